Background: an optimization exercise with open tools, aiming at small area, a short achievable clock period and few clock cycles. Do not read the settings as production practice.
In this exercise RTL edits were held to simulation tests only and were not proved equivalent to the original.
Runs are listed by start time; runs that overlapped did not see each other's results, and the first one shown may already differ from the original design.
Not every run is shown, and edits may drop behaviour that the tests do not exercise.
Power figures rest on the tool's default switching activity, not on a simulated workload.

--- design/flow/design.v ---
`default_nettype none
package chm_pkg;
  localparam int unsigned PT_W = 12;
  typedef enum logic [4:0] {
    OP_LOAD,
    OP_SORT_INIT,
    OP_SORT_RD,
    OP_SORT_LD,
    OP_SORT_CMP,
    OP_SORT_WR,
    OP_DED_INIT,
    OP_DED_RD,
    OP_DED_PR,
    OP_CH_INIT,
    OP_CH_RD,
    OP_CH_LD,
    OP_CH_SIDE,
    OP_UP_CHK,
    OP_UP_WAIT,
    OP_UP_POP,
    OP_UP_RLD,
    OP_UP_PUSH,
    OP_LO_CHK,
    OP_LO_WAIT,
    OP_LO_POP,
    OP_LO_RLD,
    OP_LO_PUSH,
    OP_NEXT,
    OP_EM_FIRST,
    OP_EM_FIRST_OUT,
    OP_EM_RD,
    OP_EM_OUT,
    OP_NO_EDGE
  } chm_op_e;
  typedef struct packed {
    logic last_acc;    
    logic sort_end;    
    logic gt;          
    logic j_one;       
    logic ded_end;     
    logic few;         
    logic ori_done;    
    logic ori_neg;     
    logic ori_pos;     
    logic want_up;     
    logic want_lo;     
    logic un_ge2;      
    logic ln_ge2;      
    logic last_i;      
    logic out_free;    
    logic k_last;      
  } chm_sts_t;
endpackage
`default_nettype wire
`default_nettype none
module chm_ctrl (
  input  wire                 clk_i,
  input  wire                 rst_ni,
  input  chm_pkg::chm_sts_t   sts_i,
  output chm_pkg::chm_op_e    cmd_o
);
  typedef enum logic [4:0] {
    S_LOAD, S_SORT_INIT, S_SORT_RD, S_SORT_LD, S_SORT_CMP, S_SORT_WR,
    S_DED_INIT, S_DED_RD, S_DED_PR,
    S_CH_INIT, S_CH_RD, S_CH_LD, S_CH_SIDE,
    S_UP_CHK, S_UP_WAIT, S_UP_POP, S_UP_RLD, S_UP_PUSH,
    S_LO_CHK, S_LO_WAIT, S_LO_POP, S_LO_RLD, S_LO_PUSH,
    S_NEXT, S_EM_FIRST, S_EM_FIRST_OUT, S_EM_RD, S_EM_OUT, S_NO_EDGE
  } state_e;
  state_e state_q, state_d;
  always_comb begin
    state_d = state_q;
    case (state_q)
      S_LOAD:      if (sts_i.last_acc) state_d = S_SORT_INIT;
      S_SORT_INIT: state_d = S_SORT_RD;
      S_SORT_RD:   state_d = sts_i.sort_end ? S_DED_INIT : S_SORT_LD;
      S_SORT_LD:   state_d = S_SORT_CMP;
      S_SORT_CMP:  if (!(sts_i.gt && !sts_i.j_one)) state_d = S_SORT_WR;
      S_SORT_WR:   state_d = S_SORT_RD;
      S_DED_INIT:  state_d = S_DED_RD;
      S_DED_RD:    state_d = S_DED_PR;
      S_DED_PR:    state_d = sts_i.ded_end ? S_CH_INIT : S_DED_RD;
      S_CH_INIT:   state_d = sts_i.few ? S_NO_EDGE : S_CH_RD;
      S_CH_RD:     state_d = S_CH_LD;
      S_CH_LD:     state_d = S_CH_SIDE;
      S_CH_SIDE:   if (sts_i.ori_done) state_d = S_UP_CHK;
      S_UP_CHK: begin
        if (!sts_i.want_up)     state_d = S_LO_CHK;
        else if (!sts_i.un_ge2) state_d = S_UP_PUSH;
        else                    state_d = S_UP_WAIT;
      end
      S_UP_WAIT:   if (sts_i.ori_done) state_d = sts_i.ori_neg ? S_UP_PUSH : S_UP_POP;
      S_UP_POP:    state_d = S_UP_RLD;
      S_UP_RLD:    state_d = S_UP_CHK;
      S_UP_PUSH:   state_d = S_LO_CHK;
      S_LO_CHK: begin
        if (!sts_i.want_lo)     state_d = S_NEXT;
        else if (!sts_i.ln_ge2) state_d = S_LO_PUSH;
        else                    state_d = S_LO_WAIT;
      end
      S_LO_WAIT:   if (sts_i.ori_done) state_d = sts_i.ori_pos ? S_LO_PUSH : S_LO_POP;
      S_LO_POP:    state_d = S_LO_RLD;
      S_LO_RLD:    state_d = S_LO_CHK;
      S_LO_PUSH:   state_d = S_NEXT;
      S_NEXT:      state_d = sts_i.last_i ? S_EM_FIRST : S_CH_RD;
      S_EM_FIRST:  state_d = S_EM_FIRST_OUT;
      S_EM_FIRST_OUT: if (sts_i.out_free) state_d = S_EM_RD;
      S_EM_RD:     state_d = S_EM_OUT;
      S_EM_OUT:    if (sts_i.out_free) state_d = sts_i.k_last ? S_LOAD : S_EM_RD;
      S_NO_EDGE:   if (sts_i.out_free) state_d = S_LOAD;
      default:     state_d = S_LOAD;
    endcase
  end
  always_ff @(posedge clk_i or negedge rst_ni) begin
    if (!rst_ni) begin
      state_q <= S_LOAD;
    end else begin
      state_q <= state_d;
    end
  end
  always_comb begin
    case (state_q)
      S_LOAD:         cmd_o = chm_pkg::OP_LOAD;
      S_SORT_INIT:    cmd_o = chm_pkg::OP_SORT_INIT;
      S_SORT_RD:      cmd_o = chm_pkg::OP_SORT_RD;
      S_SORT_LD:      cmd_o = chm_pkg::OP_SORT_LD;
      S_SORT_CMP:     cmd_o = chm_pkg::OP_SORT_CMP;
      S_SORT_WR:      cmd_o = chm_pkg::OP_SORT_WR;
      S_DED_INIT:     cmd_o = chm_pkg::OP_DED_INIT;
      S_DED_RD:       cmd_o = chm_pkg::OP_DED_RD;
      S_DED_PR:       cmd_o = chm_pkg::OP_DED_PR;
      S_CH_INIT:      cmd_o = chm_pkg::OP_CH_INIT;
      S_CH_RD:        cmd_o = chm_pkg::OP_CH_RD;
      S_CH_LD:        cmd_o = chm_pkg::OP_CH_LD;
      S_CH_SIDE:      cmd_o = chm_pkg::OP_CH_SIDE;
      S_UP_CHK:       cmd_o = chm_pkg::OP_UP_CHK;
      S_UP_WAIT:      cmd_o = chm_pkg::OP_UP_WAIT;
      S_UP_POP:       cmd_o = chm_pkg::OP_UP_POP;
      S_UP_RLD:       cmd_o = chm_pkg::OP_UP_RLD;
      S_UP_PUSH:      cmd_o = chm_pkg::OP_UP_PUSH;
      S_LO_CHK:       cmd_o = chm_pkg::OP_LO_CHK;
      S_LO_WAIT:      cmd_o = chm_pkg::OP_LO_WAIT;
      S_LO_POP:       cmd_o = chm_pkg::OP_LO_POP;
      S_LO_RLD:       cmd_o = chm_pkg::OP_LO_RLD;
      S_LO_PUSH:      cmd_o = chm_pkg::OP_LO_PUSH;
      S_NEXT:         cmd_o = chm_pkg::OP_NEXT;
      S_EM_FIRST:     cmd_o = chm_pkg::OP_EM_FIRST;
      S_EM_FIRST_OUT: cmd_o = chm_pkg::OP_EM_FIRST_OUT;
      S_EM_RD:        cmd_o = chm_pkg::OP_EM_RD;
      S_EM_OUT:       cmd_o = chm_pkg::OP_EM_OUT;
      S_NO_EDGE:      cmd_o = chm_pkg::OP_NO_EDGE;
      default:        cmd_o = chm_pkg::OP_LOAD;
    endcase
  end
endmodule
`default_nettype wire
`default_nettype none
module chm_datapath #(
  parameter int unsigned MAX_POINTS = 64,
  parameter int unsigned COORD_BITS = 12
) (
  input  wire                 clk_i,
  input  wire                 rst_ni,
  input  chm_pkg::chm_op_e    cmd_i,
  output chm_pkg::chm_sts_t   sts_o,
  input  wire                       point_valid_i,
  output logic                      point_ready_o,
  input  wire [chm_pkg::PT_W-1:0]   point_x_i,
  input  wire [chm_pkg::PT_W-1:0]   point_y_i,
  input  wire                       point_last_i,
  output logic                      edge_valid_o,
  input  wire                       edge_ready_i,
  output logic [chm_pkg::PT_W-1:0]  edge_start_x_o,
  output logic [chm_pkg::PT_W-1:0]  edge_start_y_o,
  output logic [chm_pkg::PT_W-1:0]  edge_end_x_o,
  output logic [chm_pkg::PT_W-1:0]  edge_end_y_o,
  output logic                      edge_no_edge_o,
  output logic                      edge_overflow_o,
  output logic                      edge_last_o
);
  localparam int unsigned CW  = (COORD_BITS < chm_pkg::PT_W) ? COORD_BITS : chm_pkg::PT_W;
  localparam int unsigned PW  = 2 * CW;
  localparam int unsigned AW  = $clog2(MAX_POINTS);
  localparam int unsigned NW  = $clog2(MAX_POINTS + 1);
  localparam int unsigned HW  = NW + 1;
  localparam int unsigned DW  = CW + 1;
  localparam int unsigned PRW = 2 * DW;
  logic [PW-1:0] pts_mem [MAX_POINTS];
  logic [PW-1:0] up_mem  [MAX_POINTS];
  logic [PW-1:0] lo_mem  [MAX_POINTS];
  logic [PW-1:0] rd_q, urd_q, lrd_q;
  logic [NW-1:0] cnt_q, i_q, j_q, n_q, un_q, ln_q;
  logic [HW-1:0] k_q;
  logic          ovf_q;
  logic [PW-1:0] v_q, last_q, p0_q, cur_q, prev_q;
  logic [PW-1:0] ut1_q, ut2_q, lt1_q, lt2_q;
  logic          want_up_q, want_lo_q, sel_up_q;
  logic [PW-1:0]          oa_q, ob_q, oc_q;
  logic                   s0_q, s1_q, s2_q;
  logic signed [PRW-1:0]  p1_q, p2_q;
  logic                   neg_q, pos_q;
  logic                      ov_q;
  logic [chm_pkg::PT_W-1:0]  sx_q, sy_q, ex_q, ey_q;
  logic                      ne_q, of_q, le_q;
  logic          acc, gt, new_pt, out_free, k_last, last_i;
  logic [NW-1:0] im1, jm2, unm3, lnm3;
  logic [HW-1:0] h, hidx, lidx;
  logic          hup;
  logic [PW-1:0] sel_pt;
  logic          pw_en;
  logic [AW-1:0] pw_addr, pr_addr, ur_addr, lr_addr;
  logic [PW-1:0] pw_data;
  logic          ori_go;
  logic [PW-1:0] ga, gb, gc;
  logic signed [DW-1:0]  dx1, dy1, dx2, dy2;
  logic signed [PRW-1:0] df;
  assign acc      = (cmd_i == chm_pkg::OP_LOAD) && point_valid_i;
  assign point_ready_o = (cmd_i == chm_pkg::OP_LOAD);
  assign gt       = rd_q > v_q;
  assign new_pt   = (n_q == '0) || (rd_q != last_q);
  assign out_free = !ov_q || edge_ready_i;
  assign im1      = i_q - NW'(1);
  assign jm2      = j_q - NW'(2);
  assign unm3     = un_q - NW'(3);
  assign lnm3     = ln_q - NW'(3);
  assign last_i   = (i_q == n_q - NW'(1));
  assign h      = HW'(un_q) + HW'(ln_q) - HW'(2);
  assign hidx   = (cmd_i == chm_pkg::OP_EM_FIRST || cmd_i == chm_pkg::OP_EM_FIRST_OUT)
                  ? h - HW'(1) : k_q;
  assign hup    = hidx < HW'(un_q);
  assign lidx   = h - hidx;
  assign sel_pt = sel_up_q ? urd_q : lrd_q;
  assign k_last = (k_q == h - HW'(1));
  always_comb begin
    pw_en   = 1'b0;
    pw_addr = j_q[AW-1:0];
    pw_data = rd_q;
    pr_addr = i_q[AW-1:0];
    case (cmd_i)
      chm_pkg::OP_LOAD: begin
        pw_en   = acc && (cnt_q < NW'(MAX_POINTS));
        pw_addr = cnt_q[AW-1:0];
        pw_data = {point_x_i[CW-1:0], point_y_i[CW-1:0]};
      end
      chm_pkg::OP_SORT_LD: begin
        pr_addr = im1[AW-1:0];
      end
      chm_pkg::OP_SORT_CMP: begin
        pw_en   = gt;
        pr_addr = jm2[AW-1:0];
      end
      chm_pkg::OP_SORT_WR: begin
        pw_en   = 1'b1;
        pw_data = v_q;
      end
      chm_pkg::OP_DED_PR: begin
        pw_en   = new_pt;
        pw_addr = n_q[AW-1:0];
      end
      default: begin
      end
    endcase
  end
  assign ur_addr = (cmd_i == chm_pkg::OP_UP_POP) ? unm3[AW-1:0] : hidx[AW-1:0];
  assign lr_addr = (cmd_i == chm_pkg::OP_LO_POP) ? lnm3[AW-1:0] : lidx[AW-1:0];
  always_ff @(posedge clk_i) begin
    if (pw_en) begin
      pts_mem[pw_addr] <= pw_data;
    end
    rd_q <= pts_mem[pr_addr];
  end
  always_ff @(posedge clk_i) begin
    if (cmd_i == chm_pkg::OP_CH_INIT) begin
      up_mem[0] <= p0_q;
      lo_mem[0] <= p0_q;
    end
    if (cmd_i == chm_pkg::OP_UP_PUSH) begin
      up_mem[un_q[AW-1:0]] <= cur_q;
    end
    if (cmd_i == chm_pkg::OP_LO_PUSH) begin
      lo_mem[ln_q[AW-1:0]] <= cur_q;
    end
    urd_q    <= up_mem[ur_addr];
    lrd_q    <= lo_mem[lr_addr];
    sel_up_q <= hup;
  end
  always_comb begin
    ori_go = 1'b0;
    ga     = p0_q;
    gb     = rd_q;
    gc     = last_q;
    case (cmd_i)
      chm_pkg::OP_CH_LD: begin
        ori_go = 1'b1;
      end
      chm_pkg::OP_UP_CHK: begin
        ori_go = want_up_q && (un_q >= NW'(2));
        ga     = ut2_q;
        gb     = ut1_q;
        gc     = cur_q;
      end
      chm_pkg::OP_LO_CHK: begin
        ori_go = want_lo_q && (ln_q >= NW'(2));
        ga     = lt2_q;
        gb     = lt1_q;
        gc     = cur_q;
      end
      default: begin
      end
    endcase
  end
  assign dx1 = $signed({1'b0, ob_q[PW-1:CW]}) - $signed({1'b0, oa_q[PW-1:CW]});
  assign dy1 = $signed({1'b0, ob_q[CW-1:0]})  - $signed({1'b0, oa_q[CW-1:0]});
  assign dx2 = $signed({1'b0, oc_q[PW-1:CW]}) - $signed({1'b0, oa_q[PW-1:CW]});
  assign dy2 = $signed({1'b0, oc_q[CW-1:0]})  - $signed({1'b0, oa_q[CW-1:0]});
  assign df  = p1_q - p2_q;
  always_ff @(posedge clk_i or negedge rst_ni) begin
    if (!rst_ni) begin
      s0_q <= 1'b0;
      s1_q <= 1'b0;
      s2_q <= 1'b0;
    end else begin
      s0_q <= ori_go;
      s1_q <= s0_q;
      s2_q <= s1_q;
    end
  end
  always_ff @(posedge clk_i) begin
    if (ori_go) begin
      oa_q <= ga;
      ob_q <= gb;
      oc_q <= gc;
    end
    p1_q <= dx1 * dy2;
    p2_q <= dy1 * dx2;
    if (s1_q) begin
      neg_q <= df[PRW-1];
      pos_q <= !df[PRW-1] && (df != '0);
    end
  end
  always_ff @(posedge clk_i or negedge rst_ni) begin
    if (!rst_ni) begin
      cnt_q <= '0;
      ovf_q <= 1'b0;
      i_q   <= '0;
      j_q   <= '0;
      n_q   <= '0;
      un_q  <= '0;
      ln_q  <= '0;
      k_q   <= '0;
      ov_q  <= 1'b0;
    end else begin
      if (edge_ready_i) begin
        ov_q <= 1'b0;
      end
      case (cmd_i)
        chm_pkg::OP_LOAD: begin
          if (acc) begin
            if (cnt_q < NW'(MAX_POINTS)) begin
              cnt_q <= cnt_q + NW'(1);
            end else begin
              ovf_q <= 1'b1;
            end
          end
        end
        chm_pkg::OP_SORT_INIT: i_q <= NW'(1);
        chm_pkg::OP_SORT_LD:   j_q <= i_q;
        chm_pkg::OP_SORT_CMP: begin
          if (gt) begin
            j_q <= j_q - NW'(1);
          end
        end
        chm_pkg::OP_SORT_WR: i_q <= i_q + NW'(1);
        chm_pkg::OP_DED_INIT: begin
          i_q <= '0;
          n_q <= '0;
        end
        chm_pkg::OP_DED_PR: begin
          i_q <= i_q + NW'(1);
          if (new_pt) begin
            n_q <= n_q + NW'(1);
          end
        end
        chm_pkg::OP_CH_INIT: begin
          un_q <= NW'(1);
          ln_q <= NW'(1);
          i_q  <= NW'(1);
        end
        chm_pkg::OP_UP_POP:  un_q <= un_q - NW'(1);
        chm_pkg::OP_UP_PUSH: un_q <= un_q + NW'(1);
        chm_pkg::OP_LO_POP:  ln_q <= ln_q - NW'(1);
        chm_pkg::OP_LO_PUSH: ln_q <= ln_q + NW'(1);
        chm_pkg::OP_NEXT:    i_q  <= i_q + NW'(1);
        chm_pkg::OP_EM_FIRST_OUT: begin
          if (out_free) begin
            ov_q <= 1'b1;
            k_q  <= HW'(1);
          end
        end
        chm_pkg::OP_EM_OUT: begin
          if (out_free) begin
            ov_q <= 1'b1;
            k_q  <= k_q + HW'(1);
            if (k_last) begin
              cnt_q <= '0;
              ovf_q <= 1'b0;
            end
          end
        end
        chm_pkg::OP_NO_EDGE: begin
          if (out_free) begin
            ov_q  <= 1'b1;
            cnt_q <= '0;
            ovf_q <= 1'b0;
          end
        end
        default: begin
        end
      endcase
    end
  end
  always_ff @(posedge clk_i) begin
    case (cmd_i)
      chm_pkg::OP_SORT_LD: v_q <= rd_q;
      chm_pkg::OP_DED_PR: begin
        if (new_pt) begin
          last_q <= rd_q;
          if (n_q == '0) begin
            p0_q <= rd_q;
          end
        end
      end
      chm_pkg::OP_CH_INIT: begin
        ut1_q <= p0_q;
        lt1_q <= p0_q;
      end
      chm_pkg::OP_CH_LD: cur_q <= rd_q;
      chm_pkg::OP_CH_SIDE: begin
        if (s2_q) begin
          want_up_q <= last_i || neg_q;
          want_lo_q <= last_i || pos_q;
        end
      end
      chm_pkg::OP_UP_POP:  ut1_q <= ut2_q;
      chm_pkg::OP_UP_RLD:  ut2_q <= urd_q;
      chm_pkg::OP_UP_PUSH: begin
        ut2_q <= ut1_q;
        ut1_q <= cur_q;
      end
      chm_pkg::OP_LO_POP:  lt1_q <= lt2_q;
      chm_pkg::OP_LO_RLD:  lt2_q <= lrd_q;
      chm_pkg::OP_LO_PUSH: begin
        lt2_q <= lt1_q;
        lt1_q <= cur_q;
      end
      chm_pkg::OP_EM_FIRST_OUT: begin
        if (out_free) begin
          prev_q <= p0_q;
          sx_q   <= chm_pkg::PT_W'(p0_q[PW-1:CW]);
          sy_q   <= chm_pkg::PT_W'(p0_q[CW-1:0]);
          ex_q   <= chm_pkg::PT_W'(sel_pt[PW-1:CW]);
          ey_q   <= chm_pkg::PT_W'(sel_pt[CW-1:0]);
          ne_q   <= 1'b0;
          of_q   <= ovf_q;
          le_q   <= 1'b0;
        end
      end
      chm_pkg::OP_EM_OUT: begin
        if (out_free) begin
          prev_q <= sel_pt;
          sx_q   <= chm_pkg::PT_W'(prev_q[PW-1:CW]);
          sy_q   <= chm_pkg::PT_W'(prev_q[CW-1:0]);
          ex_q   <= chm_pkg::PT_W'(sel_pt[PW-1:CW]);
          ey_q   <= chm_pkg::PT_W'(sel_pt[CW-1:0]);
          ne_q   <= 1'b0;
          of_q   <= ovf_q;
          le_q   <= k_last;
        end
      end
      chm_pkg::OP_NO_EDGE: begin
        if (out_free) begin
          sx_q <= '0;
          sy_q <= '0;
          ex_q <= '0;
          ey_q <= '0;
          ne_q <= 1'b1;
          of_q <= ovf_q;
          le_q <= 1'b1;
        end
      end
      default: begin
      end
    endcase
  end
  assign edge_valid_o     = ov_q;
  assign edge_start_x_o   = sx_q;
  assign edge_start_y_o   = sy_q;
  assign edge_end_x_o     = ex_q;
  assign edge_end_y_o     = ey_q;
  assign edge_no_edge_o   = ne_q;
  assign edge_overflow_o  = of_q;
  assign edge_last_o      = le_q;
  assign sts_o.last_acc = acc && point_last_i;
  assign sts_o.sort_end = i_q >= cnt_q;
  assign sts_o.gt       = gt;
  assign sts_o.j_one    = (j_q == NW'(1));
  assign sts_o.ded_end  = (i_q == cnt_q - NW'(1));
  assign sts_o.few      = n_q < NW'(2);
  assign sts_o.ori_done = s2_q;
  assign sts_o.ori_neg  = neg_q;
  assign sts_o.ori_pos  = pos_q;
  assign sts_o.want_up  = want_up_q;
  assign sts_o.want_lo  = want_lo_q;
  assign sts_o.un_ge2   = un_q >= NW'(2);
  assign sts_o.ln_ge2   = ln_q >= NW'(2);
  assign sts_o.last_i   = last_i;
  assign sts_o.out_free = out_free;
  assign sts_o.k_last   = k_last;
endmodule
`default_nettype wire
`default_nettype none
module convex_hull_monotone_chain #(
  parameter int unsigned MAX_POINTS = 64,
  parameter int unsigned COORD_BITS = 12
) (
  input  wire          clk_i,
  input  wire          rst_ni,
  input  wire          point_valid_i,
  output wire          point_ready_o,
  input  wire [11:0]   point_x_i,
  input  wire [11:0]   point_y_i,
  input  wire          point_last_i,
  output wire          edge_valid_o,
  input  wire          edge_ready_i,
  output wire [11:0]   edge_start_x_o,
  output wire [11:0]   edge_start_y_o,
  output wire [11:0]   edge_end_x_o,
  output wire [11:0]   edge_end_y_o,
  output wire          edge_no_edge_o,
  output wire          edge_overflow_o,
  output wire          edge_last_o
);
  chm_pkg::chm_op_e   cmd;
  chm_pkg::chm_sts_t  sts;
  chm_ctrl u_ctrl (
    .clk_i  (clk_i),
    .rst_ni (rst_ni),
    .sts_i  (sts),
    .cmd_o  (cmd)
  );
  chm_datapath #(
    .MAX_POINTS (MAX_POINTS),
    .COORD_BITS (COORD_BITS)
  ) u_datapath (
    .clk_i   (clk_i),
    .rst_ni  (rst_ni),
    .cmd_i   (cmd),
    .sts_o   (sts),
    .point_valid_i   (point_valid_i),
    .point_ready_o   (point_ready_o),
    .point_x_i       (point_x_i),
    .point_y_i       (point_y_i),
    .point_last_i    (point_last_i),
    .edge_valid_o    (edge_valid_o),
    .edge_ready_i    (edge_ready_i),
    .edge_start_x_o  (edge_start_x_o),
    .edge_start_y_o  (edge_start_y_o),
    .edge_end_x_o    (edge_end_x_o),
    .edge_end_y_o    (edge_end_y_o),
    .edge_no_edge_o  (edge_no_edge_o),
    .edge_overflow_o (edge_overflow_o),
    .edge_last_o     (edge_last_o)
  );
endmodule
`default_nettype wire
--- design/flow/run.sh ---
#!/bin/bash
# synth_recipe.tcl (not shown) runs the flow's synth.tcl, then flattens the netlist and writes it again
# the make line also repeats each setting of config.mk as NAME=value (left out here)
make -C /OpenROAD-flow-scripts/flow DESIGN_CONFIG=/design/flow/config.mk WORK_HOME=/design/flow/orfs CLKGATE_MAP_FILE= SYNTH_SCRIPT=/design/flow/synth_recipe.tcl finish
--- design/flow/config.mk ---
export PLATFORM = sky130hd
export DESIGN_NAME = convex_hull_monotone_chain
export DESIGN_NICKNAME = convex_hull_monotone_chain
export VERILOG_FILES = /design/flow/design.v
export SDC_FILE = /design/flow/constraint.sdc
export NUM_CORES = 4
export LEC_CHECK = 0
export CAP_MARGIN = 20
export CORE_MARGIN = 2
export CORE_UTILIZATION = 45
export PLACE_DENSITY = 0.6
export SLEW_MARGIN = 20
--- design/flow/constraint.sdc ---
create_clock -name core_clock -period 10.0 [get_ports {clk_i}]
set_input_delay 2.0000 -clock core_clock [delete_from_list [all_inputs] [get_ports {clk_i}]]
set_output_delay 2.0000 -clock core_clock [all_outputs]
set_load 0.01 [all_outputs]
==> qor.yml, run 1 <==
status:
  status: "complete, no violations"
hold_path:
  min_from: "u_datapath.s0_q"
  holdCritPathClass: "flop to flop"
logic_synthesis:
  ys_warn_count: 2
  synth_nets: 16500
  avgSynthCellArea_sq_um: 13.9
  synthesis.area_sq_um: 222000
  ys.flop_type: "edfxtp_1"
  synth.distinct_cells: 93
  synth_area_leaders: "edfxtp_1 67%, nand2_1 6.2%, mux4_2 3.9%"
  yosysTopAreaCell: "edfxtp_1"
  seq_area_frac_synth_pct: 68.9
  yosysTopAreaCellShare_pct: 67.1
  synthCells: 15900
  synth_seq_cells: 5136
  synth_edf_count: 4951
  async_reset_ff_share_pct: 1.17
route:
  totalWireLength_um: 621000
  viasPerCell: 5.88
  first_pass_iters: 9
  drc_errors: 0
  wl_per_cell_um: 27.1
  ant_nets: 0
  dr.first_iter.drc_count: 16700
  vias: 135000
sta:
  tightest_slew_ns: 1.23
  setup-tns-final_ns: 0
  setup_viol: 0
  rsz0062_at_grt: "false"
  post-route-period-util_pct: 85.3
  setup_ws_ns: 1.47
  hold_viol_final: 0
  drv_slew: 0
  relSlewSlack_pct: 18.2
  max_clock_freq_ghz: 0.117
  fin_worst_skew_ns: 0.0592
  fin_crit_ns: 8.53
global_routing:
  track_usage_pct: 24.3
  overflow: 0
  antenna_found_initial: 37
  grt_pass1_wl_um: 900000
  grt_max_degree: 169
  grt_pass1_vias: 129000
critical_path:
  critPathMaxStageDelay_ns: 0.66
  cp_common_cell: "fa_1"
  crit_start: "u_datapath.ob_q[12]"
  crit_arrival_ns: 9.44
  slowest_stage: "a2111oi_0"
  critPathLaunchType: "flop"
  path_max_fanout: 6
  critPathRequiredTime_ns: 10.91
  path_class: "flop to flop"
  r2r_slack_ns: 1.47
  r2r-start: "u_datapath.ob_q[12]"
  end_kind: "flop"
die:
  die_area_sq_um: 498000
  core-area_sq_um: 490000
  die_w_um: 706
  die_y_um: 706
  io_pins: 82
  start_util_pct: 45.2
  row_count: 257
placed_design:
  dpl.hpwl_um: 358000
  port_buffers: 81
  place.gp.congestion: 0.856
  pre_cts_ws_ns: 1.50
clocking:
  clk_path_buf_depth: 4
  ctsRootBufferMaster: "clkbuf_16"
  cts_tree: "built"
  numCtsBuffers: 548
  clk_transition_reported_paths_ns: 0.06
  cts_sinks: 5136
  ctsHoldBuffers: 0
  post_cts_buffers: 0
  insertion_delay_ns: 1.09
  cts_resized: 0
  htree_levels: 6
final_layout:
  fillCellCount: 41100
  multi_input_area_sq_um: 63700
  fin_nets: 16700
  fin_util_pct: 50.6
  seqCellArea_sq_um: 153000
  drive_gt1_share_pct: 11.8
  syn2layout_area_growth_pct: 12.0
job:
  maxCapViolations: 0
## per-layer routing
metal	track usage (%)	wire length (um)	share of wire (%)
met1	35.6	262000	42
met2	37.5	282000	45
met3	4.24	57400	9.2
met4	7.22	19700	3.2
met5	0	57	0.0092
## worst max-delay path: cells and delay by family, from the launching register on
kind | cells | cell delay, ns
adders and majority gates | 9 | 3.61
buffers and inverters | 3 | 0.17
AOI/OAI and AO/OA | 12 | 3.11
DFF | 1 | 0.35
xor gates and xnor gates | 2 | 0.56
and+or+nand+nor | 4 | 0.57
## Yosys cell counts (32+ instances only)
library cell / n
clkbuf_1: 460
ha_1: 296
a22oi_1: 100
fa_1: 335
xnor2_1: 143
a21o_1: 56
inv_1: 505
o211ai_1: 107
nor2_1: 649
o21ai_0: 199
edfxtp_1: 4951
nand2_1: 3680
and2_0: 38
dfrtp_1: 60
buf_2: 357
dfxtp_1: 125
buf_4: 54
a311oi_1: 482
o221ai_1: 49
a21oi_1: 204
and2_1: 276
nand4_1: 32
nand3_1: 663
xor2_1: 76
o31ai_1: 59
nor2b_1: 41
mux4_2: 384
buf_1: 62
a311o_1: 48
nor3_1: 101
a31oi_1: 215
a211oi_1: 347
nand2b_1: 58
and3_1: 211
a22o_1: 32
mux2i_1: 123
## area by class of cell
class	instances	share of cell area [%]
diodes	10	0.0101
clock buffers	700	5.86
clock inverters	290	1.00
inverters	509	0.770
multi-input cells	9291	25.7
flip-flops and latches	5136	61.6
well taps	6475	3.27
repair buffers	516	1.83
## state kept, by name, summed over array words and instances (netlist names), 26 cells and up
| signal | flops |
|---|---|
| u_datapath.up_mem | 1536 |
| u_datapath.pts_mem | 1536 |
| u_datapath.lo_mem | 1536 |
| u_datapath.p1_q | 26 |
| u_datapath.p2_q | 26 |
## layout by cell type (no fill, tap or decap), drive strengths merged, types with 143 or more instances in the layout
cell type	count
a21oi	207
ha	296
and3	211
inv	541
nor2	652
edfxtp	4951
nand3	664
mux4	384
clkbuf	700
a211oi	347
nand2	3680
o21ai	223
and2	314
clkinv	226
buf	436
fa	335
xnor2	143
a311oi	483
a31oi	215
## final timing paths
| path | endpoint | cells after the start |
|---|---|---|
| max | u_datapath.p1_q[25] | 30 |
| min | u_datapath.s1_q | 0 |
| max reg2reg | u_datapath.p1_q[25] | 30 |
| min reg2reg | u_datapath.s1_q | 0 |
| max in group asynchronous | u_datapath.j_q[0] | 2 |
| min in group asynchronous | u_datapath.k_q[3] | 2 |
## logic make-up after synthesis
logic type / count (synthesis) / synth area share [%]
AOI/OAI and AO/OA: 2056 / 6.82
xor gates and xnor gates: 222 / 0.896
adders and majority gates: 631 / 4.70
buffers and inverters: 1455 / 2.80
DFF: 5136 / 68.9
muxes: 536 / 4.61
and+or+nand+nor: 5846 / 11.2
## stage by stage
| stage | instance area [sq um] | instances | hold slack, ns |
|---|---|---|---|
| after detailed placement | 231000 | 21900 | 0.339 |
| final | 248000 | 22900 | 0.353 |
| after global placement | 231000 | 21900 | 0.341 |
| after global routing | 248000 | 22900 | 0.358 |
| after floorplan | 222000 | 15900 | 0.331 |
| after CTS | 248000 | 22900 | 0.355 |
Testbench counts, summed over its fixed seeds: cycles 85,727.
Power of run 1 is not shown: the default activity estimate is doubtful for this run.
==> run 2, diff against run 1 <==
==> design/flow/design.v (replaced) <==
`default_nettype none
module chm_cross_csa (
  input  wire [11:0] a1_i,
  input  wire [12:0] b1_i,
  input  wire [11:0] a2_i,
  input  wire [12:0] b2_i,
  output wire [27:0] r1_o,
  output wire [27:0] r2_o
);
  wire s1, c2, s3, c4, s5, c6, s7, c8, s9, c10, s11, c12, s13, c14, s15, c16;
  wire s17, c18, s19, c20, s21, c22, s23, c24, s25, c26, s27, c28, s29, c30, s31, c32;
  wire s33, c34, s35, c36, s37, c38, s39, c40, s41, c42, s43, c44, s45, c46, s47, c48;
  wire s49, c50, s51, c52, s53, c54, s55, c56, s57, c58, s59, c60, s61, c62, s63, c64;
  wire s65, c66, s67, c68, s69, c70, s71, c72, s73, c74, s75, c76, s77, c78, s79, c80;
  wire s81, c82, s83, c84, s85, c86, s87, c88, s89, c90, s91, c92, s93, c94, s95, c96;
  wire s97, c98, s99, c100, s101, c102, s103, c104, s105, c106, s107, c108, s109, c110, s111, c112;
  wire s113, c114, s115, c116, s117, c118, s119, c120, s121, c122, s123, c124, s125, c126, s127, c128;
  wire s129, c130, s131, c132, s133, c134, s135, c136, s137, c138, s139, c140, s141, c142, s143, c144;
  wire s145, c146, s147, c148, s149, c150, s151, c152, s153, c154, s155, c156, s157, c158, s159, c160;
  wire s161, c162, s163, c164, s165, c166, s167, c168, s169, c170, s171, c172, s173, c174, s175, c176;
  wire s177, c178, s179, c180, s181, c182, s183, c184, s185, c186, s187, c188, s189, c190, s191, c192;
  wire s193, c194, s195, c196, s197, c198, s199, c200, s201, c202, s203, c204, s205, c206, s207, c208;
  wire s209, c210, s211, c212, s213, c214, s215, c216, s217, c218, s219, c220, s221, c222, s223, c224;
  wire s225, c226, s227, c228, s229, c230, s231, c232, s233, c234, s235, c236, s237, c238, s239, c240;
  wire s241, c242, s243, c244, s245, c246, s247, c248, s249, c250, s251, c252, s253, c254, s255, c256;
  wire s257, c258, s259, c260, s261, c262, s263, c264, s265, c266, s267, c268, s269, c270, s271, c272;
  wire s273, c274, s275, c276, s277, c278, s279, c280, s281, c282, s283, c284, s285, c286, s287, c288;
  wire s289, c290, s291, c292, s293, c294, s295, c296, s297, c298, s299, c300, s301, c302, s303, c304;
  wire s305, c306, s307, c308, s309, c310, s311, c312, s313, c314, s315, c316, s317, c318, s319, c320;
  wire s321, c322, s323, c324, s325, c326, s327, c328, s329, c330, s331, c332, s333, c334, s335, c336;
  wire s337, c338, s339, c340, s341, c342, s343, c344, s345, c346, s347, c348, s349, c350, s351, c352;
  wire s353, c354, s355, c356, s357, c358, s359, c360, s361, c362, s363, c364, s365, c366;
  wire [13:0] m0  = {b1_i[12], b1_i};
  wire [13:0] m0x2 = {b1_i, 1'b0};
  wire one0_0 = a1_i[0] ^ 1'b0;
  wire two0_0 = (a1_i[1] & ~a1_i[0] & ~1'b0) | (~a1_i[1] & a1_i[0] & 1'b0);
  wire neg0_0 = a1_i[1];
  wire [13:0] pp0_0 = (({14{one0_0}} & m0) | ({14{two0_0}} & m0x2)) ^ {14{neg0_0}};
  wire one0_1 = a1_i[2] ^ a1_i[1];
  wire two0_1 = (a1_i[3] & ~a1_i[2] & ~a1_i[1]) | (~a1_i[3] & a1_i[2] & a1_i[1]);
  wire neg0_1 = a1_i[3];
  wire [13:0] pp0_1 = (({14{one0_1}} & m0) | ({14{two0_1}} & m0x2)) ^ {14{neg0_1}};
  wire one0_2 = a1_i[4] ^ a1_i[3];
  wire two0_2 = (a1_i[5] & ~a1_i[4] & ~a1_i[3]) | (~a1_i[5] & a1_i[4] & a1_i[3]);
  wire neg0_2 = a1_i[5];
  wire [13:0] pp0_2 = (({14{one0_2}} & m0) | ({14{two0_2}} & m0x2)) ^ {14{neg0_2}};
  wire one0_3 = a1_i[6] ^ a1_i[5];
  wire two0_3 = (a1_i[7] & ~a1_i[6] & ~a1_i[5]) | (~a1_i[7] & a1_i[6] & a1_i[5]);
  wire neg0_3 = a1_i[7];
  wire [13:0] pp0_3 = (({14{one0_3}} & m0) | ({14{two0_3}} & m0x2)) ^ {14{neg0_3}};
  wire one0_4 = a1_i[8] ^ a1_i[7];
  wire two0_4 = (a1_i[9] & ~a1_i[8] & ~a1_i[7]) | (~a1_i[9] & a1_i[8] & a1_i[7]);
  wire neg0_4 = a1_i[9];
  wire [13:0] pp0_4 = (({14{one0_4}} & m0) | ({14{two0_4}} & m0x2)) ^ {14{neg0_4}};
  wire one0_5 = a1_i[10] ^ a1_i[9];
  wire two0_5 = (a1_i[11] & ~a1_i[10] & ~a1_i[9]) | (~a1_i[11] & a1_i[10] & a1_i[9]);
  wire neg0_5 = a1_i[11];
  wire [13:0] pp0_5 = (({14{one0_5}} & m0) | ({14{two0_5}} & m0x2)) ^ {14{neg0_5}};
  wire one0_6 = 1'b0 ^ a1_i[11];
  wire two0_6 = (1'b0 & ~1'b0 & ~a1_i[11]) | (~1'b0 & 1'b0 & a1_i[11]);
  wire neg0_6 = 1'b0;
  wire [13:0] pp0_6 = (({14{one0_6}} & m0) | ({14{two0_6}} & m0x2)) ^ {14{neg0_6}};
  wire [13:0] m1  = {b2_i[12], b2_i};
  wire [13:0] m1x2 = {b2_i, 1'b0};
  wire one1_0 = a2_i[0] ^ 1'b0;
  wire two1_0 = (a2_i[1] & ~a2_i[0] & ~1'b0) | (~a2_i[1] & a2_i[0] & 1'b0);
  wire neg1_0 = ~a2_i[1];
  wire [13:0] pp1_0 = (({14{one1_0}} & m1) | ({14{two1_0}} & m1x2)) ^ {14{neg1_0}};
  wire one1_1 = a2_i[2] ^ a2_i[1];
  wire two1_1 = (a2_i[3] & ~a2_i[2] & ~a2_i[1]) | (~a2_i[3] & a2_i[2] & a2_i[1]);
  wire neg1_1 = ~a2_i[3];
  wire [13:0] pp1_1 = (({14{one1_1}} & m1) | ({14{two1_1}} & m1x2)) ^ {14{neg1_1}};
  wire one1_2 = a2_i[4] ^ a2_i[3];
  wire two1_2 = (a2_i[5] & ~a2_i[4] & ~a2_i[3]) | (~a2_i[5] & a2_i[4] & a2_i[3]);
  wire neg1_2 = ~a2_i[5];
  wire [13:0] pp1_2 = (({14{one1_2}} & m1) | ({14{two1_2}} & m1x2)) ^ {14{neg1_2}};
  wire one1_3 = a2_i[6] ^ a2_i[5];
  wire two1_3 = (a2_i[7] & ~a2_i[6] & ~a2_i[5]) | (~a2_i[7] & a2_i[6] & a2_i[5]);
  wire neg1_3 = ~a2_i[7];
  wire [13:0] pp1_3 = (({14{one1_3}} & m1) | ({14{two1_3}} & m1x2)) ^ {14{neg1_3}};
  wire one1_4 = a2_i[8] ^ a2_i[7];
  wire two1_4 = (a2_i[9] & ~a2_i[8] & ~a2_i[7]) | (~a2_i[9] & a2_i[8] & a2_i[7]);
  wire neg1_4 = ~a2_i[9];
  wire [13:0] pp1_4 = (({14{one1_4}} & m1) | ({14{two1_4}} & m1x2)) ^ {14{neg1_4}};
  wire one1_5 = a2_i[10] ^ a2_i[9];
  wire two1_5 = (a2_i[11] & ~a2_i[10] & ~a2_i[9]) | (~a2_i[11] & a2_i[10] & a2_i[9]);
  wire neg1_5 = ~a2_i[11];
  wire [13:0] pp1_5 = (({14{one1_5}} & m1) | ({14{two1_5}} & m1x2)) ^ {14{neg1_5}};
  wire one1_6 = 1'b0 ^ a2_i[11];
  wire two1_6 = (1'b0 & ~1'b0 & ~a2_i[11]) | (~1'b0 & 1'b0 & a2_i[11]);
  wire neg1_6 = ~1'b0;
  wire [13:0] pp1_6 = (({14{one1_6}} & m1) | ({14{two1_6}} & m1x2)) ^ {14{neg1_6}};
  assign s1 = pp0_0[10] ^ pp0_1[8];
  assign c2 = pp0_0[10] & pp0_1[8];
  assign s3 = pp0_0[12] ^ pp0_1[10] ^ pp0_2[8];
  assign c4 = (pp0_0[12] & pp0_1[10]) | (pp0_0[12] & pp0_2[8]) | (pp0_1[10] & pp0_2[8]);
  assign s5 = pp0_3[6] ^ pp0_4[4];
  assign c6 = pp0_3[6] & pp0_4[4];
  assign s7 = ~pp0_0[13] ^ pp0_1[11] ^ pp0_2[9];
  assign c8 = (~pp0_0[13] & pp0_1[11]) | (~pp0_0[13] & pp0_2[9]) | (pp0_1[11] & pp0_2[9]);
  assign s9 = pp0_3[7] ^ pp0_4[5];
  assign c10 = pp0_3[7] & pp0_4[5];
  assign s11 = pp0_1[12] ^ pp0_2[10] ^ pp0_3[8];
  assign c12 = (pp0_1[12] & pp0_2[10]) | (pp0_1[12] & pp0_3[8]) | (pp0_2[10] & pp0_3[8]);
  assign s13 = ~pp0_1[13] ^ pp0_2[11];
  assign c14 = ~pp0_1[13] & pp0_2[11];
  assign s15 = pp0_0[6] ^ pp0_1[4];
  assign c16 = pp0_0[6] & pp0_1[4];
  assign s17 = pp0_0[8] ^ pp0_1[6] ^ pp0_2[4];
  assign c18 = (pp0_0[8] & pp0_1[6]) | (pp0_0[8] & pp0_2[4]) | (pp0_1[6] & pp0_2[4]);
  assign s19 = pp0_3[2] ^ pp0_4[0];
  assign c20 = pp0_3[2] & pp0_4[0];
  assign s21 = pp0_0[9] ^ pp0_1[7] ^ pp0_2[5];
  assign c22 = (pp0_0[9] & pp0_1[7]) | (pp0_0[9] & pp0_2[5]) | (pp0_1[7] & pp0_2[5]);
  assign s23 = pp0_3[3] ^ pp0_4[1];
  assign c24 = pp0_3[3] & pp0_4[1];
  assign s25 = pp0_2[6] ^ pp0_3[4] ^ pp0_4[2];
  assign c26 = (pp0_2[6] & pp0_3[4]) | (pp0_2[6] & pp0_4[2]) | (pp0_3[4] & pp0_4[2]);
  assign s27 = pp0_5[0] ^ neg0_5 ^ pp1_0[10];
  assign c28 = (pp0_5[0] & neg0_5) | (pp0_5[0] & pp1_0[10]) | (neg0_5 & pp1_0[10]);
  assign s29 = pp1_1[8] ^ pp1_2[6] ^ pp1_3[4];
  assign c30 = (pp1_1[8] & pp1_2[6]) | (pp1_1[8] & pp1_3[4]) | (pp1_2[6] & pp1_3[4]);
  assign s31 = pp0_0[11] ^ pp0_1[9] ^ pp0_2[7];
  assign c32 = (pp0_0[11] & pp0_1[9]) | (pp0_0[11] & pp0_2[7]) | (pp0_1[9] & pp0_2[7]);
  assign s33 = pp0_3[5] ^ pp0_4[3] ^ pp0_5[1];
  assign c34 = (pp0_3[5] & pp0_4[3]) | (pp0_3[5] & pp0_5[1]) | (pp0_4[3] & pp0_5[1]);
  assign s35 = pp1_0[11] ^ pp1_1[9] ^ pp1_2[7];
  assign c36 = (pp1_0[11] & pp1_1[9]) | (pp1_0[11] & pp1_2[7]) | (pp1_1[9] & pp1_2[7]);
  assign s37 = pp1_3[5] ^ pp1_4[3];
  assign c38 = pp1_3[5] & pp1_4[3];
  assign s39 = pp0_5[2] ^ pp0_6[0] ^ neg0_6;
  assign c40 = (pp0_5[2] & pp0_6[0]) | (pp0_5[2] & neg0_6) | (pp0_6[0] & neg0_6);
  assign s41 = pp1_0[12] ^ pp1_1[10] ^ pp1_2[8];
  assign c42 = (pp1_0[12] & pp1_1[10]) | (pp1_0[12] & pp1_2[8]) | (pp1_1[10] & pp1_2[8]);
  assign s43 = pp1_3[6] ^ pp1_4[4] ^ pp1_5[2];
  assign c44 = (pp1_3[6] & pp1_4[4]) | (pp1_3[6] & pp1_5[2]) | (pp1_4[4] & pp1_5[2]);
  assign s45 = pp1_6[0] ^ neg1_6 ^ s3;
  assign c46 = (pp1_6[0] & neg1_6) | (pp1_6[0] & s3) | (neg1_6 & s3);
  assign s47 = pp0_5[3] ^ pp0_6[1] ^ ~pp1_0[13];
  assign c48 = (pp0_5[3] & pp0_6[1]) | (pp0_5[3] & ~pp1_0[13]) | (pp0_6[1] & ~pp1_0[13]);
  assign s49 = pp1_1[11] ^ pp1_2[9] ^ pp1_3[7];
  assign c50 = (pp1_1[11] & pp1_2[9]) | (pp1_1[11] & pp1_3[7]) | (pp1_2[9] & pp1_3[7]);
  assign s51 = pp1_4[5] ^ pp1_5[3] ^ pp1_6[1];
  assign c52 = (pp1_4[5] & pp1_5[3]) | (pp1_4[5] & pp1_6[1]) | (pp1_5[3] & pp1_6[1]);
  assign s53 = c4 ^ c6 ^ s7;
  assign c54 = (c4 & c6) | (c4 & s7) | (c6 & s7);
  assign s55 = pp0_4[6] ^ pp0_5[4] ^ pp0_6[2];
  assign c56 = (pp0_4[6] & pp0_5[4]) | (pp0_4[6] & pp0_6[2]) | (pp0_5[4] & pp0_6[2]);
  assign s57 = pp1_1[12] ^ pp1_2[10] ^ pp1_3[8];
  assign c58 = (pp1_1[12] & pp1_2[10]) | (pp1_1[12] & pp1_3[8]) | (pp1_2[10] & pp1_3[8]);
  assign s59 = pp1_4[6] ^ pp1_5[4] ^ pp1_6[2];
  assign c60 = (pp1_4[6] & pp1_5[4]) | (pp1_4[6] & pp1_6[2]) | (pp1_5[4] & pp1_6[2]);
  assign s61 = 1'b1 ^ c8 ^ c10;
  assign c62 = (1'b1 & c8) | (1'b1 & c10) | (c8 & c10);
  assign s63 = pp0_3[9] ^ pp0_4[7] ^ pp0_5[5];
  assign c64 = (pp0_3[9] & pp0_4[7]) | (pp0_3[9] & pp0_5[5]) | (pp0_4[7] & pp0_5[5]);
  assign s65 = pp0_6[3] ^ ~pp1_1[13] ^ pp1_2[11];
  assign c66 = (pp0_6[3] & ~pp1_1[13]) | (pp0_6[3] & pp1_2[11]) | (~pp1_1[13] & pp1_2[11]);
  assign s67 = pp1_3[9] ^ pp1_4[7] ^ pp1_5[5];
  assign c68 = (pp1_3[9] & pp1_4[7]) | (pp1_3[9] & pp1_5[5]) | (pp1_4[7] & pp1_5[5]);
  assign s69 = pp1_6[3] ^ 1'b1 ^ c12;
  assign c70 = (pp1_6[3] & 1'b1) | (pp1_6[3] & c12) | (1'b1 & c12);
  assign s71 = pp0_2[12] ^ pp0_3[10] ^ pp0_4[8];
  assign c72 = (pp0_2[12] & pp0_3[10]) | (pp0_2[12] & pp0_4[8]) | (pp0_3[10] & pp0_4[8]);
  assign s73 = pp0_5[6] ^ pp0_6[4] ^ pp1_2[12];
  assign c74 = (pp0_5[6] & pp0_6[4]) | (pp0_5[6] & pp1_2[12]) | (pp0_6[4] & pp1_2[12]);
  assign s75 = pp1_3[10] ^ pp1_4[8] ^ pp1_5[6];
  assign c76 = (pp1_3[10] & pp1_4[8]) | (pp1_3[10] & pp1_5[6]) | (pp1_4[8] & pp1_5[6]);
  assign s77 = ~pp0_2[13] ^ pp0_3[11] ^ pp0_4[9];
  assign c78 = (~pp0_2[13] & pp0_3[11]) | (~pp0_2[13] & pp0_4[9]) | (pp0_3[11] & pp0_4[9]);
  assign s79 = pp0_5[7] ^ pp0_6[5] ^ ~pp1_2[13];
  assign c80 = (pp0_5[7] & pp0_6[5]) | (pp0_5[7] & ~pp1_2[13]) | (pp0_6[5] & ~pp1_2[13]);
  assign s81 = pp1_3[11] ^ pp1_4[9];
  assign c82 = pp1_3[11] & pp1_4[9];
  assign s83 = pp0_3[12] ^ pp0_4[10] ^ pp0_5[8];
  assign c84 = (pp0_3[12] & pp0_4[10]) | (pp0_3[12] & pp0_5[8]) | (pp0_4[10] & pp0_5[8]);
  assign s85 = ~pp0_3[13] ^ pp0_4[11];
  assign c86 = ~pp0_3[13] & pp0_4[11];
  assign s87 = pp0_0[4] ^ pp0_1[2] ^ pp0_2[0];
  assign c88 = (pp0_0[4] & pp0_1[2]) | (pp0_0[4] & pp0_2[0]) | (pp0_1[2] & pp0_2[0]);
  assign s89 = pp0_0[5] ^ pp0_1[3];
  assign c90 = pp0_0[5] & pp0_1[3];
  assign s91 = pp0_2[2] ^ pp0_3[0] ^ neg0_3;
  assign c92 = (pp0_2[2] & pp0_3[0]) | (pp0_2[2] & neg0_3) | (pp0_3[0] & neg0_3);
  assign s93 = pp1_0[6] ^ pp1_1[4] ^ pp1_2[2];
  assign c94 = (pp1_0[6] & pp1_1[4]) | (pp1_0[6] & pp1_2[2]) | (pp1_1[4] & pp1_2[2]);
  assign s95 = pp0_0[7] ^ pp0_1[5] ^ pp0_2[3];
  assign c96 = (pp0_0[7] & pp0_1[5]) | (pp0_0[7] & pp0_2[3]) | (pp0_1[5] & pp0_2[3]);
  assign s97 = pp0_3[1] ^ pp1_0[7] ^ pp1_1[5];
  assign c98 = (pp0_3[1] & pp1_0[7]) | (pp0_3[1] & pp1_1[5]) | (pp1_0[7] & pp1_1[5]);
  assign s99 = pp1_2[3] ^ pp1_3[1];
  assign c100 = pp1_2[3] & pp1_3[1];
  assign s101 = neg0_4 ^ pp1_0[8] ^ pp1_1[6];
  assign c102 = (neg0_4 & pp1_0[8]) | (neg0_4 & pp1_1[6]) | (pp1_0[8] & pp1_1[6]);
  assign s103 = pp1_2[4] ^ pp1_3[2] ^ pp1_4[0];
  assign c104 = (pp1_2[4] & pp1_3[2]) | (pp1_2[4] & pp1_4[0]) | (pp1_3[2] & pp1_4[0]);
  assign s105 = neg1_4 ^ s17 ^ s19;
  assign c106 = (neg1_4 & s17) | (neg1_4 & s19) | (s17 & s19);
  assign s107 = pp1_0[9] ^ pp1_1[7] ^ pp1_2[5];
  assign c108 = (pp1_0[9] & pp1_1[7]) | (pp1_0[9] & pp1_2[5]) | (pp1_1[7] & pp1_2[5]);
  assign s109 = pp1_3[3] ^ pp1_4[1] ^ c18;
  assign c110 = (pp1_3[3] & pp1_4[1]) | (pp1_3[3] & c18) | (pp1_4[1] & c18);
  assign s111 = c20 ^ s21 ^ s23;
  assign c112 = (c20 & s21) | (c20 & s23) | (s21 & s23);
  assign s113 = pp1_4[2] ^ pp1_5[0] ^ neg1_5;
  assign c114 = (pp1_4[2] & pp1_5[0]) | (pp1_4[2] & neg1_5) | (pp1_5[0] & neg1_5);
  assign s115 = s1 ^ c22 ^ c24;
  assign c116 = (s1 & c22) | (s1 & c24) | (c22 & c24);
  assign s117 = s25 ^ s27 ^ s29;
  assign c118 = (s25 & s27) | (s25 & s29) | (s27 & s29);
  assign s119 = pp1_5[1] ^ c2 ^ c26;
  assign c120 = (pp1_5[1] & c2) | (pp1_5[1] & c26) | (c2 & c26);
  assign s121 = c28 ^ c30 ^ s31;
  assign c122 = (c28 & c30) | (c28 & s31) | (c30 & s31);
  assign s123 = s33 ^ s35 ^ s37;
  assign c124 = (s33 & s35) | (s33 & s37) | (s35 & s37);
  assign s125 = s5 ^ c32 ^ c34;
  assign c126 = (s5 & c32) | (s5 & c34) | (c32 & c34);
  assign s127 = c36 ^ c38 ^ s39;
  assign c128 = (c36 & c38) | (c36 & s39) | (c38 & s39);
  assign s129 = s41 ^ s43 ^ s45;
  assign c130 = (s41 & s43) | (s41 & s45) | (s43 & s45);
  assign s131 = s9 ^ c40 ^ c42;
  assign c132 = (s9 & c40) | (s9 & c42) | (c40 & c42);
  assign s133 = c44 ^ c46 ^ s47;
  assign c134 = (c44 & c46) | (c44 & s47) | (c46 & s47);
  assign s135 = s49 ^ s51 ^ s53;
  assign c136 = (s49 & s51) | (s49 & s53) | (s51 & s53);
  assign s137 = s11 ^ c48 ^ c50;
  assign c138 = (s11 & c48) | (s11 & c50) | (c48 & c50);
  assign s139 = c52 ^ c54 ^ s55;
  assign c140 = (c52 & c54) | (c52 & s55) | (c54 & s55);
  assign s141 = s57 ^ s59 ^ s61;
  assign c142 = (s57 & s59) | (s57 & s61) | (s59 & s61);
  assign s143 = s13 ^ c56 ^ c58;
  assign c144 = (s13 & c56) | (s13 & c58) | (c56 & c58);
  assign s145 = c60 ^ c62 ^ s63;
  assign c146 = (c60 & c62) | (c60 & s63) | (c62 & s63);
  assign s147 = s65 ^ s67 ^ s69;
  assign c148 = (s65 & s67) | (s65 & s69) | (s67 & s69);
  assign s149 = pp1_6[4] ^ c14 ^ c64;
  assign c150 = (pp1_6[4] & c14) | (pp1_6[4] & c64) | (c14 & c64);
  assign s151 = c66 ^ c68 ^ c70;
  assign c152 = (c66 & c68) | (c66 & c70) | (c68 & c70);
  assign s153 = s71 ^ s73 ^ s75;
  assign c154 = (s71 & s73) | (s71 & s75) | (s73 & s75);
  assign s155 = pp1_5[7] ^ pp1_6[5] ^ 1'b1;
  assign c156 = (pp1_5[7] & pp1_6[5]) | (pp1_5[7] & 1'b1) | (pp1_6[5] & 1'b1);
  assign s157 = c72 ^ c74 ^ c76;
  assign c158 = (c72 & c74) | (c72 & c76) | (c74 & c76);
  assign s159 = s77 ^ s79 ^ s81;
  assign c160 = (s77 & s79) | (s77 & s81) | (s79 & s81);
  assign s161 = pp0_6[6] ^ pp1_3[12] ^ pp1_4[10];
  assign c162 = (pp0_6[6] & pp1_3[12]) | (pp0_6[6] & pp1_4[10]) | (pp1_3[12] & pp1_4[10]);
  assign s163 = pp1_5[8] ^ pp1_6[6] ^ c78;
  assign c164 = (pp1_5[8] & pp1_6[6]) | (pp1_5[8] & c78) | (pp1_6[6] & c78);
  assign s165 = c80 ^ c82 ^ s83;
  assign c166 = (c80 & c82) | (c80 & s83) | (c82 & s83);
  assign s167 = pp0_5[9] ^ pp0_6[7] ^ ~pp1_3[13];
  assign c168 = (pp0_5[9] & pp0_6[7]) | (pp0_5[9] & ~pp1_3[13]) | (pp0_6[7] & ~pp1_3[13]);
  assign s169 = pp1_4[11] ^ pp1_5[9] ^ pp1_6[7];
  assign c170 = (pp1_4[11] & pp1_5[9]) | (pp1_4[11] & pp1_6[7]) | (pp1_5[9] & pp1_6[7]);
  assign s171 = 1'b1 ^ c84 ^ s85;
  assign c172 = (1'b1 & c84) | (1'b1 & s85) | (c84 & s85);
  assign s173 = pp0_4[12] ^ pp0_5[10] ^ pp0_6[8];
  assign c174 = (pp0_4[12] & pp0_5[10]) | (pp0_4[12] & pp0_6[8]) | (pp0_5[10] & pp0_6[8]);
  assign s175 = pp1_4[12] ^ pp1_5[10] ^ pp1_6[8];
  assign c176 = (pp1_4[12] & pp1_5[10]) | (pp1_4[12] & pp1_6[8]) | (pp1_5[10] & pp1_6[8]);
  assign s177 = ~pp0_4[13] ^ pp0_5[11] ^ pp0_6[9];
  assign c178 = (~pp0_4[13] & pp0_5[11]) | (~pp0_4[13] & pp0_6[9]) | (pp0_5[11] & pp0_6[9]);
  assign s179 = ~pp1_4[13] ^ pp1_5[11];
  assign c180 = ~pp1_4[13] & pp1_5[11];
  assign s181 = pp0_0[2] ^ pp0_1[0] ^ neg0_1;
  assign c182 = (pp0_0[2] & pp0_1[0]) | (pp0_0[2] & neg0_1) | (pp0_1[0] & neg0_1);
  assign s183 = pp0_0[3] ^ pp0_1[1];
  assign c184 = pp0_0[3] & pp0_1[1];
  assign s185 = neg0_2 ^ pp1_0[4] ^ pp1_1[2];
  assign c186 = (neg0_2 & pp1_0[4]) | (neg0_2 & pp1_1[2]) | (pp1_0[4] & pp1_1[2]);
  assign s187 = pp1_2[0] ^ neg1_2;
  assign c188 = pp1_2[0] & neg1_2;
  assign s189 = pp0_2[1] ^ pp1_0[5] ^ pp1_1[3];
  assign c190 = (pp0_2[1] & pp1_0[5]) | (pp0_2[1] & pp1_1[3]) | (pp1_0[5] & pp1_1[3]);
  assign s191 = pp1_2[1] ^ c88 ^ s89;
  assign c192 = (pp1_2[1] & c88) | (pp1_2[1] & s89) | (c88 & s89);
  assign s193 = pp1_3[0] ^ neg1_3 ^ s15;
  assign c194 = (pp1_3[0] & neg1_3) | (pp1_3[0] & s15) | (neg1_3 & s15);
  assign s195 = c90 ^ s91 ^ s93;
  assign c196 = (c90 & s91) | (c90 & s93) | (s91 & s93);
  assign s197 = c16 ^ c92 ^ c94;
  assign c198 = (c16 & c92) | (c16 & c94) | (c92 & c94);
  assign s199 = s95 ^ s97 ^ s99;
  assign c200 = (s95 & s97) | (s95 & s99) | (s97 & s99);
  assign s201 = c96 ^ c98 ^ c100;
  assign c202 = (c96 & c98) | (c96 & c100) | (c98 & c100);
  assign s203 = s101 ^ s103 ^ s105;
  assign c204 = (s101 & s103) | (s101 & s105) | (s103 & s105);
  assign s205 = c102 ^ c104 ^ c106;
  assign c206 = (c102 & c104) | (c102 & c106) | (c104 & c106);
  assign s207 = s107 ^ s109 ^ s111;
  assign c208 = (s107 & s109) | (s107 & s111) | (s109 & s111);
  assign s209 = c108 ^ c110 ^ c112;
  assign c210 = (c108 & c110) | (c108 & c112) | (c110 & c112);
  assign s211 = s113 ^ s115 ^ s117;
  assign c212 = (s113 & s115) | (s113 & s117) | (s115 & s117);
  assign s213 = c114 ^ c116 ^ c118;
  assign c214 = (c114 & c116) | (c114 & c118) | (c116 & c118);
  assign s215 = s119 ^ s121 ^ s123;
  assign c216 = (s119 & s121) | (s119 & s123) | (s121 & s123);
  assign s217 = c120 ^ c122 ^ c124;
  assign c218 = (c120 & c122) | (c120 & c124) | (c122 & c124);
  assign s219 = s125 ^ s127 ^ s129;
  assign c220 = (s125 & s127) | (s125 & s129) | (s127 & s129);
  assign s221 = c126 ^ c128 ^ c130;
  assign c222 = (c126 & c128) | (c126 & c130) | (c128 & c130);
  assign s223 = s131 ^ s133 ^ s135;
  assign c224 = (s131 & s133) | (s131 & s135) | (s133 & s135);
  assign s225 = c132 ^ c134 ^ c136;
  assign c226 = (c132 & c134) | (c132 & c136) | (c134 & c136);
  assign s227 = s137 ^ s139 ^ s141;
  assign c228 = (s137 & s139) | (s137 & s141) | (s139 & s141);
  assign s229 = c138 ^ c140 ^ c142;
  assign c230 = (c138 & c140) | (c138 & c142) | (c140 & c142);
  assign s231 = s143 ^ s145 ^ s147;
  assign c232 = (s143 & s145) | (s143 & s147) | (s145 & s147);
  assign s233 = c144 ^ c146 ^ c148;
  assign c234 = (c144 & c146) | (c144 & c148) | (c146 & c148);
  assign s235 = s149 ^ s151 ^ s153;
  assign c236 = (s149 & s151) | (s149 & s153) | (s151 & s153);
  assign s237 = c150 ^ c152 ^ c154;
  assign c238 = (c150 & c152) | (c150 & c154) | (c152 & c154);
  assign s239 = s155 ^ s157 ^ s159;
  assign c240 = (s155 & s157) | (s155 & s159) | (s157 & s159);
  assign s241 = c156 ^ c158 ^ c160;
  assign c242 = (c156 & c158) | (c156 & c160) | (c158 & c160);
  assign s243 = s161 ^ s163 ^ s165;
  assign c244 = (s161 & s163) | (s161 & s165) | (s163 & s165);
  assign s245 = c162 ^ c164 ^ c166;
  assign c246 = (c162 & c164) | (c162 & c166) | (c164 & c166);
  assign s247 = s167 ^ s169 ^ s171;
  assign c248 = (s167 & s169) | (s167 & s171) | (s169 & s171);
  assign s249 = c86 ^ c168 ^ c170;
  assign c250 = (c86 & c168) | (c86 & c170) | (c168 & c170);
  assign s251 = c172 ^ s173 ^ s175;
  assign c252 = (c172 & s173) | (c172 & s175) | (s173 & s175);
  assign s253 = pp1_6[9] ^ 1'b1 ^ c174;
  assign c254 = (pp1_6[9] & 1'b1) | (pp1_6[9] & c174) | (1'b1 & c174);
  assign s255 = c176 ^ s177 ^ s179;
  assign c256 = (c176 & s177) | (c176 & s179) | (s177 & s179);
  assign s257 = pp0_5[12] ^ pp0_6[10] ^ pp1_5[12];
  assign c258 = (pp0_5[12] & pp0_6[10]) | (pp0_5[12] & pp1_5[12]) | (pp0_6[10] & pp1_5[12]);
  assign s259 = pp1_6[10] ^ c178 ^ c180;
  assign c260 = (pp1_6[10] & c178) | (pp1_6[10] & c180) | (c178 & c180);
  assign s261 = ~pp0_5[13] ^ pp0_6[11] ^ ~pp1_5[13];
  assign c262 = (~pp0_5[13] & pp0_6[11]) | (~pp0_5[13] & ~pp1_5[13]) | (pp0_6[11] & ~pp1_5[13]);
  assign s263 = pp1_6[11] ^ 1'b1;
  assign c264 = pp1_6[11] & 1'b1;
  assign s265 = pp0_0[0] ^ neg0_0;
  assign c266 = pp0_0[0] & neg0_0;
  assign s267 = pp1_0[2] ^ pp1_1[0];
  assign c268 = pp1_0[2] & pp1_1[0];
  assign s269 = pp1_0[3] ^ pp1_1[1] ^ c182;
  assign c270 = (pp1_0[3] & pp1_1[1]) | (pp1_0[3] & c182) | (pp1_1[1] & c182);
  assign s271 = s87 ^ c184 ^ s185;
  assign c272 = (s87 & c184) | (s87 & s185) | (c184 & s185);
  assign s273 = c186 ^ c188 ^ s189;
  assign c274 = (c186 & c188) | (c186 & s189) | (c188 & s189);
  assign s275 = c190 ^ c192 ^ s193;
  assign c276 = (c190 & c192) | (c190 & s193) | (c192 & s193);
  assign s277 = c194 ^ c196 ^ s197;
  assign c278 = (c194 & c196) | (c194 & s197) | (c196 & s197);
  assign s279 = c198 ^ c200 ^ s201;
  assign c280 = (c198 & c200) | (c198 & s201) | (c200 & s201);
  assign s281 = c202 ^ c204 ^ s205;
  assign c282 = (c202 & c204) | (c202 & s205) | (c204 & s205);
  assign s283 = c206 ^ c208 ^ s209;
  assign c284 = (c206 & c208) | (c206 & s209) | (c208 & s209);
  assign s285 = c210 ^ c212 ^ s213;
  assign c286 = (c210 & c212) | (c210 & s213) | (c212 & s213);
  assign s287 = c214 ^ c216 ^ s217;
  assign c288 = (c214 & c216) | (c214 & s217) | (c216 & s217);
  assign s289 = c218 ^ c220 ^ s221;
  assign c290 = (c218 & c220) | (c218 & s221) | (c220 & s221);
  assign s291 = c222 ^ c224 ^ s225;
  assign c292 = (c222 & c224) | (c222 & s225) | (c224 & s225);
  assign s293 = c226 ^ c228 ^ s229;
  assign c294 = (c226 & c228) | (c226 & s229) | (c228 & s229);
  assign s295 = c230 ^ c232 ^ s233;
  assign c296 = (c230 & c232) | (c230 & s233) | (c232 & s233);
  assign s297 = c234 ^ c236 ^ s237;
  assign c298 = (c234 & c236) | (c234 & s237) | (c236 & s237);
  assign s299 = c238 ^ c240 ^ s241;
  assign c300 = (c238 & c240) | (c238 & s241) | (c240 & s241);
  assign s301 = c242 ^ c244 ^ s245;
  assign c302 = (c242 & c244) | (c242 & s245) | (c244 & s245);
  assign s303 = c246 ^ c248 ^ s249;
  assign c304 = (c246 & c248) | (c246 & s249) | (c248 & s249);
  assign s305 = c250 ^ c252 ^ s253;
  assign c306 = (c250 & c252) | (c250 & s253) | (c252 & s253);
  assign s307 = c254 ^ c256 ^ s257;
  assign c308 = (c254 & c256) | (c254 & s257) | (c256 & s257);
  assign s309 = c258 ^ c260 ^ s261;
  assign c310 = (c258 & c260) | (c258 & s261) | (c260 & s261);
  assign s311 = pp0_6[12] ^ pp1_6[12] ^ c262;
  assign c312 = (pp0_6[12] & pp1_6[12]) | (pp0_6[12] & c262) | (pp1_6[12] & c262);
  assign s313 = ~pp0_6[13] ^ ~pp1_6[13];
  assign c314 = ~pp0_6[13] & ~pp1_6[13];
  assign s315 = pp1_0[0] ^ neg1_0;
  assign c316 = pp1_0[0] & neg1_0;
  assign s317 = pp0_0[1] ^ pp1_0[1] ^ c266;
  assign c318 = (pp0_0[1] & pp1_0[1]) | (pp0_0[1] & c266) | (pp1_0[1] & c266);
  assign s319 = neg1_1 ^ s181 ^ s267;
  assign c320 = (neg1_1 & s181) | (neg1_1 & s267) | (s181 & s267);
  assign s321 = s183 ^ c268 ^ s269;
  assign c322 = (s183 & c268) | (s183 & s269) | (c268 & s269);
  assign s323 = s187 ^ c270 ^ s271;
  assign c324 = (s187 & c270) | (s187 & s271) | (c270 & s271);
  assign s325 = s191 ^ c272 ^ s273;
  assign c326 = (s191 & c272) | (s191 & s273) | (c272 & s273);
  assign s327 = s195 ^ c274 ^ s275;
  assign c328 = (s195 & c274) | (s195 & s275) | (c274 & s275);
  assign s329 = s199 ^ c276 ^ s277;
  assign c330 = (s199 & c276) | (s199 & s277) | (c276 & s277);
  assign s331 = s203 ^ c278 ^ s279;
  assign c332 = (s203 & c278) | (s203 & s279) | (c278 & s279);
  assign s333 = s207 ^ c280 ^ s281;
  assign c334 = (s207 & c280) | (s207 & s281) | (c280 & s281);
  assign s335 = s211 ^ c282 ^ s283;
  assign c336 = (s211 & c282) | (s211 & s283) | (c282 & s283);
  assign s337 = s215 ^ c284 ^ s285;
  assign c338 = (s215 & c284) | (s215 & s285) | (c284 & s285);
  assign s339 = s219 ^ c286 ^ s287;
  assign c340 = (s219 & c286) | (s219 & s287) | (c286 & s287);
  assign s341 = s223 ^ c288 ^ s289;
  assign c342 = (s223 & c288) | (s223 & s289) | (c288 & s289);
  assign s343 = s227 ^ c290 ^ s291;
  assign c344 = (s227 & c290) | (s227 & s291) | (c290 & s291);
  assign s345 = s231 ^ c292 ^ s293;
  assign c346 = (s231 & c292) | (s231 & s293) | (c292 & s293);
  assign s347 = s235 ^ c294 ^ s295;
  assign c348 = (s235 & c294) | (s235 & s295) | (c294 & s295);
  assign s349 = s239 ^ c296 ^ s297;
  assign c350 = (s239 & c296) | (s239 & s297) | (c296 & s297);
  assign s351 = s243 ^ c298 ^ s299;
  assign c352 = (s243 & c298) | (s243 & s299) | (c298 & s299);
  assign s353 = s247 ^ c300 ^ s301;
  assign c354 = (s247 & c300) | (s247 & s301) | (c300 & s301);
  assign s355 = s251 ^ c302 ^ s303;
  assign c356 = (s251 & c302) | (s251 & s303) | (c302 & s303);
  assign s357 = s255 ^ c304 ^ s305;
  assign c358 = (s255 & c304) | (s255 & s305) | (c304 & s305);
  assign s359 = s259 ^ c306 ^ s307;
  assign c360 = (s259 & c306) | (s259 & s307) | (c306 & s307);
  assign s361 = s263 ^ c308 ^ s309;
  assign c362 = (s263 & c308) | (s263 & s309) | (c308 & s309);
  assign s363 = c264 ^ c310 ^ s311;
  assign c364 = (c264 & c310) | (c264 & s311) | (c310 & s311);
  assign s365 = 1'b1 ^ c312 ^ s313;
  assign c366 = (1'b1 & c312) | (1'b1 & s313) | (c312 & s313);
  assign r1_o = {1'b1, c314, c364, c362, c360, c358, c356, c354, c352, c350, c348, c346, c344, c342, c340, c338, c336, c334, c332, c330, c328, c326, c324, c322, c320, c318, c316, s265};
  assign r2_o = {1'b0, c366, s365, s363, s361, s359, s357, s355, s353, s351, s349, s347, s345, s343, s341, s339, s337, s335, s333, s331, s329, s327, s325, s323, s321, s319, s317, s315};
endmodule
`default_nettype wire
`default_nettype none
module chm_chain #(
  parameter bit UP = 1'b1            
) (
  input  wire         clk_i,
  input  wire         rst_ni,
  input  wire         init_i,        
  input  wire [23:0]  p0_i,
  input  wire [5:0]   p0_idx_i,
  input  wire         mine_i,        
  output logic        req_o,
  output logic        req_below_o,   
  output logic [5:0]  req_idx_o,
  input  wire         rsp_found_i,
  input  wire [5:0]   rsp_idx_i,
  input  wire [23:0]  rsp_data_i,
  output logic        decide_o,
  output logic [49:0] dn_o,
  input  wire         cr_neg_i,
  input  wire         cr_zero_i,
  output logic [63:0] mask_o,
  output logic [5:0]  top_idx_o,
  output logic        done_o
);
  localparam logic [1:0] OP_NONE = 2'd0, OP_CHECK = 2'd1, OP_PUSH = 2'd2;
  logic [23:0] t1_q, t2_q, t3_q, c_q, cn_q;
  logic [5:0]  t1i_q, t2i_q, t3i_q, ci_q, cni_q, fi_q;
  logic        t2v_q, t3v_q, cv_q, cnv_q;
  logic        need_t3_q, exh_q;
  logic [1:0]  op_q;
  logic [63:0] m_q;
  wire decide = !mine_i && (op_q != OP_NONE);
  wire pop    = (op_q == OP_CHECK) && (UP ? !cr_neg_i : (cr_neg_i || cr_zero_i));
  assign req_o       = mine_i && (need_t3_q || (!exh_q && (!cv_q || !cnv_q)));
  assign req_below_o = need_t3_q;
  assign req_idx_o   = need_t3_q ? t2i_q : fi_q;
  assign decide_o = decide;
  assign dn_o = pop ? {po_d1x, po_d1y, po_d2x, po_d2y} : {pu_d1x, pu_d1y, pu_d2x, pu_d2y};
  assign mask_o    = m_q;
  assign top_idx_o = t1i_q;
  assign done_o    = exh_q && !cv_q && (op_q == OP_NONE) && !need_t3_q;
  wire [11:0] pu_d1x = c_q[23:12]  - t1_q[23:12];
  wire [12:0] pu_d1y = {1'b0, c_q[11:0]}  - {1'b0, t1_q[11:0]};
  wire [11:0] pu_d2x = cn_q[23:12] - t1_q[23:12];
  wire [12:0] pu_d2y = {1'b0, cn_q[11:0]} - {1'b0, t1_q[11:0]};
  wire [11:0] po_d1x = t2_q[23:12] - t3_q[23:12];
  wire [12:0] po_d1y = {1'b0, t2_q[11:0]} - {1'b0, t3_q[11:0]};
  wire [11:0] po_d2x = c_q[23:12]  - t3_q[23:12];
  wire [12:0] po_d2y = {1'b0, c_q[11:0]}  - {1'b0, t3_q[11:0]};
  always_ff @(posedge clk_i or negedge rst_ni) begin
    if (!rst_ni) begin
      t2v_q     <= 1'b0;
      t3v_q     <= 1'b0;
      cv_q      <= 1'b0;
      cnv_q     <= 1'b0;
      need_t3_q <= 1'b0;
      exh_q     <= 1'b1;
      op_q      <= OP_NONE;
      m_q       <= '0;
      t1i_q     <= '0;
      fi_q      <= '0;
    end else if (init_i) begin
      t2v_q     <= 1'b0;
      t3v_q     <= 1'b0;
      cv_q      <= 1'b0;
      cnv_q     <= 1'b0;
      need_t3_q <= 1'b0;
      exh_q     <= 1'b0;
      op_q      <= OP_NONE;
      m_q       <= 64'd1 << p0_idx_i;
      t1i_q     <= p0_idx_i;
      fi_q      <= p0_idx_i;
    end else if (mine_i) begin
      if (req_o) begin
        if (need_t3_q) begin
          t3v_q     <= rsp_found_i;
          need_t3_q <= 1'b0;
        end else if (!cv_q) begin
          cv_q  <= rsp_found_i;
          exh_q <= !rsp_found_i;
          fi_q  <= rsp_idx_i;
        end else begin
          cnv_q <= rsp_found_i;
          exh_q <= !rsp_found_i;
          fi_q  <= rsp_idx_i;
        end
      end
      op_q <= !cv_q ? OP_NONE : (t2v_q ? OP_CHECK : OP_PUSH);
    end else if (decide) begin
      op_q <= OP_NONE;
      if (pop) begin
        m_q[t1i_q] <= 1'b0;
        t1i_q      <= t2i_q;
        t2v_q      <= t3v_q;
        t3v_q      <= 1'b0;
        need_t3_q  <= t3v_q;
      end else begin
        m_q[ci_q] <= 1'b1;
        t3v_q     <= t2v_q;
        t2v_q     <= 1'b1;
        t1i_q     <= ci_q;
        cv_q      <= cnv_q;
        cnv_q     <= 1'b0;
      end
    end
  end
  always_ff @(posedge clk_i) begin
    if (init_i) begin
      t1_q <= p0_i;
    end else if (mine_i) begin
      if (req_o) begin
        if (need_t3_q) begin
          t3_q  <= rsp_data_i;
          t3i_q <= rsp_idx_i;
        end else if (!cv_q) begin
          c_q  <= rsp_data_i;
          ci_q <= rsp_idx_i;
        end else begin
          cn_q  <= rsp_data_i;
          cni_q <= rsp_idx_i;
        end
      end
    end else if (decide) begin
      if (pop) begin
        t1_q  <= t2_q;
        t2_q  <= t3_q;
        t2i_q <= t3i_q;
      end else begin
        t3_q  <= t2_q;
        t3i_q <= t2i_q;
        t2_q  <= t1_q;
        t2i_q <= t1i_q;
        t1_q  <= c_q;
        c_q   <= cn_q;
        ci_q  <= cni_q;
      end
    end
  end
endmodule
`default_nettype wire
`default_nettype none
module chm_store (
  input  wire               clk_i,
  input  wire               rst_ni,
  input  wire               clr_bot_i,    
  input  wire               clr_top_i,    
  input  wire               ins_i,        
  input  wire               ins_last_i,   
  input  wire               ld_top_i,     
  input  wire  [23:0]       ins_p_i,
  output logic              rm_o,         
  output logic [64*24-1:0]  s_o,          
  output logic [63:0]       vb_o,         
  output logic [63:0]       vt_o,         
  output logic [63:0]       cu_o,         
  output logic [63:0]       cl_o,         
  output logic [23:0]       s0_next_o,    
  output logic [23:0]       s63_next_o    
);
  localparam int N = 64;
  logic [23:0]  s_q [N];
  logic [3:0]   f_q [N];      
  logic [N-1:0] vb_q, vt_q;
  logic         rm_q;
  logic [23:0]  rp_q;
  logic [N-1:0] ge_q;
  logic [N-1:0] rg, g, gx, gp, gxn, rn, gep, nxt, lst, eq, in_ne, in_nw, in_sw, in_se;
  logic [N-1:0] sel_p, sel_n, sel_new, sel_hold, sel_lo, sel_hi;
  logic [3:0]   fu [N];
  logic [3:0]   fnew;
  logic [23:0]  s_d [N];
  logic [3:0]   f_d [N];
  logic         case_a;       
  wire [11:0] px = ins_p_i[23:12];
  wire [11:0] py = ins_p_i[11:0];
  always_comb begin
    for (int i = 0; i < N; i++) begin
      logic xg, xe, yg, ye;
      xg = s_q[i][23:12] > px;
      xe = s_q[i][23:12] == px;
      yg = s_q[i][11:0] > py;
      ye = s_q[i][11:0] == py;
      rg[i]    = ld_top_i ? vt_q[i] : vb_q[i];
      g[i]     = rg[i] && (xg || (xe && yg));
      gx[i]    = g[i] || !rg[i];
      eq[i]    = rg[i] && xe && ye;
      in_ne[i] = rg[i] && !(xe && ye) && (xg || xe) && (yg || ye);
      in_nw[i] = rg[i] && !(xe && ye) && !xg && (yg || ye);
      in_sw[i] = rg[i] && !(xe && ye) && !xg && !yg;
      in_se[i] = rg[i] && !(xe && ye) && (xg || xe) && !yg;
      fu[i] = f_q[i] | ({4{ins_i}} & {in_nw[i], in_ne[i], in_se[i], in_sw[i]});
    end
    fnew = {|in_se, |in_sw, |in_nw, |in_ne} | {4{|eq}};
    case_a = ({rp_q[23:12], rp_q[11:0]} <= ins_p_i);
    for (int i = 0; i < N; i++) begin
      if (ld_top_i) begin
        gp[i]  = (i == N - 1) ? 1'b0 : g[(i + 1) % N];
        gep[i] = (i == N - 1) ? 1'b0 : ge_q[(i + 1) % N];
        gxn[i] = (i == 0)     ? 1'b1 : gx[(i + N - 1) % N];
        rn[i]  = (i == 0)     ? 1'b0 : rg[(i + N - 1) % N];
        nxt[i] = !rg[i] && ((i == N - 1) ? 1'b1 : rg[(i + 1) % N]);
      end else begin
        gp[i]  = (i == 0)     ? 1'b0 : g[(i + N - 1) % N];
        gep[i] = (i == 0)     ? 1'b0 : ge_q[(i + N - 1) % N];
        gxn[i] = (i == N - 1) ? 1'b1 : gx[(i + 1) % N];
        rn[i]  = (i == N - 1) ? 1'b0 : rg[(i + 1) % N];
        nxt[i] = !rg[i] && ((i == 0) ? 1'b1 : rg[(i + N - 1) % N]);
      end
      lst[i] = rg[i] && !rn[i];
    end
    for (int i = 0; i < N; i++) begin
      if (!rm_q) begin
        sel_p[i]   = ins_i && gp[i];
        sel_n[i]   = 1'b0;
        sel_new[i] = ins_i && (g[i] || nxt[i]) && !gp[i];
      end else if (!ins_i) begin
        sel_p[i]   = 1'b0;
        sel_n[i]   = ge_q[i] && rn[i];
        sel_new[i] = 1'b0;
      end else if (case_a) begin
        sel_p[i]   = 1'b0;
        sel_n[i]   = ge_q[i] && !gxn[i];
        sel_new[i] = ge_q[i] && !gx[i] && gxn[i];
      end else begin
        sel_p[i]   = gp[i] && !gep[i];
        sel_n[i]   = 1'b0;
        sel_new[i] = g[i] && !gp[i];
      end
      sel_hold[i] = !(sel_p[i] || sel_n[i] || sel_new[i]);
      sel_lo[i]   = ld_top_i ? sel_n[i] : sel_p[i];
      sel_hi[i]   = ld_top_i ? sel_p[i] : sel_n[i];
    end
    for (int i = 0; i < N; i++) begin
      s_d[i] = ({24{sel_lo[i]}}   & s_q[(i + N - 1) % N])
             | ({24{sel_hi[i]}}   & s_q[(i + 1) % N])
             | ({24{sel_new[i]}}  & ins_p_i)
             | ({24{sel_hold[i]}} & s_q[i]);
      f_d[i] = ({4{sel_lo[i]}}   & fu[(i + N - 1) % N])
             | ({4{sel_hi[i]}}   & fu[(i + 1) % N])
             | ({4{sel_new[i]}}  & fnew)
             | ({4{sel_hold[i]}} & fu[i]);
    end
  end
  wire grow   = ins_i && !rm_q;
  wire shrink = rm_q && !ins_i;
  always_ff @(posedge clk_i or negedge rst_ni) begin
    if (!rst_ni) begin
      vb_q <= '0;
      vt_q <= '0;
      rm_q <= 1'b0;
    end else begin
      if (clr_bot_i)                   vb_q <= '0;
      else if (grow && !ld_top_i)      vb_q <= vb_q | nxt;
      else if (shrink && !ld_top_i)    vb_q <= vb_q & ~lst;
      if (clr_top_i)                   vt_q <= '0;
      else if (grow && ld_top_i)       vt_q <= vt_q | nxt;
      else if (shrink && ld_top_i)     vt_q <= vt_q & ~lst;
      rm_q <= ins_i && !ins_last_i && (&fnew);
    end
  end
  always_ff @(posedge clk_i) begin
    for (int i = 0; i < N; i++) begin
      s_q[i] <= s_d[i];
      f_q[i] <= f_d[i];
    end
    rp_q <= ins_p_i;
    ge_q <= (rm_q && case_a) ? gxn : gx;
  end
  assign rm_o       = rm_q;
  assign s0_next_o  = s_d[0];
  assign s63_next_o = s_d[N-1];
  always_comb begin
    for (int i = 0; i < N; i++) begin
      s_o[24*i +: 24] = s_q[i];
      cu_o[i] = !(f_q[i][0] && f_q[i][1]);
      cl_o[i] = !(f_q[i][2] && f_q[i][3]);
    end
    vb_o = vb_q;
    vt_o = vt_q;
  end
endmodule
`default_nettype wire
`default_nettype none
module convex_hull_monotone_chain #(
  parameter int unsigned MAX_POINTS = 64,
  parameter int unsigned COORD_BITS = 12
) (
  input  wire          clk_i,
  input  wire          rst_ni,
  input  wire          point_valid_i,
  output wire          point_ready_o,
  input  wire [11:0]   point_x_i,
  input  wire [11:0]   point_y_i,
  input  wire          point_last_i,
  output wire          edge_valid_o,
  input  wire          edge_ready_i,
  output wire [11:0]   edge_start_x_o,
  output wire [11:0]   edge_start_y_o,
  output wire [11:0]   edge_end_x_o,
  output wire [11:0]   edge_end_y_o,
  output wire          edge_no_edge_o,
  output wire          edge_overflow_o,
  output wire          edge_last_o
);
  localparam logic [2:0] E_IDLE = 3'd0, E_HULL = 3'd1, E_EMIT = 3'd2, E_NOEDGE = 3'd3, E_DONE = 3'd4;
  localparam logic [1:0] EM_B0 = 2'd0, EM_U = 2'd1, EM_L = 2'd2;
  logic [2:0]  eng_q;
  logic        set_done;
  logic        rdy_q;
  logic [6:0]  cnt_q;         
  logic        ovf_q;
  logic        ld_top_q;      
  logic        wait_q;        
  logic [6:0]  room_q;
  logic        in_v_q, in_last_q;
  logic [23:0] in_p_q;
  logic        hs_top_q;      
  logic        hs_ovf_q;
  logic [6:0]  hs_k_q;        
  logic [6:0]  ld_cells_q;    
  logic        rm;            
  wire acc      = point_valid_i && rdy_q;
  wire eng_free = (eng_q == E_IDLE) || (eng_q == E_DONE);
  wire handover = (in_last_q || wait_q) && eng_free;
  wire [6:0] cnt_b = handover ? 7'd0 : cnt_q;
  wire       keep  = acc && !cnt_b[6];
  logic [6:0] room_0, cnt_0;
  logic       wait_0, ovf_0;
  always_comb begin
    room_0 = room_q + (set_done ? hs_k_q : 7'd0) + {6'd0, rm};
    cnt_0  = cnt_b;
    ovf_0  = handover ? 1'b0 : ovf_q;
    wait_0 = (in_last_q || wait_q) && !eng_free;
  end
  wire rdy_if_none = !wait_0 && (cnt_0[6] || (room_0 != 7'd0));
  wire [6:0] room_1 = room_0 - 7'd1;
  wire [6:0] cnt_1  = cnt_0 + 7'd1;
  wire eng_free_next = eng_free && !handover;
  wire rdy_if_keep = point_last_i ? (eng_free_next && room_1 != 7'd0)
                                  : (cnt_1[6] || (room_1 != 7'd0));
  wire rdy_if_drop = point_last_i ? (eng_free_next && room_0 != 7'd0)
                                  : rdy_if_none;
  always_ff @(posedge clk_i or negedge rst_ni) begin
    if (!rst_ni) begin
      rdy_q     <= 1'b1;
      cnt_q     <= '0;
      ovf_q     <= 1'b0;
      ld_top_q  <= 1'b0;
      wait_q    <= 1'b0;
      room_q    <= 7'd64;
      in_v_q    <= 1'b0;
      in_last_q <= 1'b0;
      hs_top_q  <= 1'b0;
      hs_ovf_q  <= 1'b0;
      hs_k_q    <= '0;
      ld_cells_q <= '0;
    end else begin
      ld_cells_q <= handover ? 7'd0 : ld_cells_q + {6'd0, in_v_q} - {6'd0, rm};
      in_v_q    <= keep;
      in_last_q <= acc && point_last_i;
      wait_q    <= wait_0;
      if (!acc) begin
        rdy_q  <= rdy_if_none;
        cnt_q  <= cnt_0;
        ovf_q  <= ovf_0;
        room_q <= room_0;
      end else if (keep) begin
        rdy_q  <= rdy_if_keep;
        cnt_q  <= cnt_1;
        ovf_q  <= ovf_0;
        room_q <= room_1;
      end else begin
        rdy_q  <= rdy_if_drop;
        cnt_q  <= cnt_0;
        ovf_q  <= 1'b1;
        room_q <= room_0;
      end
      if (set_done) begin
        hs_k_q <= '0;
      end
      if (handover) begin
        ld_top_q <= !ld_top_q;
        hs_top_q <= ld_top_q;
        hs_ovf_q <= ovf_q;
        hs_k_q   <= ld_cells_q + {6'd0, in_v_q} - {6'd0, rm};
      end
    end
  end
  always_ff @(posedge clk_i) begin
    in_p_q <= {point_x_i, point_y_i};
  end
  assign point_ready_o = rdy_q;
  logic [64*24-1:0] s_flat;
  logic [63:0]      vb, vt, cu, cl;
  logic [23:0]      s0_next, s63_next;
  chm_store u_store (
    .clk_i      (clk_i),
    .rst_ni     (rst_ni),
    .clr_bot_i  (set_done && !hs_top_q),
    .clr_top_i  (set_done &&  hs_top_q),
    .ins_i      (in_v_q),
    .ins_last_i (in_last_q),
    .rm_o       (rm),
    .ld_top_i   (ld_top_q),
    .ins_p_i    (in_p_q),
    .s_o        (s_flat),
    .vb_o       (vb),
    .vt_o       (vt),
    .cu_o       (cu),
    .cl_o       (cl),
    .s0_next_o  (s0_next),
    .s63_next_o (s63_next)
  );
  wire [63:0] hreg    = hs_top_q ? vt : vb;
  wire [63:0] p0_cell = hs_top_q ? {1'b1, 63'd0} : 64'd1;
  wire [5:0]  p0_idx  = hs_top_q ? 6'd63 : 6'd0;
  wire [63:0] pm_cell = hs_top_q ? (vt & ~{vt[62:0], 1'b0}) : (vb & ~{1'b0, vb[63:1]});
  wire [63:0] cand_u  = ((hreg & cu) | pm_cell) & ~p0_cell;
  wire [63:0] cand_l  = ((hreg & cl) | pm_cell) & ~p0_cell;
  wire        no_edge = !(|(hreg & (cu | cl) & ~p0_cell));
  wire [23:0] p0      = hs_top_q ? s_flat[63*24 +: 24] : s_flat[23:0];
  logic        ph_q;
  wire         hull = (eng_q == E_HULL);
  logic        u_req, u_below, l_req, l_below;
  logic [5:0]  u_ridx, l_ridx;
  logic        u_dec, l_dec;
  logic [49:0] u_dn, l_dn;
  logic [63:0] mu, ml;
  logic [5:0]  u_top, l_top;
  logic        u_done, l_done;
  logic        f_found;
  logic [5:0]  f_idx;
  logic [23:0] f_data;
  logic        cr_neg, cr_zero;
  wire [23:0] init_p0  = ld_top_q ? s63_next : s0_next;
  wire [23:0] init_p0w = wait_q ? (ld_top_q ? s_flat[63*24 +: 24] : s_flat[23:0]) : init_p0;
  wire [5:0]  init_idx = ld_top_q ? 6'd63 : 6'd0;
  chm_chain #(.UP(1'b1)) u_up (
    .clk_i       (clk_i),
    .rst_ni      (rst_ni),
    .init_i      (handover),
    .p0_i        (init_p0w),
    .p0_idx_i    (init_idx),
    .mine_i      (hull && !ph_q),
    .req_o       (u_req),
    .req_below_o (u_below),
    .req_idx_o   (u_ridx),
    .rsp_found_i (f_found),
    .rsp_idx_i   (f_idx),
    .rsp_data_i  (f_data),
    .decide_o    (u_dec),
    .dn_o        (u_dn),
    .cr_neg_i    (cr_neg),
    .cr_zero_i   (cr_zero),
    .mask_o      (mu),
    .top_idx_o   (u_top),
    .done_o      (u_done)
  );
  chm_chain #(.UP(1'b0)) u_lo (
    .clk_i       (clk_i),
    .rst_ni      (rst_ni),
    .init_i      (handover),
    .p0_i        (init_p0w),
    .p0_idx_i    (init_idx),
    .mine_i      (hull && ph_q),
    .req_o       (l_req),
    .req_below_o (l_below),
    .req_idx_o   (l_ridx),
    .rsp_found_i (f_found),
    .rsp_idx_i   (f_idx),
    .rsp_data_i  (f_data),
    .decide_o    (l_dec),
    .dn_o        (l_dn),
    .cr_neg_i    (cr_neg),
    .cr_zero_i   (cr_zero),
    .mask_o      (ml),
    .top_idx_o   (l_top),
    .done_o      (l_done)
  );
  logic [49:0] d_q;
  logic [27:0] r1, r2, r1_q, r2_q;
  always_ff @(posedge clk_i) begin
    if (u_dec)      d_q <= u_dn;
    else if (l_dec) d_q <= l_dn;
  end
  chm_cross_csa u_csa (
    .a1_i (d_q[49:38]),
    .b1_i (d_q[12:0]),
    .a2_i (d_q[24:13]),
    .b2_i (d_q[37:25]),
    .r1_o (r1),
    .r2_o (r2)
  );
  always_ff @(posedge clk_i) begin
    r1_q <= r1;
    r2_q <= r2;
  end
  wire [27:0] cr_sum = r1_q + r2_q;
  assign cr_neg  = cr_sum[27];
  assign cr_zero = ((r1_q ^ r2_q) == {r1_q[26:0] | r2_q[26:0], 1'b0});
  logic        em_req_below;
  logic [63:0] em_mask;
  logic [5:0]  em_ridx;
  logic        q_below;
  logic [63:0] q_mask;
  logic [5:0]  q_idx;
  always_comb begin
    if (hull) begin
      if (!ph_q) begin
        q_below = u_below;
        q_mask  = u_below ? mu : cand_u;
        q_idx   = u_ridx;
      end else begin
        q_below = l_below;
        q_mask  = l_below ? ml : cand_l;
        q_idx   = l_ridx;
      end
    end else begin
      q_below = em_req_below;
      q_mask  = em_mask;
      q_idx   = em_ridx;
    end
  end
  logic [63:0] mm, oh_lo, oh_hi, oh;
  logic        dn;
  always_comb begin
    logic acc_lo, acc_hi;
    dn = q_below ^ hs_top_q;       
    for (int i = 0; i < 64; i++) begin
      mm[i] = q_mask[i] && (dn ? (6'(i) < q_idx) : (6'(i) > q_idx));
    end
    acc_lo = 1'b0;
    for (int i = 0; i < 64; i++) begin
      oh_lo[i] = mm[i] && !acc_lo;
      acc_lo   = acc_lo || mm[i];
    end
    acc_hi = 1'b0;
    for (int i = 63; i >= 0; i--) begin
      oh_hi[i] = mm[i] && !acc_hi;
      acc_hi   = acc_hi || mm[i];
    end
    oh = dn ? oh_hi : oh_lo;
    f_found = |mm;
    f_idx   = '0;
    f_data  = '0;
    for (int i = 0; i < 64; i++) begin
      f_idx  = f_idx  | ({6{oh[i]}} & 6'(i));
      f_data = f_data | ({24{oh[i]}} & s_flat[24*i +: 24]);
    end
  end
  logic [1:0]  em_q;
  logic [5:0]  em_idx_q, l1_q;
  logic        ov_q;
  logic [11:0] sx_q, sy_q, ex_q, ey_q;
  logic        ne_q, of_q, le_q;
  wire out_free = !ov_q || edge_ready_i;
  always_comb begin
    case (em_q)
      EM_B0:   begin em_req_below = 1'b0; em_mask = ml;            em_ridx = p0_idx;   end
      EM_U:    begin em_req_below = 1'b0; em_mask = mu;            em_ridx = em_idx_q; end
      default: begin em_req_below = 1'b1; em_mask = ml & ~p0_cell; em_ridx = em_idx_q; end
    endcase
  end
  wire em_fire = (eng_q == E_EMIT) && out_free;
  wire ne_fire = (eng_q == E_NOEDGE) && out_free;
  logic em_last;
  always_comb begin
    case (em_q)
      EM_B0:   em_last = 1'b0;
      EM_U:    em_last = (f_idx == u_top) && (l1_q == l_top);
      default: em_last = (f_idx == l1_q);
    endcase
  end
  wire em_end = (em_fire && em_last) || ne_fire;
  assign set_done = (eng_q == E_DONE);
  always_ff @(posedge clk_i or negedge rst_ni) begin
    if (!rst_ni) begin
      eng_q    <= E_IDLE;
      ph_q     <= 1'b0;
      em_q     <= EM_B0;
      em_idx_q <= '0;
      l1_q     <= '0;
      ov_q     <= 1'b0;
    end else begin
      ph_q <= hull ? !ph_q : 1'b0;
      case (eng_q)
        E_HULL: begin
          if (no_edge)               eng_q <= E_NOEDGE;
          else if (u_done && l_done) eng_q <= E_EMIT;
          em_q     <= EM_B0;
          em_idx_q <= p0_idx;
        end
        E_EMIT, E_NOEDGE: if (em_end) eng_q <= E_DONE;
        E_DONE: eng_q <= E_IDLE;
        default: ;
      endcase
      if (handover) eng_q <= E_HULL;
      if (edge_ready_i) ov_q <= 1'b0;
      if (em_fire || ne_fire) ov_q <= 1'b1;
      if (em_fire) begin
        case (em_q)
          EM_B0: begin
            l1_q     <= f_idx;
            em_q     <= EM_U;
            em_idx_q <= p0_idx;
          end
          EM_U: begin
            if (f_idx == u_top) begin
              em_q     <= EM_L;
              em_idx_q <= l_top;
            end else begin
              em_idx_q <= f_idx;
            end
          end
          default: em_idx_q <= f_idx;
        endcase
      end
    end
  end
  always_ff @(posedge clk_i) begin
    if (em_fire) begin
      if (em_q == EM_B0 || (em_q == EM_U && em_idx_q == p0_idx)) begin
        sx_q <= p0[23:12];
        sy_q <= p0[11:0];
      end else begin
        sx_q <= ex_q;
        sy_q <= ey_q;
      end
      ex_q <= f_data[23:12];
      ey_q <= f_data[11:0];
      ne_q <= 1'b0;
      of_q <= hs_ovf_q;
      le_q <= em_last;
    end else if (ne_fire) begin
      sx_q <= '0;
      sy_q <= '0;
      ex_q <= '0;
      ey_q <= '0;
      ne_q <= 1'b1;
      of_q <= hs_ovf_q;
      le_q <= 1'b1;
    end
  end
  assign edge_valid_o    = ov_q;
  assign edge_start_x_o  = sx_q;
  assign edge_start_y_o  = sy_q;
  assign edge_end_x_o    = ex_q;
  assign edge_end_y_o    = ey_q;
  assign edge_no_edge_o  = ne_q;
  assign edge_overflow_o = of_q;
  assign edge_last_o     = le_q;
endmodule
`default_nettype wire
--- a/design/flow/config.mk
+++ b/design/flow/config.mk
@@ -5,8 +5,10 @@
 export SDC_FILE = /design/flow/constraint.sdc
 export NUM_CORES = 4
 export LEC_CHECK = 0
+export ABC_CLOCK_PERIOD_IN_PS = 3500
 export CAP_MARGIN = 20
 export CORE_MARGIN = 2
 export CORE_UTILIZATION = 45
 export PLACE_DENSITY = 0.6
+export SETUP_SLACK_MARGIN = 5
 export SLEW_MARGIN = 20
==> qor.yml, run 2 <==
status:
  status: "aborted with a tool error"
  stop_stage: "5_1_grt"
  tool.error: "[ERROR GRT-0116] Global routing finished with congestion. Check the congestion regions in the DRC Viewer."
logic_synthesis:
  synth_nets: 25400
  ys_warn_count: 9
  seq_area_frac_synth_pct: 30.5
  synth_adder_area_share_pct: 13.9
  synthSimpleGateAreaFrac_pct: 16.0
  synthesis.area_sq_um: 196000
  synth.most_common_cell: "nand2_1"
  async_reset_ff_share_pct: 13.0
  synth.distinct_cells: 133
  synth-compound-area-share_pct: 31.2
  synth_area_leaders: "dfxtp_1 20%, ha_1 12%, a22oi_1 10%"
  avgSynthCellArea_sq_um: 8.38
  synth_seq_cells: 2699
  ys.flop_type: "dfxtp_1"
  yosys-top-cells-count: "2925 x nand2_1, 2603 x a22oi_1, 1959 x dfxtp_1"
  yosysTopAreaCellShare_pct: 20.0
  synth_edf_count: 388
  synthCells: 23300
  synth_comb_area_leader: "compound AO/OA/AOI/OAI gates"
  yosys.area_share.xor_xnor_pct: 1.10
  synthMuxAreaShare_pct: 2.19
  yosysTopAreaCell: "dfxtp_1"
clocking:
  htree_levels: 5
  cts_sinks: 2699
  ctsRootBufferMaster: "clkbuf_16"
  clk_path_buf_depth: 4
  numCtsBuffers: 332
die:
  io_pins: 82
  row_count: 242
  die_w_um: 663
  die_y_um: 663
  start_util_pct: 45.1
global_routing:
  grt_max_degree: 136
  grt_pass1_vias: 286000
  overflow: 6685
  grt_pass1_wl_um: 2870000
  track_usage_pct: 91.2
placed_design:
  dpl.hpwl_um: 1240000
  place.gp.congestion: 1.33
  port_buffers: 81
==> run 2: cell types whose count changed after synthesis, sizes merged, moves of 626 or more <==
cell	before	now
a22oi	100	2603
nand2	3680	2927
a21oi	207	1672
dfxtp	125	1959
clkbuf	460	1428
a21o	57	683
o21ai	223	1044
edfxtp	4951	388
ha	296	1855
==> run 2: repair_timing <==
action / 4_1_cts
cloned: 286
setup buffers: 1432
pin swaps: 1170
setup endpoints to repair: 2514
resized for setup: 3897
hold buffers: 0
==> run 2: power by group through the flow <==
| stage | Sequential [mW] | Combinational [mW] | Clock (mW) |
|---|---|---|---|
| floorplan | 14.3 | 13.8 | 0 |
| global placement | 16.3 | 25.5 | 0 |
| detailed placement | 16.3 | 25.7 | 0 |
| CTS | 16.0 | 36.6 | 13.1 |
==> run 2: kinds of logic after synthesis <==
| group | count (synthesis) |
|---|---|
| AOI/OAI and AO/OA | 8701 |
| and+or+nand+nor | 6618 |
| DFF | 2699 |
| buffers and inverters | 2615 |
| adders and majority gates | 2075 |
| muxes | 388 |
| xor gates and xnor gates | 245 |
==> run 2: layer usage <==
| layer | GRT overflow | global-route usage [%] |
|---|---|---|
| met5 | 59 | 66.9 |
| met1 | 550 | 90.8 |
| met2 | 3378 | 99.3 |
| met3 | 637 | 85.0 |
| met4 | 2061 | 90.0 |
==> run 2: worst min path at each step <==
stage,depth (start not counted),start,to
3_3_place_gp,1,u_lo.t2v_q,u_lo.op_q[1]
3_5_place_dp,2,hs_k_q[5],hs_k_q[5]
4_1_cts,1,u_up.t2v_q,u_up.op_q[1]
2_1_floorplan,0,in_p_q[1],u_store.rp_q[1]
==> run 2: stage by stage <==
step                power (mW)  instances  instance area [sq um]  worst slack, ns
floorplan                 28.1      23300                 199000             4.47
global placement          41.8      28800                 212000            0.998
detailed placement        42.0      28800                 212000            0.956
CTS                       65.7      31100                 261000             3.28
Testbench counts for the RTL of run 2, summed over its fixed seeds: cycles 2,937.
==> run 3, diff against run 2 <==
--- a/design/flow/design.v
+++ b/design/flow/design.v
@@ -467,40 +467,41 @@
   input  wire         clk_i,
   input  wire         rst_ni,
   input  wire         init_i,        
+  input  wire         load_p0_i,     
   input  wire [23:0]  p0_i,
   input  wire [5:0]   p0_idx_i,
   input  wire         mine_i,        
-  output logic        req_o,
-  output logic        req_below_o,   
-  output logic [5:0]  req_idx_o,
+  output logic        req_refill_o,  
   input  wire         rsp_found_i,
+  input  wire [63:0]  rsp_oh_i,
   input  wire [5:0]   rsp_idx_i,
   input  wire [23:0]  rsp_data_i,
+  output logic [63:0] rc_o,
+  output logic [63:0] mb_o,
   output logic        decide_o,
   output logic [49:0] dn_o,
   input  wire         cr_neg_i,
   input  wire         cr_zero_i,
-  output logic [63:0] mask_o,
+  input  wire         clr_i,
+  input  wire [63:0]  clr_oh_i,
   output logic [5:0]  top_idx_o,
   output logic        done_o
 );
   localparam logic [1:0] OP_NONE = 2'd0, OP_CHECK = 2'd1, OP_PUSH = 2'd2;
   logic [23:0] t1_q, t2_q, t3_q, c_q, cn_q;
-  logic [5:0]  t1i_q, t2i_q, t3i_q, ci_q, cni_q, fi_q;
+  logic [5:0]  t1i_q, t2i_q, t3i_q, ci_q, cni_q;
   logic        t2v_q, t3v_q, cv_q, cnv_q;
   logic        need_t3_q, exh_q;
   logic [1:0]  op_q;
-  logic [63:0] m_q;
+  logic [63:0] rc_q, mb_q;
   wire decide = !mine_i && (op_q != OP_NONE);
   wire pop    = (op_q == OP_CHECK) && (UP ? !cr_neg_i : (cr_neg_i || cr_zero_i));
-  assign req_o       = mine_i && (need_t3_q || (!exh_q && (!cv_q || !cnv_q)));
-  assign req_below_o = need_t3_q;
-  assign req_idx_o   = need_t3_q ? t2i_q : fi_q;
-  assign decide_o = decide;
-  assign dn_o = pop ? {po_d1x, po_d1y, po_d2x, po_d2y} : {pu_d1x, pu_d1y, pu_d2x, pu_d2y};
-  assign mask_o    = m_q;
-  assign top_idx_o = t1i_q;
-  assign done_o    = exh_q && !cv_q && (op_q == OP_NONE) && !need_t3_q;
+  wire req    = mine_i && (need_t3_q || (!exh_q && (!cv_q || !cnv_q)));
+  assign req_refill_o = need_t3_q;
+  assign rc_o         = rc_q;
+  assign mb_o         = mb_q;
+  assign top_idx_o    = t1i_q;
+  assign done_o       = exh_q && !cv_q && (op_q == OP_NONE) && !need_t3_q;
   wire [11:0] pu_d1x = c_q[23:12]  - t1_q[23:12];
   wire [12:0] pu_d1y = {1'b0, c_q[11:0]}  - {1'b0, t1_q[11:0]};
   wire [11:0] pu_d2x = cn_q[23:12] - t1_q[23:12];
@@ -509,6 +510,12 @@
   wire [12:0] po_d1y = {1'b0, t2_q[11:0]} - {1'b0, t3_q[11:0]};
   wire [11:0] po_d2x = c_q[23:12]  - t3_q[23:12];
   wire [12:0] po_d2y = {1'b0, c_q[11:0]}  - {1'b0, t3_q[11:0]};
+  assign decide_o = decide;
+  assign dn_o = pop ? {po_d1x, po_d1y, po_d2x, po_d2y} : {pu_d1x, pu_d1y, pu_d2x, pu_d2y};
+  wire [63:0] t1_oh = 64'd1 << t1i_q;
+  wire [63:0] t2_oh = 64'd1 << t2i_q;
+  wire [63:0] t3_oh = 64'd1 << t3i_q;
+  wire [63:0] c_oh  = 64'd1 << ci_q;
   always_ff @(posedge clk_i or negedge rst_ni) begin
     if (!rst_ni) begin
       t2v_q     <= 1'b0;
@@ -518,9 +525,9 @@
       need_t3_q <= 1'b0;
       exh_q     <= 1'b1;
       op_q      <= OP_NONE;
-      m_q       <= '0;
+      rc_q      <= '0;
+      mb_q      <= '0;
       t1i_q     <= '0;
-      fi_q      <= '0;
     end else if (init_i) begin
       t2v_q     <= 1'b0;
       t3v_q     <= 1'b0;
@@ -529,48 +536,49 @@
       need_t3_q <= 1'b0;
       exh_q     <= 1'b0;
       op_q      <= OP_NONE;
-      m_q       <= 64'd1 << p0_idx_i;
+      rc_q      <= '1;
+      mb_q      <= '0;
       t1i_q     <= p0_idx_i;
-      fi_q      <= p0_idx_i;
     end else if (mine_i) begin
-      if (req_o) begin
+      if (req) begin
         if (need_t3_q) begin
           t3v_q     <= rsp_found_i;
           need_t3_q <= 1'b0;
-        end else if (!cv_q) begin
-          cv_q  <= rsp_found_i;
-          exh_q <= !rsp_found_i;
-          fi_q  <= rsp_idx_i;
         end else begin
-          cnv_q <= rsp_found_i;
+          if (!cv_q) cv_q  <= rsp_found_i;
+          else       cnv_q <= rsp_found_i;
           exh_q <= !rsp_found_i;
-          fi_q  <= rsp_idx_i;
+          rc_q  <= rc_q & ~rsp_oh_i;
         end
       end
       op_q <= !cv_q ? OP_NONE : (t2v_q ? OP_CHECK : OP_PUSH);
     end else if (decide) begin
       op_q <= OP_NONE;
       if (pop) begin
-        m_q[t1i_q] <= 1'b0;
-        t1i_q      <= t2i_q;
-        t2v_q      <= t3v_q;
-        t3v_q      <= 1'b0;
-        need_t3_q  <= t3v_q;
+        mb_q      <= mb_q & ~t3_oh;
+        t1i_q     <= t2i_q;
+        t2v_q     <= t3v_q;
+        t3v_q     <= 1'b0;
+        need_t3_q <= t3v_q;
       end else begin
-        m_q[ci_q] <= 1'b1;
+        if (!cnv_q && exh_q)  mb_q <= mb_q | (t2v_q ? t2_oh : 64'd0) | t1_oh | c_oh;
+        else if (t2v_q)       mb_q <= mb_q | t2_oh;
         t3v_q     <= t2v_q;
         t2v_q     <= 1'b1;
         t1i_q     <= ci_q;
         cv_q      <= cnv_q;
         cnv_q     <= 1'b0;
       end
+    end else if (clr_i) begin
+      mb_q <= mb_q & ~clr_oh_i;
     end
   end
   always_ff @(posedge clk_i) begin
-    if (init_i) begin
+    if (load_p0_i) begin
       t1_q <= p0_i;
-    end else if (mine_i) begin
-      if (req_o) begin
+    end
+    if (mine_i) begin
+      if (req) begin
         if (need_t3_q) begin
           t3_q  <= rsp_data_i;
           t3i_q <= rsp_idx_i;
@@ -606,96 +614,117 @@
   input  wire               rst_ni,
   input  wire               clr_bot_i,    
   input  wire               clr_top_i,    
-  input  wire               ins_i,        
-  input  wire               ins_last_i,   
-  input  wire               ld_top_i,     
-  input  wire  [23:0]       ins_p_i,
-  output logic              rm_o,         
+  input  wire               s1_v_i,       
+  input  wire               s1_top_i,     
+  input  wire  [23:0]       s1_p_i,
+  output logic              s2_drop_o,    
+  output logic              s2_ins_o,     
+  output logic              s2_top_o,     
   output logic [64*24-1:0]  s_o,          
   output logic [63:0]       vb_o,         
   output logic [63:0]       vt_o,         
   output logic [63:0]       cu_o,         
-  output logic [63:0]       cl_o,         
-  output logic [23:0]       s0_next_o,    
-  output logic [23:0]       s63_next_o    
+  output logic [63:0]       cl_o          
 );
   localparam int N = 64;
   logic [23:0]  s_q [N];
   logic [3:0]   f_q [N];      
   logic [N-1:0] vb_q, vt_q;
-  logic         rm_q;
-  logic [23:0]  rp_q;
-  logic [N-1:0] ge_q;
-  logic [N-1:0] rg, g, gx, gp, gxn, rn, gep, nxt, lst, eq, in_ne, in_nw, in_sw, in_se;
-  logic [N-1:0] sel_p, sel_n, sel_new, sel_hold, sel_lo, sel_hi;
+  logic         v2_q, top2_q, bsame_q, bgt_q;
+  logic [23:0]  p2_q;
+  logic [N-1:0] g2_q;         
+  logic [3:0]   f2_q;         
+  logic [N-1:0] ge_q;         
+  function automatic [1:0] cmp12(input [11:0] a, input [11:0] b);
+    reg gt;
+    integer k;
+    begin
+      gt = 1'b0;
+      for (k = 0; k < 12; k = k + 1) gt = (a[k] & ~b[k]) | (~(a[k] ^ b[k]) & gt);
+      cmp12 = {gt, a == b};
+    end
+  endfunction
+  function automatic [3:0] quad(input xg, input xe, input yg, input ye);
+    reg same;
+    begin
+      same = xe & ye;
+      quad = {!same & (xg | xe) & !yg,        
+              !same & !xg & !yg,              
+              !same & !xg & (yg | ye),        
+              !same & (xg | xe) & (yg | ye)};  
+    end
+  endfunction
+  logic [N-1:0] rg1, gx1, in_ne, in_nw, in_sw, in_se, eq1;
   logic [3:0]   fu [N];
+  logic [3:0]   f1;
+  logic         pair;         
+  logic [1:0]   cx, cy;
+  logic [3:0]   q21, q12;     
+  always_comb begin
+    for (int i = 0; i < N; i++) begin
+      logic [1:0] rx, ry;
+      logic [3:0] q;
+      rx = cmp12(s_q[i][23:12], s1_p_i[23:12]);
+      ry = cmp12(s_q[i][11:0],  s1_p_i[11:0]);
+      rg1[i] = s1_top_i ? vt_q[i] : vb_q[i];
+      gx1[i] = !rg1[i] || rx[1] || (rx[0] && ry[1]);
+      eq1[i] = rg1[i] && rx[0] && ry[0];
+      q = quad(rx[1], rx[0], ry[1], ry[0]) & {4{rg1[i]}};
+      {in_se[i], in_sw[i], in_nw[i], in_ne[i]} = q;
+      fu[i] = f_q[i] | ({4{s1_v_i}} & {q[1], q[0], q[3], q[2]});
+    end
+    f1 = {|in_se, |in_sw, |in_nw, |in_ne} | {4{|eq1}};
+    pair = s1_v_i && v2_q && (s1_top_i == top2_q);
+    cx   = cmp12(p2_q[23:12], s1_p_i[23:12]);
+    cy   = cmp12(p2_q[11:0],  s1_p_i[11:0]);
+    q21  = quad(cx[1], cx[0], cy[1], cy[0]) | {4{cx[0] && cy[0]}};
+    q12  = {q21[1], q21[0], q21[3], q21[2]} & ~{4{cx[0] && cy[0]}};
+  end
+  logic         dead2, ins2;
   logic [3:0]   fnew;
+  logic [N-1:0] rg2, ga, gp, nxt;
+  logic [N-1:0] sel_p, sel_new, sel_hold, sel_lo, sel_hi;
   logic [23:0]  s_d [N];
   logic [3:0]   f_d [N];
-  logic         case_a;       
-  wire [11:0] px = ins_p_i[23:12];
-  wire [11:0] py = ins_p_i[11:0];
+  assign dead2 = &f2_q;
+  assign ins2  = v2_q && !dead2;
+  assign fnew  = f2_q | (pair ? q12 : 4'd0);
   always_comb begin
     for (int i = 0; i < N; i++) begin
-      logic xg, xe, yg, ye;
-      xg = s_q[i][23:12] > px;
-      xe = s_q[i][23:12] == px;
-      yg = s_q[i][11:0] > py;
-      ye = s_q[i][11:0] == py;
-      rg[i]    = ld_top_i ? vt_q[i] : vb_q[i];
-      g[i]     = rg[i] && (xg || (xe && yg));
-      gx[i]    = g[i] || !rg[i];
-      eq[i]    = rg[i] && xe && ye;
-      in_ne[i] = rg[i] && !(xe && ye) && (xg || xe) && (yg || ye);
-      in_nw[i] = rg[i] && !(xe && ye) && !xg && (yg || ye);
-      in_sw[i] = rg[i] && !(xe && ye) && !xg && !yg;
-      in_se[i] = rg[i] && !(xe && ye) && (xg || xe) && !yg;
-      fu[i] = f_q[i] | ({4{ins_i}} & {in_nw[i], in_ne[i], in_se[i], in_sw[i]});
-    end
-    fnew = {|in_se, |in_sw, |in_nw, |in_ne} | {4{|eq}};
-    case_a = ({rp_q[23:12], rp_q[11:0]} <= ins_p_i);
-    for (int i = 0; i < N; i++) begin
-      if (ld_top_i) begin
-        gp[i]  = (i == N - 1) ? 1'b0 : g[(i + 1) % N];
-        gep[i] = (i == N - 1) ? 1'b0 : ge_q[(i + 1) % N];
-        gxn[i] = (i == 0)     ? 1'b1 : gx[(i + N - 1) % N];
-        rn[i]  = (i == 0)     ? 1'b0 : rg[(i + N - 1) % N];
-        nxt[i] = !rg[i] && ((i == N - 1) ? 1'b1 : rg[(i + 1) % N]);
+      logic gprev, geprev, g2prev;
+      if (top2_q) begin
+        g2prev = (i == N - 1) ? 1'b0 : g2_q[(i + 1) % N];
+        geprev = (i == N - 1) ? 1'b0 : ge_q[(i + 1) % N];
       end else begin
-        gp[i]  = (i == 0)     ? 1'b0 : g[(i + N - 1) % N];
-        gep[i] = (i == 0)     ? 1'b0 : ge_q[(i + N - 1) % N];
-        gxn[i] = (i == N - 1) ? 1'b1 : gx[(i + 1) % N];
-        rn[i]  = (i == N - 1) ? 1'b0 : rg[(i + 1) % N];
-        nxt[i] = !rg[i] && ((i == 0) ? 1'b1 : rg[(i + N - 1) % N]);
+        g2prev = (i == 0) ? 1'b0 : g2_q[(i + N - 1) % N];
+        geprev = (i == 0) ? 1'b0 : ge_q[(i + N - 1) % N];
       end
-      lst[i] = rg[i] && !rn[i];
+      rg2[i] = top2_q ? vt_q[i] : vb_q[i];
+      if (!bsame_q || !ge_q[i]) ga[i] = g2_q[i];
+      else if (geprev)          ga[i] = g2prev;
+      else                      ga[i] = bgt_q;
     end
     for (int i = 0; i < N; i++) begin
-      if (!rm_q) begin
-        sel_p[i]   = ins_i && gp[i];
-        sel_n[i]   = 1'b0;
-        sel_new[i] = ins_i && (g[i] || nxt[i]) && !gp[i];
-      end else if (!ins_i) begin
-        sel_p[i]   = 1'b0;
-        sel_n[i]   = ge_q[i] && rn[i];
-        sel_new[i] = 1'b0;
-      end else if (case_a) begin
-        sel_p[i]   = 1'b0;
-        sel_n[i]   = ge_q[i] && !gxn[i];
-        sel_new[i] = ge_q[i] && !gx[i] && gxn[i];
+      logic gaprev, rgprev;
+      if (top2_q) begin
+        gaprev = (i == N - 1) ? 1'b0 : ga[(i + 1) % N];
+        rgprev = (i == N - 1) ? 1'b0 : rg2[(i + 1) % N];
       end else begin
-        sel_p[i]   = gp[i] && !gep[i];
-        sel_n[i]   = 1'b0;
-        sel_new[i] = g[i] && !gp[i];
+        gaprev = (i == 0) ? 1'b0 : ga[(i + N - 1) % N];
+        rgprev = (i == 0) ? 1'b0 : rg2[(i + N - 1) % N];
       end
-      sel_hold[i] = !(sel_p[i] || sel_n[i] || sel_new[i]);
-      sel_lo[i]   = ld_top_i ? sel_n[i] : sel_p[i];
-      sel_hi[i]   = ld_top_i ? sel_p[i] : sel_n[i];
+      gp[i]       = gaprev && rgprev;
+      nxt[i]      = !rg2[i] && ((top2_q ? (i == N - 1) : (i == 0)) || rgprev);
+      sel_p[i]    = ins2 && gp[i];
+      sel_new[i]  = ins2 && ga[i] && !gaprev;
+      sel_hold[i] = !(sel_p[i] || sel_new[i]);
+      sel_lo[i]   = !top2_q && sel_p[i];
+      sel_hi[i]   =  top2_q && sel_p[i];
     end
     for (int i = 0; i < N; i++) begin
       s_d[i] = ({24{sel_lo[i]}}   & s_q[(i + N - 1) % N])
              | ({24{sel_hi[i]}}   & s_q[(i + 1) % N])
-             | ({24{sel_new[i]}}  & ins_p_i)
+             | ({24{sel_new[i]}}  & p2_q)
              | ({24{sel_hold[i]}} & s_q[i]);
       f_d[i] = ({4{sel_lo[i]}}   & fu[(i + N - 1) % N])
              | ({4{sel_hi[i]}}   & fu[(i + 1) % N])
@@ -703,21 +732,19 @@
              | ({4{sel_hold[i]}} & fu[i]);
     end
   end
-  wire grow   = ins_i && !rm_q;
-  wire shrink = rm_q && !ins_i;
   always_ff @(posedge clk_i or negedge rst_ni) begin
     if (!rst_ni) begin
-      vb_q <= '0;
-      vt_q <= '0;
-      rm_q <= 1'b0;
+      vb_q    <= '0;
+      vt_q    <= '0;
+      v2_q    <= 1'b0;
+      bsame_q <= 1'b0;
     end else begin
-      if (clr_bot_i)                   vb_q <= '0;
-      else if (grow && !ld_top_i)      vb_q <= vb_q | nxt;
-      else if (shrink && !ld_top_i)    vb_q <= vb_q & ~lst;
-      if (clr_top_i)                   vt_q <= '0;
-      else if (grow && ld_top_i)       vt_q <= vt_q | nxt;
-      else if (shrink && ld_top_i)     vt_q <= vt_q & ~lst;
-      rm_q <= ins_i && !ins_last_i && (&fnew);
+      if (clr_bot_i)               vb_q <= '0;
+      else if (ins2 && !top2_q)    vb_q <= vb_q | nxt;
+      if (clr_top_i)               vt_q <= '0;
+      else if (ins2 && top2_q)     vt_q <= vt_q | nxt;
+      v2_q    <= s1_v_i;
+      bsame_q <= pair && ins2;
     end
   end
   always_ff @(posedge clk_i) begin
@@ -725,12 +752,16 @@
       s_q[i] <= s_d[i];
       f_q[i] <= f_d[i];
     end
-    rp_q <= ins_p_i;
-    ge_q <= (rm_q && case_a) ? gxn : gx;
-  end
-  assign rm_o       = rm_q;
-  assign s0_next_o  = s_d[0];
-  assign s63_next_o = s_d[N-1];
+    p2_q   <= s1_p_i;
+    top2_q <= s1_top_i;
+    g2_q   <= gx1;
+    f2_q   <= f1 | (pair ? q21 : 4'd0);
+    bgt_q  <= cx[1] || (cx[0] && cy[1]);
+    ge_q   <= ga;
+  end
+  assign s2_drop_o = v2_q && dead2;
+  assign s2_ins_o  = ins2;
+  assign s2_top_o  = top2_q;
   always_comb begin
     for (int i = 0; i < N; i++) begin
       s_o[24*i +: 24] = s_q[i];
@@ -768,84 +799,104 @@
   localparam logic [1:0] EM_B0 = 2'd0, EM_U = 2'd1, EM_L = 2'd2;
   logic [2:0]  eng_q;
   logic        set_done;
-  logic        rdy_q;
+  logic        rdy_q, open_q;
   logic [6:0]  cnt_q;         
   logic        ovf_q;
-  logic        ld_top_q;      
-  logic        wait_q;        
+  logic        acc_top_q;     
   logic [6:0]  room_q;
-  logic        in_v_q, in_last_q;
+  logic        in_v_q, in_last_q, in_top_q, in_ovf_q;    
   logic [23:0] in_p_q;
+  logic        last2_q, ovf2_q;                           
+  logic        wait_q, wait_top_q, wait_ovf_q;            
+  logic [6:0]  cells_b_q, cells_t_q;                      
   logic        hs_top_q;      
   logic        hs_ovf_q;
-  logic [6:0]  hs_k_q;        
-  logic [6:0]  ld_cells_q;    
-  logic        rm;            
+  logic        s2_drop, s2_ins, s2_top;
   wire acc      = point_valid_i && rdy_q;
+  wire keep     = acc && !cnt_q[6];
   wire eng_free = (eng_q == E_IDLE) || (eng_q == E_DONE);
-  wire handover = (in_last_q || wait_q) && eng_free;
-  wire [6:0] cnt_b = handover ? 7'd0 : cnt_q;
-  wire       keep  = acc && !cnt_b[6];
-  logic [6:0] room_0, cnt_0;
-  logic       wait_0, ovf_0;
-  always_comb begin
-    room_0 = room_q + (set_done ? hs_k_q : 7'd0) + {6'd0, rm};
-    cnt_0  = cnt_b;
-    ovf_0  = handover ? 1'b0 : ovf_q;
-    wait_0 = (in_last_q || wait_q) && !eng_free;
-  end
-  wire rdy_if_none = !wait_0 && (cnt_0[6] || (room_0 != 7'd0));
-  wire [6:0] room_1 = room_0 - 7'd1;
-  wire [6:0] cnt_1  = cnt_0 + 7'd1;
-  wire eng_free_next = eng_free && !handover;
-  wire rdy_if_keep = point_last_i ? (eng_free_next && room_1 != 7'd0)
-                                  : (cnt_1[6] || (room_1 != 7'd0));
-  wire rdy_if_drop = point_last_i ? (eng_free_next && room_0 != 7'd0)
-                                  : rdy_if_none;
+  wire handover = (last2_q || wait_q) && eng_free;
+  wire ho_top   = wait_q ? wait_top_q : s2_top;
+  wire ho_ovf   = wait_q ? wait_ovf_q : ovf2_q;
+  logic em_end;
+  wire [6:0] freed = {6'd0, s2_drop}
+                   + (set_done ? (hs_top_q ? cells_t_q : cells_b_q) : 7'd0);
+  wire [6:0] room_0 = room_q + freed;           
+  wire [6:0] room_1 = room_0 - 7'd1;            
+  wire pending  = in_last_q || last2_q || wait_q;
+  wire ok_next  = !pending && (eng_free || em_end);
+  wire reopen   = handover && (ho_top == !acc_top_q);
+  wire open_0   = open_q || reopen;
+  wire [6:0] cnt_1 = cnt_q + 7'd1;
+  wire rdy_none = open_0 && (cnt_q[6] || room_0 != 7'd0);
+  wire rdy_keep = point_last_i ? (ok_next && room_1 != 7'd0)
+                               : (open_0 && (cnt_1[6] || room_1 != 7'd0));
+  wire rdy_drop = point_last_i ? (ok_next && room_0 != 7'd0) : rdy_none;
   always_ff @(posedge clk_i or negedge rst_ni) begin
     if (!rst_ni) begin
-      rdy_q     <= 1'b1;
-      cnt_q     <= '0;
-      ovf_q     <= 1'b0;
-      ld_top_q  <= 1'b0;
-      wait_q    <= 1'b0;
-      room_q    <= 7'd64;
-      in_v_q    <= 1'b0;
-      in_last_q <= 1'b0;
-      hs_top_q  <= 1'b0;
-      hs_ovf_q  <= 1'b0;
-      hs_k_q    <= '0;
-      ld_cells_q <= '0;
+      rdy_q      <= 1'b1;
+      open_q     <= 1'b1;
+      cnt_q      <= '0;
+      ovf_q      <= 1'b0;
+      acc_top_q  <= 1'b0;
+      room_q     <= 7'd64;
+      in_v_q     <= 1'b0;
+      in_last_q  <= 1'b0;
+      in_top_q   <= 1'b0;
+      in_ovf_q   <= 1'b0;
+      last2_q    <= 1'b0;
+      ovf2_q     <= 1'b0;
+      wait_q     <= 1'b0;
+      wait_top_q <= 1'b0;
+      wait_ovf_q <= 1'b0;
+      cells_b_q  <= '0;
+      cells_t_q  <= '0;
+      hs_top_q   <= 1'b0;
+      hs_ovf_q   <= 1'b0;
     end else begin
-      ld_cells_q <= handover ? 7'd0 : ld_cells_q + {6'd0, in_v_q} - {6'd0, rm};
       in_v_q    <= keep;
       in_last_q <= acc && point_last_i;
-      wait_q    <= wait_0;
+      in_top_q  <= acc_top_q;
+      in_ovf_q  <= ovf_q || (acc && cnt_q[6]);
+      last2_q   <= in_last_q;
+      ovf2_q    <= in_ovf_q;
       if (!acc) begin
-        rdy_q  <= rdy_if_none;
-        cnt_q  <= cnt_0;
-        ovf_q  <= ovf_0;
+        rdy_q  <= rdy_none;
         room_q <= room_0;
-      end else if (keep) begin
-        rdy_q  <= rdy_if_keep;
-        cnt_q  <= cnt_1;
-        ovf_q  <= ovf_0;
-        room_q <= room_1;
+        open_q <= open_0;
       end else begin
-        rdy_q  <= rdy_if_drop;
-        cnt_q  <= cnt_0;
-        ovf_q  <= 1'b1;
-        room_q <= room_0;
+        if (keep) begin
+          rdy_q  <= rdy_keep;
+          room_q <= room_1;
+          cnt_q  <= cnt_1;
+        end else begin
+          rdy_q  <= rdy_drop;
+          room_q <= room_0;
+          ovf_q  <= 1'b1;
+        end
+        open_q <= open_0;
+        if (point_last_i) begin
+          open_q    <= ok_next;
+          cnt_q     <= '0;
+          ovf_q     <= 1'b0;
+          acc_top_q <= !acc_top_q;
+        end
       end
-      if (set_done) begin
-        hs_k_q <= '0;
+      if (last2_q && !eng_free) begin
+        wait_q     <= 1'b1;
+        wait_top_q <= s2_top;
+        wait_ovf_q <= ovf2_q;
+      end else if (handover) begin
+        wait_q <= 1'b0;
       end
       if (handover) begin
-        ld_top_q <= !ld_top_q;
-        hs_top_q <= ld_top_q;
-        hs_ovf_q <= ovf_q;
-        hs_k_q   <= ld_cells_q + {6'd0, in_v_q} - {6'd0, rm};
+        hs_top_q <= ho_top;
+        hs_ovf_q <= ho_ovf;
       end
+      if (set_done && !hs_top_q)   cells_b_q <= '0;
+      else if (s2_ins && !s2_top)  cells_b_q <= cells_b_q + 7'd1;
+      if (set_done && hs_top_q)    cells_t_q <= '0;
+      else if (s2_ins && s2_top)   cells_t_q <= cells_t_q + 7'd1;
     end
   end
   always_ff @(posedge clk_i) begin
@@ -854,24 +905,22 @@
   assign point_ready_o = rdy_q;
   logic [64*24-1:0] s_flat;
   logic [63:0]      vb, vt, cu, cl;
-  logic [23:0]      s0_next, s63_next;
   chm_store u_store (
     .clk_i      (clk_i),
     .rst_ni     (rst_ni),
     .clr_bot_i  (set_done && !hs_top_q),
     .clr_top_i  (set_done &&  hs_top_q),
-    .ins_i      (in_v_q),
-    .ins_last_i (in_last_q),
-    .rm_o       (rm),
-    .ld_top_i   (ld_top_q),
-    .ins_p_i    (in_p_q),
+    .s1_v_i     (in_v_q),
+    .s1_top_i   (in_top_q),
+    .s1_p_i     (in_p_q),
+    .s2_drop_o  (s2_drop),
+    .s2_ins_o   (s2_ins),
+    .s2_top_o   (s2_top),
     .s_o        (s_flat),
     .vb_o       (vb),
     .vt_o       (vt),
     .cu_o       (cu),
-    .cl_o       (cl),
-    .s0_next_o  (s0_next),
-    .s63_next_o (s63_next)
+    .cl_o       (cl)
   );
   wire [63:0] hreg    = hs_top_q ? vt : vb;
   wire [63:0] p0_cell = hs_top_q ? {1'b1, 63'd0} : 64'd1;
@@ -881,63 +930,70 @@
   wire [63:0] cand_l  = ((hreg & cl) | pm_cell) & ~p0_cell;
   wire        no_edge = !(|(hreg & (cu | cl) & ~p0_cell));
   wire [23:0] p0      = hs_top_q ? s_flat[63*24 +: 24] : s_flat[23:0];
-  logic        ph_q;
+  logic        ph_q, own_u_q, own_l_q;
   wire         hull = (eng_q == E_HULL);
-  logic        u_req, u_below, l_req, l_below;
-  logic [5:0]  u_ridx, l_ridx;
+  logic        u_refill, l_refill;
+  logic [63:0] u_rc, u_mb, l_rc, l_mb;
   logic        u_dec, l_dec;
   logic [49:0] u_dn, l_dn;
-  logic [63:0] mu, ml;
   logic [5:0]  u_top, l_top;
   logic        u_done, l_done;
+  logic        u_clr, l_clr;
   logic        f_found;
+  logic [63:0] f_oh;
   logic [5:0]  f_idx;
   logic [23:0] f_data;
   logic        cr_neg, cr_zero;
-  wire [23:0] init_p0  = ld_top_q ? s63_next : s0_next;
-  wire [23:0] init_p0w = wait_q ? (ld_top_q ? s_flat[63*24 +: 24] : s_flat[23:0]) : init_p0;
-  wire [5:0]  init_idx = ld_top_q ? 6'd63 : 6'd0;
+  wire         stay_hull;
+  wire [5:0]  init_idx = ho_top ? 6'd63 : 6'd0;
+  logic       ho_q;           
   chm_chain #(.UP(1'b1)) u_up (
-    .clk_i       (clk_i),
-    .rst_ni      (rst_ni),
-    .init_i      (handover),
-    .p0_i        (init_p0w),
-    .p0_idx_i    (init_idx),
-    .mine_i      (hull && !ph_q),
-    .req_o       (u_req),
-    .req_below_o (u_below),
-    .req_idx_o   (u_ridx),
-    .rsp_found_i (f_found),
-    .rsp_idx_i   (f_idx),
-    .rsp_data_i  (f_data),
-    .decide_o    (u_dec),
-    .dn_o        (u_dn),
-    .cr_neg_i    (cr_neg),
-    .cr_zero_i   (cr_zero),
-    .mask_o      (mu),
-    .top_idx_o   (u_top),
-    .done_o      (u_done)
+    .clk_i        (clk_i),
+    .rst_ni       (rst_ni),
+    .init_i       (handover),
+    .load_p0_i    (ho_q),
+    .p0_i         (p0),
+    .p0_idx_i     (init_idx),
+    .mine_i       (own_u_q),
+    .req_refill_o (u_refill),
+    .rsp_found_i  (f_found),
+    .rsp_oh_i     (f_oh),
+    .rsp_idx_i    (f_idx),
+    .rsp_data_i   (f_data),
+    .rc_o         (u_rc),
+    .mb_o         (u_mb),
+    .decide_o     (u_dec),
+    .dn_o         (u_dn),
+    .cr_neg_i     (cr_neg),
+    .cr_zero_i    (cr_zero),
+    .clr_i        (u_clr),
+    .clr_oh_i     (f_oh),
+    .top_idx_o    (u_top),
+    .done_o       (u_done)
   );
   chm_chain #(.UP(1'b0)) u_lo (
-    .clk_i       (clk_i),
-    .rst_ni      (rst_ni),
-    .init_i      (handover),
-    .p0_i        (init_p0w),
-    .p0_idx_i    (init_idx),
-    .mine_i      (hull && ph_q),
-    .req_o       (l_req),
-    .req_below_o (l_below),
-    .req_idx_o   (l_ridx),
-    .rsp_found_i (f_found),
-    .rsp_idx_i   (f_idx),
-    .rsp_data_i  (f_data),
-    .decide_o    (l_dec),
-    .dn_o        (l_dn),
-    .cr_neg_i    (cr_neg),
-    .cr_zero_i   (cr_zero),
-    .mask_o      (ml),
-    .top_idx_o   (l_top),
-    .done_o      (l_done)
+    .clk_i        (clk_i),
+    .rst_ni       (rst_ni),
+    .init_i       (handover),
+    .load_p0_i    (ho_q),
+    .p0_i         (p0),
+    .p0_idx_i     (init_idx),
+    .mine_i       (own_l_q),
+    .req_refill_o (l_refill),
+    .rsp_found_i  (f_found),
+    .rsp_oh_i     (f_oh),
+    .rsp_idx_i    (f_idx),
+    .rsp_data_i   (f_data),
+    .rc_o         (l_rc),
+    .mb_o         (l_mb),
+    .decide_o     (l_dec),
+    .dn_o         (l_dn),
+    .cr_neg_i     (cr_neg),
+    .cr_zero_i    (cr_zero),
+    .clr_i        (l_clr),
+    .clr_oh_i     (f_oh),
+    .top_idx_o    (l_top),
+    .done_o       (l_done)
   );
   logic [49:0] d_q;
   logic [27:0] r1, r2, r1_q, r2_q;
@@ -960,67 +1016,58 @@
   wire [27:0] cr_sum = r1_q + r2_q;
   assign cr_neg  = cr_sum[27];
   assign cr_zero = ((r1_q ^ r2_q) == {r1_q[26:0] | r2_q[26:0], 1'b0});
-  logic        em_req_below;
+  logic        em_last_dir;
   logic [63:0] em_mask;
-  logic [5:0]  em_ridx;
-  logic        q_below;
+  logic        q_last;
   logic [63:0] q_mask;
-  logic [5:0]  q_idx;
   always_comb begin
-    if (hull) begin
-      if (!ph_q) begin
-        q_below = u_below;
-        q_mask  = u_below ? mu : cand_u;
-        q_idx   = u_ridx;
-      end else begin
-        q_below = l_below;
-        q_mask  = l_below ? ml : cand_l;
-        q_idx   = l_ridx;
-      end
+    if (own_u_q) begin
+      q_last = u_refill;
+      q_mask = u_refill ? u_mb : (u_rc & cand_u);
+    end else if (own_l_q) begin
+      q_last = l_refill;
+      q_mask = l_refill ? l_mb : (l_rc & cand_l);
     end else begin
-      q_below = em_req_below;
-      q_mask  = em_mask;
-      q_idx   = em_ridx;
+      q_last = em_last_dir;
+      q_mask = em_mask;
     end
   end
-  logic [63:0] mm, oh_lo, oh_hi, oh;
+  logic [63:0] oh_lo, oh_hi;
   logic        dn;
   always_comb begin
     logic acc_lo, acc_hi;
-    dn = q_below ^ hs_top_q;       
-    for (int i = 0; i < 64; i++) begin
-      mm[i] = q_mask[i] && (dn ? (6'(i) < q_idx) : (6'(i) > q_idx));
-    end
+    dn = q_last ^ hs_top_q;       
     acc_lo = 1'b0;
     for (int i = 0; i < 64; i++) begin
-      oh_lo[i] = mm[i] && !acc_lo;
-      acc_lo   = acc_lo || mm[i];
+      oh_lo[i] = q_mask[i] && !acc_lo;
+      acc_lo   = acc_lo || q_mask[i];
     end
     acc_hi = 1'b0;
     for (int i = 63; i >= 0; i--) begin
-      oh_hi[i] = mm[i] && !acc_hi;
-      acc_hi   = acc_hi || mm[i];
+      oh_hi[i] = q_mask[i] && !acc_hi;
+      acc_hi   = acc_hi || q_mask[i];
     end
-    oh = dn ? oh_hi : oh_lo;
-    f_found = |mm;
+    f_oh    = dn ? oh_hi : oh_lo;
+    f_found = |q_mask;
     f_idx   = '0;
     f_data  = '0;
     for (int i = 0; i < 64; i++) begin
-      f_idx  = f_idx  | ({6{oh[i]}} & 6'(i));
-      f_data = f_data | ({24{oh[i]}} & s_flat[24*i +: 24]);
+      f_idx  = f_idx  | ({6{f_oh[i]}} & 6'(i));
+      f_data = f_data | ({24{f_oh[i]}} & s_flat[24*i +: 24]);
     end
   end
   logic [1:0]  em_q;
-  logic [5:0]  em_idx_q, l1_q;
+  logic        em_first_q;
+  logic [5:0]  l1_q;
   logic        ov_q;
   logic [11:0] sx_q, sy_q, ex_q, ey_q;
   logic        ne_q, of_q, le_q;
   wire out_free = !ov_q || edge_ready_i;
   always_comb begin
     case (em_q)
-      EM_B0:   begin em_req_below = 1'b0; em_mask = ml;            em_ridx = p0_idx;   end
-      EM_U:    begin em_req_below = 1'b0; em_mask = mu;            em_ridx = em_idx_q; end
-      default: begin em_req_below = 1'b1; em_mask = ml & ~p0_cell; em_ridx = em_idx_q; end
+      EM_B0:   begin em_last_dir = 1'b0; em_mask = l_mb & ~p0_cell;            end
+      EM_U:    begin em_last_dir = 1'b0; em_mask = u_mb & ~p0_cell;            end
+      default: begin em_last_dir = 1'b1; em_mask = l_mb & ~p0_cell & ~pm_cell; end
     endcase
   end
   wire em_fire = (eng_q == E_EMIT) && out_free;
@@ -1033,24 +1080,33 @@
       default: em_last = (f_idx == l1_q);
     endcase
   end
-  wire em_end = (em_fire && em_last) || ne_fire;
+  assign u_clr = em_fire && (em_q == EM_U);
+  assign l_clr = em_fire && (em_q == EM_L);
+  assign stay_hull = hull && !no_edge && !(u_done && l_done);
+  assign em_end = (em_fire && em_last) || ne_fire;
   assign set_done = (eng_q == E_DONE);
   always_ff @(posedge clk_i or negedge rst_ni) begin
     if (!rst_ni) begin
-      eng_q    <= E_IDLE;
-      ph_q     <= 1'b0;
-      em_q     <= EM_B0;
-      em_idx_q <= '0;
-      l1_q     <= '0;
-      ov_q     <= 1'b0;
+      eng_q      <= E_IDLE;
+      ph_q       <= 1'b0;
+      own_u_q    <= 1'b0;
+      own_l_q    <= 1'b0;
+      ho_q       <= 1'b0;
+      em_q       <= EM_B0;
+      em_first_q <= 1'b1;
+      l1_q       <= '0;
+      ov_q       <= 1'b0;
     end else begin
-      ph_q <= hull ? !ph_q : 1'b0;
+      ph_q    <= hull ? !ph_q : 1'b0;
+      ho_q    <= handover;
+      own_u_q <= handover || (stay_hull && ph_q);
+      own_l_q <= stay_hull && !ph_q;
       case (eng_q)
         E_HULL: begin
           if (no_edge)               eng_q <= E_NOEDGE;
           else if (u_done && l_done) eng_q <= E_EMIT;
-          em_q     <= EM_B0;
-          em_idx_q <= p0_idx;
+          em_q       <= EM_B0;
+          em_first_q <= 1'b1;
         end
         E_EMIT, E_NOEDGE: if (em_end) eng_q <= E_DONE;
         E_DONE: eng_q <= E_IDLE;
@@ -1062,26 +1118,21 @@
       if (em_fire) begin
         case (em_q)
           EM_B0: begin
-            l1_q     <= f_idx;
-            em_q     <= EM_U;
-            em_idx_q <= p0_idx;
+            l1_q <= f_idx;
+            em_q <= EM_U;
           end
           EM_U: begin
-            if (f_idx == u_top) begin
-              em_q     <= EM_L;
-              em_idx_q <= l_top;
-            end else begin
-              em_idx_q <= f_idx;
-            end
+            em_first_q <= 1'b0;
+            if (f_idx == u_top) em_q <= EM_L;
           end
-          default: em_idx_q <= f_idx;
+          default: ;
         endcase
       end
     end
   end
   always_ff @(posedge clk_i) begin
     if (em_fire) begin
-      if (em_q == EM_B0 || (em_q == EM_U && em_idx_q == p0_idx)) begin
+      if (em_q == EM_B0 || (em_q == EM_U && em_first_q)) begin
         sx_q <= p0[23:12];
         sy_q <= p0[11:0];
       end else begin
--- a/design/flow/config.mk
+++ b/design/flow/config.mk
@@ -8,7 +8,7 @@
 export ABC_CLOCK_PERIOD_IN_PS = 3500
 export CAP_MARGIN = 20
 export CORE_MARGIN = 2
-export CORE_UTILIZATION = 45
+export CORE_UTILIZATION = 40
 export PLACE_DENSITY = 0.6
-export SETUP_SLACK_MARGIN = 5
+export SETUP_SLACK_MARGIN = 4
 export SLEW_MARGIN = 20
==> qor.yml, run 3 <==
die:
  die_w_um: 711
  die_y_um: 711
  start_util_pct: 40.2
  row_count: 259
  io_pins: 82
global_routing:
  grt_pass1_wl_um: 2340000
  grt_max_degree: 122
  grt_pass1_vias: 232000
  track_usage_pct: 68.0
  overflow: 132
placed_design:
  dpl.hpwl_um: 1270000
  place.gp.congestion: 1.22
  pre_cts_ws_ns: 1.80
  port_buffers: 81
logic_synthesis:
  ys.flop_type: "dfxtp_1"
  seq_area_frac_synth_pct: 31.8
  synth_seq_cells: 2891
  synth_area_leaders: "dfxtp_1 21%, ha_1 11%, nand2_1 9.1%"
  synth_edf_count: 340
  ys_warn_count: 9
  synth.most_common_cell: "nand2_1"
  yosysTopAreaCellShare_pct: 20.8
  async_reset_ff_share_pct: 16.4
  synth_nets: 25800
  avgSynthCellArea_sq_um: 8.42
  yosysTopAreaCell: "dfxtp_1"
  synthesis.area_sq_um: 200000
  synth.distinct_cells: 121
  synthCells: 23700
  yosys-top-cells-count: "4840 x nand2_1, 2077 x dfxtp_1, 1835 x ha_1"
clocking:
  cts_sinks: 2891
  numCtsBuffers: 360
  ctsRootBufferMaster: "clkbuf_16"
  clk_path_buf_depth: 4
  htree_levels: 5
status:
  stop_stage: "5_1_grt"
  tool.error: "[ERROR GRT-0116] Global routing finished with congestion. Check the congestion regions in the DRC Viewer."
  status: "aborted with a tool error"
==> run 3: cell families after synthesis <==
family | count (synthesis) | share of synthesized area [%]
AND/OR/NAND/NOR | 8352 | 18.8
AO/OA/AOI/OAI | 7385 | 27.9
flip-flops | 2891 | 31.8
buffers and inverters | 2373 | 4.66
adder cells (fa/ha/maj) | 2053 | 13.4
multiplexers | 504 | 2.60
XOR/XNOR | 180 | 0.789
==> run 3: worst max path at each step <==
| stage | slack (ns) | endpoint | from |
|---|---|---|---|
| 4_1_cts | 3.86 | u_up.c_q[1] | hs_top_q |
| 3_5_place_dp | 1.80 | u_up.t3_q[1] | u_up.need_t3_q |
| 3_3_place_gp | 1.76 | u_lo.c_q[20] | u_up.need_t3_q |
| 2_1_floorplan | 4.76 | rdy_q | hs_top_q |
==> run 3: metrics by stage <==
| stage | instances | cell area (sq um) | hold WS (ns) | power, mW |
|---|---|---|---|---|
| 4_1_cts | 30600 | 229000 | 0.356 | 38.1 |
| 2_1_floorplan | 23700 | 200000 | 0.331 | 18.3 |
| 3_5_place_dp | 29800 | 213000 | 0.339 | 24.1 |
| 3_3_place_gp | 29700 | 213000 | 0.338 | 24.0 |
==> run 3: power groups by stage <==
stage                     clock network [mW]  registers, mW  logic [mW]
after floorplan                            0           13.8        4.48
after CTS                               14.2           15.6        8.26
after global placement                     0           15.9        8.09
after detailed placement                   0           15.9        8.19
==> run 3: what timing repair did <==
item | 4_1_cts
hold buffers | 0
setup buffers | 173
pin swaps | 95
endpoints found under the setup margin | 367
resized for setup | 292
cloned | 18
==> run 3: metal layers <==
layer	GRT usage (%)	GRT overflow
met2	85.1	63
met4	66.6	57
met5	16.3	3
met3	47.7	5
met1	71.7	4
Testbench counts for the RTL of run 3, summed over its fixed seeds: cycles 2,959.
==> run 4, diff against run 3 <==
--- a/design/flow/design.v
+++ b/design/flow/design.v
@@ -1,8 +1,12 @@
 `default_nettype none
 module chm_cross_csa (
-  input  wire [11:0] a1_i,
+  input  wire [6:0] one0_i,
+  input  wire [6:0] two0_i,
+  input  wire [6:0] neg0_i,
+  input  wire [6:0] one1_i,
+  input  wire [6:0] two1_i,
+  input  wire [6:0] neg1_i,
   input  wire [12:0] b1_i,
-  input  wire [11:0] a2_i,
   input  wire [12:0] b2_i,
   output wire [27:0] r1_o,
   output wire [27:0] r2_o
@@ -32,64 +36,22 @@
   wire s353, c354, s355, c356, s357, c358, s359, c360, s361, c362, s363, c364, s365, c366;
   wire [13:0] m0  = {b1_i[12], b1_i};
   wire [13:0] m0x2 = {b1_i, 1'b0};
-  wire one0_0 = a1_i[0] ^ 1'b0;
-  wire two0_0 = (a1_i[1] & ~a1_i[0] & ~1'b0) | (~a1_i[1] & a1_i[0] & 1'b0);
-  wire neg0_0 = a1_i[1];
-  wire [13:0] pp0_0 = (({14{one0_0}} & m0) | ({14{two0_0}} & m0x2)) ^ {14{neg0_0}};
-  wire one0_1 = a1_i[2] ^ a1_i[1];
-  wire two0_1 = (a1_i[3] & ~a1_i[2] & ~a1_i[1]) | (~a1_i[3] & a1_i[2] & a1_i[1]);
-  wire neg0_1 = a1_i[3];
-  wire [13:0] pp0_1 = (({14{one0_1}} & m0) | ({14{two0_1}} & m0x2)) ^ {14{neg0_1}};
-  wire one0_2 = a1_i[4] ^ a1_i[3];
-  wire two0_2 = (a1_i[5] & ~a1_i[4] & ~a1_i[3]) | (~a1_i[5] & a1_i[4] & a1_i[3]);
-  wire neg0_2 = a1_i[5];
-  wire [13:0] pp0_2 = (({14{one0_2}} & m0) | ({14{two0_2}} & m0x2)) ^ {14{neg0_2}};
-  wire one0_3 = a1_i[6] ^ a1_i[5];
-  wire two0_3 = (a1_i[7] & ~a1_i[6] & ~a1_i[5]) | (~a1_i[7] & a1_i[6] & a1_i[5]);
-  wire neg0_3 = a1_i[7];
-  wire [13:0] pp0_3 = (({14{one0_3}} & m0) | ({14{two0_3}} & m0x2)) ^ {14{neg0_3}};
-  wire one0_4 = a1_i[8] ^ a1_i[7];
-  wire two0_4 = (a1_i[9] & ~a1_i[8] & ~a1_i[7]) | (~a1_i[9] & a1_i[8] & a1_i[7]);
-  wire neg0_4 = a1_i[9];
-  wire [13:0] pp0_4 = (({14{one0_4}} & m0) | ({14{two0_4}} & m0x2)) ^ {14{neg0_4}};
-  wire one0_5 = a1_i[10] ^ a1_i[9];
-  wire two0_5 = (a1_i[11] & ~a1_i[10] & ~a1_i[9]) | (~a1_i[11] & a1_i[10] & a1_i[9]);
-  wire neg0_5 = a1_i[11];
-  wire [13:0] pp0_5 = (({14{one0_5}} & m0) | ({14{two0_5}} & m0x2)) ^ {14{neg0_5}};
-  wire one0_6 = 1'b0 ^ a1_i[11];
-  wire two0_6 = (1'b0 & ~1'b0 & ~a1_i[11]) | (~1'b0 & 1'b0 & a1_i[11]);
-  wire neg0_6 = 1'b0;
-  wire [13:0] pp0_6 = (({14{one0_6}} & m0) | ({14{two0_6}} & m0x2)) ^ {14{neg0_6}};
+  wire [13:0] pp0_0 = (({14{one0_i[0]}} & m0) | ({14{two0_i[0]}} & m0x2)) ^ {14{neg0_i[0]}};
+  wire [13:0] pp0_1 = (({14{one0_i[1]}} & m0) | ({14{two0_i[1]}} & m0x2)) ^ {14{neg0_i[1]}};
+  wire [13:0] pp0_2 = (({14{one0_i[2]}} & m0) | ({14{two0_i[2]}} & m0x2)) ^ {14{neg0_i[2]}};
+  wire [13:0] pp0_3 = (({14{one0_i[3]}} & m0) | ({14{two0_i[3]}} & m0x2)) ^ {14{neg0_i[3]}};
+  wire [13:0] pp0_4 = (({14{one0_i[4]}} & m0) | ({14{two0_i[4]}} & m0x2)) ^ {14{neg0_i[4]}};
+  wire [13:0] pp0_5 = (({14{one0_i[5]}} & m0) | ({14{two0_i[5]}} & m0x2)) ^ {14{neg0_i[5]}};
+  wire [13:0] pp0_6 = (({14{one0_i[6]}} & m0) | ({14{two0_i[6]}} & m0x2)) ^ {14{neg0_i[6]}};
   wire [13:0] m1  = {b2_i[12], b2_i};
   wire [13:0] m1x2 = {b2_i, 1'b0};
-  wire one1_0 = a2_i[0] ^ 1'b0;
-  wire two1_0 = (a2_i[1] & ~a2_i[0] & ~1'b0) | (~a2_i[1] & a2_i[0] & 1'b0);
-  wire neg1_0 = ~a2_i[1];
-  wire [13:0] pp1_0 = (({14{one1_0}} & m1) | ({14{two1_0}} & m1x2)) ^ {14{neg1_0}};
-  wire one1_1 = a2_i[2] ^ a2_i[1];
-  wire two1_1 = (a2_i[3] & ~a2_i[2] & ~a2_i[1]) | (~a2_i[3] & a2_i[2] & a2_i[1]);
-  wire neg1_1 = ~a2_i[3];
-  wire [13:0] pp1_1 = (({14{one1_1}} & m1) | ({14{two1_1}} & m1x2)) ^ {14{neg1_1}};
-  wire one1_2 = a2_i[4] ^ a2_i[3];
-  wire two1_2 = (a2_i[5] & ~a2_i[4] & ~a2_i[3]) | (~a2_i[5] & a2_i[4] & a2_i[3]);
-  wire neg1_2 = ~a2_i[5];
-  wire [13:0] pp1_2 = (({14{one1_2}} & m1) | ({14{two1_2}} & m1x2)) ^ {14{neg1_2}};
-  wire one1_3 = a2_i[6] ^ a2_i[5];
-  wire two1_3 = (a2_i[7] & ~a2_i[6] & ~a2_i[5]) | (~a2_i[7] & a2_i[6] & a2_i[5]);
-  wire neg1_3 = ~a2_i[7];
-  wire [13:0] pp1_3 = (({14{one1_3}} & m1) | ({14{two1_3}} & m1x2)) ^ {14{neg1_3}};
-  wire one1_4 = a2_i[8] ^ a2_i[7];
-  wire two1_4 = (a2_i[9] & ~a2_i[8] & ~a2_i[7]) | (~a2_i[9] & a2_i[8] & a2_i[7]);
-  wire neg1_4 = ~a2_i[9];
-  wire [13:0] pp1_4 = (({14{one1_4}} & m1) | ({14{two1_4}} & m1x2)) ^ {14{neg1_4}};
-  wire one1_5 = a2_i[10] ^ a2_i[9];
-  wire two1_5 = (a2_i[11] & ~a2_i[10] & ~a2_i[9]) | (~a2_i[11] & a2_i[10] & a2_i[9]);
-  wire neg1_5 = ~a2_i[11];
-  wire [13:0] pp1_5 = (({14{one1_5}} & m1) | ({14{two1_5}} & m1x2)) ^ {14{neg1_5}};
-  wire one1_6 = 1'b0 ^ a2_i[11];
-  wire two1_6 = (1'b0 & ~1'b0 & ~a2_i[11]) | (~1'b0 & 1'b0 & a2_i[11]);
-  wire neg1_6 = ~1'b0;
-  wire [13:0] pp1_6 = (({14{one1_6}} & m1) | ({14{two1_6}} & m1x2)) ^ {14{neg1_6}};
+  wire [13:0] pp1_0 = (({14{one1_i[0]}} & m1) | ({14{two1_i[0]}} & m1x2)) ^ {14{neg1_i[0]}};
+  wire [13:0] pp1_1 = (({14{one1_i[1]}} & m1) | ({14{two1_i[1]}} & m1x2)) ^ {14{neg1_i[1]}};
+  wire [13:0] pp1_2 = (({14{one1_i[2]}} & m1) | ({14{two1_i[2]}} & m1x2)) ^ {14{neg1_i[2]}};
+  wire [13:0] pp1_3 = (({14{one1_i[3]}} & m1) | ({14{two1_i[3]}} & m1x2)) ^ {14{neg1_i[3]}};
+  wire [13:0] pp1_4 = (({14{one1_i[4]}} & m1) | ({14{two1_i[4]}} & m1x2)) ^ {14{neg1_i[4]}};
+  wire [13:0] pp1_5 = (({14{one1_i[5]}} & m1) | ({14{two1_i[5]}} & m1x2)) ^ {14{neg1_i[5]}};
+  wire [13:0] pp1_6 = (({14{one1_i[6]}} & m1) | ({14{two1_i[6]}} & m1x2)) ^ {14{neg1_i[6]}};
   assign s1 = pp0_0[10] ^ pp0_1[8];
   assign c2 = pp0_0[10] & pp0_1[8];
   assign s3 = pp0_0[12] ^ pp0_1[10] ^ pp0_2[8];
@@ -116,8 +78,8 @@
   assign c24 = pp0_3[3] & pp0_4[1];
   assign s25 = pp0_2[6] ^ pp0_3[4] ^ pp0_4[2];
   assign c26 = (pp0_2[6] & pp0_3[4]) | (pp0_2[6] & pp0_4[2]) | (pp0_3[4] & pp0_4[2]);
-  assign s27 = pp0_5[0] ^ neg0_5 ^ pp1_0[10];
-  assign c28 = (pp0_5[0] & neg0_5) | (pp0_5[0] & pp1_0[10]) | (neg0_5 & pp1_0[10]);
+  assign s27 = pp0_5[0] ^ neg0_i[5] ^ pp1_0[10];
+  assign c28 = (pp0_5[0] & neg0_i[5]) | (pp0_5[0] & pp1_0[10]) | (neg0_i[5] & pp1_0[10]);
   assign s29 = pp1_1[8] ^ pp1_2[6] ^ pp1_3[4];
   assign c30 = (pp1_1[8] & pp1_2[6]) | (pp1_1[8] & pp1_3[4]) | (pp1_2[6] & pp1_3[4]);
   assign s31 = pp0_0[11] ^ pp0_1[9] ^ pp0_2[7];
@@ -128,14 +90,14 @@
   assign c36 = (pp1_0[11] & pp1_1[9]) | (pp1_0[11] & pp1_2[7]) | (pp1_1[9] & pp1_2[7]);
   assign s37 = pp1_3[5] ^ pp1_4[3];
   assign c38 = pp1_3[5] & pp1_4[3];
-  assign s39 = pp0_5[2] ^ pp0_6[0] ^ neg0_6;
-  assign c40 = (pp0_5[2] & pp0_6[0]) | (pp0_5[2] & neg0_6) | (pp0_6[0] & neg0_6);
+  assign s39 = pp0_5[2] ^ pp0_6[0] ^ neg0_i[6];
+  assign c40 = (pp0_5[2] & pp0_6[0]) | (pp0_5[2] & neg0_i[6]) | (pp0_6[0] & neg0_i[6]);
   assign s41 = pp1_0[12] ^ pp1_1[10] ^ pp1_2[8];
   assign c42 = (pp1_0[12] & pp1_1[10]) | (pp1_0[12] & pp1_2[8]) | (pp1_1[10] & pp1_2[8]);
   assign s43 = pp1_3[6] ^ pp1_4[4] ^ pp1_5[2];
   assign c44 = (pp1_3[6] & pp1_4[4]) | (pp1_3[6] & pp1_5[2]) | (pp1_4[4] & pp1_5[2]);
-  assign s45 = pp1_6[0] ^ neg1_6 ^ s3;
-  assign c46 = (pp1_6[0] & neg1_6) | (pp1_6[0] & s3) | (neg1_6 & s3);
+  assign s45 = pp1_6[0] ^ neg1_i[6] ^ s3;
+  assign c46 = (pp1_6[0] & neg1_i[6]) | (pp1_6[0] & s3) | (neg1_i[6] & s3);
   assign s47 = pp0_5[3] ^ pp0_6[1] ^ ~pp1_0[13];
   assign c48 = (pp0_5[3] & pp0_6[1]) | (pp0_5[3] & ~pp1_0[13]) | (pp0_6[1] & ~pp1_0[13]);
   assign s49 = pp1_1[11] ^ pp1_2[9] ^ pp1_3[7];
@@ -180,8 +142,8 @@
   assign c88 = (pp0_0[4] & pp0_1[2]) | (pp0_0[4] & pp0_2[0]) | (pp0_1[2] & pp0_2[0]);
   assign s89 = pp0_0[5] ^ pp0_1[3];
   assign c90 = pp0_0[5] & pp0_1[3];
-  assign s91 = pp0_2[2] ^ pp0_3[0] ^ neg0_3;
-  assign c92 = (pp0_2[2] & pp0_3[0]) | (pp0_2[2] & neg0_3) | (pp0_3[0] & neg0_3);
+  assign s91 = pp0_2[2] ^ pp0_3[0] ^ neg0_i[3];
+  assign c92 = (pp0_2[2] & pp0_3[0]) | (pp0_2[2] & neg0_i[3]) | (pp0_3[0] & neg0_i[3]);
   assign s93 = pp1_0[6] ^ pp1_1[4] ^ pp1_2[2];
   assign c94 = (pp1_0[6] & pp1_1[4]) | (pp1_0[6] & pp1_2[2]) | (pp1_1[4] & pp1_2[2]);
   assign s95 = pp0_0[7] ^ pp0_1[5] ^ pp0_2[3];
@@ -190,20 +152,20 @@
   assign c98 = (pp0_3[1] & pp1_0[7]) | (pp0_3[1] & pp1_1[5]) | (pp1_0[7] & pp1_1[5]);
   assign s99 = pp1_2[3] ^ pp1_3[1];
   assign c100 = pp1_2[3] & pp1_3[1];
-  assign s101 = neg0_4 ^ pp1_0[8] ^ pp1_1[6];
-  assign c102 = (neg0_4 & pp1_0[8]) | (neg0_4 & pp1_1[6]) | (pp1_0[8] & pp1_1[6]);
+  assign s101 = neg0_i[4] ^ pp1_0[8] ^ pp1_1[6];
+  assign c102 = (neg0_i[4] & pp1_0[8]) | (neg0_i[4] & pp1_1[6]) | (pp1_0[8] & pp1_1[6]);
   assign s103 = pp1_2[4] ^ pp1_3[2] ^ pp1_4[0];
   assign c104 = (pp1_2[4] & pp1_3[2]) | (pp1_2[4] & pp1_4[0]) | (pp1_3[2] & pp1_4[0]);
-  assign s105 = neg1_4 ^ s17 ^ s19;
-  assign c106 = (neg1_4 & s17) | (neg1_4 & s19) | (s17 & s19);
+  assign s105 = neg1_i[4] ^ s17 ^ s19;
+  assign c106 = (neg1_i[4] & s17) | (neg1_i[4] & s19) | (s17 & s19);
   assign s107 = pp1_0[9] ^ pp1_1[7] ^ pp1_2[5];
   assign c108 = (pp1_0[9] & pp1_1[7]) | (pp1_0[9] & pp1_2[5]) | (pp1_1[7] & pp1_2[5]);
   assign s109 = pp1_3[3] ^ pp1_4[1] ^ c18;
   assign c110 = (pp1_3[3] & pp1_4[1]) | (pp1_3[3] & c18) | (pp1_4[1] & c18);
   assign s111 = c20 ^ s21 ^ s23;
   assign c112 = (c20 & s21) | (c20 & s23) | (s21 & s23);
-  assign s113 = pp1_4[2] ^ pp1_5[0] ^ neg1_5;
-  assign c114 = (pp1_4[2] & pp1_5[0]) | (pp1_4[2] & neg1_5) | (pp1_5[0] & neg1_5);
+  assign s113 = pp1_4[2] ^ pp1_5[0] ^ neg1_i[5];
+  assign c114 = (pp1_4[2] & pp1_5[0]) | (pp1_4[2] & neg1_i[5]) | (pp1_5[0] & neg1_i[5]);
   assign s115 = s1 ^ c22 ^ c24;
   assign c116 = (s1 & c22) | (s1 & c24) | (c22 & c24);
   assign s117 = s25 ^ s27 ^ s29;
@@ -270,20 +232,20 @@
   assign c178 = (~pp0_4[13] & pp0_5[11]) | (~pp0_4[13] & pp0_6[9]) | (pp0_5[11] & pp0_6[9]);
   assign s179 = ~pp1_4[13] ^ pp1_5[11];
   assign c180 = ~pp1_4[13] & pp1_5[11];
-  assign s181 = pp0_0[2] ^ pp0_1[0] ^ neg0_1;
-  assign c182 = (pp0_0[2] & pp0_1[0]) | (pp0_0[2] & neg0_1) | (pp0_1[0] & neg0_1);
+  assign s181 = pp0_0[2] ^ pp0_1[0] ^ neg0_i[1];
+  assign c182 = (pp0_0[2] & pp0_1[0]) | (pp0_0[2] & neg0_i[1]) | (pp0_1[0] & neg0_i[1]);
   assign s183 = pp0_0[3] ^ pp0_1[1];
   assign c184 = pp0_0[3] & pp0_1[1];
-  assign s185 = neg0_2 ^ pp1_0[4] ^ pp1_1[2];
-  assign c186 = (neg0_2 & pp1_0[4]) | (neg0_2 & pp1_1[2]) | (pp1_0[4] & pp1_1[2]);
-  assign s187 = pp1_2[0] ^ neg1_2;
-  assign c188 = pp1_2[0] & neg1_2;
+  assign s185 = neg0_i[2] ^ pp1_0[4] ^ pp1_1[2];
+  assign c186 = (neg0_i[2] & pp1_0[4]) | (neg0_i[2] & pp1_1[2]) | (pp1_0[4] & pp1_1[2]);
+  assign s187 = pp1_2[0] ^ neg1_i[2];
+  assign c188 = pp1_2[0] & neg1_i[2];
   assign s189 = pp0_2[1] ^ pp1_0[5] ^ pp1_1[3];
   assign c190 = (pp0_2[1] & pp1_0[5]) | (pp0_2[1] & pp1_1[3]) | (pp1_0[5] & pp1_1[3]);
   assign s191 = pp1_2[1] ^ c88 ^ s89;
   assign c192 = (pp1_2[1] & c88) | (pp1_2[1] & s89) | (c88 & s89);
-  assign s193 = pp1_3[0] ^ neg1_3 ^ s15;
-  assign c194 = (pp1_3[0] & neg1_3) | (pp1_3[0] & s15) | (neg1_3 & s15);
+  assign s193 = pp1_3[0] ^ neg1_i[3] ^ s15;
+  assign c194 = (pp1_3[0] & neg1_i[3]) | (pp1_3[0] & s15) | (neg1_i[3] & s15);
   assign s195 = c90 ^ s91 ^ s93;
   assign c196 = (c90 & s91) | (c90 & s93) | (s91 & s93);
   assign s197 = c16 ^ c92 ^ c94;
@@ -354,8 +316,8 @@
   assign c262 = (~pp0_5[13] & pp0_6[11]) | (~pp0_5[13] & ~pp1_5[13]) | (pp0_6[11] & ~pp1_5[13]);
   assign s263 = pp1_6[11] ^ 1'b1;
   assign c264 = pp1_6[11] & 1'b1;
-  assign s265 = pp0_0[0] ^ neg0_0;
-  assign c266 = pp0_0[0] & neg0_0;
+  assign s265 = pp0_0[0] ^ neg0_i[0];
+  assign c266 = pp0_0[0] & neg0_i[0];
   assign s267 = pp1_0[2] ^ pp1_1[0];
   assign c268 = pp1_0[2] & pp1_1[0];
   assign s269 = pp1_0[3] ^ pp1_1[1] ^ c182;
@@ -404,12 +366,12 @@
   assign c312 = (pp0_6[12] & pp1_6[12]) | (pp0_6[12] & c262) | (pp1_6[12] & c262);
   assign s313 = ~pp0_6[13] ^ ~pp1_6[13];
   assign c314 = ~pp0_6[13] & ~pp1_6[13];
-  assign s315 = pp1_0[0] ^ neg1_0;
-  assign c316 = pp1_0[0] & neg1_0;
+  assign s315 = pp1_0[0] ^ neg1_i[0];
+  assign c316 = pp1_0[0] & neg1_i[0];
   assign s317 = pp0_0[1] ^ pp1_0[1] ^ c266;
   assign c318 = (pp0_0[1] & pp1_0[1]) | (pp0_0[1] & c266) | (pp1_0[1] & c266);
-  assign s319 = neg1_1 ^ s181 ^ s267;
-  assign c320 = (neg1_1 & s181) | (neg1_1 & s267) | (s181 & s267);
+  assign s319 = neg1_i[1] ^ s181 ^ s267;
+  assign c320 = (neg1_i[1] & s181) | (neg1_i[1] & s267) | (s181 & s267);
   assign s321 = s183 ^ c268 ^ s269;
   assign c322 = (s183 & c268) | (s183 & s269) | (c268 & s269);
   assign s323 = s187 ^ c270 ^ s271;
@@ -478,6 +440,9 @@
   input  wire [23:0]  rsp_data_i,
   output logic [63:0] rc_o,
   output logic [63:0] mb_o,
+  output logic        nt3_nx_o,
+  output logic [63:0] rc_nx_o,
+  output logic [63:0] mb_nx_o,
   output logic        decide_o,
   output logic [49:0] dn_o,
   input  wire         cr_neg_i,
@@ -516,6 +481,25 @@
   wire [63:0] t2_oh = 64'd1 << t2i_q;
   wire [63:0] t3_oh = 64'd1 << t3i_q;
   wire [63:0] c_oh  = 64'd1 << ci_q;
+  always_comb begin
+    nt3_nx_o = need_t3_q;
+    rc_nx_o  = rc_q;
+    mb_nx_o  = mb_q;
+    if (init_i) begin
+      nt3_nx_o = 1'b0;
+      rc_nx_o  = '1;
+      mb_nx_o  = '0;
+    end else if (decide) begin
+      if (pop) begin
+        nt3_nx_o = t3v_q;
+        mb_nx_o  = mb_q & ~t3_oh;
+      end else if (!cnv_q && exh_q) begin
+        mb_nx_o  = mb_q | (t2v_q ? t2_oh : 64'd0) | t1_oh | c_oh;
+      end else if (t2v_q) begin
+        mb_nx_o  = mb_q | t2_oh;
+      end
+    end
+  end
   always_ff @(posedge clk_i or negedge rst_ni) begin
     if (!rst_ni) begin
       t2v_q     <= 1'b0;
@@ -526,7 +510,6 @@
       exh_q     <= 1'b1;
       op_q      <= OP_NONE;
       rc_q      <= '0;
-      mb_q      <= '0;
       t1i_q     <= '0;
     end else if (init_i) begin
       t2v_q     <= 1'b0;
@@ -537,7 +520,6 @@
       exh_q     <= 1'b0;
       op_q      <= OP_NONE;
       rc_q      <= '1;
-      mb_q      <= '0;
       t1i_q     <= p0_idx_i;
     end else if (mine_i) begin
       if (req) begin
@@ -555,24 +537,24 @@
     end else if (decide) begin
       op_q <= OP_NONE;
       if (pop) begin
-        mb_q      <= mb_q & ~t3_oh;
         t1i_q     <= t2i_q;
         t2v_q     <= t3v_q;
         t3v_q     <= 1'b0;
         need_t3_q <= t3v_q;
       end else begin
-        if (!cnv_q && exh_q)  mb_q <= mb_q | (t2v_q ? t2_oh : 64'd0) | t1_oh | c_oh;
-        else if (t2v_q)       mb_q <= mb_q | t2_oh;
         t3v_q     <= t2v_q;
         t2v_q     <= 1'b1;
         t1i_q     <= ci_q;
         cv_q      <= cnv_q;
         cnv_q     <= 1'b0;
       end
-    end else if (clr_i) begin
-      mb_q <= mb_q & ~clr_oh_i;
     end
   end
+  always_ff @(posedge clk_i or negedge rst_ni) begin
+    if (!rst_ni)      mb_q <= '0;
+    else if (clr_i)   mb_q <= mb_q & ~clr_oh_i;
+    else              mb_q <= mb_nx_o;
+  end
   always_ff @(posedge clk_i) begin
     if (load_p0_i) begin
       t1_q <= p0_i;
@@ -636,12 +618,24 @@
   logic [3:0]   f2_q;         
   logic [N-1:0] ge_q;         
   function automatic [1:0] cmp12(input [11:0] a, input [11:0] b);
-    reg gt;
+    reg [11:0] g, e;
+    reg [5:0]  g1, e1;
+    reg [2:0]  g2, e2;
     integer k;
     begin
-      gt = 1'b0;
-      for (k = 0; k < 12; k = k + 1) gt = (a[k] & ~b[k]) | (~(a[k] ^ b[k]) & gt);
-      cmp12 = {gt, a == b};
+      for (k = 0; k < 12; k = k + 1) begin
+        g[k] = a[k] & ~b[k];
+        e[k] = ~(a[k] ^ b[k]);
+      end
+      for (k = 0; k < 6; k = k + 1) begin
+        g1[k] = g[2*k+1] | (e[2*k+1] & g[2*k]);
+        e1[k] = e[2*k+1] & e[2*k];
+      end
+      for (k = 0; k < 3; k = k + 1) begin
+        g2[k] = g1[2*k+1] | (e1[2*k+1] & g1[2*k]);
+        e2[k] = e1[2*k+1] & e1[2*k];
+      end
+      cmp12 = {g2[2] | (e2[2] & (g2[1] | (e2[1] & g2[0]))), e2[2] & e2[1] & e2[0]};
     end
   endfunction
   function automatic [3:0] quad(input xg, input xe, input yg, input ye);
@@ -930,15 +924,18 @@
   wire [63:0] cand_l  = ((hreg & cl) | pm_cell) & ~p0_cell;
   wire        no_edge = !(|(hreg & (cu | cl) & ~p0_cell));
   wire [23:0] p0      = hs_top_q ? s_flat[63*24 +: 24] : s_flat[23:0];
-  logic        ph_q, own_u_q, own_l_q;
+  logic        own_u_q, own_l_q;
   wire         hull = (eng_q == E_HULL);
   logic        u_refill, l_refill;
   logic [63:0] u_rc, u_mb, l_rc, l_mb;
+  logic        u_nt3_nx, l_nt3_nx;
+  logic [63:0] u_rc_nx, u_mb_nx, l_rc_nx, l_mb_nx;
   logic        u_dec, l_dec;
   logic [49:0] u_dn, l_dn;
   logic [5:0]  u_top, l_top;
   logic        u_done, l_done;
   logic        u_clr, l_clr;
+  logic [63:0] u_clr_oh, l_clr_oh;
   logic        f_found;
   logic [63:0] f_oh;
   logic [5:0]  f_idx;
@@ -962,12 +959,15 @@
     .rsp_data_i   (f_data),
     .rc_o         (u_rc),
     .mb_o         (u_mb),
+    .nt3_nx_o     (u_nt3_nx),
+    .rc_nx_o      (u_rc_nx),
+    .mb_nx_o      (u_mb_nx),
     .decide_o     (u_dec),
     .dn_o         (u_dn),
     .cr_neg_i     (cr_neg),
     .cr_zero_i    (cr_zero),
     .clr_i        (u_clr),
-    .clr_oh_i     (f_oh),
+    .clr_oh_i     (u_clr_oh),
     .top_idx_o    (u_top),
     .done_o       (u_done)
   );
@@ -986,66 +986,130 @@
     .rsp_data_i   (f_data),
     .rc_o         (l_rc),
     .mb_o         (l_mb),
+    .nt3_nx_o     (l_nt3_nx),
+    .rc_nx_o      (l_rc_nx),
+    .mb_nx_o      (l_mb_nx),
     .decide_o     (l_dec),
     .dn_o         (l_dn),
     .cr_neg_i     (cr_neg),
     .cr_zero_i    (cr_zero),
     .clr_i        (l_clr),
-    .clr_oh_i     (f_oh),
+    .clr_oh_i     (l_clr_oh),
     .top_idx_o    (l_top),
     .done_o       (l_done)
   );
-  logic [49:0] d_q;
+  function automatic [20:0] booth12(input [11:0] a, input inv);
+    reg [14:0] x;
+    reg [6:0]  one, two, neg;
+    integer j;
+    begin
+      x = {2'b0, a, 1'b0};
+      for (j = 0; j < 7; j = j + 1) begin
+        one[j] = x[2*j+1] ^ x[2*j];
+        two[j] = (x[2*j+2] & ~x[2*j+1] & ~x[2*j]) | (~x[2*j+2] & x[2*j+1] & x[2*j]);
+        neg[j] = x[2*j+2] ^ inv;
+      end
+      booth12 = {neg, two, one};
+    end
+  endfunction
+  logic [49:0] dsel;
+  logic [20:0] e1_q, e2_q;      
+  logic [12:0] b1_q, b2_q;      
   logic [27:0] r1, r2, r1_q, r2_q;
+  assign dsel = u_dec ? u_dn : l_dn;
   always_ff @(posedge clk_i) begin
-    if (u_dec)      d_q <= u_dn;
-    else if (l_dec) d_q <= l_dn;
+    if (u_dec || l_dec) begin
+      e1_q <= booth12(dsel[49:38], 1'b0);
+      e2_q <= booth12(dsel[24:13], 1'b1);
+      b1_q <= dsel[12:0];
+      b2_q <= dsel[37:25];
+    end
   end
   chm_cross_csa u_csa (
-    .a1_i (d_q[49:38]),
-    .b1_i (d_q[12:0]),
-    .a2_i (d_q[24:13]),
-    .b2_i (d_q[37:25]),
-    .r1_o (r1),
-    .r2_o (r2)
+    .one0_i (e1_q[6:0]),
+    .two0_i (e1_q[13:7]),
+    .neg0_i (e1_q[20:14]),
+    .one1_i (e2_q[6:0]),
+    .two1_i (e2_q[13:7]),
+    .neg1_i (e2_q[20:14]),
+    .b1_i   (b1_q),
+    .b2_i   (b2_q),
+    .r1_o   (r1),
+    .r2_o   (r2)
   );
   always_ff @(posedge clk_i) begin
     r1_q <= r1;
     r2_q <= r2;
   end
-  wire [27:0] cr_sum = r1_q + r2_q;
-  assign cr_neg  = cr_sum[27];
+  logic [26:0] cg0, cp0;
+  logic [13:0] cg1, cp1;
+  logic [6:0]  cg2, cp2;
+  logic [3:0]  cg3, cp3;
+  logic        c27;
+  always_comb begin
+    cg0 = r1_q[26:0] & r2_q[26:0];
+    cp0 = r1_q[26:0] | r2_q[26:0];
+    for (int k = 0; k < 14; k++) begin
+      if (2*k+1 < 27) begin
+        cg1[k] = cg0[2*k+1] | (cp0[2*k+1] & cg0[2*k]);
+        cp1[k] = cp0[2*k+1] & cp0[2*k];
+      end else begin
+        cg1[k] = cg0[2*k];
+        cp1[k] = cp0[2*k];
+      end
+    end
+    for (int k = 0; k < 7; k++) begin
+      cg2[k] = cg1[2*k+1] | (cp1[2*k+1] & cg1[2*k]);
+      cp2[k] = cp1[2*k+1] & cp1[2*k];
+    end
+    for (int k = 0; k < 4; k++) begin
+      if (2*k+1 < 7) begin
+        cg3[k] = cg2[2*k+1] | (cp2[2*k+1] & cg2[2*k]);
+        cp3[k] = cp2[2*k+1] & cp2[2*k];
+      end else begin
+        cg3[k] = cg2[2*k];
+        cp3[k] = cp2[2*k];
+      end
+    end
+    c27 = cg3[3] | (cp3[3] & (cg3[2] | (cp3[2] & (cg3[1] | (cp3[1] & cg3[0])))));
+  end
+  assign cr_neg  = r1_q[27] ^ r2_q[27] ^ c27;
   assign cr_zero = ((r1_q ^ r2_q) == {r1_q[26:0] | r2_q[26:0], 1'b0});
   logic        em_last_dir;
   logic [63:0] em_mask;
   logic        q_last;
   logic [63:0] q_mask;
+  logic [63:0] qm_q;
+  logic        dn_q;
+  logic em_u_q, em_l_q, em_dn_q, em_ch_q;    
   always_comb begin
-    if (own_u_q) begin
-      q_last = u_refill;
-      q_mask = u_refill ? u_mb : (u_rc & cand_u);
-    end else if (own_l_q) begin
-      q_last = l_refill;
-      q_mask = l_refill ? l_mb : (l_rc & cand_l);
-    end else begin
-      q_last = em_last_dir;
-      q_mask = em_mask;
-    end
+    q_last = em_last_dir;
+    q_mask = ({64{em_u_q}} & u_mb) | ({64{em_l_q}} & l_mb) | ({64{em_ch_q}} & qm_q);
   end
   logic [63:0] oh_lo, oh_hi;
   logic        dn;
   always_comb begin
-    logic acc_lo, acc_hi;
-    dn = q_last ^ hs_top_q;       
-    acc_lo = 1'b0;
-    for (int i = 0; i < 64; i++) begin
-      oh_lo[i] = q_mask[i] && !acc_lo;
-      acc_lo   = acc_lo || q_mask[i];
+    logic [7:0] ga, glo, ghi;
+    dn = em_ch_q ? dn_q : em_dn_q;    
+    for (int g = 0; g < 8; g++) ga[g] = |q_mask[8*g +: 8];
+    for (int g = 0; g < 8; g++) begin
+      glo[g] = 1'b0;
+      ghi[g] = 1'b0;
+      for (int h = 0; h < 8; h++) begin
+        if (h < g) glo[g] = glo[g] | ga[h];
+        if (h > g) ghi[g] = ghi[g] | ga[h];
+      end
     end
-    acc_hi = 1'b0;
-    for (int i = 63; i >= 0; i--) begin
-      oh_hi[i] = q_mask[i] && !acc_hi;
-      acc_hi   = acc_hi || q_mask[i];
+    for (int i = 0; i < 64; i++) begin
+      logic blo, bhi;
+      blo = 1'b0;
+      bhi = 1'b0;
+      for (int j = 8 * (i / 8); j < 8 * (i / 8) + 8; j++) begin
+        if (j < i) blo = blo | q_mask[j];
+        if (j > i) bhi = bhi | q_mask[j];
+      end
+      oh_lo[i] = q_mask[i] && !blo && !glo[i / 8];
+      oh_hi[i] = q_mask[i] && !bhi && !ghi[i / 8];
     end
     f_oh    = dn ? oh_hi : oh_lo;
     f_found = |q_mask;
@@ -1065,12 +1129,13 @@
   wire out_free = !ov_q || edge_ready_i;
   always_comb begin
     case (em_q)
-      EM_B0:   begin em_last_dir = 1'b0; em_mask = l_mb & ~p0_cell;            end
-      EM_U:    begin em_last_dir = 1'b0; em_mask = u_mb & ~p0_cell;            end
-      default: begin em_last_dir = 1'b1; em_mask = l_mb & ~p0_cell & ~pm_cell; end
+      EM_B0:   begin em_last_dir = 1'b0; em_mask = l_mb; end
+      EM_U:    begin em_last_dir = 1'b0; em_mask = u_mb; end
+      default: begin em_last_dir = 1'b1; em_mask = l_mb; end
     endcase
   end
-  wire em_fire = (eng_q == E_EMIT) && out_free;
+  logic em_done_q;             
+  wire em_fire = (eng_q == E_EMIT) && out_free && !em_done_q;
   wire ne_fire = (eng_q == E_NOEDGE) && out_free;
   logic em_last;
   always_comb begin
@@ -1080,16 +1145,33 @@
       default: em_last = (f_idx == l1_q);
     endcase
   end
-  assign u_clr = em_fire && (em_q == EM_U);
-  assign l_clr = em_fire && (em_q == EM_L);
+  wire to_emit = hull && !no_edge && u_done && l_done;
+  assign u_clr    = to_emit || (em_fire && (em_q == EM_U));
+  assign l_clr    = to_emit || (em_fire && (em_q != EM_U));
+  assign u_clr_oh = to_emit ? p0_cell : f_oh;
+  assign l_clr_oh = to_emit ? p0_cell : ((em_q == EM_B0) ? pm_cell : f_oh);
   assign stay_hull = hull && !no_edge && !(u_done && l_done);
-  assign em_end = (em_fire && em_last) || ne_fire;
+  wire own_u_d = stay_hull && (ho_q || own_l_q);
+  always_ff @(posedge clk_i) begin
+    if (own_u_d) begin
+      qm_q <= u_nt3_nx ? u_mb_nx : (u_rc_nx & cand_u);
+      dn_q <= u_nt3_nx ^ hs_top_q;
+    end else begin
+      qm_q <= l_nt3_nx ? l_mb_nx : (l_rc_nx & cand_l);
+      dn_q <= l_nt3_nx ^ hs_top_q;
+    end
+  end
+  assign em_end = ((eng_q == E_EMIT) && em_done_q) || ne_fire;
   assign set_done = (eng_q == E_DONE);
   always_ff @(posedge clk_i or negedge rst_ni) begin
     if (!rst_ni) begin
       eng_q      <= E_IDLE;
-      ph_q       <= 1'b0;
       own_u_q    <= 1'b0;
+      em_done_q  <= 1'b0;
+      em_u_q     <= 1'b0;
+      em_l_q     <= 1'b0;
+      em_ch_q    <= 1'b1;
+      em_dn_q    <= 1'b0;
       own_l_q    <= 1'b0;
       ho_q       <= 1'b0;
       em_q       <= EM_B0;
@@ -1097,10 +1179,29 @@
       l1_q       <= '0;
       ov_q       <= 1'b0;
     end else begin
-      ph_q    <= hull ? !ph_q : 1'b0;
       ho_q    <= handover;
-      own_u_q <= handover || (stay_hull && ph_q);
-      own_l_q <= stay_hull && !ph_q;
+      own_u_q <= stay_hull && (ho_q || own_l_q);
+      own_l_q <= stay_hull && own_u_q;
+      if (handover)                em_done_q <= 1'b0;
+      else if (em_fire && em_last) em_done_q <= 1'b1;
+      if (to_emit) begin
+        em_ch_q <= 1'b0;
+        em_u_q  <= 1'b0;
+        em_l_q  <= 1'b1;
+        em_dn_q <= hs_top_q;
+      end else if (em_fire && (em_q == EM_B0)) begin
+        em_u_q  <= 1'b1;
+        em_l_q  <= 1'b0;
+        em_dn_q <= hs_top_q;
+      end else if (em_fire && (em_q == EM_U) && (f_idx == u_top)) begin
+        em_u_q  <= 1'b0;
+        em_l_q  <= 1'b1;
+        em_dn_q <= !hs_top_q;
+      end else if (eng_q != E_EMIT) begin
+        em_ch_q <= 1'b1;
+        em_u_q  <= 1'b0;
+        em_l_q  <= 1'b0;
+      end
       case (eng_q)
         E_HULL: begin
           if (no_edge)               eng_q <= E_NOEDGE;
==> design/flow/config.mk (replaced) <==
export PLATFORM = sky130hd
export DESIGN_NAME = convex_hull_monotone_chain
export DESIGN_NICKNAME = convex_hull_monotone_chain
export VERILOG_FILES = /design/flow/design.v
export SDC_FILE = /design/flow/constraint.sdc
export NUM_CORES = 4
export LEC_CHECK = 0
export ABC_AREA = 1
export CAP_MARGIN = 20
export CORE_MARGIN = 2
export CORE_UTILIZATION = 30
export MIN_ROUTING_LAYER = met2
export PLACE_DENSITY = 0.45
export SETUP_SLACK_MARGIN = 3
export SLEW_MARGIN = 20
==> qor.yml, run 4 <==
global_routing:
  track_usage_pct: 99.4
  grt_pass1_wl_um: 3270000
  overflow: 32400
  grt_pass1_vias: 412000
  grt_max_degree: 135
logic_synthesis:
  synth_nets: 32100
  synth.most_common_cell: "nand2_1"
  yosysTopAreaCellShare_pct: 20.2
  seq_area_frac_synth_pct: 30.8
  async_reset_ff_share_pct: 16.1
  synth_seq_cells: 2973
  synthCells: 30100
  synth_edf_count: 353
  synth.distinct_cells: 75
  synth_area_leaders: "dfxtp_1 20%, nand2_1 13%, ha_1 11%"
  yosys-top-cells-count: "7093 x nand2_1, 3749 x inv_1, 2227 x o21ai_0"
  avgSynthCellArea_sq_um: 7.06
  synthesis.area_sq_um: 212000
  ys.flop_type: "dfxtp_1"
  ys_warn_count: 9
  yosysTopAreaCell: "dfxtp_1"
status:
  stop_stage: "5_1_grt"
  status: "aborted with a tool error"
  tool.error: "[ERROR GRT-0116] Global routing finished with congestion. Check the congestion regions in the DRC Viewer."
placed_design:
  placed_area_sq_um: 230000
  port_buffers: 81
  place.gp.congestion: 1.59
  dpl.hpwl_um: 1770000
die:
  row_count: 309
  die_y_um: 846
  start_util_pct: 30.1
  io_pins: 82
  die_w_um: 846
clocking:
  clk_path_buf_depth: 4
  ctsHoldBuffers: 0
  cts_sinks: 2973
  numCtsBuffers: 401
  post_cts_buffers: 0
  htree_levels: 5
  ctsRootBufferMaster: "clkbuf_16"
==> run 4: cell types whose count changed after synthesis, sizes merged, moves of 381 or more <==
cell,previous run,this run
o2111ai,3,679
a222oi,1697,0
nor2,1008,1734
a21oi,1054,2223
nand3,296,905
nand2,4840,7148
a21o,1120,62
inv,531,3792
o21ai,883,2261
o22ai,292,1827
mux2i,385,4
==> run 4: metal layers <==
layer,global-route usage (%),overflow
met1,-,-
met2,95.7,4750
met3,114,23500
met4,84.9,2165
met5,95.2,2012
==> run 4: metrics by stage <==
step	utilization [%]	std cells	worst slack [ns]	total power [mW]
after detailed placement	32.5	39200	2.61	27.4
after global placement	32.4	39100	0.505	27.4
after floorplan	-	30100	5.89	18.8
after CTS	34.4	39900	3.01	42.6
==> run 4: power groups by stage <==
| stage | Sequential [mW] | Combinational (mW) | Clock (mW) |
|---|---|---|---|
| after floorplan | 14.1 | 4.67 | 0 |
| after detailed placement | 15.3 | 12.1 | 0 |
| after CTS | 15.0 | 12.1 | 15.4 |
| after global placement | 15.3 | 12.1 | 0 |
==> run 4: kinds of logic after synthesis <==
logic type / share of synthesized area, %
compound gates: 24.5
xor+xnor: 1.32
fa+ha+maj: 12.4
buf+inv: 9.78
flops: 30.8
mux: 0.0241
simple gates: 21.2
==> run 4: repair_timing <==
| item | 4_1_cts |
|---|---|
| endpoints found under the hold margin | 0 |
| endpoints found under the setup margin | 36 |
| resized for setup | 3 |
==> run 4: how the worst max path moves through the flow <==
stage	endpoint	slack, ns	cells past startpoint
4_1_cts	u_lo.t3_q[6]	3.01	20
3_5_place_dp	u_lo.mb_q[19]	2.61	14
3_3_place_gp	u_store.f2_q[2]	0.51	15
2_1_floorplan	r2_q[14]	5.89	14
Testbench counts for the RTL of run 4, summed over its fixed seeds: cycles 3,004.

## re-timing with driven ports
In the flow no input, the clock included, has a driving cell. The finished layout below was timed again as built, in two steps. Step 1: set_driving_cell puts a clkbuf_16 on clk_i and a buf_2 on each other input, an assumption about the parent block. Step 2 adds t to the input delays and takes it off the output delays; t is the mean of the earliest and latest rising clock arrival at the registers after step 1. Input paths then give back, and output paths get back, about the clock's delay inside the block. Slacks: ideal / step 1 / step 2; pairs: ideal / step 1.
run: run 1
t, ns: 1.168
setup WS [ns]: 1.474 / 1.474 / 1.474
cell pins on the clock port's net: 1
After both steps setup and hold are still met in run 1. The setup slack of run 1 moves by 0.000 ns with the drivers and by 0.000 ns with both steps.
